This is an optimization exercise on Yosys and OpenROAD, whose aim is small area, a short achievable clock period and few clock cycles per item, not a production implementation. At most, simulation tests tie the RTL to the original design; equivalence was not proved. Runs are listed by start time; runs that overlapped did not see each other's results, and the first one shown may already differ from the original design. The series may have gaps, and a smaller design here may also do less where the tests do not look. Only the layout flow was run in runs 4, 7, 10, 12, 21 and 22; the RTL was not checked for function there. Power is estimated from default activity; no workload was simulated.

## design/flow/config.mk

```make
export PLATFORM = sky130hd
export DESIGN_NAME = cnnTop
export DESIGN_NICKNAME = cnnTop
export VERILOG_FILES = /design/flow/design.v
export SDC_FILE = /design/flow/constraint.sdc
export NUM_CORES = 4
export LEC_CHECK = 0
export CAP_MARGIN = 20
export CORE_MARGIN = 2
export CORE_UTILIZATION = 40
export SLEW_MARGIN = 20
```

## design/flow/constraint.sdc

```tcl
create_clock -name core_clock -period 8.0 [get_ports {i_clk}]
set_input_delay 1.6000 -clock core_clock [delete_from_list [all_inputs] [get_ports {i_clk}]]
set_output_delay 1.6000 -clock core_clock [all_outputs]
set_load 0.01 [all_outputs]
```

## design/flow/design.v

```verilog
package cnnPkg;
    typedef enum logic [1:0] {
        IDLE,        
        CONV,        
        CLASSIFY,    
        FINISH       
    } seqState_t;
    typedef enum logic [1:0] {
        KERNEL_BOX,
        KERNEL_VEDGE,
        KERNEL_HEDGE,
        KERNEL_CENTER
    } kernelOp_t;
    typedef logic [8:0][4-1:0] kernelWeights_t;
    typedef logic signed [14-1:0] convPixel_t;   
    typedef logic signed [14-1:0] average_t;     
endpackage
`timescale 1ns/1ps
module layerSequencer (
    input  logic                   i_clk,
    input  logic                   i_rstN,
    input  logic                   i_start,
    input  logic                   i_layerDone,
    input  logic                   i_resultDone,
    output logic                   o_busy,
    output logic                   o_convStart,
    output cnnPkg::kernelOp_t      o_opcode,
    output cnnPkg::kernelWeights_t o_weights,
    output logic                   o_classify
);
    localparam logic [4-1:0] W_ZERO = '0;
    localparam logic [4-1:0] W_ONE  = 4'(1);
    localparam logic [4-1:0] W_TWO  = 4'(2);
    localparam logic [4-1:0] W_NEG  = {4{1'b1}};   
    cnnPkg::seqState_t state;
    always_ff @(posedge i_clk) begin
        if (!i_rstN) begin
            state       <= cnnPkg::IDLE;
            o_opcode    <= cnnPkg::KERNEL_BOX;
            o_convStart <= 1'b0;
        end else begin
            o_convStart <= 1'b0;   
            case (state)
                cnnPkg::IDLE: begin
                    if (i_start) begin
                        state       <= cnnPkg::CONV;
                        o_opcode    <= cnnPkg::KERNEL_BOX;   
                        o_convStart <= 1'b1;
                    end
                end
                cnnPkg::CONV: begin
                    if (i_layerDone) begin
                        if (o_opcode == cnnPkg::kernelOp_t'(4 - 1)) begin
                            state <= cnnPkg::CLASSIFY;   
                        end else begin
                            o_opcode    <= cnnPkg::kernelOp_t'(o_opcode + 2'd1);
                            o_convStart <= 1'b1;
                        end
                    end
                end
                cnnPkg::CLASSIFY: state <= cnnPkg::FINISH;
                cnnPkg::FINISH: begin
                    if (i_resultDone) begin
                        state <= cnnPkg::IDLE;
                    end
                end
                default: state <= cnnPkg::IDLE;
            endcase
        end
    end
    assign o_busy     = (state != cnnPkg::IDLE);
    assign o_classify = (state == cnnPkg::CLASSIFY);   
    always_comb begin
        case (o_opcode)
            cnnPkg::KERNEL_BOX:   o_weights = {9{W_ONE}};
            cnnPkg::KERNEL_VEDGE: o_weights = {W_ONE, W_ZERO, W_NEG,
                                               W_ONE, W_ZERO, W_NEG,
                                               W_ONE, W_ZERO, W_NEG};
            cnnPkg::KERNEL_HEDGE: o_weights = {W_ONE, W_ONE, W_ONE,
                                               W_ZERO, W_ZERO, W_ZERO,
                                               W_NEG, W_NEG, W_NEG};
            default:              o_weights = {W_ZERO, W_ZERO, W_ZERO,
                                               W_ZERO, W_TWO, W_ZERO,
                                               W_ZERO, W_ZERO, W_ZERO};
        endcase
    end
endmodule
`timescale 1ns/1ps
module tileBuffer (
    input  logic                   i_clk,
    input  logic                   i_locked,
    input  logic                   i_wrEn,
    input  logic [6-1:0] i_wrAddr,
    input  logic [8-1:0]  i_wrData,
    input  logic [6-1:0] i_rdAddr,
    output logic [8-1:0]  o_rdData
);
    logic [8-1:0] mem [64];
    always_ff @(posedge i_clk) begin
        if (i_wrEn) begin
            mem[i_wrAddr] <= i_wrData;
        end
    end
    always_ff @(posedge i_clk) begin
        o_rdData <= mem[i_rdAddr];   
    end
endmodule
`timescale 1ns/1ps
module convEngine (
    input  logic                   i_clk,
    input  logic                   i_rstN,
    input  logic                   i_start,
    input  cnnPkg::kernelWeights_t i_weights,
    input  logic [8-1:0]  i_rdData,
    output logic [6-1:0] o_rdAddr,
    output logic                   o_pixelValid,
    output cnnPkg::convPixel_t     o_pixel,
    output logic                   o_layerDone
);
    localparam int DIM_W = 6 / 2;   
    localparam int WIN_W = DIM_W + 2;         
    typedef enum logic [1:0] {
        ENG_IDLE,
        ENG_TAP,    
        ENG_ACC,    
        ENG_EMIT    
    } engState_t;
    engState_t                      state;
    logic [DIM_W-1:0]               row;
    logic [DIM_W-1:0]               col;
    logic [3:0]                     tap;
    logic [1:0]                     tapR;
    logic [1:0]                     tapC;
    logic [WIN_W-1:0]               winRow;
    logic [WIN_W-1:0]               winCol;
    logic                           inTile;
    logic                           lastPixel;
    logic                           tapValidD;
    logic                           tapInD;
    logic signed [4-1:0] tapWeightD;
    logic signed [14-1:0]  product;
    cnnPkg::convPixel_t             acc;
    logic                           doneDly;
    logic [9*4-1:0]     weightsFlat;   
    always_comb begin
        if (tap < 4'd3) begin
            tapR = 2'd0;
            tapC = tap[1:0];
        end else if (tap < 4'd6) begin
            tapR = 2'd1;
            tapC = 2'(tap - 4'd3);
        end else begin
            tapR = 2'd2;
            tapC = 2'(tap - 4'd6);
        end
    end
    assign winRow = WIN_W'(row) + WIN_W'(tapR) - WIN_W'(1);
    assign winCol = WIN_W'(col) + WIN_W'(tapC) - WIN_W'(1);
    assign inTile = (winRow < WIN_W'(8)) && (winCol < WIN_W'(8));
    assign o_rdAddr  = {winRow[DIM_W-1:0], winCol[DIM_W-1:0]};
    assign lastPixel = (row == DIM_W'(8 - 1)) && (col == DIM_W'(8 - 1));
    assign weightsFlat = i_weights;
    always_ff @(posedge i_clk) begin
        tapInD     <= inTile;           
        tapWeightD <= weightsFlat[tap*4 +: 4];
        if (state == ENG_EMIT) begin
            o_pixel <= acc;
        end
    end
    assign product = $signed({1'b0, i_rdData}) * tapWeightD;
    always_ff @(posedge i_clk) begin
        if (!i_rstN) begin
            state        <= ENG_IDLE;
            row          <= '0;
            col          <= '0;
            tap          <= '0;
            tapValidD    <= 1'b0;
            acc          <= '0;
            o_pixelValid <= 1'b0;
            doneDly      <= 1'b0;
            o_layerDone  <= 1'b0;
        end else begin
            o_pixelValid <= 1'b0;
            doneDly      <= 1'b0;
            o_layerDone  <= doneDly;   
            tapValidD    <= (state == ENG_TAP);
            if (tapValidD && tapInD) begin
                acc <= acc + product;   
            end
            case (state)
                ENG_IDLE: begin
                    if (i_start) begin
                        state <= ENG_TAP;
                        row   <= '0;
                        col   <= '0;
                        tap   <= '0;
                        acc   <= '0;
                    end
                end
                ENG_TAP: begin
                    if (tap == 4'd8) begin
                        tap   <= '0;
                        state <= ENG_ACC;
                    end else begin
                        tap <= tap + 4'd1;
                    end
                end
                ENG_ACC: state <= ENG_EMIT;
                ENG_EMIT: begin
                    o_pixelValid <= 1'b1;
                    acc          <= '0;
                    col          <= col + DIM_W'(1);
                    if (col == DIM_W'(8 - 1)) begin
                        row <= row + DIM_W'(1);   
                    end
                    if (lastPixel) begin
                        state   <= ENG_IDLE;
                        doneDly <= 1'b1;
                    end else begin
                        state <= ENG_TAP;
                    end
                end
                default: state <= ENG_IDLE;
            endcase
        end
    end
endmodule
`timescale 1ns/1ps
module poolClassifier (
    input  logic                            i_clk,
    input  logic                            i_rstN,
    input  cnnPkg::kernelOp_t               i_opcode,
    input  logic                            i_pixelValid,
    input  cnnPkg::convPixel_t              i_pixel,
    input  logic                            i_layerDone,
    input  logic                            i_classify,
    output logic signed [24-1:0] o_result,
    output logic                            o_led,
    output logic                            o_resultDone
);
    localparam int POOL_SHIFT = $clog2(64);   
    cnnPkg::average_t                avgReg [4];
    logic signed [20-1:0]    layerSum;
    logic signed [24-1:0] macAcc;
    logic signed [24-1:0] macTerm;
    logic signed [24-1:0] macSum;
    logic                            macActive;
    cnnPkg::kernelOp_t               macSel;
    localparam logic signed [4-1:0] FC_BOX   = 4'(1);
    localparam logic signed [4-1:0] FC_VEDGE = 4'(2);
    localparam logic signed [4-1:0] FC_HEDGE = 4'(-3);
    localparam logic signed [4-1:0] FC_CTR   = 4'(-1);
    function automatic logic signed [4-1:0] fcWeight(input cnnPkg::kernelOp_t op);
        case (op)
            cnnPkg::KERNEL_BOX:   fcWeight = FC_BOX;
            cnnPkg::KERNEL_VEDGE: fcWeight = FC_VEDGE;
            cnnPkg::KERNEL_HEDGE: fcWeight = FC_HEDGE;
            default:              fcWeight = FC_CTR;
        endcase
    endfunction
    always_ff @(posedge i_clk) begin
        if (!i_rstN) begin
            layerSum <= '0;
        end else if (i_layerDone) begin
            layerSum <= '0;   
        end else if (i_pixelValid) begin
            layerSum <= layerSum + i_pixel;
        end
    end
    always_ff @(posedge i_clk) begin
        if (i_layerDone) begin
            avgReg[i_opcode] <= cnnPkg::average_t'(layerSum >>> POOL_SHIFT);
        end
    end
    assign macTerm = avgReg[macSel] * fcWeight(macSel);
    assign macSum  = macAcc + macTerm;
    always_ff @(posedge i_clk) begin
        if (!i_rstN) begin
            macActive    <= 1'b0;
            macSel       <= cnnPkg::KERNEL_BOX;
            macAcc       <= '0;
            o_result     <= '0;
            o_led        <= 1'b0;
            o_resultDone <= 1'b0;
        end else begin
            o_resultDone <= 1'b0;
            if (i_classify && !macActive) begin
                macActive <= 1'b1;
                macSel    <= cnnPkg::KERNEL_BOX;
                macAcc    <= '0;
            end else if (macActive) begin
                macAcc <= macSum;   
                macSel <= cnnPkg::kernelOp_t'(macSel + 2'd1);
                if (macSel == cnnPkg::kernelOp_t'(4 - 1)) begin
                    macActive    <= 1'b0;
                    o_result     <= macSum;
                    o_led        <= macSum[24-1];   
                    o_resultDone <= 1'b1;
                end
            end
        end
    end
endmodule
`timescale 1ns/1ps
module cnnTop (
    input  logic                            i_clk,
    input  logic                            i_rstN,
    input  logic                            i_wrEn,
    input  logic [6-1:0]          i_wrAddr,
    input  logic [8-1:0]           i_wrData,
    input  logic                            i_start,
    output logic                            o_busy,
    output logic                            o_done,
    output logic signed [24-1:0] o_result,
    output logic                            o_led
);
    logic                   convStart;
    logic                   classify;
    logic                   layerDone;
    cnnPkg::kernelOp_t      opcode;
    cnnPkg::kernelWeights_t weights;
    layerSequencer sequencerBlock (
        .i_clk(i_clk),
        .i_rstN(i_rstN),
        .i_start(i_start),
        .i_layerDone(layerDone),
        .i_resultDone(o_done),
        .o_busy(o_busy),
        .o_convStart(convStart),
        .o_opcode(opcode),
        .o_weights(weights),
        .o_classify(classify)
    );
    logic [6-1:0] rdAddr;
    logic [8-1:0]  rdData;
    logic                   pixelValid;
    cnnPkg::convPixel_t     pixel;
    tileBuffer tileBufferBlock (
        .i_clk(i_clk),
        .i_locked(o_busy),   
        .i_wrEn(i_wrEn),
        .i_wrAddr(i_wrAddr),
        .i_wrData(i_wrData),
        .i_rdAddr(rdAddr),
        .o_rdData(rdData)
    );
    convEngine convEngineBlock (
        .i_clk(i_clk),
        .i_rstN(i_rstN),
        .i_start(convStart),
        .i_weights(weights),
        .i_rdData(rdData),
        .o_rdAddr(rdAddr),
        .o_pixelValid(pixelValid),
        .o_pixel(pixel),
        .o_layerDone(layerDone)
    );
    poolClassifier poolClassifierBlock (
        .i_clk(i_clk),
        .i_rstN(i_rstN),
        .i_opcode(opcode),
        .i_pixelValid(pixelValid),
        .i_pixel(pixel),
        .i_layerDone(layerDone),
        .i_classify(classify),
        .o_result(o_result),
        .o_led(o_led),
        .o_resultDone(o_done)
    );
endmodule
```

## design/flow/run.sh

```bash
#!/bin/bash
# synth_recipe.tcl (not shown) runs the flow's synth.tcl, then flattens the netlist and writes it again
# the make line also repeats each setting of config.mk as NAME=value (left out here)
make -C /OpenROAD-flow-scripts/flow DESIGN_CONFIG=/design/flow/config.mk WORK_HOME=/design/flow/orfs CLKGATE_MAP_FILE= SYNTH_SCRIPT=/design/flow/synth_recipe.tcl finish
```

==> metrics.md, run 1 <==
| Metric | Value |
|---|---|
| FF+latch area | 19900 µm² |
| DRC Markers | 0 |
| Clk root buf | clkbuf_16 |
| Area of the multi-input gates | 12400 µm² |
| Initial antenna violation count | 0 |
| Max H-tree Level | 3 |
| Vias in the first global route | 20653 |
| Asr flop ratio synth | 0 |
| R2R setup slack | 680 ps |
| P_leak | 13.1 nW |
| Hold_sp | convEngineBlock.doneDly |
| Seq/Total Area, Yosys | 0.603 |
| Setup repair after global routing missed its margin | false |
| Post-route setup slack | 685 ps |
| Fraction of layout cells with a size suffix above 1 | 0.100 |
| PortBufs | 44 |
| Fmax | 137 MHz |
| Final min period | 7320 ps |
| RePlAce Congestion | 0.849 |
| Setup CP Type | register to register |
| Top Ports | 45 |
| Cells after synthesis | 2498 |
| DP Worst Slack | 720 ps |
| Largest net degree at the start of global routing | 68 |
| TritonCTS clock tree | built |
| Router iterations before antenna repair | 5 |
| #FFs+latches synth | 703 |
| Initial Util | 0.403 |
| Synth top area share | 0.529 |
| Fillers | 7258 |
| DRT iter0 DRCs | 1546 |
| Required time of the critical path | 8550 ps |
| Outcome | timing/DRC/antenna clean |
| Routed via count | 20255 |
| Setup TNS | 0 ps |
| Most common cell after layout, fill and taps aside | edfxtp_1 |
| CTS buffer count | 73 |
| Peak VDD IR | 0.189 mV |
| Ys flop type | edfxtp_1 |
| Final hold violations | 0 |
| Average cell area after synthesis | 13.2 µm² |
| Clk buf depth | 3 |
| Startpoint types | register |
| Warnings, synthesis | 4 |
| Worst hold path type | register to register |
| Pwr dens | 306 nW/µm² |
| First-pass GRT wire length | 117000 µm |
| Core Area | 81800 µm² |
| Post-Syn Area | 33000 µm² |
| Setup Fix Bufs, Post-CTS | 0 |
| GRT overflow | 0 |
| Post-DR wirelength/cell | 20.3 µm |
| CTS sink cnt | 703 |
| Layout net count | 2751 |
| Die outline height | 291 µm |
| Site Rows | 105 |
| Cells on worst reg2reg path | 24 |
| Largest cells by area after synthesis | edfxtp_1 (53%), dfxtp_1 (7.3%), mux4_2 (5.8%) |
| Area grow syn2layout | 11.9% |
| Die ar. | 84800 µm² |
| Cell taking the most area after synthesis | edfxtp_1 |
| Syn nets | 2707 |
| GRT Total Usage | 0.175 |
| Worst clock skew | 31.1 ps |
| Final setup viols | 0 |
| Final period util | 0.914 |
| Hold-fix buffers, CTS | 0 |
| Die X-Extent | 291 µm |
| Hold Path Depth | 1 |
| Fin. max-slew vios | 0 |
| Post-DRT Antenna Nets | 0 |
| CP Max Fanout | 8 |
| Endpoint class of the critical path | register |
| Worst skew pair latency | 630 ps |
| Worst endpoint data arrival time | 7860 ps |
| Post-synth EDFFs | 582 |
| Detailed Place HPWL | 47800 µm |
| Synth cell types | 73 |
| Via/cell ratio | 5.52 |
| Max-cap violations | 0 |
| Clock transition at path regs | 60 ps |
| Leading cell types in the layout, fill and taps excluded | edfxtp_1 (582), nand2_1 (274), nor2_1 (200) |
| Post-cts sizing count | 0 |
| Slew headroom | 0.316 |
| FF-to-FF End | poolClassifierBlock.macAcc[23] |
| Slew @ Worst Pin | 1020 ps |
| Hold EP | convEngineBlock.o_layerDone |
| Routed WL | 74300 µm |
| Ant diodes | 0 |
## routing by layer
| layer | up-vias | global-route usage | part of all wire |
|---|---|---|---|
| li1 | 9423 | - | - |
| met1 | 10168 | 0.239 | 0.44 |
| met2 | 558 | 0.291 | 0.49 |
| met3 | 106 | 0.0288 | 0.055 |
| met4 | 0 | 0.0447 | 0.021 |
| met5 | - | 0 | 0 |
## worst max path at each step
stage / from / cells after the start / endpoint
6_report: register / 24 / poolClassifierBlock.macAcc[23]
5_1_grt: register / 24 / poolClassifierBlock.macAcc[23]
4_1_cts: register / 24 / poolClassifierBlock.o_led
3_5_place_dp: register / 24 / poolClassifierBlock.o_led
3_3_place_gp: register / 24 / poolClassifierBlock.macAcc[23]
2_1_floorplan: register / 27 / poolClassifierBlock.macAcc[23]
## critical path, cell delays in order, from the launching register on
cell and delay (ps):
dfxtp_1 630, mux4_2 600, or2_2 320, fa_1 520
fa_1 540, fa_1 480, inv_1 70, ha_1 170
inv_1 60, fa_1 390, nor2b_1 160, o31a_1 220
o21ai_0 180, a31oi_1 280, nor4_1 80, a311oi_1 430
inv_1 240, ha_1 410, o21a_1 210, nor2_1 150
a31oi_1 110, a221o_1 340, xor2_1 170, or3_1 330
a21oi_1 150
## layout make-up
class | count | area share
multi-input cells | 1607 | 0.335
well taps | 1070 | 0.0362
inverters | 76 | 0.00772
clock buffers | 86 | 0.0510
flip-flops and latches | 703 | 0.539
clock inverters | 45 | 0.0113
repair buffers | 81 | 0.0198
## logic make-up (layout without fill, tap and decap cells)
kind of cell             count (synthesis)  in the layout  share of synthesized area
XOR/XNOR                                63             63                     0.0169
buffers and inverters                  188            288                     0.0229
multiplexers                           174            174                     0.0853
AO/OA/AOI/OAI                          369            369                     0.0741
flip-flops                             703            703                      0.603
adder cells (fa/ha/maj)                191            191                     0.0833
AND/OR/NAND/NOR                        810            810                      0.115
## cells in the mapped netlist (all sizes together), types with 30 or more instances
cell    count
edfxtp    582
nand2     274
nor2      201
ha        143
dfxtp     121
nand3      98
a21oi      93
mux4       85
mux2i      81
o21ai      78
clkbuf     77
inv        74
nor2b      56
fa         48
xnor2      39
buf        35
and2       34
nand4      32
a32oi      30
## per-stage QoR
step,hold slack [ps],util,instances,power (mW),area (µm²)
3_5_place_dp,423,0.423,3537,8.13,34600
4_1_cts,437,0.451,3668,11.4,36900
3_3_place_gp,417,0.423,3537,8.05,34600
6_report,433,0.451,3668,11.3,36900
5_1_grt,461,0.451,3668,12.0,36900
2_1_floorplan,412,-,2498,7.09,33000
## state kept, by name, summed over array words and instances, names as in the netlist, 3 cells and up, named ones only
signal / count
convEngineBlock.acc: 14
poolClassifierBlock.layerSum: 20
convEngineBlock.o_pixel: 14
poolClassifierBlock.o_result: 23
tileBufferBlock.mem: 512
convEngineBlock.tap: 4
convEngineBlock.col: 3
poolClassifierBlock.avgReg: 56
convEngineBlock.row: 3
poolClassifierBlock.macAcc: 24
convEngineBlock.tapWeightD: 3
tileBufferBlock.o_rdData: 8
## where the power goes
part / leakage, nW / internal [mW] / switching [mW]
Clock: 1.12 / 1.78 / 1.47
Sequential: 6.28 / 4.07 / 0.104
Combinational: 5.75 / 1.57 / 2.29
Testbench counts, summed over its fixed seeds: cycles 370,816, images 128.
==> run 2: changes to the inputs <==
==> design/flow/design.v (replaced) <==
`timescale 1ns/1ps
module cnnTop (
    input  logic                            i_clk,
    input  logic                            i_rstN,
    input  logic                            i_wrEn,
    input  logic [6-1:0]          i_wrAddr,
    input  logic [8-1:0]           i_wrData,
    input  logic                            i_start,
    output logic                            o_busy,
    output logic                            o_done,
    output logic signed [24-1:0] o_result,
    output logic                            o_led
);
    logic                   wrQ;
    logic [6-1:0] addrQ;
    logic [8-1:0]  dataQ;
    always_ff @(posedge i_clk) begin
        if (!i_rstN) wrQ <= 1'b0;
        else         wrQ <= i_wrEn;
        addrQ <= i_wrAddr;
        dataQ <= i_wrData;
    end
    logic [8-1:0] mem [64];
    logic [8-1:0] memData;
    logic                  memAll;
    assign memAll  = !i_rstN;
    assign memData = dataQ & {8{i_rstN}};
    always_ff @(posedge i_clk) begin
        for (int p = 0; p < 64; p++) begin
            if (memAll || (wrQ && addrQ == 6'(p))) mem[p] <= memData;
        end
    end
    logic              dlValid;
    logic signed [8:0] delta;      
    logic              r0Q, r7Q, c0Q, c7Q;
    always_ff @(posedge i_clk) begin
        if (!i_rstN) dlValid <= 1'b0;
        else         dlValid <= wrQ;
        delta <= $signed({1'b0, dataQ}) - $signed({1'b0, mem[addrQ]});
        r0Q   <= addrQ[5:3] == 3'd0;
        r7Q   <= addrQ[5:3] == 3'd7;
        c0Q   <= addrQ[2:0] == 3'd0;
        c7Q   <= addrQ[2:0] == 3'd7;
    end
    logic        [16:0] s0;    
    logic signed [13:0] s1;    
    logic signed [13:0] s2;    
    logic        [13:0] sT;    
    logic signed [16:0] t0;
    logic signed [13:0] t1, t2;
    logic rbQ, cbQ;
    assign rbQ = r0Q | r7Q;
    assign cbQ = c0Q | c7Q;
    always_comb begin
        case ({rbQ, cbQ})
            2'b00:   t0 = 17'(delta) * 17'sd9;
            2'b11:   t0 = 17'(delta) * 17'sd4;
            default: t0 = 17'(delta) * 17'sd6;
        endcase
        if (c7Q || c0Q) begin
            t1 = rbQ ? 14'(delta) * 14'sd2 : 14'(delta) * 14'sd3;
            if (c0Q) t1 = -t1;
        end else begin
            t1 = '0;
        end
        if (r7Q || r0Q) begin
            t2 = cbQ ? 14'(delta) * 14'sd2 : 14'(delta) * 14'sd3;
            if (r0Q) t2 = -t2;
        end else begin
            t2 = '0;
        end
    end
    always_ff @(posedge i_clk) begin
        if (!i_rstN) begin
            s0 <= '0;
            s1 <= '0;
            s2 <= '0;
            sT <= '0;
        end else if (dlValid) begin
            s0 <= s0 + 17'(t0);
            s1 <= s1 + t1;
            s2 <= s2 + t2;
            sT <= sT + 14'(delta);
        end
    end
    logic signed [12:0] a0, a1, a2, a3;
    logic signed [12:0] res;
    assign a0  = 13'($signed({1'b0, s0[16:6]}));
    assign a1  = 13'(s1 >>> 6);
    assign a2  = 13'(s2 >>> 6);
    assign a3  = 13'($signed({1'b0, sT[13:5]}));
    assign res = a0 + 13'sd2 * a1 - 13'sd3 * a2 - a3;
    logic busy;
    logic [2:0] runPipe;
    logic accept;
    assign accept = i_start && !busy;
    always_ff @(posedge i_clk) begin
        if (!i_rstN) begin
            busy     <= 1'b0;
            runPipe  <= '0;
            o_done   <= 1'b0;
            o_result <= '0;
        end else begin
            runPipe <= {runPipe[1:0], accept};
            o_done  <= runPipe[2];
            if (accept)      busy <= 1'b1;
            else if (o_done) busy <= 1'b0;
            if (runPipe[2]) o_result <= 24'(res);
        end
    end
    assign o_busy = busy;
    assign o_led  = o_result[24-1];
endmodule
==> metrics.md, run 2 <==
| Metric | Value |
|---|---|
| Outcome | timing/DRC/antenna clean |
| GRT overflow | 0 |
| Average cell area after synthesis | 12.7 µm² |
| Die ar. | 73200 µm² |
| Post-route setup slack | 2560 ps |
| Setup CP Type | register to register |
| Die outline height | 271 µm |
| Slew @ Worst Pin | 1180 ps |
| Router iterations before antenna repair | 6 |
| Final hold slack | 428 ps |
| Largest family of logic cells by synthesized area | compound AO/OA/AOI/OAI gates |
| Worst endpoint data arrival time | 5970 ps |
| Biggest regs | mem (512), s0 (17) |
| DP Area | 30200 µm² |
| Largest net degree at the start of global routing | 74 |
| Clk buf depth | 3 |
| P_leak | 11.7 nW |
| Fin. max-slew vios | 0 |
| Fin util | 0.465 |
| Endpoint class of the critical path | register |
| DRT iter0 DRCs | 2276 |
| Mux share of post-synthesis cell area | 0.0251 |
| Vias in the first global route | 19406 |
| Syn nets | 2414 |
| Final period util | 0.680 |
| Commonest cells in the netlist | edfxtp_1 (512), nand2_1 (223), a22oi_1 (208), nor2_1 (134), ha_1 (118) |
| Startpoint types | register |
| TritonCTS clock tree | built |
| Post-Syn Area | 28400 µm² |
| Post-DR wirelength/cell | 28.6 µm |
| Final cell count without fillers | 3343 |
| Clk root buf | clkbuf_16 |
| Final min period | 5440 ps |
| Simple-gate share of the synthesized area | 0.109 |
| Warnings, synthesis | 2 |
| Routed via count | 20111 |
| Worst clock skew | 53.2 ps |
| Die X-Extent | 271 µm |
| Routed WL | 95500 µm |
| Synth cell types | 70 |
| CTS sink cnt | 618 |
| Setup repair after global routing missed its margin | false |
| Most common cell after layout, fill and taps aside | edfxtp_1 |
| Final setup viols | 0 |
| CTS buffer count | 70 |
| Cells after DPL | 3216 |
| Number of flip-flops under the largest register name | 512 |
| Fraction of layout cells with a size suffix above 1 | 0.0878 |
| Worst skew pair latency | 650 ps |
| Count leader, synth | edfxtp_1 |
| Post-cts sizing count | 0 |
| Site Rows | 97 |
| Clock transition at path regs | 60 ps |
| Area grow syn2layout | 14.8% |
| Setup TNS | 0 ps |
| Top Ports | 45 |
| First-pass GRT wire length | 136000 µm |
| DRC Markers | 0 |
| Detailed Place HPWL | 65300 µm |
| Pwr dens | 329 nW/µm² |
| #FFs+latches synth | 618 |
| Peak VDD IR | 0.333 mV |
| Initial Util | 0.405 |
| Initial antenna violation count | 3 |
| Slew headroom | 0.214 |
| Final hold violations | 0 |
| Biggest register | mem |
| Adder-Cell Fraction of Synth Area | 0.0756 |
| Worst hold path type | register to register |
| Cell taking the most area after synthesis | edfxtp_1 |
| PnR Total Power | 10.7 mW |
| Max H-tree Level | 3 |
| Design area | 32600 µm² |
| Required time of the critical path | 8530 ps |
| PortBufs | 44 |
| Cells after synthesis | 2245 |
| Leading cell types in the layout, fill and taps excluded | edfxtp_1 (512), nand2_1 (223), a22oi_1 (208) |
| Max-cap violations | 0 |
| RePlAce Congestion | 0.942 |
| Asr flop ratio synth | 0 |
| Seq/Total Area, Yosys | 0.616 |
| Largest cells by area after synthesis | edfxtp_1 (54%), dfxtp_1 (7.5%), a22oi_1 (5.5%) |
| DP Worst Slack | 2600 ps |
| Setup Fix Bufs, Post-CTS | 0 |
| GRT Total Usage | 0.257 |
| Synth top area share | 0.541 |
| Post-synthesis compound-gate area fraction | 0.130 |
| Post-DRT Antenna Nets | 0 |
| Ys flop type | edfxtp_1 |
| Via/cell ratio | 6.02 |
| Fmax | 184 MHz |
| Xor/xnor cell area share of the yosys netlist | 0.0203 |
| Post-synth EDFFs | 512 |
| Hold-fix buffers, CTS | 0 |
| CP Max Fanout | 16 |
| Layout net count | 2517 |
| Core Area | 70100 µm² |
[run 2: cell count changes after synthesis, sizes merged, moves of 25 or more]
cell,previous run,this run
clkbuf,77,48
nand3,98,54
edfxtp,582,512
ha,143,118
nor2,201,134
a22oi,2,208
a21oi,93,67
mux4,85,0
nand2,274,224
a32oi,30,2
[run 2: power breakdown]
| group | internal (mW) | leakage, nW | switching (mW) |
|---|---|---|---|
| logic | 1.34 | 4.75 | 2.02 |
| registers | 3.80 | 5.81 | 0.194 |
| clock network | 1.97 | 1.17 | 1.41 |
[run 2: path summary, 6_finish.rpt]
kind	start	slack [ps]	depth (start not counted)	to
hold / removal	runPipe[0]	430	1	runPipe[1]
setup reg to reg	delta[0]	2560	20	s1[13]
setup / recovery	delta[0]	2560	20	s1[13]
hold reg to reg	runPipe[0]	430	1	runPipe[1]
[run 2: layout make-up]
cell class                 instances  area [µm²]
sequential                       618       17500
clock buffer                      77        1790
fill                            6311       37500
timing repair buffer             113         956
multi-input combinational       1462       10300
inverter                          83         314
clock inverter                    49         643
tap                              940        1180
antenna                            1        2.50
[run 2: critical path, stage by stage (launching register included)]
cell and delay [ps]:
dfxtp_1 660, ha_1 240, ha_1 190, inv_1 70, fa_1 450, xor2_1 300
a31oi_1 190, o21a_1 250, nor2_1 390, nand2_1 80, mux2_2 270, o221ai_1 190
ha_1 320, and3_1 190, a21oi_1 90, o21ai_0 120, o41ai_1 470, o21ai_0 210
or2_2 300, mux2i_1 170, mux2i_1 200
[run 2: logic make-up after synthesis]
group / Yosys count
multiplexers: 70
AND/OR/NAND/NOR: 650
XOR/XNOR: 66
flip-flops: 618
buffers and inverters: 165
AO/OA/AOI/OAI: 524
adder cells (fa/ha/maj): 152
[run 2: per-layer routing]
metal,vias to the layer above,part of all wire,global-route usage
met2,1029,0.47,0.428
met4,4,0.053,0.123
met3,245,0.089,0.0529
met5,-,0.00024,0
li1,8795,-,-
met1,10038,0.38,0.321
Testbench counts for the RTL of run 2, summed over its fixed seeds: cycles 8,576, images 128.
==> run 3: changes to the inputs <==
--- a/design/flow/config.mk
+++ b/design/flow/config.mk
@@ -6,6 +6,8 @@
 export NUM_CORES = 4
 export LEC_CHECK = 0
+export ABC_CLOCK_PERIOD_IN_PS = 2500
 export CAP_MARGIN = 20
 export CORE_MARGIN = 2
 export CORE_UTILIZATION = 40
+export SETUP_SLACK_MARGIN = 5
 export SLEW_MARGIN = 20
==> metrics.md, run 3 <==
| Metric | Value |
|---|---|
| Outcome | timing/DRC/antenna clean |
| FF+latch area | 17600 µm² |
| DP Worst Slack | 2990 ps |
| PortBufs | 44 |
| DRC Markers | 0 |
| Router iterations before antenna repair | 6 |
| Cell taking the most area after synthesis | edfxtp_1 |
| Cells on worst reg2reg path | 17 |
| CP Max Fanout | 5 |
| Syn nets | 2414 |
| First-pass GRT wire length | 150000 µm |
| Worst clock skew | 48.4 ps |
| TritonCTS clock tree | built |
| Clk buf depth | 3 |
| Post-synth EDFFs | 512 |
| Vias in the first global route | 21129 |
| Biggest regs | mem (512), s0 (17) |
| Die ar. | 73200 µm² |
| Fillers | 5763 |
| Asr flop ratio synth | 0 |
| GRT Total Usage | 0.283 |
| Die X-Extent | 271 µm |
| Setup CP Type | register to register |
| #FFs+latches synth | 618 |
| Hold-fix buffers, CTS | 0 |
| Final setup viols | 0 |
| Crit-path most repeated cell | ha_4 |
| Largest cells by area after synthesis | edfxtp_1 (54%), dfxtp_1 (7.5%), a22oi_1 (5.5%) |
| Slew headroom | 0.369 |
| Max H-tree Level | 3 |
| Die outline height | 271 µm |
| Hold_sp | runPipe[1] |
| Hold EP | runPipe[2] |
| Fin util | 0.540 |
| Synth top area share | 0.541 |
| Warnings, synthesis | 2 |
| GRT overflow | 0 |
| RePlAce Congestion | 0.985 |
| Sw power | 4.73 mW |
| Post-DRT Antenna Nets | 0 |
| Layout net count | 2794 |
| CP max stage delay | 610 ps |
| Fin. max-slew vios | 0 |
| Clock transition at path regs | 50 ps |
| Average cell area after synthesis | 12.7 µm² |
| Setup repair after global routing missed its margin | true |
| Seq/Total Area, Yosys | 0.616 |
| Post-DR wirelength/cell | 29.6 µm |
| Routed WL | 107000 µm |
| Crit path max-delay family | adder cells |
| Pwr dens | 348 nW/µm² |
| Biggest register | mem |
| Peak VDD IR | 0.285 mV |
| Initial Util | 0.405 |
| Total internal power | 8.47 mW |
| Top Ports | 45 |
| CTS sink cnt | 618 |
| Final period util | 0.537 |
| Final hold violations | 0 |
| Post-Syn Area | 28400 µm² |
| FF-to-FF End | s2[13] |
| Crit path cell chain | ha_4, ha_4, inv_2, fa_2, nand4b_1, nand3_2, nand2_2, o41a_1, buf_6, a21oi_4, mux2_4, ha_4, nor3_2, o41ai_2, nand2_1, mux2i_4, mux2i_1 |
| Flop pwr share | 0.304 |
| Commonest cells in the netlist | edfxtp_1 (512), nand2_1 (223), a22oi_1 (208), nor2_1 (134), ha_1 (118) |
| Worst skew pair latency | 640 ps |
| Final hold slack | 432 ps |
| Worst r2r src | delta[2] |
| Clock share of power | 0.234 |
| Ant diodes | 0 |
| Most common cell after layout, fill and taps aside | edfxtp_1 |
| Net Sw Frac | 0.358 |
| R2R setup slack | 3700 ps |
| Area grow syn2layout | 33.4% |
| Clk root buf | clkbuf_16 |
| Slowest cell on the critical path | fa_2 |
| Ys flop type | edfxtp_1 |
| Leading cell types in the layout, fill and taps excluded | edfxtp_1 (512), buf_4 (257), nand2_1 (181) |
| Startpoint types | register |
| Worst hold path type | register to register |
| Initial antenna violation count | 3 |
| Fraction of layout cells with a size suffix above 1 | 0.340 |
| P_leak | 13.7 nW |
| Via/cell ratio | 6.11 |
| Hold Path Depth | 1 |
| Endpoint class of the critical path | register |
| Max-cap violations | 0 |
| DRT iter0 DRCs | 3003 |
| Detailed Place HPWL | 66000 µm |
| Synth cell types | 70 |
| WP depth | 17 |
| CTS buffer count | 69 |
| Worst endpoint data arrival time | 4840 ps |
| Number of flip-flops under the largest register name | 512 |
| Site Rows | 97 |
| Count leader, synth | edfxtp_1 |
| Cells after synthesis | 2245 |
| Fmax | 233 MHz |
| PnR Total Power | 13.2 mW |
| Required time of the critical path | 8540 ps |
| Combinational share of power | 0.462 |
| Post-route setup slack | 3700 ps |
| Area of the multi-input gates | 13200 µm² |
| Largest net degree at the start of global routing | 67 |
| Slew @ Worst Pin | 946 ps |
| Core Area | 70100 µm² |
| Setup TNS | 0 ps |
| CP Buf/Inv Count | 2 |
| Final min period | 4300 ps |
| Routed via count | 22122 |
-- run 3: how the worst max path moves through the flow --
stage / startpoint / to / slack (ps)
after global routing: delta[2] / s2[13] / 3560
after CTS: delta[2] / s1[13] / 3760
after floorplan: delta[4] / s1[13] / 3840
after global placement: delta[0] / s1[13] / 3040
after detailed placement: delta[0] / s1[13] / 2990
final: delta[2] / s2[13] / 3700
-- run 3: timing repair --
item,CTS,global route
setup buffers,206,87
pin swaps,155,134
hold endpoints to repair,0,0
cloned,6,2
gates resized for setup,410,210
setup endpoints to repair,473,61
-- run 3: final cells by class --
| class | count | share of cell area |
|---|---|---|
| inverters | 83 | 0.00868 |
| multi-input cells | 1468 | 0.348 |
| well taps | 940 | 0.0310 |
| clock buffers | 89 | 0.0478 |
| clock inverters | 38 | 0.00961 |
| flip-flops and latches | 618 | 0.464 |
| repair buffers | 385 | 0.0904 |
-- run 3: power by group through the flow --
stage	sequential [mW]	clock (mW)	combinational [mW]
floorplan	3.99	0	2.85
CTS	4.00	3.10	4.83
global placement	4.07	0	3.64
finish	4.02	3.08	6.09
detailed placement	4.08	0	3.69
global route	4.04	3.22	6.54
-- run 3: cell families (layout without fill, tap and decap cells) --
group / Yosys count / after routing / share of synthesized area
AO/OA/AOI/OAI: 524 / 524 / 0.130
multiplexers: 70 / 70 / 0.0251
AND/OR/NAND/NOR: 650 / 656 / 0.109
adder cells (fa/ha/maj): 152 / 152 / 0.0756
flip-flops: 618 / 618 / 0.616
buffers and inverters: 165 / 595 / 0.0241
XOR/XNOR: 66 / 66 / 0.0203
-- run 3: through the flow --
stage,std cells,area [µm²]
floorplan,2245,29000
global placement,3192,30600
detailed placement,3192,30600
CTS,3531,36200
global route,3621,37900
finish,3621,37900
-- run 3: routing by layer --
layer | GRT usage | vias to the layer above | share of wire
met4 | 0.109 | 2 | 0.044
li1 | - | 9377 | -
met5 | 0 | - | 0.00010
met1 | 0.393 | 11023 | 0.39
met3 | 0.0817 | 285 | 0.13
met2 | 0.420 | 1435 | 0.43
==> run 4: changes to the inputs <==
==> design/flow/design.v (replaced) <==
`timescale 1ns/1ps
module cnnTop (
    input  logic                            i_clk,
    input  logic                            i_rstN,
    input  logic                            i_wrEn,
    input  logic [6-1:0]          i_wrAddr,
    input  logic [8-1:0]           i_wrData,
    input  logic                            i_start,
    output logic                            o_busy,
    output logic                            o_done,
    output logic signed [24-1:0] o_result,
    output logic                            o_led
);
    logic [8-1:0] mem [64];
    logic [8-1:0] memData;
    assign memData = i_wrData & {8{i_rstN}};
    always_ff @(posedge i_clk) begin
        for (int p = 0; p < 64; p++) begin
            if (!i_rstN || (i_wrEn && i_wrAddr == 6'(p))) mem[p] <= memData;
        end
    end
    logic                  wrValid;
    logic [8-1:0] oldPix;
    logic [8-1:0] newPix;
    logic                  r0A, r7A, c0A, c7A;
    always_ff @(posedge i_clk) begin
        wrValid <= i_wrEn && i_rstN;
        oldPix  <= mem[i_wrAddr];
        newPix  <= i_wrData;
        r0A     <= i_wrAddr[5:3] == 3'd0;
        r7A     <= i_wrAddr[5:3] == 3'd7;
        c0A     <= i_wrAddr[2:0] == 3'd0;
        c7A     <= i_wrAddr[2:0] == 3'd7;
    end
    logic signed [8:0] diffA;
    logic              rbA, cbA;
    assign diffA = wrValid ? $signed({1'b0, newPix}) - $signed({1'b0, oldPix}) : 9'sd0;
    assign rbA   = r0A | r7A;
    assign cbA   = c0A | c7A;
    function automatic logic [17:0] csaSum(input logic [17:0] a, b, c);
        csaSum = a ^ b ^ c;
    endfunction
    function automatic logic [17:0] csaCry(input logic [17:0] a, b, c);
        csaCry = ((a & b) | (a & c) | (b & c)) << 1;
    endfunction
    logic [5:0] dl;
    logic [5:0] x0, y0, x1, y1, x2, y2;
    logic [5:0] l0Sum, l0Cry, l1Sum, l1Cry, l2Sum, l2Cry;
    assign dl = diffA[5:0];
    assign x0 = (rbA | cbA) ? dl << 2 : dl << 3;
    assign y0 = (rbA ^ cbA) ? dl << 1 : (rbA | cbA) ? 6'd0 : dl;
    assign x1 = (cbA ? dl << 1 : 6'd0) ^ {6{c0A}};
    assign y1 = (cbA && !rbA ? dl : 6'd0) ^ {6{c0A}};
    assign x2 = (rbA ? dl << 1 : 6'd0) ^ {6{r0A}};
    assign y2 = (rbA && !cbA ? dl : 6'd0) ^ {6{r0A}};
    logic signed [8:0] diffB;
    logic              r0B, r7B, c0B, c7B;
    logic [5:0]        l0, l1, l2;    
    logic [4:0]        l3h;           
    assign l0Sum = 6'(csaSum(18'(l0), 18'(x0), 18'(y0)));
    assign l0Cry = 6'(csaCry(18'(l0), 18'(x0), 18'(y0)));
    assign l1Sum = 6'(csaSum(18'(l1), 18'(x1), 18'(y1)));
    assign l1Cry = 6'(csaCry(18'(l1), 18'(x1), 18'(y1))) | 6'(c0A);
    assign l2Sum = 6'(csaSum(18'(l2), 18'(x2), 18'(y2)));
    assign l2Cry = 6'(csaCry(18'(l2), 18'(x2), 18'(y2))) | 6'(r0A);
    always_ff @(posedge i_clk) begin
        if (!i_rstN) begin
            diffB <= '0;
            l0    <= '0;
            l1    <= '0;
            l2    <= '0;
            l3h   <= '0;
        end else begin
            diffB <= diffA;
            l0    <= l0Sum + l0Cry;
            l1    <= l1Sum + l1Cry + 6'(c0A);
            l2    <= l2Sum + l2Cry + 6'(r0A);
            l3h   <= l3h + dl[4:0];
        end
        r0B <= r0A;
        r7B <= r7A;
        c0B <= c0A;
        c7B <= c7A;
    end
    logic [12:0] dB, xq, yq, zq, tqSum, tqCry;
    logic [1:0]  cq;
    assign dB = 13'(diffB);
    always_comb begin
        xq = '0;
        yq = '0;
        zq = '0;
        cq = 2'd0;
        case ({r0B, r7B, c0B, c7B})
            4'b0000: begin xq = dB << 3;    yq = ~dB;        cq = 2'd1; end
            4'b0010: begin xq = ~(dB << 1);                  cq = 2'd1; end
            4'b0001: begin xq = dB << 3;    yq = dB << 1;              end
            4'b1000: begin xq = dB << 3;    yq = dB << 2;   zq = dB;   end
            4'b0100: begin xq = ~(dB << 2); yq = ~dB;        cq = 2'd2; end
            4'b1010: begin xq = dB << 2;                                end
            4'b1001: begin xq = dB << 3;    yq = dB << 2;              end
            4'b0110: begin xq = ~(dB << 3);                  cq = 2'd1; end
            default: ;
        endcase
    end
    assign tqSum = 13'(csaSum(18'(xq), 18'(yq), 18'(zq)));
    assign tqCry = 13'(csaCry(18'(xq), 18'(yq), 18'(zq))) | 13'(cq[1]);
    logic [9:0] ca, cb, cc, ce, cf, cs1, cc1, cs2, cc2, cs3, cc3, cSum;
    assign ca  = 10'(l0);
    assign cb  = 10'(l1) << 1;
    assign cc  = ~(10'(l2) << 1);
    assign ce  = ~(10'(l2));
    assign cf  = ~(10'(l3h) << 1);
    assign cs1 = 10'(csaSum(18'(ca), 18'(cb), 18'(cc)));
    assign cc1 = 10'(csaCry(18'(ca), 18'(cb), 18'(cc))) | 10'd1;
    assign cs2 = 10'(csaSum(18'(ce), 18'(cf), 18'(cs1)));
    assign cc2 = 10'(csaCry(18'(ce), 18'(cf), 18'(cs1))) | 10'd1;
    assign cs3 = 10'(csaSum(18'(cc1), 18'(cc2), 18'(cs2)));
    assign cc3 = 10'(csaCry(18'(cc1), 18'(cc2), 18'(cs2))) | 10'd1;
    assign cSum = cs3 + cc3;
    logic [12:0] tq;
    logic [3:0]  flC;    
    always_ff @(posedge i_clk) begin
        if (!i_rstN) begin
            tq  <= '0;
            flC <= '0;
        end else begin
            tq  <= tqSum + tqCry + 13'(cq[0] | cq[1]);
            flC <= cSum[9:6];
        end
    end
    logic [17:0] q;
    logic [17:0] tqExt, rSum, rCry, resFull;
    assign tqExt   = {{5{tq[12]}}, tq};
    assign rSum    = csaSum(q, tqExt, {~{{10{flC[3]}}, flC}, 6'b111111});
    assign rCry    = csaCry(q, tqExt, {~{{10{flC[3]}}, flC}, 6'b111111}) | 18'd1;
    assign resFull = rSum + rCry;
    logic       busy;
    logic [2:0] runPipe;
    logic       accept;
    assign accept = i_start && !busy;
    always_ff @(posedge i_clk) begin
        if (!i_rstN) begin
            q        <= '0;
            busy     <= 1'b0;
            runPipe  <= '0;
            o_done   <= 1'b0;
            o_result <= '0;
        end else begin
            q       <= q + tqExt;
            runPipe <= {runPipe[1:0], accept};
            o_done  <= runPipe[2];
            if (accept)      busy <= 1'b1;
            else if (o_done) busy <= 1'b0;
            if (runPipe[2]) o_result <= 24'($signed(resFull[17:6]));
        end
    end
    assign o_busy = busy;
    assign o_led  = o_result[24-1];
endmodule
--- a/design/flow/config.mk
+++ b/design/flow/config.mk
@@ -6,5 +6,4 @@
 export NUM_CORES = 4
 export LEC_CHECK = 0
-export ABC_CLOCK_PERIOD_IN_PS = 2500
 export CAP_MARGIN = 20
 export CORE_MARGIN = 2
==> metrics.md, run 4 <==
| Metric | Value |
|---|---|
| DRT iter0 DRCs | 2270 |
| Syn nets | 2230 |
| Combinational share of power | 0.300 |
| Max H-tree Level | 3 |
| Worst clock skew | 21.2 ps |
| Crit path cell chain | or3_4, nor2_4, fa_1, inv_1, fa_2, inv_2, fa_2, a21o_1, a21oi_2, nor2b_2, o21a_1, o41ai_4, o21ai_2, a31oi_1, mux2i_1 |
| Synth top area share | 0.566 |
| Commonest cells in the netlist | edfxtp_1 (512), a22oi_1 (232), nand2_1 (192), nor2_1 (158), inv_1 (136) |
| Leading cell types in the layout, fill and taps excluded | edfxtp_1 (512), a22oi_1 (196), nand2_1 (138) |
| Routed via count | 19247 |
| Synth cell types | 62 |
| First-pass GRT wire length | 139000 µm |
| Site Rows | 95 |
| GRT overflow | 0 |
| Core Area | 67300 µm² |
| Max-cap violations | 0 |
| DP Area | 29200 µm² |
| Net Sw Frac | 0.312 |
| Warnings, synthesis | 2 |
| Slew headroom | 0.365 |
| Number of flip-flops under the largest register name | 512 |
| TritonCTS clock tree | built |
| DRC Markers | 0 |
| Ys flop type | edfxtp_1 |
| Design area | 34300 µm² |
| Final hold violations | 0 |
| Startpoint types | register |
| Area of the multi-input gates | 10800 µm² |
| Worst hold path type | register to register |
| PortBufs | 44 |
| Outcome | timing/DRC/antenna clean |
| Peak VDD IR | 0.273 mV |
| Pwr dens | 306 nW/µm² |
| Crit-path most repeated cell | fa_2 |
| Biggest register | mem |
| Setup repair after global routing missed its margin | true |
| Final min period | 3550 ps |
| Post-synth EDFFs | 512 |
| Post-DRT Antenna Nets | 0 |
| CTS buffer count | 68 |
| Clk buf depth | 3 |
| Clk root buf | clkbuf_16 |
| CP max stage delay | 430 ps |
| Cell taking the most area after synthesis | edfxtp_1 |
| Crit path max-delay family | compound AO/OA/AOI/OAI gates |
| Worst endpoint data arrival time | 4070 ps |
| Detailed Place HPWL | 64500 µm |
| Post-Syn Area | 27200 µm² |
| CP Buf/Inv Count | 2 |
| Endpoint class of the critical path | register |
| Clock transition at path regs | 60 ps |
| Sw power | 3.28 mW |
| Router iterations before antenna repair | 6 |
| Slowest cell on the critical path | or3_4 |
| Ant diodes | 0 |
| Seq/Total Area, Yosys | 0.646 |
| Setup CP Type | register to register |
| Setup TNS | 0 ps |
| Flop pwr share | 0.392 |
| Routed WL | 99500 µm |
| Initial antenna violation count | 2 |
| Final hold slack | 423 ps |
| Total internal power | 7.21 mW |
| Worst skew pair latency | 640 ps |
| Die outline height | 265 µm |
| Fin. max-slew vios | 0 |
| CP Max Fanout | 5 |
| Fraction of layout cells with a size suffix above 1 | 0.265 |
| Vias in the first global route | 18542 |
| Fillers | 5723 |
| Most common cell after layout, fill and taps aside | edfxtp_1 |
| Largest cells by area after synthesis | edfxtp_1 (57%), dfxtp_1 (8.0%), a22oi_1 (6.4%) |
| Largest net degree at the start of global routing | 65 |
| Die ar. | 70000 µm² |
| Fin util | 0.510 |
| Die X-Extent | 265 µm |
| Layout net count | 2434 |
| Fmax | 282 MHz |
| DP Worst Slack | 2590 ps |
| Via/cell ratio | 6.02 |
| CTS sink cnt | 621 |
| Top Ports | 45 |
| Count leader, synth | edfxtp_1 |
| P_leak | 12.6 nW |
| Initial Util | 0.404 |
| Required time of the critical path | 8520 ps |
| Biggest regs | mem (512), q (18), tq (13) |
| GRT Total Usage | 0.282 |
| FF+latch area | 17600 µm² |
| Average cell area after synthesis | 13.2 µm² |
| Cells after synthesis | 2066 |
| Clock share of power | 0.308 |
| Post-route setup slack | 4450 ps |
| Final period util | 0.444 |
| Slew @ Worst Pin | 952 ps |
| Post-DR wirelength/cell | 31.1 µm |
| Final setup viols | 0 |
| #FFs+latches synth | 621 |
| Area grow syn2layout | 26.2% |
| Asr flop ratio synth | 0 |
| RePlAce Congestion | 0.966 |
run 4: cell types whose count changed in the layout (fill, tap and decap cells not counted), sizes merged, moves of 19 or more:
cell / change
buf: -178
nor2b: -58
inv: +52
mux2i: -48
nand2: -32
ha: -29
nor2: +27
a22oi: +24
fa: +24
nand3: -22
o21ai: -19
run 4: area by class of cell:
type,instances,area share
sequential,621,0.513
multi-input combinational,1242,0.314
timing repair buffer,201,0.0595
clock buffer,91,0.0536
tap,873,0.0318
inverter,136,0.0155
clock inverter,31,0.0125
run 4: logic make-up after synthesis:
| family | Yosys count | synth area share |
|---|---|---|
| XOR/XNOR | 68 | 0.0219 |
| adder cells (fa/ha/maj) | 146 | 0.0830 |
| AND/OR/NAND/NOR | 560 | 0.0950 |
| buffers and inverters | 205 | 0.0307 |
| multiplexers | 18 | 0.00672 |
| flip-flops | 621 | 0.646 |
| AO/OA/AOI/OAI | 448 | 0.117 |
run 4: routing by layer:
metal | GRT usage | routed length, µm | vias to the layer above
li1 | - | - | 8139
met1 | 0.374 | 39300 | 9777
met3 | 0.0572 | 9150 | 234
met4 | 0.150 | 6040 | 2
met2 | 0.439 | 45000 | 1095
met5 | 0 | 13 | -
run 4: metrics by stage:
step	power, mW	instances
6_report	10.5	3195
5_1_grt	11.0	3195
2_1_floorplan	6.06	2066
4_1_cts	10.3	3146
3_5_place_dp	6.78	2927
3_3_place_gp	6.71	2927
run 4: what timing repair did:
action	in CTS	in global routing
resized for setup	255	111
endpoints found under the hold margin	0	0
hold buffers	0	0
setup buffers	94	46
pin swaps	80	76
setup endpoints to repair	574	175
gates cloned	3	3
run 4: worst paths after layout:
check	startpoint	end	slack [ps]	cells after the start
setup / recovery	r0B	tq[12]	4450	15
hold / removal	c7A	c7B	420	0
setup reg to reg	r0B	tq[12]	4450	15
hold reg to reg	c7A	c7B	420	0
run 4: power groups by stage:
| stage | clock network [mW] | registers, mW | logic [mW] |
|---|---|---|---|
| final | 3.23 | 4.11 | 3.14 |
| after global routing | 3.37 | 4.15 | 3.50 |
| after detailed placement | 0 | 4.17 | 2.62 |
| after floorplan | 0 | 4.08 | 1.98 |
| after global placement | 0 | 4.17 | 2.55 |
| after CTS | 3.26 | 4.11 | 2.94 |
==> run 5: changes to the inputs <==
--- a/design/flow/design.v
+++ b/design/flow/design.v
@@ -54,8 +54,6 @@
     assign x2 = (rbA ? dl << 1 : 6'd0) ^ {6{r0A}};
     assign y2 = (rbA && !cbA ? dl : 6'd0) ^ {6{r0A}};
-    logic signed [8:0] diffB;
-    logic              r0B, r7B, c0B, c7B;
-    logic [5:0]        l0, l1, l2;    
-    logic [4:0]        l3h;           
+    logic [5:0] l0, l1, l2;    
+    logic [4:0] l3h;           
     assign l0Sum = 6'(csaSum(18'(l0), 18'(x0), 18'(y0)));
     assign l0Cry = 6'(csaCry(18'(l0), 18'(x0), 18'(y0)));
@@ -66,24 +64,18 @@
     always_ff @(posedge i_clk) begin
         if (!i_rstN) begin
-            diffB <= '0;
-            l0    <= '0;
-            l1    <= '0;
-            l2    <= '0;
-            l3h   <= '0;
+            l0  <= '0;
+            l1  <= '0;
+            l2  <= '0;
+            l3h <= '0;
         end else begin
-            diffB <= diffA;
-            l0    <= l0Sum + l0Cry;
-            l1    <= l1Sum + l1Cry + 6'(c0A);
-            l2    <= l2Sum + l2Cry + 6'(r0A);
-            l3h   <= l3h + dl[4:0];
+            l0  <= l0Sum + l0Cry;
+            l1  <= l1Sum + l1Cry + 6'(c0A);
+            l2  <= l2Sum + l2Cry + 6'(r0A);
+            l3h <= l3h + dl[4:0];
         end
-        r0B <= r0A;
-        r7B <= r7A;
-        c0B <= c0A;
-        c7B <= c7A;
     end
-    logic [12:0] dB, xq, yq, zq, tqSum, tqCry;
+    logic [12:0] dA, xq, yq, zq;
     logic [1:0]  cq;
-    assign dB = 13'(diffB);
+    assign dA = 13'(diffA);
     always_comb begin
         xq = '0;
@@ -91,18 +83,23 @@
         zq = '0;
         cq = 2'd0;
-        case ({r0B, r7B, c0B, c7B})
-            4'b0000: begin xq = dB << 3;    yq = ~dB;        cq = 2'd1; end
-            4'b0010: begin xq = ~(dB << 1);                  cq = 2'd1; end
-            4'b0001: begin xq = dB << 3;    yq = dB << 1;              end
-            4'b1000: begin xq = dB << 3;    yq = dB << 2;   zq = dB;   end
-            4'b0100: begin xq = ~(dB << 2); yq = ~dB;        cq = 2'd2; end
-            4'b1010: begin xq = dB << 2;                                end
-            4'b1001: begin xq = dB << 3;    yq = dB << 2;              end
-            4'b0110: begin xq = ~(dB << 3);                  cq = 2'd1; end
+        case ({r0A, r7A, c0A, c7A})
+            4'b0000: begin xq = dA << 3;    yq = ~dA;        cq = 2'd1; end
+            4'b0010: begin xq = ~(dA << 1);                  cq = 2'd1; end
+            4'b0001: begin xq = dA << 3;    yq = dA << 1;              end
+            4'b1000: begin xq = dA << 3;    yq = dA << 2;   zq = dA;   end
+            4'b0100: begin xq = ~(dA << 2); yq = ~dA;        cq = 2'd2; end
+            4'b1010: begin xq = dA << 2;                                end
+            4'b1001: begin xq = dA << 3;    yq = dA << 2;              end
+            4'b0110: begin xq = ~(dA << 3);                  cq = 2'd1; end
             default: ;
         endcase
     end
-    assign tqSum = 13'(csaSum(18'(xq), 18'(yq), 18'(zq)));
-    assign tqCry = 13'(csaCry(18'(xq), 18'(yq), 18'(zq))) | 13'(cq[1]);
+    logic [12:0] tqS, tqC;     
+    logic        tqX;
+    always_ff @(posedge i_clk) begin
+        tqS <= 13'(csaSum(18'(xq), 18'(yq), 18'(zq)));
+        tqC <= 13'(csaCry(18'(xq), 18'(yq), 18'(zq))) | 13'(cq != 2'd0);
+        tqX <= cq[1];
+    end
     logic [9:0] ca, cb, cc, ce, cf, cs1, cc1, cs2, cc2, cs3, cc3, cSum;
     assign ca  = 10'(l0);
@@ -118,21 +115,18 @@
     assign cc3 = 10'(csaCry(18'(cc1), 18'(cc2), 18'(cs2))) | 10'd1;
     assign cSum = cs3 + cc3;
-    logic [12:0] tq;
-    logic [3:0]  flC;    
+    logic [17:0] q;
+    logic [17:0] qSum, qCry;
+    logic [3:0]  flC;          
+    logic        rstD;         
+    assign qSum = csaSum(q, {{5{tqS[12]}}, tqS}, {{5{tqC[12]}}, tqC});
+    assign qCry = csaCry(q, {{5{tqS[12]}}, tqS}, {{5{tqC[12]}}, tqC}) | 18'(tqX);
     always_ff @(posedge i_clk) begin
-        if (!i_rstN) begin
-            tq  <= '0;
-            flC <= '0;
-        end else begin
-            tq  <= tqSum + tqCry + 13'(cq[0] | cq[1]);
-            flC <= cSum[9:6];
-        end
+        rstD <= !i_rstN;
+        if (!i_rstN || rstD) q <= '0;
+        else                 q <= qSum + qCry;
+        flC <= cSum[9:6];
     end
-    logic [17:0] q;
-    logic [17:0] tqExt, rSum, rCry, resFull;
-    assign tqExt   = {{5{tq[12]}}, tq};
-    assign rSum    = csaSum(q, tqExt, {~{{10{flC[3]}}, flC}, 6'b111111});
-    assign rCry    = csaCry(q, tqExt, {~{{10{flC[3]}}, flC}, 6'b111111}) | 18'd1;
-    assign resFull = rSum + rCry;
+    logic [11:0] resNext;
+    assign resNext = q[17:6] - {{8{flC[3]}}, flC};
     logic       busy;
     logic [2:0] runPipe;
@@ -141,5 +135,4 @@
     always_ff @(posedge i_clk) begin
         if (!i_rstN) begin
-            q        <= '0;
             busy     <= 1'b0;
             runPipe  <= '0;
@@ -147,10 +140,9 @@
             o_result <= '0;
         end else begin
-            q       <= q + tqExt;
             runPipe <= {runPipe[1:0], accept};
             o_done  <= runPipe[2];
             if (accept)      busy <= 1'b1;
             else if (o_done) busy <= 1'b0;
-            if (runPipe[2]) o_result <= 24'($signed(resFull[17:6]));
+            if (runPipe[2]) o_result <= 24'($signed(resNext));
         end
     end
==> metrics.md, run 5 <==
| Metric | Value |
|---|---|
| Fin util | 0.497 |
| Xor/xnor cell area share of the yosys netlist | 0.0188 |
| Hold-fix buffers, CTS | 0 |
| Setup CP Type | register to register |
| Final period util | 0.425 |
| Fraction of layout cells with a size suffix above 1 | 0.248 |
| Vias in the first global route | 18199 |
| Slowest cell on the critical path | fa_1 |
| Leading cell types in the layout, fill and taps excluded | edfxtp_1 (512), a22oi_1 (206), nand2_1 (157) |
| Number of flip-flops under the largest register name | 512 |
| Worst endpoint data arrival time | 3940 ps |
| Largest net degree at the start of global routing | 96 |
| Adder-Cell Fraction of Synth Area | 0.0777 |
| Outcome | timing/DRC/antenna clean |
| Asr flop ratio synth | 0 |
| Post-Syn Area | 26900 µm² |
| Count leader, synth | edfxtp_1 |
| Worst clock skew | 48.0 ps |
| Final min period | 3400 ps |
| Most common cell after layout, fill and taps aside | edfxtp_1 |
| Final hold violations | 0 |
| Core Area | 66900 µm² |
| Routed WL | 99400 µm |
| Syn nets | 2138 |
| Max-cap violations | 0 |
| P_leak | 12.1 nW |
| Ys flop type | edfxtp_1 |
| GRT overflow | 0 |
| TritonCTS clock tree | built |
| Setup TNS | 0 ps |
| Cells after synthesis | 1990 |
| DRC Markers | 0 |
| Synth cell types | 79 |
| Post-synthesis compound-gate area fraction | 0.113 |
| DRT iter0 DRCs | 2253 |
| Worst skew pair latency | 640 ps |
| Biggest regs | mem (512), q (18), tqC (13) |
| CTS buffer count | 69 |
| Post-DRT Antenna Nets | 0 |
| Cell taking the most area after synthesis | edfxtp_1 |
| Post-synth EDFFs | 512 |
| Design area | 33200 µm² |
| CP max stage delay | 460 ps |
| Top Ports | 45 |
| Biggest register | mem |
| Simple-gate share of the synthesized area | 0.104 |
| DP Area | 28700 µm² |
| CP Max Fanout | 3 |
| Warnings, synthesis | 2 |
| Crit path cell chain | inv_4, ha_4, nor2b_4, o31a_1, or3_4, o22ai_4, fa_1, ha_4, a21o_1, a21oi_2, xnor2_2, xnor2_1, or2_0, a21oi_1 |
| Die X-Extent | 264 µm |
| Die outline height | 264 µm |
| Commonest cells in the netlist | edfxtp_1 (512), a22oi_1 (247), nand2_1 (202), nor2_1 (131), dfxtp_1 (110) |
| Endpoint class of the critical path | register |
| Initial antenna violation count | 1 |
| Synth top area share | 0.571 |
| Router iterations before antenna repair | 5 |
| Setup repair after global routing missed its margin | true |
| Post-DR wirelength/cell | 32.1 µm |
| Routed via count | 18752 |
| Required time of the critical path | 8540 ps |
| First-pass GRT wire length | 139000 µm |
| Mux share of post-synthesis cell area | 0.00516 |
| Clk buf depth | 3 |
| Die ar. | 69400 µm² |
| Final setup viols | 0 |
| Max H-tree Level | 3 |
| Detailed Place HPWL | 66900 µm |
| Slew headroom | 0.236 |
| RePlAce Congestion | 1.01 |
| Seq/Total Area, Yosys | 0.652 |
| Pwr dens | 312 nW/µm² |
| Clock transition at path regs | 60 ps |
| Final hold slack | 437 ps |
| Worst hold path type | register to register |
| Startpoint types | register |
| Initial Util | 0.403 |
| PortBufs | 44 |
| Average cell area after synthesis | 13.5 µm² |
| Area grow syn2layout | 23.4% |
| Slew @ Worst Pin | 1140 ps |
| Largest family of logic cells by synthesized area | compound AO/OA/AOI/OAI gates |
| Peak VDD IR | 0.331 mV |
| Layout net count | 2316 |
| Fmax | 294 MHz |
| Clk root buf | clkbuf_16 |
| CTS sink cnt | 622 |
| Site Rows | 95 |
| Fin. max-slew vios | 0 |
| Crit-path most repeated cell | ha_4 |
| GRT Total Usage | 0.285 |
| #FFs+latches synth | 622 |
| Largest cells by area after synthesis | edfxtp_1 (57%), dfxtp_1 (8.2%), a22oi_1 (6.9%) |
| Via/cell ratio | 6.05 |
-- run 5: kinds of logic after synthesis --
kind of cell             after synthesis
AND/OR/NAND/NOR                      563
multiplexers                          13
adder cells (fa/ha/maj)              130
XOR/XNOR                              53
buffers and inverters                186
flip-flops                           622
AO/OA/AOI/OAI                        423
-- run 5: per-layer routing --
layer  GRT usage  vias up  part of all wire
li1            -     7898                 -
met1       0.366     9470              0.37
met2       0.455     1157              0.47
met3      0.0619      225              0.10
met4       0.149        2             0.059
met5           0        -          0.000091
-- run 5: worst paths after layout --
kind              startpoint    endpoint  slack [ps]  depth (start not counted)
setup / recovery   oldPix[1]       l0[5]        4600                         14
hold / removal    runPipe[0]  runPipe[1]         440                          1
setup reg to reg   oldPix[1]       l0[5]        4600                         14
hold reg to reg   runPipe[0]  runPipe[1]         440                          1
-- run 5: worst max-delay path: cells and delay by family (launching register included) --
kind | cells | cell delay [ps]
AND/OR/NAND/NOR | 3 | 810
AO/OA/AOI/OAI | 5 | 880
XOR/XNOR | 2 | 240
flip-flops | 1 | 390
adder cells (fa/ha/maj) | 3 | 920
buffers and inverters | 1 | 40
-- run 5: power by group --
group          internal (mW)  switching, mW  total [mW]
registers               3.91          0.224        4.14
logic                   1.26           1.64        2.90
clock network           1.97           1.36        3.33
total                   7.14           3.23        10.4
-- run 5: cell type report --
class,instances,area [µm²]
Inverter,107,428
Timing Repair Buffer,185,1760
Fill cell,5725,33700
Sequential cell,622,17600
Multi-Input combinational cell,1183,10000
Antenna cell,1,2.50
Clock inverter,37,477
Tap cell,873,1090
Clock buffer,89,1880
-- run 5: through the flow --
stage / std cells / worst slack [ps] / total power, mW
finish: 3097 / 4600 / 10.4
global route: 3096 / 4470 / 10.9
CTS: 3079 / 4620 / 10.3
detailed placement: 2851 / 2820 / 6.64
global placement: 2849 / 2300 / 6.57
floorplan: 1990 / 4700 / 5.93
-- run 5: what timing repair did --
action	in CTS	in global routing
setup buffers	101	17
resized for setup	239	77
pin swaps	90	45
cloned	1	0
endpoints found under the setup margin	580	105
Testbench counts for the RTL of run 5, summed over its fixed seeds: cycles 8,576, images 128.
==> run 6: changes to the inputs <==
--- a/design/flow/config.mk
+++ b/design/flow/config.mk
@@ -9,4 +9,7 @@
 export CORE_MARGIN = 2
 export CORE_UTILIZATION = 40
+export CTS_BUF_LIST = sky130_fd_sc_hd__clkbuf_8
+export CTS_CLUSTER_DIAMETER = 50
+export CTS_CLUSTER_SIZE = 16
 export SETUP_SLACK_MARGIN = 5
 export SLEW_MARGIN = 20
==> metrics.md, run 6 <==
| Metric | Value |
|---|---|
| Outcome | timing/DRC/antenna clean |
| Required time of the critical path | 8620 ps |
| GRT Total Usage | 0.285 |
| CTS buffer count | 69 |
| Setup TNS | 0 ps |
| Startpoint types | register |
| Routed via count | 18668 |
| Setup CP Type | register to register |
| Slew headroom | 0.303 |
| Number of flip-flops under the largest register name | 512 |
| Layout net count | 2307 |
| Setup repair after global routing missed its margin | true |
| Die ar. | 69400 µm² |
| Post-DRT Antenna Nets | 0 |
| DRC Markers | 0 |
| CP Max Fanout | 3 |
| Leading cell types in the layout, fill and taps excluded | edfxtp_1 (512), a22oi_1 (215), nand2_1 (160) |
| Worst r2r src | oldPix[1] |
| GRT overflow | 0 |
| Final setup viols | 0 |
| Core Area | 66900 µm² |
| PortBufs | 44 |
| Die X-Extent | 264 µm |
| Worst hold path type | register to register |
| Fraction of layout cells with a size suffix above 1 | 0.254 |
| Fin util | 0.483 |
| Site Rows | 95 |
| Cells after DPL | 2851 |
| Final period util | 0.426 |
| Warnings, synthesis | 2 |
| CTS sink cnt | 622 |
| Cells on worst reg2reg path | 14 |
| Final hold violations | 0 |
| Slowest cell on the critical path | fa_1 |
| Crit-path most repeated cell | ha_4 |
| Fmax | 293 MHz |
| Slew @ Worst Pin | 1040 ps |
| Clk buf depth | 3 |
| Final cell count without fillers | 3087 |
| Via/cell ratio | 6.05 |
| Ys flop type | edfxtp_1 |
| R2R setup slack | 4590 ps |
| Routed WL | 99700 µm |
| Worst clock skew | 74.7 ps |
| Biggest register | mem |
| Fin. max-slew vios | 0 |
| Post-synth EDFFs | 512 |
| Cells after synthesis | 1990 |
| DRT iter0 DRCs | 2444 |
| Most common cell after layout, fill and taps aside | edfxtp_1 |
| RePlAce Congestion | 1.01 |
| CP max stage delay | 460 ps |
| Seq/Total Area, Yosys | 0.652 |
| Clock transition at path regs | 100 ps |
| Top Ports | 45 |
| Synth cell types | 79 |
| Worst skew pair latency | 730 ps |
| Router iterations before antenna repair | 6 |
| Area grow syn2layout | 20.0% |
| First-pass GRT wire length | 138000 µm |
| Initial antenna violation count | 2 |
| Die outline height | 264 µm |
| Hold_sp | busy |
| Crit path cell chain | inv_4, ha_4, nor2b_4, o31a_1, or3_4, o22ai_4, fa_1, ha_4, a21o_1, a21oi_2, xnor2_2, xnor2_1, or2_0, a21oi_1 |
| Vias in the first global route | 18195 |
| Final min period | 3410 ps |
| Cell taking the most area after synthesis | edfxtp_1 |
| Crit path max-delay family | adder cells |
| P_leak | 11.6 nW |
| Synth top area share | 0.571 |
| Pwr dens | 291 nW/µm² |
| Asr flop ratio synth | 0 |
| Hold-fix buffers, CTS | 0 |
| Largest cells by area after synthesis | edfxtp_1 (57%), dfxtp_1 (8.2%), a22oi_1 (6.9%) |
| Largest net degree at the start of global routing | 96 |
| #FFs+latches synth | 622 |
| Hold EP | runPipe[0] |
| Max-cap violations | 0 |
| Clk root buf | clkbuf_8 |
| CP Buf/Inv Count | 1 |
| Biggest regs | mem (512), q (18), tqC (13) |
| Worst endpoint data arrival time | 4030 ps |
| Count leader, synth | edfxtp_1 |
| Endpoint class of the critical path | register |
| FF-to-FF End | l0[5] |
| TritonCTS clock tree | built |
| Detailed Place HPWL | 66900 µm |
| Post-Syn Area | 26900 µm² |
| Peak VDD IR | 0.347 mV |
| Initial Util | 0.403 |
| Syn nets | 2138 |
| Average cell area after synthesis | 13.5 µm² |
| Hold Path Depth | 1 |
| Post-DR wirelength/cell | 32.3 µm |
| Max H-tree Level | 3 |
| Commonest cells in the netlist | edfxtp_1 (512), a22oi_1 (247), nand2_1 (202), nor2_1 (131), dfxtp_1 (110) |
[run 6: logic make-up after synthesis]
| kind of cell | synth area share |
|---|---|
| xor+xnor | 0.0188 |
| mux | 0.00516 |
| compound gates | 0.113 |
| flops | 0.652 |
| fa+ha+maj | 0.0777 |
| buf+inv | 0.0298 |
| simple gates | 0.104 |
[run 6: power by group]
group | switching [mW] | internal, mW | total, mW | leakage [nW]
Clock | 1.34 | 1.03 | 2.36 | 0.776
Sequential | 0.222 | 3.91 | 4.13 | 5.86
Combinational | 1.65 | 1.26 | 2.91 | 4.98
[run 6: worst max path at each step]
stage / from / end / slack, ps / depth (start not counted)
final: oldPix[1] / l0[5] / 4590 / 14
after global placement: i_wrAddr[4] / mem[39][0] / 2300 / 6
after CTS: oldPix[0] / l1[5] / 4610 / 15
after detailed placement: i_wrAddr[4] / oldPix[3] / 2820 / 8
after global routing: oldPix[1] / l0[5] / 4470 / 14
after floorplan: r7A / l0[5] / 4700 / 15
[run 6: what timing repair did]
| item | CTS | global route |
|---|---|---|
| setup buffers | 96 | 13 |
| gates cloned | 1 | 0 |
| setup endpoints to repair | 583 | 62 |
| pin swaps | 74 | 68 |
| gates resized for setup | 279 | 87 |
[run 6: per-stage QoR]
stage               power (mW)  hold slack (ps)  area, µm²  worst slack, ps
finish                    9.40              435      32300             4590
floorplan                 5.93              412      27500             4700
CTS                       9.30              441      31800             4610
global route              9.91              448      32300             4470
detailed placement        6.64              422      28700             2820
global placement          6.57              419      28700             2300
[run 6: layout make-up]
| class | count | area (µm²) |
|---|---|---|
| inverters | 107 | 433 |
| flip-flops and latches | 622 | 17600 |
| repair buffers | 176 | 1700 |
| well taps | 873 | 1090 |
| multi-input cells | 1183 | 9990 |
| fillers | 5802 | 34600 |
| diodes | 1 | 2.50 |
| clock inverters | 55 | 538 |
| clock buffers | 70 | 963 |
[run 6: routing by layer]
layer	track usage	up-vias	routed length [µm]	part of all wire
li1	-	7871	-	-
met4	0.144	2	6030	0.060
met5	0	-	10	0.00010
met2	0.455	1081	46200	0.46
met1	0.365	9472	37900	0.38
met3	0.0638	242	9550	0.096
==> run 7: changes to the inputs <==
--- a/design/flow/design.v
+++ b/design/flow/design.v
@@ -24,4 +24,8 @@
     logic [8-1:0] newPix;
     logic                  r0A, r7A, c0A, c7A;
+    logic                  x0s4, y0s2, y0s1, x1En, y1En, x2En, y2En;
+    logic                  rbIn, cbIn;
+    assign rbIn = i_wrAddr[5:3] == 3'd0 || i_wrAddr[5:3] == 3'd7;
+    assign cbIn = i_wrAddr[2:0] == 3'd0 || i_wrAddr[2:0] == 3'd7;
     always_ff @(posedge i_clk) begin
         wrValid <= i_wrEn && i_rstN;
@@ -32,4 +36,11 @@
         c0A     <= i_wrAddr[2:0] == 3'd0;
         c7A     <= i_wrAddr[2:0] == 3'd7;
+        x0s4    <= rbIn || cbIn;
+        y0s2    <= rbIn != cbIn;
+        y0s1    <= !rbIn && !cbIn;
+        x1En    <= cbIn;
+        y1En    <= cbIn && !rbIn;
+        x2En    <= rbIn;
+        y2En    <= rbIn && !cbIn;
     end
     logic signed [8:0] diffA;
@@ -48,30 +59,31 @@
     logic [5:0] l0Sum, l0Cry, l1Sum, l1Cry, l2Sum, l2Cry;
     assign dl = diffA[5:0];
-    assign x0 = (rbA | cbA) ? dl << 2 : dl << 3;
-    assign y0 = (rbA ^ cbA) ? dl << 1 : (rbA | cbA) ? 6'd0 : dl;
-    assign x1 = (cbA ? dl << 1 : 6'd0) ^ {6{c0A}};
-    assign y1 = (cbA && !rbA ? dl : 6'd0) ^ {6{c0A}};
-    assign x2 = (rbA ? dl << 1 : 6'd0) ^ {6{r0A}};
-    assign y2 = (rbA && !cbA ? dl : 6'd0) ^ {6{r0A}};
+    assign x0 = x0s4 ? dl << 2 : dl << 3;
+    assign y0 = ((dl << 1) & {6{y0s2}}) | (dl & {6{y0s1}});
+    assign x1 = ((dl << 1) & {6{x1En}}) ^ {6{c0A}};
+    assign y1 = (dl & {6{y1En}}) ^ {6{c0A}};
+    assign x2 = ((dl << 1) & {6{x2En}}) ^ {6{r0A}};
+    assign y2 = (dl & {6{y2En}}) ^ {6{r0A}};
     logic [5:0] l0, l1, l2;    
     logic [4:0] l3h;           
-    assign l0Sum = 6'(csaSum(18'(l0), 18'(x0), 18'(y0)));
-    assign l0Cry = 6'(csaCry(18'(l0), 18'(x0), 18'(y0)));
-    assign l1Sum = 6'(csaSum(18'(l1), 18'(x1), 18'(y1)));
-    assign l1Cry = 6'(csaCry(18'(l1), 18'(x1), 18'(y1))) | 6'(c0A);
-    assign l2Sum = 6'(csaSum(18'(l2), 18'(x2), 18'(y2)));
-    assign l2Cry = 6'(csaCry(18'(l2), 18'(x2), 18'(y2))) | 6'(r0A);
+    assign l0Sum = 6'(csaSum(18'(l0Fb), 18'(x0), 18'(y0)));
+    assign l0Cry = 6'(csaCry(18'(l0Fb), 18'(x0), 18'(y0)));
+    assign l1Sum = 6'(csaSum(18'(l1Fb), 18'(x1), 18'(y1)));
+    assign l1Cry = 6'(csaCry(18'(l1Fb), 18'(x1), 18'(y1))) | 6'(c0A);
+    assign l2Sum = 6'(csaSum(18'(l2Fb), 18'(x2), 18'(y2)));
+    assign l2Cry = 6'(csaCry(18'(l2Fb), 18'(x2), 18'(y2))) | 6'(r0A);
+    logic       rstD;
+    logic [5:0] l0Fb, l1Fb, l2Fb;
+    logic [4:0] l3Fb;
+    assign l0Fb = l0 & {6{!rstD}};
+    assign l1Fb = l1 & {6{!rstD}};
+    assign l2Fb = l2 & {6{!rstD}};
+    assign l3Fb = l3h & {5{!rstD}};
     always_ff @(posedge i_clk) begin
-        if (!i_rstN) begin
-            l0  <= '0;
-            l1  <= '0;
-            l2  <= '0;
-            l3h <= '0;
-        end else begin
-            l0  <= l0Sum + l0Cry;
-            l1  <= l1Sum + l1Cry + 6'(c0A);
-            l2  <= l2Sum + l2Cry + 6'(r0A);
-            l3h <= l3h + dl[4:0];
-        end
+        rstD <= !i_rstN;
+        l0   <= l0Sum + l0Cry;
+        l1   <= {l1Sum, 1'b1} + {l1Cry, c0A} >> 1;
+        l2   <= {l2Sum, 1'b1} + {l2Cry, r0A} >> 1;
+        l3h  <= l3Fb + dl[4:0];
     end
     logic [12:0] dA, xq, yq, zq;
@@ -118,12 +130,13 @@
     logic [17:0] qSum, qCry;
     logic [3:0]  flC;          
-    logic        rstD;         
-    assign qSum = csaSum(q, {{5{tqS[12]}}, tqS}, {{5{tqC[12]}}, tqC});
-    assign qCry = csaCry(q, {{5{tqS[12]}}, tqS}, {{5{tqC[12]}}, tqC}) | 18'(tqX);
+    logic        rstD2;        
+    logic [17:0] qFb;
+    assign qFb  = q & {18{!rstD && !rstD2}};
+    assign qSum = csaSum(qFb, {{5{tqS[12]}}, tqS}, {{5{tqC[12]}}, tqC});
+    assign qCry = csaCry(qFb, {{5{tqS[12]}}, tqS}, {{5{tqC[12]}}, tqC}) | 18'(tqX);
     always_ff @(posedge i_clk) begin
-        rstD <= !i_rstN;
-        if (!i_rstN || rstD) q <= '0;
-        else                 q <= qSum + qCry;
-        flC <= cSum[9:6];
+        rstD2 <= rstD;
+        q     <= qSum + qCry;
+        flC   <= cSum[9:6];
     end
     logic [11:0] resNext;
==> metrics.md, run 7 <==
| Metric | Value |
|---|---|
| Pwr dens | 297 nW/µm² |
| Setup repair after global routing missed its margin | true |
| Final setup viols | 0 |
| CP Max Fanout | 4 |
| Post-DRT Antenna Nets | 0 |
| Peak VDD IR | 0.289 mV |
| Post-synth EDFFs | 512 |
| Post-Syn Area | 27700 µm² |
| Initial antenna violation count | 1 |
| Area grow syn2layout | 19.2% |
| P_leak | 12.1 nW |
| Hold-fix buffers, CTS | 0 |
| Number of flip-flops under the largest register name | 512 |
| Layout net count | 2391 |
| Clock transition at path regs | 100 ps |
| Via/cell ratio | 5.93 |
| Max H-tree Level | 3 |
| Slew @ Worst Pin | 1010 ps |
| GRT overflow | 0 |
| Die ar. | 71300 µm² |
| Routed via count | 19123 |
| Final hold violations | 0 |
| Biggest regs | mem (512), q (18), tqC (13) |
| Commonest cells in the netlist | edfxtp_1 (512), a22oi_1 (236), nand2_1 (218), inv_1 (160), dfxtp_1 (118) |
| Final period util | 0.425 |
| Syn nets | 2231 |
| #FFs+latches synth | 630 |
| Worst r2r src | oldPix[2] |
| Worst hold path type | register to register |
| Max-cap violations | 0 |
| Crit path cell chain | inv_2, ha_4, a21boi_4, o21a_1, or3_4, inv_8, buf_12, nand2_2, xnor2_2, fa_1, inv_1, ha_4, inv_1, o21bai_2, a21oi_2, xnor2_2, xnor2_1 |
| Fraction of layout cells with a size suffix above 1 | 0.253 |
| PortBufs | 44 |
| Asr flop ratio synth | 0 |
| Biggest register | mem |
| Clk buf depth | 3 |
| Core Area | 68600 µm² |
| Setup TNS | 0 ps |
| Clk root buf | clkbuf_8 |
| Die X-Extent | 267 µm |
| Fmax | 294 MHz |
| Setup CP Type | register to register |
| Warnings, synthesis | 2 |
| Final min period | 3400 ps |
| Synth top area share | 0.556 |
| R2R setup slack | 4600 ps |
| Post-route setup slack | 4600 ps |
| CTS sink cnt | 630 |
| Leading cell types in the layout, fill and taps excluded | edfxtp_1 (512), a22oi_1 (203), nand2_1 (171) |
| Most common cell after layout, fill and taps aside | edfxtp_1 |
| Site Rows | 96 |
| FF-to-FF End | l1[5] |
| DP Worst Slack | 2440 ps |
| PnR Total Power | 9.79 mW |
| Seq/Total Area, Yosys | 0.641 |
| Hold EP | runPipe[1] |
| Startpoint types | register |
| Final hold slack | 431 ps |
| Cells on worst reg2reg path | 17 |
| Fin. max-slew vios | 0 |
| DRC Markers | 0 |
| Final cell count without fillers | 3226 |
| Endpoint class of the critical path | register |
| Worst endpoint data arrival time | 3960 ps |
| Fillers | 5951 |
| GRT Total Usage | 0.275 |
| Required time of the critical path | 8560 ps |
| Routed WL | 98800 µm |
| TritonCTS clock tree | built |
| Vias in the first global route | 18166 |
| Top Ports | 45 |
| First-pass GRT wire length | 137000 µm |
| Cell taking the most area after synthesis | edfxtp_1 |
| RePlAce Congestion | 1.00 |
| Largest cells by area after synthesis | edfxtp_1 (56%), dfxtp_1 (8.5%), a22oi_1 (6.4%) |
| Cells after synthesis | 2083 |
| DRT iter0 DRCs | 2501 |
| Slowest cell on the critical path | fa_1 |
| Detailed Place HPWL | 65600 µm |
| Ant diodes | 0 |
| Die outline height | 267 µm |
| Slew headroom | 0.323 |
| Count leader, synth | edfxtp_1 |
| CTS buffer count | 70 |
| Hold Path Depth | 1 |
| Initial Util | 0.403 |
| Hold_sp | runPipe[0] |
| Largest net degree at the start of global routing | 65 |
| Synth cell types | 78 |
| Average cell area after synthesis | 13.3 µm² |
| Cells after DPL | 2996 |
| Worst skew pair latency | 710 ps |
| Worst clock skew | 40.1 ps |
| CP max stage delay | 500 ps |
| Router iterations before antenna repair | 5 |
| Post-DR wirelength/cell | 30.6 µm |
| Outcome | timing/DRC/antenna clean |
| Ys flop type | edfxtp_1 |
run 7: changes by cell type after synthesis, moves of 8 or more:
cell      before  now
nand2_1      202  218
a22o_1         2   15
a22oi_1      247  236
nor2_1       131  114
inv_1        103  160
nor2b_1        9   18
nand3_1       14   22
nand2b_1      14   23
nor2_4         2   10
o21ai_0       32   21
dfxtp_1      110  118
xnor2_1       32   53
run 7: layout make-up:
type	instances	area, µm²	area share
clock buffers	72	991	0.0301
well taps	931	1160	0.0353
inverters	163	638	0.0194
flip-flops and latches	630	17800	0.539
clock inverters	52	563	0.0171
repair buffers	165	1500	0.0456
multi-input cells	1213	10300	0.314
run 7: cells by family after synthesis:
logic type,count (synthesis),synth area share
multiplexers,9,0.00335
XOR/XNOR,70,0.0222
AND/OR/NAND/NOR,578,0.108
adder cells (fa/ha/maj),130,0.0751
buffers and inverters,243,0.0389
AO/OA/AOI/OAI,423,0.112
flip-flops,630,0.641
run 7: worst max-delay path by stage:
stage,from,to,slack (ps),depth (start not counted)
after floorplan,newPix[0],l1[5],4710,19
after global placement,i_wrAddr[4],oldPix[5],2390,7
after detailed placement,i_wrAddr[5],oldPix[5],2440,7
after CTS,oldPix[2],l1[5],4630,17
after global routing,c0A,l1[5],4450,13
final,oldPix[2],l1[5],4600,17
run 7: where the power goes:
group | switching [mW] | total (mW) | internal [mW]
logic | 1.78 | 3.14 | 1.36
clock network | 1.39 | 2.43 | 1.04
registers | 0.236 | 4.22 | 3.98
run 7: worst max-delay path: cells and delay by family, from the launching register on:
family | cells | cell delay, ps
fa+ha+maj | 3 | 1020
xor+xnor | 3 | 430
compound gates | 4 | 550
flops | 1 | 380
buf+inv | 5 | 370
simple gates | 2 | 480
run 7: metrics by stage:
stage | cell area (µm²) | util
floorplan | 28100 | -
global placement | 29300 | 0.428
detailed placement | 29300 | 0.428
CTS | 32200 | 0.469
global route | 33000 | 0.481
finish | 33000 | 0.481
run 7: routing by layer:
| metal | GRT usage | share of wire |
|---|---|---|
| met1 | 0.393 | 0.42 |
| met2 | 0.409 | 0.44 |
| met3 | 0.0677 | 0.11 |
| met4 | 0.0970 | 0.037 |
| met5 | 0 | 0 |
run 7: what timing repair did:
action	CTS	global route
setup buffers	61	41
gates resized for setup	258	97
pin swaps	63	48
hold endpoints to repair	0	0
endpoints found under the setup margin	849	291
gates cloned	2	2
==> run 8: changes to the inputs <==
==> design/flow/design.v (replaced) <==
`timescale 1ns/1ps
module cnnTop (
    input  logic                            i_clk,
    input  logic                            i_rstN,
    input  logic                            i_wrEn,
    input  logic [6-1:0]          i_wrAddr,
    input  logic [8-1:0]           i_wrData,
    input  logic                            i_start,
    output logic                            o_busy,
    output logic                            o_done,
    output logic signed [24-1:0] o_result,
    output logic                            o_led
);
    function automatic logic [17:0] csaSum(input logic [17:0] a, b, c);
        csaSum = a ^ b ^ c;
    endfunction
    function automatic logic [17:0] csaCry(input logic [17:0] a, b, c);
        csaCry = ((a & b) | (a & c) | (b & c)) << 1;
    endfunction
    logic [3:0] rstPipe;
    always_ff @(posedge i_clk) begin
        rstPipe <= {rstPipe[2:0], !i_rstN};
    end
    logic                   wrQ;
    logic [6-1:0] addrQ;
    logic [8-1:0]  dataQ;
    always_ff @(posedge i_clk) begin
        if (!i_rstN) wrQ <= 1'b0;
        else         wrQ <= i_wrEn;
        addrQ <= i_wrAddr;
        dataQ <= i_wrData;
    end
    logic [8-1:0] mem [64];
    logic [8-1:0] memData;
    assign memData = dataQ & {8{!rstPipe[0]}};
    always_ff @(posedge i_clk) begin
        for (int p = 0; p < 64; p++) begin
            if (rstPipe[0] || (wrQ && addrQ == 6'(p))) mem[p] <= memData;
        end
    end
    logic                  wr1;
    logic [8-1:0] oldPix;
    logic [8-1:0] newPix;
    logic                  r0a, r7a, c0a, c7a;
    always_ff @(posedge i_clk) begin
        wr1    <= wrQ;
        oldPix <= mem[addrQ];
        newPix <= dataQ;
        r0a    <= addrQ[5:3] == 3'd0;
        r7a    <= addrQ[5:3] == 3'd7;
        c0a    <= addrQ[2:0] == 3'd0;
        c7a    <= addrQ[2:0] == 3'd7;
    end
    logic signed [8:0] diff;
    logic              r0, r7, c0, c7;
    logic              xs3, xs2, xs1, xn, ys2, ys1, ys0, yn, zs, cOne, cTwo;
    always_ff @(posedge i_clk) begin
        diff <= wr1 ? $signed({1'b0, newPix}) - $signed({1'b0, oldPix}) : 9'sd0;
        r0   <= r0a;
        r7   <= r7a;
        c0   <= c0a;
        c7   <= c7a;
        {xs3, xs2, xs1, xn, ys2, ys1, ys0, yn, zs, cOne, cTwo} <= '0;
        case ({r0a, r7a, c0a, c7a})
            4'b0000: {xs3, ys0, yn, cOne}       <= '1;
            4'b0010: {xs1, xn, cOne}            <= '1;
            4'b0001: {xs3, ys1}                 <= '1;
            4'b1000: {xs3, ys2, zs}             <= '1;
            4'b0100: {xs2, xn, ys0, yn, cOne, cTwo} <= '1;
            4'b1010: {xs2}                      <= '1;
            4'b1001: {xs3, ys2}                 <= '1;
            4'b0110: {xs3, xn, cOne}            <= '1;
            default: ;
        endcase
    end
    logic rb, cb;
    assign rb = r0 | r7;
    assign cb = c0 | c7;
    logic [5:0] dl;
    logic [5:0] x0, y0, x1, y1, x2, y2;
    logic [5:0] l0Sum, l0Cry, l1Sum, l1Cry, l2Sum, l2Cry;
    logic [5:0] l0, l1, l2;    
    logic [4:0] l3h;           
    logic [5:0] l0Fb, l1Fb, l2Fb;
    logic [4:0] l3Fb;
    assign dl = diff[5:0];
    assign x0 = (rb | cb) ? dl << 2 : dl << 3;
    assign y0 = (rb ^ cb) ? dl << 1 : (rb | cb) ? 6'd0 : dl;
    assign x1 = (cb ? dl << 1 : 6'd0) ^ {6{c0}};
    assign y1 = (cb && !rb ? dl : 6'd0) ^ {6{c0}};
    assign x2 = (rb ? dl << 1 : 6'd0) ^ {6{r0}};
    assign y2 = (rb && !cb ? dl : 6'd0) ^ {6{r0}};
    assign l0Fb = l0 & {6{!rstPipe[2]}};
    assign l1Fb = l1 & {6{!rstPipe[2]}};
    assign l2Fb = l2 & {6{!rstPipe[2]}};
    assign l3Fb = l3h & {5{!rstPipe[2]}};
    assign l0Sum = 6'(csaSum(18'(l0Fb), 18'(x0), 18'(y0)));
    assign l0Cry = 6'(csaCry(18'(l0Fb), 18'(x0), 18'(y0)));
    assign l1Sum = 6'(csaSum(18'(l1Fb), 18'(x1), 18'(y1)));
    assign l1Cry = 6'(csaCry(18'(l1Fb), 18'(x1), 18'(y1))) | 6'(c0);
    assign l2Sum = 6'(csaSum(18'(l2Fb), 18'(x2), 18'(y2)));
    assign l2Cry = 6'(csaCry(18'(l2Fb), 18'(x2), 18'(y2))) | 6'(r0);
    logic [12:0] d13, xq, yq, zq, tqSum, tqCry;
    logic [12:0] tq;
    assign d13 = 13'(diff);
    assign xq  = (((d13 << 3) & {13{xs3}}) | ((d13 << 2) & {13{xs2}}) | ((d13 << 1) & {13{xs1}})) ^ {13{xn}};
    assign yq  = (((d13 << 2) & {13{ys2}}) | ((d13 << 1) & {13{ys1}}) | (d13 & {13{ys0}})) ^ {13{yn}};
    assign zq  = d13 & {13{zs}};
    assign tqSum = 13'(csaSum(18'(xq), 18'(yq), 18'(zq)));
    assign tqCry = 13'(csaCry(18'(xq), 18'(yq), 18'(zq))) | 13'(cTwo);
    always_ff @(posedge i_clk) begin
        l0  <= l0Sum + l0Cry;
        l1  <= 6'(({l1Sum, 1'b1} + {l1Cry, c0}) >> 1);
        l2  <= 6'(({l2Sum, 1'b1} + {l2Cry, r0}) >> 1);
        l3h <= l3Fb + dl[4:0];
        tq  <= 13'(({tqSum, 1'b1} + {tqCry, cOne}) >> 1);
    end
    logic [17:0] q;
    logic [7:0]  cU;    
    logic [7:0]  cV;    
    always_ff @(posedge i_clk) begin
        q  <= (q & {18{!rstPipe[3]}}) + {{5{tq[12]}}, tq};
        cU <= 8'(l0) + {1'b0, l1, 1'b0};
        cV <= 8'(l2) + {1'b0, l2, 1'b0} + {2'b0, l3h, 1'b0};
    end
    logic [17:0] rSum, rCry, resFull;
    assign rSum    = csaSum(q, {10'h3ff, ~cU}, {10'd0, cV});
    assign rCry    = csaCry(q, {10'h3ff, ~cU}, {10'd0, cV});
    assign resFull = 18'(({rSum, 1'b1} + {rCry, 1'b1}) >> 1);
    logic       busy;
    logic [4:0] runPipe;
    logic       accept;
    assign accept = i_start && !busy;
    always_ff @(posedge i_clk) begin
        if (!i_rstN) begin
            busy     <= 1'b0;
            runPipe  <= '0;
            o_done   <= 1'b0;
            o_result <= '0;
        end else begin
            runPipe <= {runPipe[3:0], accept};
            o_done  <= runPipe[4];
            if (accept)      busy <= 1'b1;
            else if (o_done) busy <= 1'b0;
            if (runPipe[4]) o_result <= 24'($signed(resFull[17:6]));
        end
    end
    assign o_busy = busy;
    assign o_led  = o_result[24-1];
endmodule
--- a/design/flow/config.mk
+++ b/design/flow/config.mk
@@ -8,5 +8,5 @@
 export CAP_MARGIN = 20
 export CORE_MARGIN = 2
-export CORE_UTILIZATION = 40
+export CORE_UTILIZATION = 60
 export CTS_BUF_LIST = sky130_fd_sc_hd__clkbuf_8
 export CTS_CLUSTER_DIAMETER = 50
==> metrics.md, run 8 <==
| Metric | Value |
|---|---|
| Met3 Track Usage GR | 0.0711 |
| Simple-gate share of the synthesized area | 0.0729 |
| Seq/Total Area, Yosys | 0.664 |
| Cell taking the most area after synthesis | edfxtp_1 |
| Required time of the critical path | 8320 ps |
| P_leak | 11.6 nW |
| Worst clock skew | 51.0 ps |
| Endpoint class of the critical path | register |
| Fraction of layout cells with a size suffix above 1 | 0.124 |
| Adder-Cell Fraction of Synth Area | 0.0698 |
| Warnings, synthesis | 2 |
| Number of flip-flops under the largest register name | 512 |
| Final hold violations | 0 |
| Setup repair after global routing missed its margin | true |
| Hold-fix buffers, CTS | 0 |
| Fmax | 330 MHz |
| Post-synthesis compound-gate area fraction | 0.131 |
| Mux share of post-synthesis cell area | 0.00649 |
| Startpoint types | register |
| Average cell area after synthesis | 14.0 µm² |
| Flop pwr share | 0.504 |
| Worst hold path type | register to register |
| Vias in the first global route | 17022 |
| GRT Total Usage | 0.354 |
| Post-synth EDFFs | 512 |
| Syn nets | 2132 |
| Fin util | 0.672 |
| #FFs+latches synth | 664 |
| Setup TNS | 0 ps |
| Ys flop type | edfxtp_1 |
| Synth top area share | 0.554 |
| PortBufs | 44 |
| Xor/xnor cell area share of the yosys netlist | 0.0306 |
| FF+latch area | 18500 µm² |
| Post-route setup slack | 4970 ps |
| Total internal power | 5.98 mW |
| Final setup viols | 0 |
| Slowest cell on the critical path | nor2_1 |
| CTS buffer count | 56 |
| Worst endpoint data arrival time | 3360 ps |
| Ant diodes | 0 |
| Via/cell ratio | 6.61 |
| TritonCTS clock tree | built |
| Routed via count | 18003 |
| Combinational share of power | 0.276 |
| Slew @ Worst Pin | 1200 ps |
| Clock share of power | 0.220 |
| CP max stage delay | 850 ps |
| CTS sink cnt | 664 |
| Biggest regs | mem (512), q (18), tq (13) |
| Max-cap violations | 0 |
| DP Worst Slack | 4490 ps |
| Clk root buf | clkbuf_8 |
| Largest net degree at the start of global routing | 66 |
| Fillers | 3332 |
| Final min period | 3030 ps |
| Slew headroom | 0.197 |
| GRT overflow | 0 |
| Clock transition at path regs | 100 ps |
| M2 GR Usage | 0.563 |
| Outcome | timing/DRC/antenna clean |
| Initial antenna violation count | 1 |
| Layout net count | 2236 |
| Clk buf depth | 3 |
| Pwr dens | 287 nW/µm² |
| Die outline height | 219 µm |
| Fin. max-slew vios | 0 |
| Post-DR wirelength/cell | 30.8 µm |
| Post-Syn Area | 27800 µm² |
| Area grow syn2layout | 10.1% |
| First-pass GRT wire length | 119000 µm |
| Largest cells by area after synthesis | edfxtp_1 (55%), dfxtp_1 (11%), a22oi_1 (6.0%) |
| Initial Util | 0.610 |
| DRC Markers | 0 |
| Core Area | 45500 µm² |
| RePlAce Congestion | 1.04 |
| Die X-Extent | 219 µm |
| Final period util | 0.379 |
| Grt peak-use layer | met2 |
| Post-DRT Antenna Nets | 0 |
| Site Rows | 78 |
| Leading cell types in the layout, fill and taps excluded | edfxtp_1 (512), a22oi_1 (221), nor2_1 (132) |
| Asr flop ratio synth | 0 |
| CP Max Fanout | 9 |
| Net Sw Frac | 0.319 |
| Setup CP Type | register to register |
| Cells after synthesis | 1985 |
| Most common cell after layout, fill and taps aside | edfxtp_1 |
| DRT iter0 DRCs | 2450 |
| Area of the multi-input gates | 8940 µm² |
| Router iterations before antenna repair | 6 |
| Sw power | 2.80 mW |
| Count leader, synth | edfxtp_1 |
| Commonest cells in the netlist | edfxtp_1 (512), a22oi_1 (223), dfxtp_1 (152), nor2_1 (142), inv_1 (103) |
| Crit path cell chain | and2b_1, nand2_1, nor2_1, buf_4, a21o_1 |
| Top Ports | 45 |
| Worst skew pair latency | 710 ps |
| Routed WL | 84000 µm |
| Peak VDD IR | 0.402 mV |
| Die ar. | 48000 µm² |
| Max H-tree Level | 2 |
| Biggest register | mem |
| Largest family of logic cells by synthesized area | compound AO/OA/AOI/OAI gates |
| GR Util met1 | 0.449 |
| Detailed Place HPWL | 56600 µm |
| Synth cell types | 69 |
[run 8: changes by cell type in the layout (fill, tap and decap cells not counted), sizes merged, moves of 16 or more]
cell   change
ha        +16
nor2b     +23
buf       -64
dfxtp     +34
a21o      +72
xor2      +16
fa        -17
nand2    -163
inv       -62
[run 8: final cells by class]
class,instances,area share
Clock buffer,56,0.0252
Multi-Input combinational cell,1147,0.293
Tap cell,600,0.0246
Sequential cell,664,0.605
Timing Repair Buffer,114,0.0297
Inverter,106,0.0133
Clock inverter,37,0.00983
[run 8: routing by layer]
metal / routed length (µm) / share of wire / up-vias
li1: - / - / 7741
met5: 11 / 0.00013 / -
met2: 39300 / 0.47 / 1144
met4: 5970 / 0.071 / 2
met1: 29900 / 0.36 / 8839
met3: 8750 / 0.10 / 277
[run 8: worst paths after layout]
path,start,to,slack (ps),cells past startpoint
setup / recovery,addrQ[1],mem[2][1],4970,5
hold / removal,rstPipe[1],rstPipe[2],340,0
setup reg to reg,addrQ[1],mem[2][1],4970,5
hold reg to reg,rstPipe[1],rstPipe[2],340,0
[run 8: kinds of logic (layout without fill, tap and decap cells)]
family | count (synthesis) | count (layout)
AOI/OAI and AO/OA | 497 | 497
DFF | 664 | 664
buffers and inverters | 174 | 313
muxes | 17 | 17
and+or+nand+nor | 407 | 407
adders and majority gates | 129 | 129
xor gates and xnor gates | 97 | 97
[run 8: critical path, delay by kind of cell (launching register included)]
family                 cells  cell delay (ps)
and+or+nand+nor            3             1230
AOI/OAI and AO/OA          1              610
DFF                        1              520
buffers and inverters      1              320
[run 8: what timing repair did]
| action | 4_1_cts | 5_1_grt |
|---|---|---|
| pin swaps | 1 | 16 |
| setup buffers | 3 | 20 |
| setup endpoints to repair | 52 | 27 |
| gates resized for setup | 74 | 54 |
[run 8: power groups by stage]
stage	sequential, mW	clock, mW	combinational (mW)
after global placement	4.51	0	2.25
after CTS	4.44	1.94	2.35
after global routing	4.46	2.07	2.71
final	4.42	1.94	2.42
after floorplan	4.37	0	1.84
after detailed placement	4.52	0	2.31
[run 8: stage by stage]
stage	total power, mW	cell area [µm²]	std cells	hold slack [ps]
final	8.78	30600	2724	335
after global routing	9.23	30600	2724	357
after CTS	8.73	30300	2704	335
after detailed placement	6.82	29100	2608	312
after global placement	6.76	29100	2608	312
after floorplan	6.20	27800	1985	310
Testbench counts for the RTL of run 8, summed over its fixed seeds: cycles 8,832, images 128.
==> run 9: changes to the inputs <==
--- a/design/flow/config.mk
+++ b/design/flow/config.mk
@@ -8,5 +8,5 @@
 export CAP_MARGIN = 20
 export CORE_MARGIN = 2
-export CORE_UTILIZATION = 60
+export CORE_UTILIZATION = 70
 export CTS_BUF_LIST = sky130_fd_sc_hd__clkbuf_8
 export CTS_CLUSTER_DIAMETER = 50
==> metrics.md, run 9 <==
| Metric | Value |
|---|---|
| Crit path max-delay family | simple AND/OR/NAND/NOR gates |
| Final hold slack | 338 ps |
| Area grow syn2layout | 9.56% |
| Final cell count without fillers | 2637 |
| Endpoint class of the critical path | register |
| Clk root buf | clkbuf_8 |
| Cells after DPL | 2526 |
| Worst clock skew | 51.1 ps |
| Worst r2r src | addrQ[2] |
| Count leader, synth | edfxtp_1 |
| Asr flop ratio synth | 0 |
| Die outline height | 203 µm |
| Layout net count | 2230 |
| Peak VDD IR | 0.259 mV |
| Post-DRT Antenna Nets | 0 |
| Setup CP Type | register to register |
| Area of the multi-input gates | 8970 µm² |
| Detailed Place HPWL | 57100 µm |
| Pwr dens | 292 nW/µm² |
| Outcome | timing/DRC/antenna clean |
| FF+latch area | 18500 µm² |
| #FFs+latches synth | 664 |
| Biggest regs | mem (512), q (18), tq (13) |
| CP max stage delay | 730 ps |
| Via/cell ratio | 7.10 |
| DRC Markers | 0 |
| Final setup viols | 0 |
| Worst endpoint data arrival time | 3430 ps |
| Initial antenna violation count | 4 |
| Crit path cell chain | nor2b_1, nand2_1, nor2_1, buf_4, a21o_1 |
| Syn nets | 2132 |
| Startpoint types | register |
| Setup TNS | 0 ps |
| Post-route setup slack | 4890 ps |
| Setup repair after global routing missed its margin | true |
| Warnings, synthesis | 2 |
| Routed WL | 84600 µm |
| Cell taking the most area after synthesis | edfxtp_1 |
| Average cell area after synthesis | 14.0 µm² |
| Number of flip-flops under the largest register name | 512 |
| Clk buf depth | 3 |
| Ys flop type | edfxtp_1 |
| Post-synth EDFFs | 512 |
| Final hold violations | 0 |
| Commonest cells in the netlist | edfxtp_1 (512), a22oi_1 (223), dfxtp_1 (152), nor2_1 (142), inv_1 (103) |
| CTS sink cnt | 664 |
| PortBufs | 44 |
| Max-cap violations | 0 |
| GRT overflow | 0 |
| Required time of the critical path | 8330 ps |
| Biggest register | mem |
| Die ar. | 41300 µm² |
| DRT iter0 DRCs | 3470 |
| Worst hold path type | register to register |
| CP Max Fanout | 9 |
| Post-DR wirelength/cell | 32.1 µm |
| Router iterations before antenna repair | 7 |
| Leading cell types in the layout, fill and taps excluded | edfxtp_1 (512), a22oi_1 (222), nor2_1 (130), dfxtp_1 (130), inv_1 (115) |
| Fillers | 2295 |
| Max H-tree Level | 2 |
| Clock transition at path regs | 90 ps |
| Fin. max-slew vios | 0 |
| Largest cells by area after synthesis | edfxtp_1 (55%), dfxtp_1 (11%), a22oi_1 (6.0%) |
| Most common cell after layout, fill and taps aside | edfxtp_1 |
| P_leak | 11.5 nW |
| Fraction of layout cells with a size suffix above 1 | 0.124 |
| RePlAce Congestion | 1.04 |
| Hold_sp | rstPipe[1] |
| Slew headroom | 0.242 |
| Vias in the first global route | 17807 |
| DP Worst Slack | 4570 ps |
| Initial Util | 0.713 |
| First-pass GRT wire length | 121000 µm |
| Hold-fix buffers, CTS | 0 |
| Final period util | 0.388 |
| Die X-Extent | 203 µm |
| Cells after synthesis | 1985 |
| Synth top area share | 0.554 |
| Worst skew pair latency | 730 ps |
| Slowest cell on the critical path | a21o_1 |
| Routed via count | 18730 |
| Post-Syn Area | 27800 µm² |
| Core Area | 38900 µm² |
| CTS buffer count | 53 |
| CP Buf/Inv Count | 1 |
| Critical path launch point | addrQ[2] |
| Seq/Total Area, Yosys | 0.664 |
| Top Ports | 45 |
| Largest net degree at the start of global routing | 66 |
| Synth cell types | 69 |
| Fmax | 322 MHz |
| Site Rows | 72 |
| Final min period | 3110 ps |
| TritonCTS clock tree | built |
| GRT Total Usage | 0.418 |
| Slew @ Worst Pin | 1130 ps |
run 9: changes by cell type in the layout (fill, tap and decap cells not counted), moves of 3 or more:
cell and change:
clkinv_1 -3, clkinv_2 -3, dlygate4sd2_1 -6, buf_2 +10
inv_1 +4, nor4_1 +4, nor4_2 -4, inv_8 -3
clkbuf_2 -7, nor2_4 +3
run 9: final timing paths:
check             cells past startpoint  slack, ps          to
setup reg to reg                      5       4890  mem[53][3]
hold / removal                        0        340  rstPipe[2]
setup / recovery                      5       4890  mem[53][3]
hold reg to reg                       0        340  rstPipe[2]
run 9: cells by family after synthesis:
group	share of synthesized area
flops	0.664
compound gates	0.131
simple gates	0.0729
buf+inv	0.0258
fa+ha+maj	0.0698
xor+xnor	0.0306
mux	0.00649
run 9: final cells by class:
type                            instances  share of cell area
Antenna cell                            2            0.000165
Inverter                              106              0.0134
Tap cell                              518              0.0213
Timing Repair Buffer                  111              0.0288
Multi-Input combinational cell       1147               0.295
Clock buffer                           54              0.0244
Clock inverter                         35             0.00914
Sequential cell                       664               0.608
run 9: routing by layer:
metal	wire, µm	up-vias	global-route usage	part of all wire
li1	-	7714	-	-
met3	15500	311	0.189	0.18
met4	4480	6	0.180	0.053
met2	34700	1663	0.573	0.41
met5	40	-	0.00119	0.00047
met1	29900	9036	0.581	0.35
run 9: what timing repair did:
action	4_1_cts	5_1_grt
endpoints found under the setup margin	48	40
pin swaps	1	18
setup buffers	8	12
gates resized for setup	97	60
run 9: metrics by stage:
step                      utilization  area, µm²  power [mW]
final                           0.781      30400        8.88
after detailed placement        0.744      29000        6.86
after global routing            0.781      30400        9.28
after CTS                       0.773      30100        8.68
after floorplan                     -      27800        6.20
after global placement          0.744      28900        6.77
run 9: where the power goes:
| part | internal (mW) | total (mW) | switching (mW) |
|---|---|---|---|
| clock | 0.721 | 1.88 | 1.16 |
| combinational | 1.10 | 2.60 | 1.50 |
| sequential | 4.17 | 4.41 | 0.243 |
==> run 10: changes to the inputs <==
--- a/design/flow/design.v
+++ b/design/flow/design.v
@@ -23,18 +23,30 @@
     end
     logic                   wrQ;
-    logic [6-1:0] addrQ;
+    logic [7:0]             rowQ, colQ;
     logic [8-1:0]  dataQ;
     always_ff @(posedge i_clk) begin
         if (!i_rstN) wrQ <= 1'b0;
         else         wrQ <= i_wrEn;
-        addrQ <= i_wrAddr;
+        for (int i = 0; i < 8; i++) begin
+            rowQ[i] <= !i_rstN || (i_wrEn && i_wrAddr[5:3] == 3'(i));
+            colQ[i] <= !i_rstN || i_wrAddr[2:0] == 3'(i);
+        end
         dataQ <= i_wrData;
     end
-    logic [8-1:0] mem [64];
-    logic [8-1:0] memData;
+    logic [8-1:0]      mem [64];
+    logic [8-1:0]      memData;
+    logic [64-1:0] wordSel;
+    logic [8-1:0]      oldRead;
     assign memData = dataQ & {8{!rstPipe[0]}};
+    always_comb begin
+        oldRead = '0;
+        for (int p = 0; p < 64; p++) begin
+            wordSel[p] = rowQ[p / 8] && colQ[p % 8];
+            oldRead    = oldRead | (mem[p] & {8{wordSel[p]}});
+        end
+    end
     always_ff @(posedge i_clk) begin
         for (int p = 0; p < 64; p++) begin
-            if (rstPipe[0] || (wrQ && addrQ == 6'(p))) mem[p] <= memData;
+            if (wordSel[p]) mem[p] <= memData;
         end
     end
@@ -45,10 +57,10 @@
     always_ff @(posedge i_clk) begin
         wr1    <= wrQ;
-        oldPix <= mem[addrQ];
+        oldPix <= oldRead;
         newPix <= dataQ;
-        r0a    <= addrQ[5:3] == 3'd0;
-        r7a    <= addrQ[5:3] == 3'd7;
-        c0a    <= addrQ[2:0] == 3'd0;
-        c7a    <= addrQ[2:0] == 3'd7;
+        r0a    <= rowQ[0];
+        r7a    <= rowQ[7];
+        c0a    <= colQ[0];
+        c7a    <= colQ[7];
     end
     logic signed [8:0] diff;
--- a/design/flow/config.mk
+++ b/design/flow/config.mk
@@ -8,5 +8,5 @@
 export CAP_MARGIN = 20
 export CORE_MARGIN = 2
-export CORE_UTILIZATION = 70
+export CORE_UTILIZATION = 40
 export CTS_BUF_LIST = sky130_fd_sc_hd__clkbuf_8
 export CTS_CLUSTER_DIAMETER = 50
==> metrics.md, run 10 <==
| Metric | Value |
|---|---|
| DP Worst Slack | 4490 ps |
| Biggest register | mem |
| Worst clock skew | 81.1 ps |
| Combinational share of power | 0.242 |
| Synth top area share | 0.550 |
| CTS buffer count | 71 |
| Final min period | 2950 ps |
| Area of the multi-input gates | 8710 µm² |
| Asr flop ratio synth | 0 |
| Average cell area after synthesis | 14.2 µm² |
| Worst hold path type | register to register |
| #FFs+latches synth | 674 |
| Router iterations before antenna repair | 7 |
| Peak VDD IR | 0.254 mV |
| Total internal power | 6.18 mW |
| TritonCTS clock tree | built |
| DRT iter0 DRCs | 1836 |
| Net Sw Frac | 0.312 |
| Fin util | 0.461 |
| Die X-Extent | 268 µm |
| Layout net count | 2216 |
| Ys flop type | edfxtp_1 |
| Post-Syn Area | 27900 µm² |
| Sw power | 2.80 mW |
| Design area | 31700 µm² |
| Setup TNS | 0 ps |
| DRC Markers | 0 |
| Setup CP Type | register to register |
| Final period util | 0.369 |
| Initial Util | 0.406 |
| Leading cell types in the layout, fill and taps excluded | edfxtp_1 (512), dfxtp_1 (139), a22oi_1 (108), buf_4 (108), inv_1 (106) |
| Fillers | 5996 |
| DP Area | 29700 µm² |
| PortBufs | 44 |
| Top Ports | 45 |
| Core Area | 68800 µm² |
| Routed via count | 17329 |
| Area grow syn2layout | 13.5% |
| Endpoint class of the critical path | register |
| RePlAce Congestion | 0.851 |
| Via/cell ratio | 5.67 |
| Worst skew pair latency | 720 ps |
| Vias in the first global route | 16667 |
| Clock transition at path regs | 80 ps |
| Outcome | timing/DRC/antenna clean |
| Syn nets | 2117 |
| Number of flip-flops under the largest register name | 512 |
| Worst endpoint data arrival time | 3550 ps |
| Fmax | 339 MHz |
| Largest cells by area after synthesis | edfxtp_1 (55%), dfxtp_1 (12%), ha_1 (3.9%) |
| Count leader, synth | edfxtp_1 |
| Clk root buf | clkbuf_8 |
| GRT overflow | 0 |
| Synth cell types | 59 |
| Post-DR wirelength/cell | 24.4 µm |
| P_leak | 11.5 nW |
| CP max stage delay | 550 ps |
| Max H-tree Level | 3 |
| Routed WL | 74600 µm |
| First-pass GRT wire length | 109000 µm |
| Pwr dens | 283 nW/µm² |
| Detailed Place HPWL | 47500 µm |
| Site Rows | 96 |
| Die outline height | 268 µm |
| Flop pwr share | 0.487 |
| GRT Total Usage | 0.207 |
| Required time of the critical path | 8600 ps |
| Most common cell after layout, fill and taps aside | edfxtp_1 |
| Slowest cell on the critical path | fa_1 |
| Final hold violations | 0 |
| Seq/Total Area, Yosys | 0.666 |
| Final setup viols | 0 |
| Post-synth EDFFs | 512 |
| Commonest cells in the netlist | edfxtp_1 (512), dfxtp_1 (162), a22oi_1 (110), clkbuf_1 (110), inv_1 (106) |
| FF+latch area | 18700 µm² |
| Initial antenna violation count | 1 |
| Cell taking the most area after synthesis | edfxtp_1 |
| Clk buf depth | 3 |
| Crit path cell chain | or2_2, inv_2, ha_4, nand3_1, o21ai_1, fa_1, fa_1, a21o_1, a21oi_1, xnor2_1, xnor2_1 |
| Slew @ Worst Pin | 1020 ps |
| Max-cap violations | 0 |
| Largest net degree at the start of global routing | 65 |
| Clock share of power | 0.272 |
| Warnings, synthesis | 2 |
| CTS sink cnt | 674 |
| Die ar. | 72000 µm² |
| Cells after synthesis | 1970 |
| Startpoint types | register |
| Setup repair after global routing missed its margin | true |
| Fin. max-slew vios | 0 |
| Slew headroom | 0.320 |
| Fraction of layout cells with a size suffix above 1 | 0.157 |
| Post-DRT Antenna Nets | 0 |
| Post-route setup slack | 5050 ps |
| CP Max Fanout | 11 |
| Biggest regs | mem (512), q (18), tq (13) |
-- run 10: worst paths after layout --
kind           endpoint  startpoint  slack (ps)  depth (start not counted)
min reg2reg  rstPipe[2]  rstPipe[1]         330                          0
min          rstPipe[2]  rstPipe[1]         330                          0
max               l0[5]          r7        5050                         11
max reg2reg       l0[5]          r7        5050                         11
-- run 10: power by group through the flow --
stage	Sequential [mW]	Clock (mW)	Combinational, mW
CTS	4.37	2.49	2.15
floorplan	4.38	0	1.52
global route	4.41	2.62	2.39
global placement	4.45	0	2.07
finish	4.37	2.44	2.17
detailed placement	4.46	0	2.11
-- run 10: final cells by class --
type / count / area share
antenna: 1 / 0.0000789
clock buffer: 72 / 0.0312
clock inverter: 54 / 0.0179
inverter: 107 / 0.0127
multi-input combinational: 1061 / 0.275
sequential: 674 / 0.589
tap: 931 / 0.0367
timing repair buffer: 154 / 0.0377
-- run 10: per-stage QoR --
stage / instances / power (mW) / hold slack (ps)
final: 3054 / 8.97 / 328
after global routing: 3054 / 9.42 / 341
after detailed placement: 2898 / 6.57 / 314
after CTS: 3036 / 9.01 / 331
after global placement: 2898 / 6.51 / 314
after floorplan: 1970 / 5.91 / 310
-- run 10: per-layer routing --
metal / GRT usage / wire [µm] / vias to the layer above
met2: 0.331 / 34500 / 788
met4: 0.0730 / 2400 / 0
met5: 0 / 0 / -
met1: 0.286 / 31100 / 8777
li1: - / - / 7626
met3: 0.0342 / 6570 / 138
-- run 10: logic make-up after synthesis --
family,Yosys count,synth area share
multiplexers,21,0.00801
AND/OR/NAND/NOR,357,0.0686
buffers and inverters,235,0.0333
adder cells (fa/ha/maj),129,0.0693
flip-flops,674,0.666
XOR/XNOR,98,0.0307
AO/OA/AOI/OAI,456,0.124
-- run 10: what timing repair did --
action | CTS | global route
pin swaps | 8 | 32
endpoints found under the setup margin | 46 | 23
setup buffers | 12 | 17
hold buffers | 0 | 0
gates resized for setup | 101 | 57
-- run 10: worst max-delay path: cells and delay by family, from the launching register on --
family	cells	cell delay, ps
xor+xnor	2	320
compound gates	3	450
flops	1	340
fa+ha+maj	3	1230
buf+inv	1	110
simple gates	2	440
==> run 11: changes to the inputs <==
--- a/design/flow/design.v
+++ b/design/flow/design.v
@@ -23,30 +23,18 @@
     end
     logic                   wrQ;
-    logic [7:0]             rowQ, colQ;
+    logic [6-1:0] addrQ;
     logic [8-1:0]  dataQ;
     always_ff @(posedge i_clk) begin
         if (!i_rstN) wrQ <= 1'b0;
         else         wrQ <= i_wrEn;
-        for (int i = 0; i < 8; i++) begin
-            rowQ[i] <= !i_rstN || (i_wrEn && i_wrAddr[5:3] == 3'(i));
-            colQ[i] <= !i_rstN || i_wrAddr[2:0] == 3'(i);
-        end
+        addrQ <= i_wrAddr;
         dataQ <= i_wrData;
     end
-    logic [8-1:0]      mem [64];
-    logic [8-1:0]      memData;
-    logic [64-1:0] wordSel;
-    logic [8-1:0]      oldRead;
+    logic [8-1:0] mem [64];
+    logic [8-1:0] memData;
     assign memData = dataQ & {8{!rstPipe[0]}};
-    always_comb begin
-        oldRead = '0;
-        for (int p = 0; p < 64; p++) begin
-            wordSel[p] = rowQ[p / 8] && colQ[p % 8];
-            oldRead    = oldRead | (mem[p] & {8{wordSel[p]}});
-        end
-    end
     always_ff @(posedge i_clk) begin
         for (int p = 0; p < 64; p++) begin
-            if (wordSel[p]) mem[p] <= memData;
+            if (rstPipe[0] || (wrQ && addrQ == 6'(p))) mem[p] <= memData;
         end
     end
@@ -57,10 +45,10 @@
     always_ff @(posedge i_clk) begin
         wr1    <= wrQ;
-        oldPix <= oldRead;
+        oldPix <= mem[addrQ];
         newPix <= dataQ;
-        r0a    <= rowQ[0];
-        r7a    <= rowQ[7];
-        c0a    <= colQ[0];
-        c7a    <= colQ[7];
+        r0a    <= addrQ[5:3] == 3'd0;
+        r7a    <= addrQ[5:3] == 3'd7;
+        c0a    <= addrQ[2:0] == 3'd0;
+        c7a    <= addrQ[2:0] == 3'd7;
     end
     logic signed [8:0] diff;
==> metrics.md, run 11 <==
| Metric | Value |
|---|---|
| Warnings, synthesis | 2 |
| CP Max Fanout | 9 |
| Hold Path Depth | 0 |
| Router iterations before antenna repair | 6 |
| Hold EP | rstPipe[2] |
| Slew @ Worst Pin | 1150 ps |
| Post-route setup slack | 5030 ps |
| Layout net count | 2253 |
| Initial antenna violation count | 3 |
| GRT Total Usage | 0.244 |
| Cells after DPL | 2944 |
| DRC Markers | 0 |
| Final cell count without fillers | 3096 |
| Die X-Extent | 267 µm |
| Endpoint class of the critical path | register |
| Die ar. | 71500 µm² |
| Commonest cells in the netlist | edfxtp_1 (512), a22oi_1 (223), dfxtp_1 (152), nor2_1 (142), inv_1 (103) |
| TritonCTS clock tree | built |
| Leading cell types in the layout, fill and taps excluded | edfxtp_1 (512), a22oi_1 (221), dfxtp_1 (132) |
| Worst hold path type | register to register |
| Pwr dens | 294 nW/µm² |
| Clk root buf | clkbuf_8 |
| Final hold slack | 329 ps |
| Cell taking the most area after synthesis | edfxtp_1 |
| Peak VDD IR | 0.225 mV |
| Area grow syn2layout | 13.7% |
| Site Rows | 96 |
| GRT overflow | 0 |
| Final min period | 2970 ps |
| Number of flip-flops under the largest register name | 512 |
| Final setup viols | 0 |
| RePlAce Congestion | 0.984 |
| CP Buf/Inv Count | 0 |
| Setup CP Type | register to register |
| Worst clock skew | 73.2 ps |
| Post-Syn Area | 27800 µm² |
| Synth cell types | 69 |
| Synth top area share | 0.554 |
| Setup repair after global routing missed its margin | true |
| DP Worst Slack | 4340 ps |
| Fraction of layout cells with a size suffix above 1 | 0.148 |
| Clk buf depth | 3 |
| Setup TNS | 0 ps |
| PortBufs | 44 |
| Syn nets | 2132 |
| Final hold violations | 0 |
| Hold-fix buffers, CTS | 0 |
| Post-DRT Antenna Nets | 0 |
| Startpoint types | register |
| Max-cap violations | 0 |
| Fin util | 0.460 |
| FF-to-FF End | mem[30][3] |
| CTS buffer count | 71 |
| CP max stage delay | 830 ps |
| Die outline height | 267 µm |
| Crit path cell chain | and2b_1, nand3_1, nor2_2, a21o_1 |
| Routed WL | 87100 µm |
| Biggest regs | mem (512), q (18), tq (13) |
| Post-synth EDFFs | 512 |
| Average cell area after synthesis | 14.0 µm² |
| Worst skew pair latency | 750 ps |
| Slowest cell on the critical path | nor2_2 |
| Count leader, synth | edfxtp_1 |
| Detailed Place HPWL | 58000 µm |
| Max H-tree Level | 3 |
| Required time of the critical path | 8320 ps |
| Outcome | timing/DRC/antenna clean |
| Biggest register | mem |
| Via/cell ratio | 5.81 |
| Top Ports | 45 |
| Cells after synthesis | 1985 |
| Routed via count | 17987 |
| P_leak | 11.8 nW |
| Asr flop ratio synth | 0 |
| Clock transition at path regs | 90 ps |
| Ys flop type | edfxtp_1 |
| DRT iter0 DRCs | 2494 |
| Cells on worst reg2reg path | 4 |
| Core Area | 68600 µm² |
| Worst endpoint data arrival time | 3290 ps |
| Initial Util | 0.405 |
| CTS sink cnt | 664 |
| Hold_sp | rstPipe[1] |
| Final period util | 0.371 |
| R2R setup slack | 5030 ps |
| #FFs+latches synth | 664 |
| Most common cell after layout, fill and taps aside | edfxtp_1 |
| Vias in the first global route | 17374 |
| First-pass GRT wire length | 124000 µm |
| Seq/Total Area, Yosys | 0.664 |
| Post-DR wirelength/cell | 28.1 µm |
| Worst r2r src | addrQ[1] |
| Largest net degree at the start of global routing | 66 |
| Slew headroom | 0.232 |
| Largest cells by area after synthesis | edfxtp_1 (55%), dfxtp_1 (11%), a22oi_1 (6.0%) |
| Crit path max-delay family | simple AND/OR/NAND/NOR gates |
| Fmax | 337 MHz |
| Fin. max-slew vios | 0 |
-- run 11: changes by cell type after synthesis, sizes merged, moves of 30 or more --
| cell | change |
|---|---|
| a21o | +61 |
| a221oi | -30 |
| a222oi | -30 |
| a22o | -69 |
| a22oi | +113 |
| and2 | -71 |
| clkbuf | -72 |
| nor2 | +76 |
-- run 11: final cells by class --
class / count / area [µm²]
clock buffer: 73 / 1000
antenna: 3 / 7.51
multi-input combinational: 1147 / 9000
inverter: 106 / 405
clock inverter: 56 / 574
timing repair buffer: 116 / 905
sequential: 664 / 18500
fill: 6050 / 37000
tap: 931 / 1160
-- run 11: stage by stage --
step | power (mW) | cell area [µm²]
after floorplan | 6.20 | 27800
after global placement | 6.72 | 29500
after detailed placement | 6.78 | 29500
after CTS | 9.23 | 31200
after global routing | 9.75 | 31500
final | 9.26 | 31500
-- run 11: report_power, final --
group          total [mW]  leakage (nW)  internal [mW]  switching [mW]
combinational        2.40          4.76           1.06            1.34
clock                2.46         0.800           1.09            1.37
sequential           4.40          6.22           4.17           0.229
-- run 11: cell families (layout without fill, tap and decap cells) --
logic type,count (synthesis),in the layout,synth area share
flops,664,664,0.664
compound gates,497,497,0.131
simple gates,407,407,0.0729
buf+inv,174,351,0.0258
fa+ha+maj,129,129,0.0698
xor+xnor,97,97,0.0306
mux,17,17,0.00649
other cells,0,3,0
-- run 11: routing by layer --
| layer | track usage | share of wire | vias up |
|---|---|---|---|
| met4 | 0.112 | 0.052 | 2 |
| li1 | - | - | 7799 |
| met2 | 0.390 | 0.46 | 1026 |
| met3 | 0.0615 | 0.098 | 215 |
| met5 | 0 | 0.00016 | - |
| met1 | 0.311 | 0.38 | 8945 |
-- run 11: timing repair --
action	in CTS	in global routing
pin swaps	4	24
resized for setup	108	57
setup endpoints to repair	60	43
setup buffers	7	13
-- run 11: worst max path at each step --
stage | start | endpoint | slack (ps) | depth (start not counted)
global placement | addrQ[4] | oldPix[6] | 4380 | 8
global route | diff[0] | tq[10] | 4950 | 13
detailed placement | addrQ[4] | oldPix[6] | 4340 | 8
floorplan | ys0 | tq[9] | 4980 | 14
CTS | o_result[11] | o_result[19] | 4940 | 2
finish | addrQ[1] | mem[30][3] | 5030 | 4
Testbench counts for the RTL of run 11, summed over its fixed seeds: cycles 8,832, images 128.
==> run 12: changes to the inputs <==
--- a/design/flow/design.v
+++ b/design/flow/design.v
@@ -23,18 +23,30 @@
     end
     logic                   wrQ;
-    logic [6-1:0] addrQ;
+    logic [7:0]             rowQ, colQ;
     logic [8-1:0]  dataQ;
     always_ff @(posedge i_clk) begin
         if (!i_rstN) wrQ <= 1'b0;
         else         wrQ <= i_wrEn;
-        addrQ <= i_wrAddr;
+        for (int i = 0; i < 8; i++) begin
+            rowQ[i] <= !i_rstN || (i_wrEn && i_wrAddr[5:3] == 3'(i));
+            colQ[i] <= !i_rstN || i_wrAddr[2:0] == 3'(i);
+        end
         dataQ <= i_wrData;
     end
-    logic [8-1:0] mem [64];
-    logic [8-1:0] memData;
+    logic [8-1:0]      mem [64];
+    logic [8-1:0]      memData;
+    logic [64-1:0] wordSel;
+    logic [8-1:0]      oldRead;
     assign memData = dataQ & {8{!rstPipe[0]}};
+    always_comb begin
+        oldRead = '0;
+        for (int p = 0; p < 64; p++) begin
+            wordSel[p] = rowQ[p / 8] && colQ[p % 8];
+            oldRead    = oldRead | (mem[p] & {8{wordSel[p]}});
+        end
+    end
     always_ff @(posedge i_clk) begin
         for (int p = 0; p < 64; p++) begin
-            if (rstPipe[0] || (wrQ && addrQ == 6'(p))) mem[p] <= memData;
+            if (wordSel[p]) mem[p] <= memData;
         end
     end
@@ -45,10 +57,10 @@
     always_ff @(posedge i_clk) begin
         wr1    <= wrQ;
-        oldPix <= mem[addrQ];
+        oldPix <= oldRead;
         newPix <= dataQ;
-        r0a    <= addrQ[5:3] == 3'd0;
-        r7a    <= addrQ[5:3] == 3'd7;
-        c0a    <= addrQ[2:0] == 3'd0;
-        c7a    <= addrQ[2:0] == 3'd7;
+        r0a    <= rowQ[0];
+        r7a    <= rowQ[7];
+        c0a    <= colQ[0];
+        c7a    <= colQ[7];
     end
     logic signed [8:0] diff;
@@ -116,16 +128,25 @@
         tq  <= 13'(({tqSum, 1'b1} + {tqCry, cOne}) >> 1);
     end
+    logic [9:0] ca, cbv, cc, ce, cf, cs1, cc1, cs2, cc2, cs3, cc3, cSum;
+    assign ca  = 10'(l0);
+    assign cbv = 10'(l1) << 1;
+    assign cc  = ~(10'(l2) << 1);
+    assign ce  = ~(10'(l2));
+    assign cf  = ~(10'(l3h) << 1);
+    assign cs1 = 10'(csaSum(18'(ca), 18'(cbv), 18'(cc)));
+    assign cc1 = 10'(csaCry(18'(ca), 18'(cbv), 18'(cc))) | 10'd1;
+    assign cs2 = 10'(csaSum(18'(ce), 18'(cf), 18'(cs1)));
+    assign cc2 = 10'(csaCry(18'(ce), 18'(cf), 18'(cs1))) | 10'd1;
+    assign cs3 = 10'(csaSum(18'(cc1), 18'(cc2), 18'(cs2)));
+    assign cc3 = 10'(csaCry(18'(cc1), 18'(cc2), 18'(cs2))) | 10'd1;
+    assign cSum = cs3 + cc3;
     logic [17:0] q;
-    logic [7:0]  cU;    
-    logic [7:0]  cV;    
+    logic [3:0]  flC;          
     always_ff @(posedge i_clk) begin
-        q  <= (q & {18{!rstPipe[3]}}) + {{5{tq[12]}}, tq};
-        cU <= 8'(l0) + {1'b0, l1, 1'b0};
-        cV <= 8'(l2) + {1'b0, l2, 1'b0} + {2'b0, l3h, 1'b0};
+        q   <= (q & {18{!rstPipe[3]}}) + {{5{tq[12]}}, tq};
+        flC <= cSum[9:6];
     end
-    logic [17:0] rSum, rCry, resFull;
-    assign rSum    = csaSum(q, {10'h3ff, ~cU}, {10'd0, cV});
-    assign rCry    = csaCry(q, {10'h3ff, ~cU}, {10'd0, cV});
-    assign resFull = 18'(({rSum, 1'b1} + {rCry, 1'b1}) >> 1);
+    logic [11:0] resNext;
+    assign resNext = q[17:6] - {{8{flC[3]}}, flC};
     logic       busy;
     logic [4:0] runPipe;
@@ -143,5 +164,5 @@
             if (accept)      busy <= 1'b1;
             else if (o_done) busy <= 1'b0;
-            if (runPipe[4]) o_result <= 24'($signed(resFull[17:6]));
+            if (runPipe[4]) o_result <= 24'($signed(resNext));
         end
     end
==> metrics.md, run 12 <==
| Metric | Value |
|---|---|
| Slew @ Worst Pin | 987 ps |
| Synth top area share | 0.554 |
| Crit path cell chain | fa_1, inv_1, fa_1, inv_1, fa_1, ha_1, o21a_1, o21a_1, o21ai_2, a21oi_2, o21a_1, nor2_1 |
| Site Rows | 96 |
| Area grow syn2layout | 11.4% |
| Core Area | 68600 µm² |
| Final hold violations | 0 |
| Peak VDD IR | 0.387 mV |
| CP max stage delay | 540 ps |
| Slew headroom | 0.342 |
| PnR Total Power | 8.37 mW |
| Setup repair after global routing missed its margin | true |
| Leading cell types in the layout, fill and taps excluded | edfxtp_1 (512), dfxtp_1 (128), a22oi_1 (121) |
| Ys flop type | edfxtp_1 |
| P_leak | 10.9 nW |
| Clk root buf | clkbuf_8 |
| Flop pwr share | 0.509 |
| Worst clock skew | 50.8 ps |
| CP Max Fanout | 3 |
| Fraction of layout cells with a size suffix above 1 | 0.146 |
| Initial Util | 0.405 |
| Endpoint class of the critical path | register |
| Setup CP Type | register to register |
| Post-synth EDFFs | 512 |
| Die X-Extent | 267 µm |
| Post-DR wirelength/cell | 25.2 µm |
| Warnings, synthesis | 2 |
| Net Sw Frac | 0.308 |
| Top Ports | 45 |
| Clk buf depth | 3 |
| Seq/Total Area, Yosys | 0.662 |
| DP Area | 29400 µm² |
| Routed via count | 16952 |
| Commonest cells in the netlist | edfxtp_1 (512), dfxtp_1 (150), a22oi_1 (123), ha_1 (81), a22o_1 (77) |
| Final min period | 3130 ps |
| Fmax | 320 MHz |
| Combinational share of power | 0.247 |
| Syn nets | 2090 |
| Crit path max-delay family | adder cells |
| Required time of the critical path | 8610 ps |
| Routed WL | 75100 µm |
| Count leader, synth | edfxtp_1 |
| RePlAce Congestion | 0.826 |
| Startpoint types | register |
| TritonCTS clock tree | built |
| Total internal power | 5.80 mW |
| Slowest cell on the critical path | fa_1 |
| Largest net degree at the start of global routing | 65 |
| Worst hold path type | register to register |
| Max H-tree Level | 2 |
| Ant diodes | 0 |
| Final period util | 0.391 |
| Biggest regs | mem (512), q (18), tq (13) |
| Clock transition at path regs | 90 ps |
| First-pass GRT wire length | 110000 µm |
| Worst skew pair latency | 710 ps |
| Largest cells by area after synthesis | edfxtp_1 (55%), dfxtp_1 (11%), ha_1 (3.7%) |
| Worst endpoint data arrival time | 3740 ps |
| Die outline height | 267 µm |
| Number of flip-flops under the largest register name | 512 |
| CTS buffer count | 58 |
| DRC Markers | 0 |
| Post-Syn Area | 27800 µm² |
| Average cell area after synthesis | 14.3 µm² |
| Cells after synthesis | 1947 |
| DRT iter0 DRCs | 1873 |
| PortBufs | 44 |
| Via/cell ratio | 5.68 |
| Detailed Place HPWL | 47100 µm |
| Layout net count | 2163 |
| #FFs+latches synth | 662 |
| Biggest register | mem |
| Most common cell after layout, fill and taps aside | edfxtp_1 |
| Fin. max-slew vios | 0 |
| CP Buf/Inv Count | 2 |
| Max-cap violations | 0 |
| Sw power | 2.58 mW |
| Fillers | 6078 |
| Die ar. | 71500 µm² |
| Synth cell types | 70 |
| Vias in the first global route | 16471 |
| Post-DRT Antenna Nets | 0 |
| GRT overflow | 0 |
| Design area | 30900 µm² |
| Pwr dens | 271 nW/µm² |
| Clock share of power | 0.244 |
| Asr flop ratio synth | 0 |
| Cell taking the most area after synthesis | edfxtp_1 |
| CTS sink cnt | 662 |
| Router iterations before antenna repair | 8 |
| Initial antenna violation count | 0 |
| Outcome | timing/DRC/antenna clean |
| Setup TNS | 0 ps |
| Final setup viols | 0 |
| GRT Total Usage | 0.209 |
## run 12: final cells by class
class	instances	area [µm²]	area share
clock inverter	32	338	0.0109
clock buffer	60	826	0.0267
inverter	77	289	0.00935
tap	931	1160	0.0377
sequential	662	18400	0.597
timing repair buffer	141	1100	0.0357
multi-input combinational	1080	8750	0.283
## run 12: final timing paths
check        start  endpoint  slack, ps  cells after the start
max reg2reg  l1[1]    flC[1]       4870                     12
min reg2reg    wrQ       wr1        340                      0
min            wrQ       wr1        340                      0
max          l1[1]    flC[1]       4870                     12
## run 12: timing repair
item	in CTS	in global routing
setup buffers	13	6
resized for setup	112	36
setup endpoints to repair	47	24
pin swaps	15	16
gates cloned	0	0
hold buffers	0	0
endpoints found under the hold margin	0	0
## run 12: logic make-up after synthesis
logic type | after synthesis | synth area share
simple gates | 405 | 0.0776
compound gates | 457 | 0.129
xor+xnor | 79 | 0.0249
flops | 662 | 0.662
fa+ha+maj | 125 | 0.0683
mux | 14 | 0.00555
buf+inv | 205 | 0.0328
## run 12: power by group through the flow
stage | Clock, mW | Sequential (mW) | Combinational (mW)
finish | 2.05 | 4.26 | 2.07
detailed placement | 0 | 4.35 | 1.98
global placement | 0 | 4.34 | 1.92
CTS | 2.09 | 4.27 | 2.06
global route | 2.22 | 4.30 | 2.32
floorplan | 0 | 4.28 | 1.46
## run 12: routing by layer
layer / routed length, µm / up-vias / part of all wire / GRT usage
li1: - / 7519 / - / -
met1: 30900 / 8598 / 0.41 / 0.285
met2: 35800 / 720 / 0.48 / 0.345
met3: 6200 / 115 / 0.083 / 0.0321
met4: 2160 / 0 / 0.029 / 0.0623
met5: 0 / - / 0 / 0
## run 12: per-stage QoR
stage | std cells | worst slack (ps) | hold slack [ps] | utilization
finish | 2983 | 4870 | 336 | 0.451
global placement | 2872 | 4160 | 311 | 0.429
floorplan | 1947 | 5010 | 310 | -
detailed placement | 2872 | 4170 | 317 | 0.429
CTS | 2977 | 4810 | 339 | 0.448
global route | 2983 | 4700 | 348 | 0.451
==> run 13: changes to the inputs <==
==> design/flow/design.v: back to that of run 8 <==
--- a/design/flow/config.mk
+++ b/design/flow/config.mk
@@ -10,6 +10,6 @@
 export CORE_UTILIZATION = 40
 export CTS_BUF_LIST = sky130_fd_sc_hd__clkbuf_8
-export CTS_CLUSTER_DIAMETER = 50
-export CTS_CLUSTER_SIZE = 16
+export CTS_CLUSTER_DIAMETER = 40
+export CTS_CLUSTER_SIZE = 20
 export SETUP_SLACK_MARGIN = 5
 export SLEW_MARGIN = 20
==> metrics.md, run 13 <==
| Metric | Value |
|---|---|
| CP Max Fanout | 4 |
| Clock share of power | 0.322 |
| Fillers | 6012 |
| Clk buf depth | 3 |
| Ant diodes | 0 |
| Seq/Total Area, Yosys | 0.664 |
| Slowest cell on the critical path | dfxtp_4 |
| Peak VDD IR | 0.225 mV |
| Largest net degree at the start of global routing | 66 |
| Endpoint class of the critical path | output port |
| Syn nets | 2132 |
| Clk root buf | clkbuf_8 |
| Post-DRT Antenna Nets | 0 |
| GRT overflow | 0 |
| Net Sw Frac | 0.306 |
| Via/cell ratio | 5.77 |
| Layout net count | 2274 |
| Cells after DPL | 2944 |
| Cells after synthesis | 1985 |
| Average cell area after synthesis | 14.0 µm² |
| PnR Total Power | 9.99 mW |
| Final cell count without fillers | 3141 |
| Most common cell after layout, fill and taps aside | edfxtp_1 |
| Top Ports | 45 |
| Initial antenna violation count | 1 |
| CTS buffer count | 96 |
| Die outline height | 267 µm |
| Pwr dens | 310 nW/µm² |
| Required time of the critical path | 6400 ps |
| Asr flop ratio synth | 0 |
| FF+latch area | 18500 µm² |
| Vias in the first global route | 17637 |
| Synth cell types | 69 |
| Die ar. | 71500 µm² |
| Hold-fix buffers, CTS | 0 |
| Warnings, synthesis | 2 |
| Outcome | timing/DRC/antenna clean |
| Fraction of layout cells with a size suffix above 1 | 0.160 |
| Number of flip-flops under the largest register name | 512 |
| Core Area | 68600 µm² |
| CP max stage delay | 340 ps |
| Clock transition at path regs | 60 ps |
| DRT iter0 DRCs | 2501 |
| Cells on worst reg2reg path | 8 |
| Leading cell types in the layout, fill and taps excluded | edfxtp_1 (512), a22oi_1 (222), dfxtp_1 (132) |
| P_leak | 12.1 nW |
| Worst endpoint data arrival time | 1440 ps |
| Fin util | 0.470 |
| Site Rows | 96 |
| Startpoint types | register |
| Area grow syn2layout | 16.1% |
| Detailed Place HPWL | 58000 µm |
| Fmax | 329 MHz |
| Setup TNS | 0 ps |
| Count leader, synth | edfxtp_1 |
| RePlAce Congestion | 0.984 |
| Final hold violations | 0 |
| Combinational share of power | 0.238 |
| Worst clock skew | 47.9 ps |
| Max-cap violations | 0 |
| Worst hold path type | register to register |
| Biggest register | mem |
| Crit path cell chain | buf_4, dlygate4sd2_1 |
| GRT Total Usage | 0.245 |
| Synth top area share | 0.554 |
| DRC Markers | 0 |
| PortBufs | 44 |
| Fin. max-slew vios | 0 |
| Initial Util | 0.405 |
| Ys flop type | edfxtp_1 |
| First-pass GRT wire length | 125000 µm |
| #FFs+latches synth | 664 |
| Final min period | 3040 ps |
| Biggest regs | mem (512), q (18), tq (13) |
| Cell taking the most area after synthesis | edfxtp_1 |
| Routed via count | 18111 |
| Area of the multi-input gates | 8950 µm² |
| Flop pwr share | 0.440 |
| Max H-tree Level | 3 |
| Hold Path Depth | 0 |
| Setup repair after global routing missed its margin | true |
| Final setup viols | 0 |
| TritonCTS clock tree | built |
| Largest cells by area after synthesis | edfxtp_1 (55%), dfxtp_1 (11%), a22oi_1 (6.0%) |
| Post-DR wirelength/cell | 27.8 µm |
| Final hold slack | 327 ps |
| Sw power | 3.05 mW |
| CTS sink cnt | 664 |
| Setup CP Type | register to output port |
| Die X-Extent | 267 µm |
| Slew @ Worst Pin | 1110 ps |
| Total internal power | 6.94 mW |
| Post-synth EDFFs | 512 |
| Slew headroom | 0.259 |
| Worst skew pair latency | 730 ps |
| Commonest cells in the netlist | edfxtp_1 (512), a22oi_1 (223), dfxtp_1 (152), nor2_1 (142), inv_1 (103) |
| Router iterations before antenna repair | 5 |
| Post-Syn Area | 27800 µm² |
| Routed WL | 87400 µm |
| Final period util | 0.380 |
[run 13: per-layer routing]
| layer | up-vias | wire length (µm) | GRT usage |
|---|---|---|---|
| li1 | 7864 | - | - |
| met1 | 8951 | 33400 | 0.312 |
| met2 | 1058 | 40800 | 0.398 |
| met3 | 238 | 8590 | 0.0552 |
| met4 | 0 | 4650 | 0.117 |
| met5 | - | 0 | 0 |
[run 13: final cells by class]
class	count	area share
clock buffers	99	0.0423
clock inverters	82	0.0293
flip-flops and latches	664	0.574
inverters	106	0.0126
well taps	931	0.0362
multi-input cells	1147	0.278
repair buffers	112	0.0280
[run 13: what timing repair did]
action	in CTS	in global routing
gates resized for setup	88	54
gates cloned	0	0
hold endpoints to repair	0	0
setup buffers	7	9
pin swaps	2	11
setup endpoints to repair	61	48
[run 13: power by group through the flow]
stage,Sequential [mW],Combinational [mW],Clock [mW]
floorplan,4.37,1.84,0
global placement,4.48,2.24,0
detailed placement,4.49,2.30,0
CTS,4.41,2.33,3.25
global route,4.44,2.68,3.38
finish,4.40,2.37,3.22
[run 13: cells by family (layout without fill, tap and decap cells)]
group / count (synthesis) / in the layout / synth area share
AOI/OAI and AO/OA: 497 / 497 / 0.131
xor gates and xnor gates: 97 / 97 / 0.0306
adders and majority gates: 129 / 129 / 0.0698
buffers and inverters: 174 / 399 / 0.0258
DFF: 664 / 664 / 0.664
muxes: 17 / 17 / 0.00649
and+or+nand+nor: 407 / 407 / 0.0729
[run 13: path summary, 6_finish.rpt]
path,startpoint,to,slack [ps]
worst max-delay path,o_result[11],o_result[16],4960
worst min-delay path,rstPipe[1],rstPipe[2],330
worst max register to register,addrQ[1],oldPix[0],4990
worst min register to register,rstPipe[1],rstPipe[2],330
[run 13: worst max-delay path, delay by kind of cell, from the launching register on]
kind / cells / cell delay [ps]
buffers and inverters: 2 / 410
DFF: 1 / 340
[run 13: metrics by stage]
stage / cell area [µm²] / setup slack, ps
after detailed placement: 29500 / 4340
final: 32200 / 4960
after CTS: 32000 / 4850
after global routing: 32200 / 4900
after global placement: 29500 / 4380
after floorplan: 27800 / 4980
Testbench counts for the RTL of run 13, summed over its fixed seeds: cycles 8,832, images 128.
==> run 14: changes to the inputs <==
--- a/design/flow/config.mk
+++ b/design/flow/config.mk
@@ -9,7 +9,7 @@
 export CORE_MARGIN = 2
 export CORE_UTILIZATION = 40
-export CTS_BUF_LIST = sky130_fd_sc_hd__clkbuf_8
-export CTS_CLUSTER_DIAMETER = 40
-export CTS_CLUSTER_SIZE = 20
+export CTS_BUF_LIST = sky130_fd_sc_hd__clkbuf_16
+export CTS_CLUSTER_DIAMETER = 80
+export CTS_CLUSTER_SIZE = 30
 export SETUP_SLACK_MARGIN = 5
 export SLEW_MARGIN = 20
==> metrics.md, run 14 <==
| Metric | Value |
|---|---|
| Site Rows | 96 |
| Post-DRT Antenna Nets | 0 |
| Post-synth EDFFs | 512 |
| CP Buf/Inv Count | 1 |
| Fraction of layout cells with a size suffix above 1 | 0.118 |
| Cell taking the most area after synthesis | edfxtp_1 |
| Initial Util | 0.405 |
| Endpoint class of the critical path | register |
| Ys flop type | edfxtp_1 |
| Synth cell types | 69 |
| Top Ports | 45 |
| Design area | 31200 µm² |
| Average cell area after synthesis | 14.0 µm² |
| Largest cells by area after synthesis | edfxtp_1 (55%), dfxtp_1 (11%), a22oi_1 (6.0%) |
| Vias in the first global route | 17052 |
| Layout net count | 2216 |
| Routed WL | 86100 µm |
| Pwr dens | 286 nW/µm² |
| Fillers | 6055 |
| Fin util | 0.455 |
| Setup TNS | 0 ps |
| CTS buffer count | 34 |
| CP max stage delay | 630 ps |
| Clk root buf | clkbuf_16 |
| Slew @ Worst Pin | 1080 ps |
| Outcome | timing/DRC/antenna clean |
| Syn nets | 2132 |
| Post-DR wirelength/cell | 28.5 µm |
| Peak VDD IR | 0.225 mV |
| Fmax | 332 MHz |
| Asr flop ratio synth | 0 |
| RePlAce Congestion | 0.984 |
| Cells after synthesis | 1985 |
| Startpoint types | register |
| Area of the multi-input gates | 9020 µm² |
| GRT overflow | 0 |
| Seq/Total Area, Yosys | 0.664 |
| GRT Total Usage | 0.240 |
| Required time of the critical path | 8220 ps |
| Worst clock skew | 41.2 ps |
| Setup repair after global routing missed its margin | true |
| Clock transition at path regs | 100 ps |
| First-pass GRT wire length | 122000 µm |
| Die ar. | 71500 µm² |
| CP Max Fanout | 9 |
| TritonCTS clock tree | built |
| Leading cell types in the layout, fill and taps excluded | edfxtp_1 (512), a22oi_1 (221), dfxtp_1 (132) |
| #FFs+latches synth | 664 |
| Crit path cell chain | nor2b_1, nand2_1, nor2_2, buf_4, a21o_1 |
| Detailed Place HPWL | 58000 µm |
| Synth top area share | 0.554 |
| Final period util | 0.376 |
| Via/cell ratio | 5.84 |
| Count leader, synth | edfxtp_1 |
| DP Area | 29500 µm² |
| Biggest register | mem |
| DRT iter0 DRCs | 2361 |
| Worst skew pair latency | 620 ps |
| Router iterations before antenna repair | 5 |
| Largest net degree at the start of global routing | 66 |
| Final min period | 3010 ps |
| Die outline height | 267 µm |
| DRC Markers | 0 |
| Setup CP Type | register to register |
| Die X-Extent | 267 µm |
| Max-cap violations | 0 |
| Area grow syn2layout | 12.5% |
| Clk buf depth | 3 |
| Core Area | 68600 µm² |
| Final setup viols | 0 |
| Slew headroom | 0.277 |
| Routed via count | 17646 |
| Worst hold path type | register to register |
| Fin. max-slew vios | 0 |
| Most common cell after layout, fill and taps aside | edfxtp_1 |
| Max H-tree Level | 2 |
| Warnings, synthesis | 2 |
| Slowest cell on the critical path | dfxtp_1 |
| Initial antenna violation count | 1 |
| Crit path max-delay family | simple AND/OR/NAND/NOR gates |
| Biggest regs | mem (512), q (18), tq (13) |
| Final hold violations | 0 |
| Post-Syn Area | 27800 µm² |
| Commonest cells in the netlist | edfxtp_1 (512), a22oi_1 (223), dfxtp_1 (152), nor2_1 (142), inv_1 (103) |
| P_leak | 11.6 nW |
| CTS sink cnt | 664 |
| Worst endpoint data arrival time | 3230 ps |
| PortBufs | 44 |
| Number of flip-flops under the largest register name | 512 |
| FF+latch area | 18500 µm² |
run 14: cell count changes in the layout (fill, tap and decap cells not counted), moves of 8 or more:
cell | before | now
inv_6 | 15 | 2
clkbuf_16 | 0 | 36
clkinv_1 | 9 | 1
clkbuf_8 | 99 | 0
clkinv_2 | 13 | 0
bufinv_16 | 15 | 1
run 14: worst paths after layout:
check / start / endpoint / slack (ps) / cells past startpoint
worst max-delay path: addrQ[2] / mem[53][0] / 4990 / 5
worst min-delay path: rstPipe[1] / rstPipe[2] / 330 / 0
worst max register to register: addrQ[2] / mem[53][0] / 4990 / 5
worst min register to register: rstPipe[1] / rstPipe[2] / 330 / 0
run 14: final cells by class:
class / count / share of cell area
clock inverter: 22 / 0.00890
sequential: 664 / 0.592
antenna: 1 / 0.0000802
multi-input combinational: 1147 / 0.289
tap: 931 / 0.0373
timing repair buffer: 116 / 0.0308
clock buffer: 36 / 0.0289
inverter: 106 / 0.0130
run 14: kinds of logic after synthesis:
family | Yosys count | synth area share
buffers and inverters | 174 | 0.0258
AND/OR/NAND/NOR | 407 | 0.0729
flip-flops | 664 | 0.664
adder cells (fa/ha/maj) | 129 | 0.0698
multiplexers | 17 | 0.00649
XOR/XNOR | 97 | 0.0306
AO/OA/AOI/OAI | 497 | 0.131
run 14: power breakdown:
part	leakage (nW)	switching (mW)	internal, mW
combinational	4.79	1.34	1.06
clock	0.560	1.22	0.912
sequential	6.22	0.229	4.17
total	11.6	2.78	6.14
run 14: worst register-to-register path, cell delays in order, from the launching register on:
cell,delay (ps)
dfxtp_1,630
nor2b_1,330
nand2_1,180
nor2_2,590
buf_4,290
a21o_1,630
run 14: repair_timing:
action / CTS / global route
pin swaps: 2 / 26
hold buffers: 0 / 0
resized for setup: 71 / 63
setup endpoints to repair: 60 / 44
gates cloned: 0 / 0
setup buffers: 6 / 14
run 14: through the flow:
step / hold WS, ps / cells / worst slack (ps) / power [mW]
after detailed placement: 312 / 2944 / 4340 / 6.78
after floorplan: 310 / 1985 / 4980 / 6.20
after CTS: 333 / 3008 / 4920 / 8.88
after global placement: 312 / 2944 / 4380 / 6.72
after global routing: 340 / 3022 / 4890 / 9.38
final: 333 / 3023 / 4990 / 8.92
run 14: layer usage:
layer | part of all wire | global-route usage
met4 | 0.055 | 0.113
met5 | 0.00014 | 0
met3 | 0.094 | 0.0498
met2 | 0.47 | 0.389
met1 | 0.38 | 0.310
==> run 15: changes to the inputs <==
==> design/flow/flow/run.sh (new file) <==
#!/bin/bash
# The standard layout, with clock tree synthesis told not to add dummy loads.
# The CTS arguments are otherwise those the standard flow builds from config.mk.
set -euo pipefail
export CTS_ARGS="-sink_clustering_enable -repair_clock_nets -sink_clustering_size 16 -sink_clustering_max_diameter 50 -buf_list sky130_fd_sc_hd__clkbuf_8 -dont_use_dummy_load"
bash standard.sh finish > standard_make.log 2>&1
==> design/flow/standard.sh (new file) <==
#!/bin/bash
# synth_recipe.tcl (not shown) runs the flow's synth.tcl, then flattens the netlist and writes it again
# the make line also repeats each setting of config.mk as NAME=value (left out here)
make -C /OpenROAD-flow-scripts/flow DESIGN_CONFIG=/design/flow/config.mk WORK_HOME=/design/flow/orfs CLKGATE_MAP_FILE= SYNTH_SCRIPT=/design/flow/synth_recipe.tcl "${@:-finish}"
--- a/design/flow/config.mk
+++ b/design/flow/config.mk
@@ -9,7 +9,7 @@
 export CORE_MARGIN = 2
 export CORE_UTILIZATION = 40
-export CTS_BUF_LIST = sky130_fd_sc_hd__clkbuf_16
-export CTS_CLUSTER_DIAMETER = 80
-export CTS_CLUSTER_SIZE = 30
+export CTS_BUF_LIST = sky130_fd_sc_hd__clkbuf_8
+export CTS_CLUSTER_DIAMETER = 50
+export CTS_CLUSTER_SIZE = 16
 export SETUP_SLACK_MARGIN = 5
 export SLEW_MARGIN = 20
removed: design/flow/run.sh
==> metrics.md, run 15 <==
| Metric | Value |
|---|---|
| Outcome | timing/DRC/antenna clean |
| CTS sink cnt | 664 |
| Clk buf depth | 3 |
| Number of flip-flops under the largest register name | 512 |
| Routed WL | 86600 µm |
| Detailed Place HPWL | 58000 µm |
| Largest net degree at the start of global routing | 66 |
| Xor/xnor cell area share of the yosys netlist | 0.0306 |
| Biggest register | mem |
| Vias in the first global route | 17208 |
| Crit path cell chain | buf_6, nor2_4, fa_1, ha_1, a21o_1, a21oi_4, o21bai_1, a211o_1, buf_4, a31oi_4, o21ai_1, a21oi_1, xnor2_1 |
| Area of the multi-input gates | 8950 µm² |
| Most common cell after layout, fill and taps aside | edfxtp_1 |
| GRT Total Usage | 0.243 |
| Post-DR wirelength/cell | 28.6 µm |
| Initial antenna violation count | 1 |
| Critical path launch point | diff[0] |
| Asr flop ratio synth | 0 |
| Setup TNS | 0 ps |
| Max H-tree Level | 3 |
| Slew headroom | 0.249 |
| RePlAce Congestion | 0.984 |
| Largest cells by area after synthesis | edfxtp_1 (55%), dfxtp_1 (11%), a22oi_1 (6.0%) |
| First-pass GRT wire length | 123000 µm |
| #FFs+latches synth | 664 |
| Worst endpoint data arrival time | 3570 ps |
| Mux share of post-synthesis cell area | 0.00649 |
| Top Ports | 45 |
| Synth top area share | 0.554 |
| Hold_sp | dataQ[0] |
| Endpoint class of the critical path | register |
| CP Max Fanout | 6 |
| P_leak | 11.5 nW |
| Setup repair after global routing missed its margin | true |
| Post-synth EDFFs | 512 |
| Routed via count | 17829 |
| Worst r2r src | diff[0] |
| Syn nets | 2132 |
| Average cell area after synthesis | 14.0 µm² |
| Clock transition at path regs | 90 ps |
| GRT overflow | 0 |
| Peak VDD IR | 0.225 mV |
| Ys flop type | edfxtp_1 |
| Fraction of layout cells with a size suffix above 1 | 0.117 |
| Cell taking the most area after synthesis | edfxtp_1 |
| Post-Syn Area | 27800 µm² |
| Count leader, synth | edfxtp_1 |
| Layout net count | 2249 |
| Final min period | 3000 ps |
| Required time of the critical path | 8570 ps |
| Post-synthesis compound-gate area fraction | 0.131 |
| CP max stage delay | 470 ps |
| Max-cap violations | 0 |
| Adder-Cell Fraction of Synth Area | 0.0698 |
| Post-DRT Antenna Nets | 0 |
| Fmax | 334 MHz |
| Final period util | 0.374 |
| Final cell count without fillers | 3031 |
| FF+latch area | 18500 µm² |
| Die X-Extent | 267 µm |
| Crit path max-delay family | compound AO/OA/AOI/OAI gates |
| CP Buf/Inv Count | 2 |
| Seq/Total Area, Yosys | 0.664 |
| Warnings, synthesis | 2 |
| Slowest cell on the critical path | fa_1 |
| Die ar. | 71500 µm² |
| Final setup viols | 0 |
| Largest family of logic cells by synthesized area | compound AO/OA/AOI/OAI gates |
| Commonest cells in the netlist | edfxtp_1 (512), a22oi_1 (223), dfxtp_1 (152), nor2_1 (142), inv_1 (103) |
| Setup CP Type | register to register |
| Final hold violations | 0 |
| CTS buffer count | 71 |
| Worst hold path type | register to register |
| Ant diodes | 0 |
| Router iterations before antenna repair | 5 |
| Simple-gate share of the synthesized area | 0.0729 |
| Worst skew pair latency | 730 ps |
| DRC Markers | 0 |
| Area grow syn2layout | 11.3% |
| Leading cell types in the layout, fill and taps excluded | edfxtp_1 (512), a22oi_1 (221), dfxtp_1 (132) |
| Biggest regs | mem (512), q (18), tq (13) |
| Initial Util | 0.405 |
| Cells after synthesis | 1985 |
| Hold-fix buffers, CTS | 0 |
| Site Rows | 96 |
| Clk root buf | clkbuf_8 |
| Core Area | 68600 µm² |
| Slew @ Worst Pin | 1120 ps |
| Via/cell ratio | 5.88 |
| Fin. max-slew vios | 0 |
| Synth cell types | 69 |
| DRT iter0 DRCs | 2581 |
| TritonCTS clock tree | built |
| Pwr dens | 281 nW/µm² |
| Die outline height | 267 µm |
| Cells after DPL | 2944 |
| Startpoint types | register |
| PortBufs | 44 |
| Fillers | 6092 |
| Worst clock skew | 129 ps |
run 15: report_power, final:
| group | internal [mW] | switching, mW | leakage [nW] |
|---|---|---|---|
| combinational | 1.05 | 1.33 | 4.78 |
| clock | 0.789 | 1.11 | 0.510 |
| sequential | 4.17 | 0.229 | 6.22 |
| total | 6.01 | 2.67 | 11.5 |
run 15: final cells by class:
| class | count | share of cell area |
|---|---|---|
| clock buffers | 71 | 0.0316 |
| inverters | 106 | 0.0130 |
| flip-flops and latches | 664 | 0.598 |
| multi-input cells | 1147 | 0.290 |
| repair buffers | 112 | 0.0298 |
| well taps | 931 | 0.0377 |
run 15: metrics by stage:
stage,setup WS (ps),instance area [µm²],power (mW),hold slack (ps),utilization
CTS,4920,30600,8.67,296,0.446
global placement,4380,29500,6.72,312,0.430
floorplan,4980,27800,6.20,310,-
detailed placement,4340,29500,6.78,312,0.430
finish,5000,30900,8.68,297,0.451
global route,4830,30900,9.16,321,0.451
run 15: logic make-up (layout without fill, tap and decap cells):
kind of cell	count (synthesis)	after routing
AND/OR/NAND/NOR	407	407
flip-flops	664	664
AO/OA/AOI/OAI	497	497
buffers and inverters	174	289
multiplexers	17	17
adder cells (fa/ha/maj)	129	129
XOR/XNOR	97	97
run 15: worst paths after layout:
| path | end | cells after the start | slack [ps] |
|---|---|---|---|
| worst max-delay path | tq[12] | 13 | 5000 |
| worst min register to register | newPix[0] | 0 | 300 |
| worst max register to register | tq[12] | 13 | 5000 |
| worst min-delay path | newPix[0] | 0 | 300 |
run 15: repair_timing:
action,CTS,global route
resized for setup,70,46
setup buffers,3,13
pin swaps,4,17
endpoints found under the setup margin,60,34
run 15: metal layers:
layer / vias up / track usage / wire [µm]
li1: 7726 / - / -
met1: 8865 / 0.311 / 32900
met3: 198 / 0.0579 / 8820
met4: 2 / 0.106 / 4260
met5: - / 0 / 16
met2: 1038 / 0.393 / 40600
==> run 16: changes to the inputs <==
--- a/design/flow/config.mk
+++ b/design/flow/config.mk
@@ -8,5 +8,5 @@
 export CAP_MARGIN = 20
 export CORE_MARGIN = 2
-export CORE_UTILIZATION = 40
+export CORE_UTILIZATION = 50
 export CTS_BUF_LIST = sky130_fd_sc_hd__clkbuf_8
 export CTS_CLUSTER_DIAMETER = 50
==> metrics.md, run 16 <==
| Metric | Value |
|---|---|
| Outcome | timing/DRC/antenna clean |
| Clock share of power | 0.209 |
| Cell taking the most area after synthesis | edfxtp_1 |
| Router iterations before antenna repair | 7 |
| Die X-Extent | 240 µm |
| Required time of the critical path | 8500 ps |
| Warnings, synthesis | 2 |
| Worst hold path type | register to register |
| Mux share of post-synthesis cell area | 0.00649 |
| CTS buffer count | 66 |
| #FFs+latches synth | 664 |
| Vias in the first global route | 16911 |
| Adder-Cell Fraction of Synth Area | 0.0698 |
| Setup CP Type | register to register |
| Detailed Place HPWL | 59900 µm |
| Cells on worst reg2reg path | 9 |
| Post-synthesis compound-gate area fraction | 0.131 |
| Simple-gate share of the synthesized area | 0.0729 |
| Count leader, synth | edfxtp_1 |
| DRC Markers | 0 |
| P_leak | 11.5 nW |
| Sw power | 2.75 mW |
| Commonest cells in the netlist | edfxtp_1 (512), a22oi_1 (223), dfxtp_1 (152), nor2_1 (142), inv_1 (103) |
| Initial Util | 0.505 |
| Xor/xnor cell area share of the yosys netlist | 0.0306 |
| Hold-fix buffers, CTS | 0 |
| Final min period | 2970 ps |
| Leading cell types in the layout, fill and taps excluded | edfxtp_1 (512), a22oi_1 (219), dfxtp_1 (132) |
| Total internal power | 6.00 mW |
| Max H-tree Level | 3 |
| Clk root buf | clkbuf_8 |
| CTS sink cnt | 664 |
| Combinational share of power | 0.288 |
| Peak VDD IR | 0.180 mV |
| Worst endpoint data arrival time | 3480 ps |
| Core Area | 55000 µm² |
| Largest net degree at the start of global routing | 66 |
| RePlAce Congestion | 1.01 |
| Biggest regs | mem (512), q (18), tq (13) |
| Largest family of logic cells by synthesized area | compound AO/OA/AOI/OAI gates |
| Routed via count | 18104 |
| Fin. max-slew vios | 0 |
| Post-Syn Area | 27800 µm² |
| Hold Path Depth | 0 |
| Endpoint class of the critical path | register |
| Slew @ Worst Pin | 1060 ps |
| Cells after synthesis | 1985 |
| Synth top area share | 0.554 |
| Seq/Total Area, Yosys | 0.664 |
| Post-route setup slack | 5030 ps |
| Asr flop ratio synth | 0 |
| Synth cell types | 69 |
| Syn nets | 2132 |
| Die ar. | 57400 µm² |
| Final setup viols | 0 |
| Area grow syn2layout | 10.6% |
| Clock transition at path regs | 80 ps |
| Die outline height | 240 µm |
| DRT iter0 DRCs | 2690 |
| GRT overflow | 0 |
| Worst skew pair latency | 690 ps |
| Post-DRT Antenna Nets | 0 |
| Via/cell ratio | 6.35 |
| GRT Total Usage | 0.311 |
| Ys flop type | edfxtp_1 |
| Final hold violations | 0 |
| Startpoint types | register |
| TritonCTS clock tree | built |
| Site Rows | 86 |
| Layout net count | 2251 |
| Most common cell after layout, fill and taps aside | edfxtp_1 |
| Slew headroom | 0.290 |
| Biggest register | mem |
| Routed WL | 88600 µm |
| Post-synth EDFFs | 512 |
| Largest cells by area after synthesis | edfxtp_1 (55%), dfxtp_1 (11%), a22oi_1 (6.0%) |
| Net Sw Frac | 0.314 |
| Pwr dens | 285 nW/µm² |
| Fraction of layout cells with a size suffix above 1 | 0.121 |
| Worst clock skew | 89.7 ps |
| Setup TNS | 0 ps |
| Max-cap violations | 0 |
| Top Ports | 45 |
| Fillers | 4483 |
| Initial antenna violation count | 2 |
| DP Worst Slack | 4550 ps |
| Fmax | 336 MHz |
| First-pass GRT wire length | 124000 µm |
| CP Max Fanout | 9 |
| Final period util | 0.372 |
| Average cell area after synthesis | 14.0 µm² |
| PortBufs | 44 |
| Clk buf depth | 3 |
| Flop pwr share | 0.503 |
| Setup repair after global routing missed its margin | true |
| Number of flip-flops under the largest register name | 512 |
| Post-DR wirelength/cell | 31.1 µm |
run 16: cell counts after synthesis:
Identical to the previous run, type by type.
run 16: per-stage QoR:
step	power [mW]	instance area [µm²]	utilization	instances	hold WS (ps)
2_1_floorplan	6.20	27800	-	1985	310
3_3_place_gp	6.81	29300	0.533	2765	315
3_5_place_dp	6.85	29300	0.533	2766	315
4_1_cts	8.66	30400	0.552	2837	310
5_1_grt	9.23	30700	0.558	2851	334
6_report	8.75	30700	0.558	2851	304
run 16: layout make-up:
type	count	area [µm²]	area share
sequential	664	18500	0.602
tap	748	936	0.0305
antenna	1	2.50	0.0000815
clock buffer	66	908	0.0296
multi-input combinational	1147	8980	0.293
inverter	106	408	0.0133
timing repair buffer	119	975	0.0318
run 16: power by group through the flow:
stage          logic (mW)  registers (mW)  clock network [mW]
2_1_floorplan        1.84            4.37                   0
3_3_place_gp         2.32            4.49                   0
3_5_place_dp         2.35            4.49                   0
4_1_cts              2.39            4.42                1.85
5_1_grt              2.81            4.44                1.97
6_report             2.52            4.40                1.83
run 16: path summary, 6_finish.rpt:
path                            startpoint    endpoint  slack, ps
worst max register to register    addrQ[0]   oldPix[3]       5030
worst min register to register  rstPipe[1]  rstPipe[2]        300
worst min-delay path            rstPipe[1]  rstPipe[2]        300
worst max-delay path              addrQ[0]   oldPix[3]       5030
run 16: metal layers:
metal / track usage / vias up / part of all wire
met5: 0 / - / 0.00015
met4: 0.0877 / 2 / 0.033
met3: 0.0846 / 175 / 0.13
met2: 0.450 / 1227 / 0.42
met1: 0.460 / 8989 / 0.41
li1: - / 7711 / -
run 16: worst max-delay path, cell delays in order, from the launching register on:
cell and delay [ps]:
dfxtp_1 470, and2b_1 260, nand3_1 250, nor2_2 250
a22o_1 300, a221oi_2 370, nand3_1 120, nor4_1 430
buf_4 250, a21oi_1 80
run 16: logic make-up (layout without fill, tap and decap cells):
logic type | after synthesis | after routing
adders and majority gates | 129 | 129
xor gates and xnor gates | 97 | 97
muxes | 17 | 17
buffers and inverters | 174 | 291
and+or+nand+nor | 407 | 407
DFF | 664 | 664
other | 0 | 1
AOI/OAI and AO/OA | 497 | 497
run 16: timing repair:
item / CTS / global route
setup endpoints to repair: 50 / 25
resized for setup: 66 / 54
setup buffers: 5 / 13
pin swaps: 3 / 30
gates cloned: 0 / 0
==> run 17: changes to the inputs <==
==> design/flow/flow/run.sh (replaced) <==
#!/bin/bash
# The standard layout, with clock tree synthesis told not to add dummy loads.
# The CTS arguments are otherwise those the standard flow builds from config.mk.
set -euo pipefail
export CTS_ARGS="-sink_clustering_enable -repair_clock_nets -sink_clustering_size 30 -sink_clustering_max_diameter 80 -buf_list sky130_fd_sc_hd__clkbuf_16 -dont_use_dummy_load"
bash standard.sh finish > standard_make.log 2>&1
==> design/flow/config.mk (replaced) <==
export PLATFORM = sky130hd
export DESIGN_NAME = cnnTop
export DESIGN_NICKNAME = cnnTop
export VERILOG_FILES = /design/flow/design.v
export SDC_FILE = /design/flow/constraint.sdc
export NUM_CORES = 4
export LEC_CHECK = 0
export CAP_MARGIN = 20
export CELL_PAD_IN_SITES_DETAIL_PLACEMENT = 0
export CELL_PAD_IN_SITES_GLOBAL_PLACEMENT = 0
export CORE_MARGIN = 2
export CORE_UTILIZATION = 40
export SETUP_SLACK_MARGIN = 5
export SLEW_MARGIN = 20
==> metrics.md, run 17 <==
| Metric | Value |
|---|---|
| Outcome | timing/DRC/antenna clean |
| Cell taking the most area after synthesis | edfxtp_1 |
| Worst clock skew | 74.4 ps |
| #FFs+latches synth | 664 |
| Final min period | 2950 ps |
| Final period util | 0.369 |
| Max H-tree Level | 2 |
| Max-cap violations | 0 |
| Fmax | 338 MHz |
| Top Ports | 45 |
| Core Area | 68600 µm² |
| First-pass GRT wire length | 122000 µm |
| Post-Syn Area | 27800 µm² |
| Slew @ Worst Pin | 1130 ps |
| Worst hold path type | register to register |
| Via/cell ratio | 5.88 |
| DRT iter0 DRCs | 2513 |
| Setup TNS | 0 ps |
| Setup CP Type | register to register |
| Clk buf depth | 3 |
| Synth top area share | 0.554 |
| Post-route setup slack | 5050 ps |
| PortBufs | 44 |
| Combinational share of power | 0.278 |
| Biggest regs | mem (512), q (18), tq (13) |
| Die X-Extent | 267 µm |
| Fillers | 6072 |
| Post-DRT Antenna Nets | 0 |
| Worst skew pair latency | 610 ps |
| GRT Total Usage | 0.240 |
| Initial antenna violation count | 0 |
| Die outline height | 267 µm |
| Final setup viols | 0 |
| Peak VDD IR | 0.221 mV |
| Worst r2r src | addrQ[2] |
| TritonCTS clock tree | built |
| P_leak | 11.4 nW |
| Startpoint types | register |
| Routed WL | 86000 µm |
| Die ar. | 71500 µm² |
| Seq/Total Area, Yosys | 0.664 |
| Post-DR wirelength/cell | 28.7 µm |
| GRT overflow | 0 |
| Clock transition at path regs | 110 ps |
| Fraction of layout cells with a size suffix above 1 | 0.103 |
| Endpoint class of the critical path | register |
| Largest cells by area after synthesis | edfxtp_1 (55%), dfxtp_1 (11%), a22oi_1 (6.0%) |
| Most common cell after layout, fill and taps aside | edfxtp_1 |
| Cells after synthesis | 1985 |
| Count leader, synth | edfxtp_1 |
| Site Rows | 96 |
| Syn nets | 2132 |
| Final hold violations | 0 |
| Commonest cells in the netlist | edfxtp_1 (512), a22oi_1 (223), dfxtp_1 (152), nor2_1 (142), inv_1 (103) |
| Router iterations before antenna repair | 6 |
| DRC Markers | 0 |
| Detailed Place HPWL | 58000 µm |
| Net Sw Frac | 0.304 |
| Area grow syn2layout | 10.9% |
| DP Worst Slack | 4340 ps |
| Largest net degree at the start of global routing | 66 |
| Layout net count | 2211 |
| Setup repair after global routing missed its margin | true |
| Pwr dens | 279 nW/µm² |
| Biggest register | mem |
| Asr flop ratio synth | 0 |
| Hold_sp | rstPipe[1] |
| Flop pwr share | 0.511 |
| CP Max Fanout | 9 |
| CTS sink cnt | 664 |
| RePlAce Congestion | 0.984 |
| Average cell area after synthesis | 14.0 µm² |
| Fin. max-slew vios | 0 |
| Clock share of power | 0.211 |
| Required time of the critical path | 8180 ps |
| Clk root buf | clkbuf_16 |
| Vias in the first global route | 16934 |
| CP max stage delay | 620 ps |
| Total internal power | 5.99 mW |
| Critical path launch point | addrQ[2] |
| Routed via count | 17610 |
| Worst endpoint data arrival time | 3130 ps |
| CTS buffer count | 34 |
| Leading cell types in the layout, fill and taps excluded | edfxtp_1 (512), a22oi_1 (221), dfxtp_1 (132) |
| Warnings, synthesis | 2 |
| Synth cell types | 69 |
| Crit path cell chain | nor2b_1, nand2_1, nor2_2, buf_4, a21o_1 |
| Post-synth EDFFs | 512 |
| Ys flop type | edfxtp_1 |
| Sw power | 2.62 mW |
| Slowest cell on the critical path | dfxtp_1 |
| Slew headroom | 0.245 |
| Number of flip-flops under the largest register name | 512 |
| Initial Util | 0.405 |
-- run 17: cell counts after synthesis --
Identical to the previous run, type by type.
-- run 17: final cells by class --
| type | instances | area [µm²] | share of cell area |
|---|---|---|---|
| inverter | 106 | 403 | 0.0131 |
| antenna | 1 | 2.50 | 0.0000813 |
| sequential | 664 | 18500 | 0.600 |
| tap | 931 | 1160 | 0.0378 |
| multi-input combinational | 1147 | 8980 | 0.292 |
| clock buffer | 34 | 851 | 0.0276 |
| timing repair buffer | 111 | 913 | 0.0297 |
-- run 17: cell families after synthesis --
group / share of synthesized area
AO/OA/AOI/OAI: 0.131
XOR/XNOR: 0.0306
adder cells (fa/ha/maj): 0.0698
buffers and inverters: 0.0258
flip-flops: 0.664
multiplexers: 0.00649
AND/OR/NAND/NOR: 0.0729
-- run 17: routing by layer --
metal | part of all wire | track usage
met5 | 0 | 0
met4 | 0.051 | 0.111
met3 | 0.096 | 0.0411
met2 | 0.47 | 0.389
met1 | 0.38 | 0.316
-- run 17: timing repair --
action,in CTS,in global routing
hold buffers,0,0
pin swaps,3,18
resized for setup,71,44
setup buffers,5,10
setup endpoints to repair,62,28
-- run 17: critical path: cells and delay by family (launching register included) --
kind                   cells  cell delay (ps)
and+or+nand+nor            3             1060
DFF                        1              620
AOI/OAI and AO/OA          1              600
buffers and inverters      1              280
-- run 17: final timing paths --
path,slack [ps],endpoint,depth (start not counted)
max,5050,mem[53][0],5
min,320,rstPipe[2],0
max reg2reg,5050,mem[53][0],5
min reg2reg,320,rstPipe[2],0
-- run 17: metrics by stage --
step / instance area, µm² / cells / hold WS, ps / power, mW / utilization
2_1_floorplan: 27800 / 1985 / 310 / 6.20 / -
3_3_place_gp: 29500 / 2944 / 312 / 6.72 / 0.430
3_5_place_dp: 29500 / 2944 / 312 / 6.78 / 0.430
4_1_cts: 30500 / 2983 / 323 / 8.57 / 0.445
5_1_grt: 30800 / 2993 / 330 / 9.05 / 0.449
6_report: 30800 / 2994 / 323 / 8.60 / 0.449
-- run 17: power groups by stage --
stage | sequential [mW] | combinational, mW | clock, mW
after global routing | 4.44 | 2.69 | 1.92
after floorplan | 4.37 | 1.84 | 0
after global placement | 4.48 | 2.24 | 0
after CTS | 4.41 | 2.33 | 1.83
final | 4.40 | 2.39 | 1.82
after detailed placement | 4.49 | 2.30 | 0
==> run 18: changes to the inputs <==
--- a/design/flow/config.mk
+++ b/design/flow/config.mk
@@ -7,8 +7,7 @@
 export LEC_CHECK = 0
 export CAP_MARGIN = 20
-export CELL_PAD_IN_SITES_DETAIL_PLACEMENT = 0
-export CELL_PAD_IN_SITES_GLOBAL_PLACEMENT = 0
 export CORE_MARGIN = 2
 export CORE_UTILIZATION = 40
+export GPL_TIMING_DRIVEN = 0
 export SETUP_SLACK_MARGIN = 5
 export SLEW_MARGIN = 20
==> metrics.md, run 18 <==
| Metric | Value |
|---|---|
| Hold-fix buffers, CTS | 0 |
| Via/cell ratio | 5.91 |
| Warnings, synthesis | 2 |
| Design area | 31300 µm² |
| Synth cell types | 69 |
| Die outline height | 267 µm |
| Clock transition at path regs | 110 ps |
| Syn nets | 2132 |
| Post-synth EDFFs | 512 |
| M1 WL | 32800 µm |
| Detailed Place HPWL | 60000 µm |
| Pwr dens | 276 nW/µm² |
| Die X-Extent | 267 µm |
| Initial Util | 0.405 |
| Hold EP | newPix[5] |
| Biggest register | mem |
| Post-route setup slack | 4900 ps |
| Commonest cells in the netlist | edfxtp_1 (512), a22oi_1 (223), dfxtp_1 (152), nor2_1 (142), inv_1 (103) |
| Worst skew pair latency | 690 ps |
| Ant diodes | 0 |
| DR WL met3 | 9090 µm |
| PnR Total Power | 8.65 mW |
| Final hold violations | 0 |
| Top Ports | 45 |
| Initial antenna violation count | 2 |
| CTS sink cnt | 664 |
| Cells on worst reg2reg path | 9 |
| Max H-tree Level | 1 |
| GRT Total Usage | 0.242 |
| DP Worst Slack | 4360 ps |
| Outcome | timing/DRC/antenna clean |
| Setup CP Type | register to register |
| Max-cap violations | 0 |
| #FFs+latches synth | 664 |
| Final min period | 3100 ps |
| Post-DRT Antenna Nets | 0 |
| Largest cells by area after synthesis | edfxtp_1 (55%), dfxtp_1 (11%), a22oi_1 (6.0%) |
| Routed via count | 17915 |
| Asr flop ratio synth | 0 |
| Cells after synthesis | 1985 |
| CP Max Fanout | 9 |
| Average cell area after synthesis | 14.0 µm² |
| Post-DR wirelength/cell | 28.8 µm |
| Final period util | 0.388 |
| First-pass GRT wire length | 122000 µm |
| Core Area | 68600 µm² |
| GRT overflow | 0 |
| Fmax | 322 MHz |
| DRC Markers | 0 |
| Leading cell types in the layout, fill and taps excluded | edfxtp_1 (512), a22oi_1 (219), dfxtp_1 (139) |
| Required time of the critical path | 8460 ps |
| Worst r2r src | addrQ[4] |
| Fraction of layout cells with a size suffix above 1 | 0.138 |
| Site Rows | 96 |
| DRT iter0 DRCs | 2554 |
| Detail Route met2 WL | 40800 µm |
| Hold_sp | dataQ[5] |
| Worst hold path type | register to register |
| Synth top area share | 0.554 |
| Ys flop type | edfxtp_1 |
| Slew @ Worst Pin | 1180 ps |
| Vias in the first global route | 17168 |
| Seq/Total Area, Yosys | 0.664 |
| Largest net degree at the start of global routing | 39 |
| Final setup viols | 0 |
| Layout net count | 2249 |
| Setup TNS | 0 ps |
| Worst clock skew | 134 ps |
| Die ar. | 71500 µm² |
| Fin util | 0.457 |
| P_leak | 11.5 nW |
| TritonCTS clock tree | built |
| Most common cell after layout, fill and taps aside | edfxtp_1 |
| Startpoint types | register |
| Clk buf depth | 3 |
| Routed WL | 87400 µm |
| R2R setup slack | 4900 ps |
| PortBufs | 43 |
| Cell taking the most area after synthesis | edfxtp_1 |
| Biggest regs | mem (512), q (18), tq (13) |
| Worst endpoint data arrival time | 3570 ps |
| Number of flip-flops under the largest register name | 512 |
| Top routing layer in use | met4 |
| CTS buffer count | 31 |
| Slew headroom | 0.212 |
| Clk root buf | clkbuf_16 |
| Count leader, synth | edfxtp_1 |
| Endpoint class of the critical path | register |
| DP Area | 29900 µm² |
| Setup repair after global routing missed its margin | true |
| FF-to-FF End | oldPix[6] |
| Area grow syn2layout | 13.0% |
| RePlAce Congestion | 0.999 |
| Router iterations before antenna repair | 6 |
| Fin. max-slew vios | 0 |
| Hold Path Depth | 0 |
| Peak VDD IR | 0.189 mV |
| Post-Syn Area | 27800 µm² |
[run 18: cell count changes in the layout (fill, tap and decap cells not counted), sizes merged]
cell,delta
diode,-1
buf,+23
clkdlybuf4s50,-1
dlygate4sd2,-13
clkbuf,+29
clkinv,-1
inv,+1
[run 18: cell type report]
cell class	instances	area [µm²]
plain buffers	68	450
clock buffers	31	776
fillers	6054	37200
inverters	106	410
multi-input cells	1147	9190
flip-flops and latches	664	18400
well taps	931	1160
repair buffers	84	918
[run 18: how the worst max path moves through the flow]
stage                          start          to  slack (ps)  depth (start not counted)
final                       addrQ[4]   oldPix[6]        4900                          9
after global routing             xs3      tq[10]        4780                         11
after CTS                 rstPipe[3]       q[16]        4960                         13
after detailed placement  rstPipe[3]       q[16]        4360                         13
after global placement    rstPipe[0]  mem[41][6]        2010                          3
after floorplan                  ys0       tq[9]        4980                         14
[run 18: per-layer routing]
layer	vias up	track usage
li1	7732	-
met1	8887	0.311
met2	1079	0.397
met3	217	0.0457
met4	0	0.111
met5	-	0
[run 18: where the power goes]
| group | internal (mW) | switching (mW) |
|---|---|---|
| combinational | 1.13 | 1.44 |
| clock | 0.689 | 1.04 |
| sequential | 4.17 | 0.188 |
| total | 5.99 | 2.66 |
[run 18: per-stage QoR]
step | instances | hold slack [ps]
global route | 3031 | 294
floorplan | 1985 | 310
CTS | 3023 | 296
global placement | 2959 | 311
detailed placement | 2983 | 331
finish | 3031 | 293
[run 18: logic make-up (layout without fill, tap and decap cells)]
group                    count (synthesis)  in the layout  synth area share
flip-flops                             664            664             0.664
XOR/XNOR                                97             97            0.0306
AO/OA/AOI/OAI                          497            497             0.131
multiplexers                            17             17           0.00649
AND/OR/NAND/NOR                        407            407            0.0729
buffers and inverters                  174            289            0.0258
adder cells (fa/ha/maj)                129            129            0.0698
[run 18: timing repair]
| action | 4_1_cts | 5_1_grt |
|---|---|---|
| setup buffers | 9 | 8 |
| endpoints found under the hold margin | 0 | 0 |
| pin swaps | 19 | 47 |
| endpoints found under the setup margin | 51 | 50 |
| gates resized for setup | 150 | 82 |
[run 18: worst max-delay path, stage by stage (launching register included)]
cell,delay [ps]
dfxtp_1,480
or2_1,140
buf_2,250
nor2_1,140
and2_1,180
clkbuf_2,310
a22oi_2,450
nand4_1,180
nor4_2,550
a21oi_1,200
==> run 19: changes to the inputs <==
--- a/design/flow/config.mk
+++ b/design/flow/config.mk
@@ -9,5 +9,7 @@
 export CORE_MARGIN = 2
 export CORE_UTILIZATION = 40
-export GPL_TIMING_DRIVEN = 0
+export CTS_BUF_LIST = sky130_fd_sc_hd__clkbuf_16
+export CTS_CLUSTER_DIAMETER = 80
+export CTS_CLUSTER_SIZE = 30
 export SETUP_SLACK_MARGIN = 5
 export SLEW_MARGIN = 20
==> metrics.md, run 19 <==
| Metric | Value |
|---|---|
| Outcome | timing/DRC/antenna clean |
| Hold Path Depth | 0 |
| Post-Syn Area | 27800 µm² |
| Required time of the critical path | 8180 ps |
| Biggest regs | mem (512), q (18), tq (13) |
| Final min period | 2950 ps |
| GRT overflow | 0 |
| Die X-Extent | 267 µm |
| Vias in the first global route | 16934 |
| Final hold violations | 0 |
| Slew headroom | 0.245 |
| Largest cells by area after synthesis | edfxtp_1 (55%), dfxtp_1 (11%), a22oi_1 (6.0%) |
| Area of the multi-input gates | 8980 µm² |
| Initial Util | 0.405 |
| Pwr dens | 279 nW/µm² |
| Ys flop type | edfxtp_1 |
| FF+latch area | 18500 µm² |
| Slew @ Worst Pin | 1130 ps |
| Clk buf depth | 3 |
| First-pass GRT wire length | 122000 µm |
| Cell taking the most area after synthesis | edfxtp_1 |
| Worst skew pair latency | 610 ps |
| Initial antenna violation count | 0 |
| M1 WL | 33100 µm |
| Startpoint types | register |
| Worst endpoint data arrival time | 3130 ps |
| Hold_sp | rstPipe[1] |
| Synth top area share | 0.554 |
| Asr flop ratio synth | 0 |
| Worst r2r src | addrQ[2] |
| Clk root buf | clkbuf_16 |
| FF-to-FF End | mem[53][0] |
| DRC Markers | 0 |
| Core Area | 68600 µm² |
| CTS buffer count | 34 |
| Cells on worst reg2reg path | 5 |
| Fillers | 6072 |
| Number of flip-flops under the largest register name | 512 |
| Router iterations before antenna repair | 6 |
| Detail Route met2 WL | 40300 µm |
| Worst clock skew | 74.4 ps |
| TritonCTS clock tree | built |
| Final setup viols | 0 |
| Hold EP | rstPipe[2] |
| Final period util | 0.369 |
| Peak VDD IR | 0.221 mV |
| Max-cap violations | 0 |
| Detailed Place HPWL | 58000 µm |
| Worst hold path type | register to register |
| Fin util | 0.449 |
| DR WL met3 | 8270 µm |
| Endpoint class of the critical path | register |
| Fraction of layout cells with a size suffix above 1 | 0.103 |
| Setup repair after global routing missed its margin | true |
| Routed via count | 17610 |
| Max H-tree Level | 2 |
| Seq/Total Area, Yosys | 0.664 |
| Routed WL | 86000 µm |
| Via/cell ratio | 5.88 |
| Layout net count | 2211 |
| #FFs+latches synth | 664 |
| Top Ports | 45 |
| Setup TNS | 0 ps |
| Biggest register | mem |
| Largest net degree at the start of global routing | 66 |
| Warnings, synthesis | 2 |
| Clock transition at path regs | 110 ps |
| Cells after synthesis | 1985 |
| Count leader, synth | edfxtp_1 |
| Top routing layer in use | met4 |
| DRT iter0 DRCs | 2513 |
| Synth cell types | 69 |
| Die ar. | 71500 µm² |
| Post-DR wirelength/cell | 28.7 µm |
| PortBufs | 44 |
| Fmax | 338 MHz |
| P_leak | 11.4 nW |
| Die outline height | 267 µm |
| Commonest cells in the netlist | edfxtp_1 (512), a22oi_1 (223), dfxtp_1 (152), nor2_1 (142), inv_1 (103) |
| CTS sink cnt | 664 |
| Most common cell after layout, fill and taps aside | edfxtp_1 |
| Leading cell types in the layout, fill and taps excluded | edfxtp_1 (512), a22oi_1 (221), dfxtp_1 (132) |
| Post-DRT Antenna Nets | 0 |
| Site Rows | 96 |
| Post-synth EDFFs | 512 |
| Syn nets | 2132 |
| Average cell area after synthesis | 14.0 µm² |
| Fin. max-slew vios | 0 |
| RePlAce Congestion | 0.984 |
| Area grow syn2layout | 10.9% |
| Setup CP Type | register to register |
| CP Max Fanout | 9 |
| R2R setup slack | 5050 ps |
| GRT Total Usage | 0.240 |
## run 19: changes by cell type in the layout (fill, tap and decap cells not counted), sizes merged
| cell | before | now |
|---|---|---|
| inv | 105 | 104 |
| clkdlybuf4s50 | 16 | 17 |
| dlygate4sd2 | 14 | 27 |
| buf | 90 | 67 |
| clkinv | 1 | 2 |
| diode | 0 | 1 |
| clkbuf | 63 | 34 |
## run 19: worst max-delay path by stage
stage / startpoint / endpoint / cells past startpoint
2_1_floorplan: ys0 / tq[9] / 14
3_3_place_gp: addrQ[4] / oldPix[6] / 8
3_5_place_dp: addrQ[4] / oldPix[6] / 8
4_1_cts: c0 / l0[5] / 12
5_1_grt: c0 / l0[5] / 12
6_report: addrQ[2] / mem[53][0] / 5
## run 19: cells by family (layout without fill, tap and decap cells)
family	count (synthesis)	after routing	share of synthesized area
other	0	1	0
and+or+nand+nor	407	407	0.0729
AOI/OAI and AO/OA	497	497	0.131
xor gates and xnor gates	97	97	0.0306
buffers and inverters	174	251	0.0258
muxes	17	17	0.00649
adders and majority gates	129	129	0.0698
DFF	664	664	0.664
## run 19: final cells by class
| class | count | share of cell area |
|---|---|---|
| Inverter | 106 | 0.0131 |
| Tap cell | 931 | 0.0378 |
| Multi-Input combinational cell | 1147 | 0.292 |
| Clock buffer | 34 | 0.0276 |
| Timing Repair Buffer | 111 | 0.0297 |
| Antenna cell | 1 | 0.0000813 |
| Sequential cell | 664 | 0.600 |
## run 19: stage by stage
step / setup WS (ps) / area, µm² / std cells / hold WS [ps] / power [mW]
floorplan: 4980 / 27800 / 1985 / 310 / 6.20
finish: 5050 / 30800 / 2994 / 323 / 8.60
global placement: 4380 / 29500 / 2944 / 312 / 6.72
global route: 4890 / 30800 / 2993 / 330 / 9.05
CTS: 4910 / 30500 / 2983 / 323 / 8.57
detailed placement: 4340 / 29500 / 2944 / 312 / 6.78
## run 19: layer usage
metal	vias to the layer above	global-route usage
li1	7655	-
met5	-	0
met1	8734	0.316
met2	1034	0.389
met4	0	0.111
met3	187	0.0411
## run 19: what timing repair did
| action | 4_1_cts | 5_1_grt |
|---|---|---|
| hold buffers | 0 | 0 |
| setup buffers | 5 | 10 |
| pin swaps | 3 | 18 |
| setup endpoints to repair | 62 | 28 |
| resized for setup | 71 | 44 |
## run 19: report_power, final
part           total (mW)  leakage, nW  internal, mW  switching (mW)
registers            4.40         6.22          4.17           0.229
clock network        1.82        0.419         0.765            1.05
logic                2.39         4.78          1.05            1.33
total                8.60         11.4          5.99            2.62
## run 19: critical path, cell delays in order (launching register included)
cell and delay (ps):
dfxtp_1 620, nor2b_1 320, nand2_1 170, nor2_2 570, buf_4 280, a21o_1 600
==> run 20: changes to the inputs <==
--- a/design/flow/config.mk
+++ b/design/flow/config.mk
@@ -14,2 +14,3 @@
 export SETUP_SLACK_MARGIN = 5
 export SLEW_MARGIN = 20
+export TNS_END_PERCENT = 10
==> metrics.md, run 20 <==
| Metric | Value |
|---|---|
| Asr flop ratio synth | 0 |
| Most common cell after layout, fill and taps aside | edfxtp_1 |
| Cells after synthesis | 1985 |
| Router iterations before antenna repair | 6 |
| Core Area | 68600 µm² |
| Crit path max-delay family | buffers and inverters |
| Slew headroom | 0.207 |
| Final setup viols | 0 |
| Worst clock skew | 110 ps |
| Worst hold path type | register to register |
| Endpoint class of the critical path | output port |
| Detailed Place HPWL | 57600 µm |
| Fmax | 317 MHz |
| Final min period | 3160 ps |
| Cells on worst reg2reg path | 7 |
| CTS sink cnt | 664 |
| Final hold violations | 0 |
| RePlAce Congestion | 1.00 |
| Syn nets | 2132 |
| Worst skew pair latency | 660 ps |
| PnR Total Power | 8.50 mW |
| Die ar. | 71500 µm² |
| Outcome | timing/DRC/antenna clean |
| Initial Util | 0.405 |
| Clk root buf | clkbuf_16 |
| DRC Markers | 0 |
| Post-Syn Area | 27800 µm² |
| Fin. max-slew vios | 0 |
| Cell taking the most area after synthesis | edfxtp_1 |
| CP Buf/Inv Count | 1 |
| CP Max Fanout | 15 |
| Area of the multi-input gates | 8860 µm² |
| Post-DR wirelength/cell | 28.5 µm |
| Slew @ Worst Pin | 1180 ps |
| FF+latch area | 18500 µm² |
| R2R setup slack | 4880 ps |
| Fraction of layout cells with a size suffix above 1 | 0.0932 |
| #FFs+latches synth | 664 |
| Commonest cells in the netlist | edfxtp_1 (512), a22oi_1 (223), dfxtp_1 (152), nor2_1 (142), inv_1 (103) |
| Via/cell ratio | 5.97 |
| Hold-fix buffers, CTS | 0 |
| Warnings, synthesis | 2 |
| Site Rows | 96 |
| DRT iter0 DRCs | 2611 |
| Hold EP | rstPipe[2] |
| Count leader, synth | edfxtp_1 |
| Synth top area share | 0.554 |
| Hold_sp | rstPipe[1] |
| Hold Path Depth | 0 |
| Routed via count | 17777 |
| Clk buf depth | 3 |
| TritonCTS clock tree | built |
| Die outline height | 267 µm |
| Synth cell types | 69 |
| Area grow syn2layout | 9.94% |
| Crit path cell chain | clkdlybuf4s50_1 |
| First-pass GRT wire length | 121000 µm |
| Worst r2r src | addrQ[0] |
| Final period util | 0.395 |
| Post-synth EDFFs | 512 |
| Slowest cell on the critical path | clkdlybuf4s50_1 |
| CP max stage delay | 560 ps |
| Post-DRT Antenna Nets | 0 |
| Peak VDD IR | 0.179 mV |
| Vias in the first global route | 17050 |
| Leading cell types in the layout, fill and taps excluded | edfxtp_1 (512), a22oi_1 (222), nor2_1 (132) |
| Ant diodes | 0 |
| Top Ports | 45 |
| Pwr dens | 279 nW/µm² |
| Average cell area after synthesis | 14.0 µm² |
| GRT Total Usage | 0.236 |
| Max H-tree Level | 1 |
| Initial antenna violation count | 0 |
| Setup CP Type | register to output port |
| Largest cells by area after synthesis | edfxtp_1 (55%), dfxtp_1 (11%), a22oi_1 (6.0%) |
| Required time of the critical path | 6400 ps |
| Max-cap violations | 0 |
| Largest net degree at the start of global routing | 69 |
| Seq/Total Area, Yosys | 0.664 |
| Worst endpoint data arrival time | 1560 ps |
| Biggest regs | mem (512), q (18), tq (13) |
| GRT overflow | 0 |
| CTS buffer count | 29 |
| Setup TNS | 0 ps |
| Setup repair after global routing missed its margin | true |
| Biggest register | mem |
| Routed WL | 84900 µm |
| Startpoint types | register |
| Number of flip-flops under the largest register name | 512 |
| PortBufs | 44 |
| P_leak | 11.2 nW |
| Layout net count | 2198 |
| FF-to-FF End | oldPix[5] |
| Fillers | 6068 |
| Ys flop type | edfxtp_1 |
| Clock transition at path regs | 110 ps |
| Die X-Extent | 267 µm |
## run 20: cell counts after synthesis
Identical to the previous run, type by type.
## run 20: worst max path at each step
stage | startpoint | cells past startpoint | slack, ps | endpoint
5_1_grt | o_result[11] | 1 | 4760 | o_result[20]
3_5_place_dp | diff[0] | 12 | 4530 | tq[9]
6_report | o_result[11] | 1 | 4840 | o_result[16]
3_3_place_gp | c0 | 12 | 4580 | l0[5]
2_1_floorplan | diff[0] | 14 | 4960 | tq[9]
4_1_cts | o_result[11] | 1 | 4800 | o_result[20]
## run 20: layout make-up
cell class	instances	share of cell area
flip-flops and latches	664	0.605
inverters	106	0.0133
well taps	931	0.0382
repair buffers	103	0.0290
clock buffers	29	0.0238
multi-input cells	1147	0.290
## run 20: logic make-up (layout without fill, tap and decap cells)
| kind of cell | after synthesis | after routing | synth area share |
|---|---|---|---|
| AND/OR/NAND/NOR | 407 | 407 | 0.0729 |
| buffers and inverters | 174 | 238 | 0.0258 |
| AO/OA/AOI/OAI | 497 | 497 | 0.131 |
| multiplexers | 17 | 17 | 0.00649 |
| XOR/XNOR | 97 | 97 | 0.0306 |
| adder cells (fa/ha/maj) | 129 | 129 | 0.0698 |
| flip-flops | 664 | 664 | 0.664 |
## run 20: metrics by stage
step	cell area, µm²	hold WS [ps]	utilization	cells	setup WS, ps
6_report	30500	349	0.445	2980	4840
2_1_floorplan	27800	310	-	1985	4960
4_1_cts	30300	355	0.442	2974	4800
5_1_grt	30500	359	0.445	2980	4760
3_5_place_dp	29500	328	0.430	2940	4530
3_3_place_gp	29500	316	0.430	2939	4580
## run 20: metal layers
layer | GRT usage | up-vias | share of wire
met2 | 0.362 | 1082 | 0.44
met4 | 0.0856 | 0 | 0.040
met5 | 0 | - | 0
met1 | 0.328 | 8911 | 0.40
met3 | 0.0528 | 173 | 0.12
li1 | - | 7611 | -
## run 20: timing repair
action,CTS,global route
cloned,0,0
resized for setup,33,41
setup endpoints to repair,64,85
setup buffers,5,5
pin swaps,1,7
## run 20: power by group
group / internal [mW] / switching [mW] / leakage, nW
Sequential: 4.17 / 0.225 / 6.21
Combinational: 1.04 / 1.41 / 4.61
Clock: 0.649 / 1.02 / 0.357
Total: 5.86 / 2.65 / 11.2
==> run 21: changes to the inputs <==
--- a/design/flow/design.v
+++ b/design/flow/design.v
@@ -54,5 +54,4 @@
     logic signed [8:0] diff;
     logic              r0, r7, c0, c7;
-    logic              xs3, xs2, xs1, xn, ys2, ys1, ys0, yn, zs, cOne, cTwo;
     always_ff @(posedge i_clk) begin
         diff <= wr1 ? $signed({1'b0, newPix}) - $signed({1'b0, oldPix}) : 9'sd0;
@@ -61,16 +60,4 @@
         c0   <= c0a;
         c7   <= c7a;
-        {xs3, xs2, xs1, xn, ys2, ys1, ys0, yn, zs, cOne, cTwo} <= '0;
-        case ({r0a, r7a, c0a, c7a})
-            4'b0000: {xs3, ys0, yn, cOne}       <= '1;
-            4'b0010: {xs1, xn, cOne}            <= '1;
-            4'b0001: {xs3, ys1}                 <= '1;
-            4'b1000: {xs3, ys2, zs}             <= '1;
-            4'b0100: {xs2, xn, ys0, yn, cOne, cTwo} <= '1;
-            4'b1010: {xs2}                      <= '1;
-            4'b1001: {xs3, ys2}                 <= '1;
-            4'b0110: {xs3, xn, cOne}            <= '1;
-            default: ;
-        endcase
     end
     logic rb, cb;
@@ -103,4 +90,19 @@
     logic [12:0] d13, xq, yq, zq, tqSum, tqCry;
     logic [12:0] tq;
+    logic        xs3, xs2, xs1, xn, ys2, ys1, ys0, yn, zs, cOne, cTwo;
+    always_comb begin
+        {xs3, xs2, xs1, xn, ys2, ys1, ys0, yn, zs, cOne, cTwo} = '0;
+        case ({r0, r7, c0, c7})
+            4'b0000: {xs3, ys0, yn, cOne}           = '1;
+            4'b0010: {xs1, xn, cOne}                = '1;
+            4'b0001: {xs3, ys1}                     = '1;
+            4'b1000: {xs3, ys2, zs}                 = '1;
+            4'b0100: {xs2, xn, ys0, yn, cOne, cTwo} = '1;
+            4'b1010: {xs2}                          = '1;
+            4'b1001: {xs3, ys2}                     = '1;
+            4'b0110: {xs3, xn, cOne}                = '1;
+            default: ;
+        endcase
+    end
     assign d13 = 13'(diff);
     assign xq  = (((d13 << 3) & {13{xs3}}) | ((d13 << 2) & {13{xs2}}) | ((d13 << 1) & {13{xs1}})) ^ {13{xn}};
--- a/design/flow/config.mk
+++ b/design/flow/config.mk
@@ -14,3 +14,2 @@
 export SETUP_SLACK_MARGIN = 5
 export SLEW_MARGIN = 20
-export TNS_END_PERCENT = 10
==> metrics.md, run 21 <==
| Metric | Value |
|---|---|
| Post-synth EDFFs | 512 |
| Final min period | 2980 ps |
| Setup TNS | 0 ps |
| Final hold violations | 0 |
| Via/cell ratio | 5.92 |
| Hold-fix buffers, CTS | 0 |
| Slowest cell on the critical path | dfxtp_1 |
| Worst skew pair latency | 640 ps |
| Peak VDD IR | 0.259 mV |
| Crit path cell chain | or2_4, nor2_1, a22o_1, a221oi_1, nand3_1, nor4_2, a21oi_1 |
| Number of flip-flops under the largest register name | 512 |
| Clk buf depth | 3 |
| DRC Markers | 0 |
| Vias in the first global route | 17168 |
| Setup repair after global routing missed its margin | true |
| Count leader, synth | edfxtp_1 |
| PortBufs | 44 |
| DP Worst Slack | 4530 ps |
| Worst r2r src | addrQ[4] |
| CTS buffer count | 34 |
| Cells after synthesis | 1983 |
| Post-DRT Antenna Nets | 0 |
| Ys flop type | edfxtp_1 |
| Fin. max-slew vios | 0 |
| Die outline height | 268 µm |
| Pwr dens | 280 nW/µm² |
| FF-to-FF End | oldPix[4] |
| Initial Util | 0.405 |
| R2R setup slack | 5020 ps |
| Commonest cells in the netlist | edfxtp_1 (512), a22oi_1 (212), dfxtp_1 (152), nor2_1 (124), inv_1 (100) |
| Max H-tree Level | 2 |
| Final hold slack | 328 ps |
| Fmax | 335 MHz |
| Hold_sp | rstPipe[1] |
| Post-Syn Area | 27800 µm² |
| Synth cell types | 61 |
| Layout net count | 2213 |
| Cell taking the most area after synthesis | edfxtp_1 |
| Routed WL | 86500 µm |
| Worst hold path type | register to register |
| CP Max Fanout | 17 |
| Average cell area after synthesis | 14.0 µm² |
| Asr flop ratio synth | 0 |
| DRT iter0 DRCs | 2471 |
| CP Buf/Inv Count | 0 |
| Warnings, synthesis | 2 |
| RePlAce Congestion | 0.983 |
| Detailed Place HPWL | 58600 µm |
| Die X-Extent | 268 µm |
| Hold EP | rstPipe[2] |
| Seq/Total Area, Yosys | 0.662 |
| Core Area | 68700 µm² |
| Final period util | 0.373 |
| Die ar. | 71700 µm² |
| Biggest register | mem |
| Worst clock skew | 115 ps |
| Site Rows | 96 |
| Biggest regs | mem (512), q (18), tq (13) |
| Top Ports | 45 |
| CTS sink cnt | 664 |
| Most common cell after layout, fill and taps aside | edfxtp_1 |
| Post-DR wirelength/cell | 28.9 µm |
| Initial antenna violation count | 2 |
| Setup CP Type | register to register |
| Clk root buf | clkbuf_16 |
| Fraction of layout cells with a size suffix above 1 | 0.112 |
| Router iterations before antenna repair | 6 |
| Slew headroom | 0.319 |
| P_leak | 11.4 nW |
| Leading cell types in the layout, fill and taps excluded | edfxtp_1 (512), a22oi_1 (212), dfxtp_1 (134) |
| CP max stage delay | 520 ps |
| Syn nets | 2130 |
| Endpoint class of the critical path | register |
| Clock transition at path regs | 100 ps |
| Startpoint types | register |
| Crit path max-delay family | simple AND/OR/NAND/NOR gates |
| #FFs+latches synth | 664 |
| GRT overflow | 0 |
| TritonCTS clock tree | built |
| Largest net degree at the start of global routing | 67 |
| First-pass GRT wire length | 123000 µm |
| Final setup viols | 0 |
| Synth top area share | 0.553 |
| Area grow syn2layout | 11.0% |
| GRT Total Usage | 0.241 |
| Hold Path Depth | 0 |
| Worst endpoint data arrival time | 3360 ps |
| Post-route setup slack | 5020 ps |
| Max-cap violations | 0 |
| Slew @ Worst Pin | 1020 ps |
| Routed via count | 17739 |
| Required time of the critical path | 8380 ps |
| Outcome | timing/DRC/antenna clean |
| Cells on worst reg2reg path | 7 |
| Largest cells by area after synthesis | edfxtp_1 (55%), dfxtp_1 (11%), a22oi_1 (5.7%) |
run 21: repair_timing:
action,CTS,global route
gates cloned,0,0
gates resized for setup,71,47
setup buffers,2,20
hold endpoints to repair,0,0
pin swaps,8,23
endpoints found under the setup margin,51,21
run 21: layout make-up:
type                            instances  area, µm²
Fill cell                            6135      37800
Sequential cell                       664      18500
Multi-Input combinational cell       1148       9060
Tap cell                              931       1160
Timing Repair Buffer                  116        947
Clock buffer                           34        851
Inverter                              102        388
Antenna cell                            1       2.50
run 21: worst register-to-register path, cell delays in order (launching register included):
cell,delay (ps)
dfxtp_1,520
or2_4,380
nor2_1,290
a22o_1,380
a221oi_1,360
nand3_1,150
nor4_2,520
a21oi_1,220
run 21: cell families (layout without fill, tap and decap cells):
group / after synthesis / count (layout) / synth area share
XOR/XNOR: 97 / 97 / 0.0305
flip-flops: 664 / 664 / 0.662
buffers and inverters: 171 / 252 / 0.0263
other: 0 / 1 / 0
adder cells (fa/ha/maj): 129 / 129 / 0.0696
AO/OA/AOI/OAI: 493 / 493 / 0.128
AND/OR/NAND/NOR: 412 / 412 / 0.0768
multiplexers: 17 / 17 / 0.00648
run 21: worst max-delay path by stage:
| stage | start | slack, ps | cells after the start | end |
|---|---|---|---|---|
| after global placement | diff[0] | 4470 | 13 | tq[9] |
| final | addrQ[4] | 5020 | 7 | oldPix[4] |
| after global routing | ys0 | 4920 | 14 | tq[9] |
| after CTS | ys0 | 4890 | 14 | tq[9] |
| after floorplan | diff[0] | 4970 | 14 | tq[9] |
| after detailed placement | diff[3] | 4530 | 12 | tq[12] |
run 21: per-layer routing:
metal | vias to the layer above | global-route usage | part of all wire
li1 | 7646 | - | -
met1 | 8883 | 0.310 | 0.38
met2 | 991 | 0.389 | 0.47
met3 | 217 | 0.0513 | 0.097
met4 | 2 | 0.120 | 0.056
met5 | - | 0 | 0.00015
run 21: through the flow:
step	cell area (µm²)	std cells	power, mW	util
after floorplan	27800	1983	6.10	-
after global placement	29500	2939	6.61	0.430
after detailed placement	29500	2939	6.69	0.430
after CTS	30500	2975	8.54	0.444
after global routing	30900	2995	9.11	0.450
final	30900	2996	8.66	0.450
run 21: where the power goes:
group	leakage, nW	internal [mW]	total [mW]	switching (mW)
Sequential	6.21	4.17	4.41	0.237
Combinational	4.77	1.09	2.44	1.35
Clock	0.419	0.764	1.81	1.05
Total	11.4	6.02	8.66	2.64
==> run 22: changes to the inputs <==
--- a/design/flow/design.v
+++ b/design/flow/design.v
@@ -33,9 +33,23 @@
     logic [8-1:0] mem [64];
     logic [8-1:0] memData;
+    logic [7:0]            rowSel, colSel;
+    logic [64-1:0] wordSel;
+    logic [8-1:0] oldRead;
     assign memData = dataQ & {8{!rstPipe[0]}};
+    always_comb begin
+        for (int i = 0; i < 8; i++) begin
+            rowSel[i] = rstPipe[0] || (wrQ && addrQ[5:3] == 3'(i));
+            colSel[i] = rstPipe[0] || addrQ[2:0] == 3'(i);
+        end
+        for (int p = 0; p < 64; p++) wordSel[p] = rowSel[p / 8] && colSel[p % 8];
+    end
     always_ff @(posedge i_clk) begin
         for (int p = 0; p < 64; p++) begin
-            if (rstPipe[0] || (wrQ && addrQ == 6'(p))) mem[p] <= memData;
+            if (wordSel[p]) mem[p] <= memData;
         end
+    end
+    always_comb begin
+        oldRead = '0;
+        for (int p = 0; p < 64; p++) oldRead = oldRead | (mem[p] & {8{wordSel[p]}});
     end
     logic                  wr1;
@@ -45,5 +59,5 @@
     always_ff @(posedge i_clk) begin
         wr1    <= wrQ;
-        oldPix <= mem[addrQ];
+        oldPix <= oldRead;
         newPix <= dataQ;
         r0a    <= addrQ[5:3] == 3'd0;
@@ -54,4 +68,5 @@
     logic signed [8:0] diff;
     logic              r0, r7, c0, c7;
+    logic              xs3, xs2, xs1, xn, ys2, ys1, ys0, yn, zs, cOne, cTwo;
     always_ff @(posedge i_clk) begin
         diff <= wr1 ? $signed({1'b0, newPix}) - $signed({1'b0, oldPix}) : 9'sd0;
@@ -60,4 +75,16 @@
         c0   <= c0a;
         c7   <= c7a;
+        {xs3, xs2, xs1, xn, ys2, ys1, ys0, yn, zs, cOne, cTwo} <= '0;
+        case ({r0a, r7a, c0a, c7a})
+            4'b0000: {xs3, ys0, yn, cOne}       <= '1;
+            4'b0010: {xs1, xn, cOne}            <= '1;
+            4'b0001: {xs3, ys1}                 <= '1;
+            4'b1000: {xs3, ys2, zs}             <= '1;
+            4'b0100: {xs2, xn, ys0, yn, cOne, cTwo} <= '1;
+            4'b1010: {xs2}                      <= '1;
+            4'b1001: {xs3, ys2}                 <= '1;
+            4'b0110: {xs3, xn, cOne}            <= '1;
+            default: ;
+        endcase
     end
     logic rb, cb;
@@ -90,19 +117,4 @@
     logic [12:0] d13, xq, yq, zq, tqSum, tqCry;
     logic [12:0] tq;
-    logic        xs3, xs2, xs1, xn, ys2, ys1, ys0, yn, zs, cOne, cTwo;
-    always_comb begin
-        {xs3, xs2, xs1, xn, ys2, ys1, ys0, yn, zs, cOne, cTwo} = '0;
-        case ({r0, r7, c0, c7})
-            4'b0000: {xs3, ys0, yn, cOne}           = '1;
-            4'b0010: {xs1, xn, cOne}                = '1;
-            4'b0001: {xs3, ys1}                     = '1;
-            4'b1000: {xs3, ys2, zs}                 = '1;
-            4'b0100: {xs2, xn, ys0, yn, cOne, cTwo} = '1;
-            4'b1010: {xs2}                          = '1;
-            4'b1001: {xs3, ys2}                     = '1;
-            4'b0110: {xs3, xn, cOne}                = '1;
-            default: ;
-        endcase
-    end
     assign d13 = 13'(diff);
     assign xq  = (((d13 << 3) & {13{xs3}}) | ((d13 << 2) & {13{xs2}}) | ((d13 << 1) & {13{xs1}})) ^ {13{xn}};
==> metrics.md, run 22 <==
| Metric | Value |
|---|---|
| Biggest regs | mem (512), q (18), tq (13) |
| Core Area | 68600 µm² |
| Final period util | 0.418 |
| GRT overflow | 0 |
| DRC Markers | 0 |
| GRT Total Usage | 0.220 |
| Largest cells by area after synthesis | edfxtp_1 (56%), dfxtp_1 (11%), ha_1 (3.9%) |
| Worst clock skew | 135 ps |
| Startpoint types | register |
| Warnings, synthesis | 2 |
| Slowest cell on the critical path | fa_1 |
| Setup CP Type | register to register |
| Fillers | 5964 |
| Die ar. | 71300 µm² |
| Syn nets | 2086 |
| Setup repair after global routing missed its margin | true |
| Post-synth EDFFs | 512 |
| PnR Total Power | 8.39 mW |
| Seq/Total Area, Yosys | 0.666 |
| Biggest register | mem |
| Routed via count | 17437 |
| Detailed Place HPWL | 53100 µm |
| Fin. max-slew vios | 0 |
| Crit path cell chain | buf_6, a222oi_1, xnor2_1, fa_1, ha_4, and3_4, a21oi_2, o21ai_2, or4_4, a2111o_1, o211a_1 |
| Fraction of layout cells with a size suffix above 1 | 0.139 |
| Final hold slack | 353 ps |
| Clk root buf | clkbuf_16 |
| Post-DR wirelength/cell | 26.3 µm |
| Final setup viols | 0 |
| Required time of the critical path | 8470 ps |
| Average cell area after synthesis | 14.3 µm² |
| Setup TNS | 0 ps |
| Leading cell types in the layout, fill and taps excluded | edfxtp_1 (512), a22oi_1 (141), nor2_1 (139) |
| Die outline height | 267 µm |
| Max-cap violations | 0 |
| Ys flop type | edfxtp_1 |
| CP Max Fanout | 6 |
| Clock transition at path regs | 110 ps |
| TritonCTS clock tree | built |
| Max H-tree Level | 1 |
| Post-Syn Area | 27700 µm² |
| Slew headroom | 0.275 |
| Synth top area share | 0.556 |
| Clk buf depth | 3 |
| Slew @ Worst Pin | 1090 ps |
| Worst endpoint data arrival time | 3820 ps |
| Site Rows | 96 |
| DRT iter0 DRCs | 2262 |
| Area grow syn2layout | 12.6% |
| Initial Util | 0.403 |
| Top Ports | 45 |
| Endpoint class of the critical path | register |
| Cells after DPL | 2926 |
| Most common cell after layout, fill and taps aside | edfxtp_1 |
| Pwr dens | 269 nW/µm² |
| Cells after synthesis | 1938 |
| Count leader, synth | edfxtp_1 |
| RePlAce Congestion | 0.980 |
| Peak VDD IR | 0.204 mV |
| Fmax | 299 MHz |
| Number of flip-flops under the largest register name | 512 |
| Routed WL | 79000 µm |
| Cell taking the most area after synthesis | edfxtp_1 |
| Outcome | timing/DRC/antenna clean |
| Hold-fix buffers, CTS | 0 |
| CTS sink cnt | 664 |
| Die X-Extent | 267 µm |
| Worst skew pair latency | 680 ps |
| CP max stage delay | 610 ps |
| Synth cell types | 70 |
| CTS buffer count | 30 |
| PortBufs | 44 |
| Vias in the first global route | 16435 |
| Final cell count without fillers | 3007 |
| Commonest cells in the netlist | edfxtp_1 (512), dfxtp_1 (152), nor2_1 (145), a22oi_1 (142), inv_1 (97) |
| Worst hold path type | register to register |
| #FFs+latches synth | 664 |
| Router iterations before antenna repair | 5 |
| Asr flop ratio synth | 0 |
| Largest net degree at the start of global routing | 65 |
| Post-DRT Antenna Nets | 0 |
| Layout net count | 2225 |
| Via/cell ratio | 5.80 |
| Final hold violations | 0 |
| Initial antenna violation count | 4 |
| Final min period | 3340 ps |
| First-pass GRT wire length | 115000 µm |
| P_leak | 11.2 nW |
run 22: cell types whose count changed in the layout (fill, tap and decap cells not counted), sizes merged, moves of 9 or more:
| cell | delta |
|---|---|
| a22oi | -70 |
| buf | +59 |
| a21o | -56 |
| nand4 | -30 |
| a22o | +25 |
| a221oi | +22 |
| a222oi | +21 |
| xor2 | -14 |
| a21oi | -12 |
| nor2 | +12 |
| o22ai | +11 |
| nand3 | +10 |
| xnor2 | +10 |
| o21bai | -9 |
run 22: cell families after synthesis:
logic type	share of synthesized area
AOI/OAI and AO/OA	0.129
DFF	0.666
muxes	0.00696
xor gates and xnor gates	0.0294
adders and majority gates	0.0704
buffers and inverters	0.0262
and+or+nand+nor	0.0722
run 22: through the flow:
step	utilization	setup WS [ps]	instance area (µm²)
final	0.454	4660	31100
after global routing	0.454	4560	31100
after CTS	0.450	4780	30800
after detailed placement	0.432	4260	29600
after global placement	0.432	4220	29600
after floorplan	-	4900	27700
run 22: power by group:
part | total (mW) | switching [mW] | internal [mW]
clock network | 1.68 | 1.01 | 0.667
logic | 2.38 | 1.41 | 0.962
registers | 4.34 | 0.187 | 4.15
total | 8.39 | 2.61 | 5.78
run 22: layout make-up:
cell class	instances	area, µm²	share of cell area
tap	931	1160	0.0374
clock buffer	30	751	0.0241
timing repair buffer	176	1470	0.0472
sequential	664	18500	0.594
antenna	1	2.50	0.0000803
multi-input combinational	1107	8900	0.286
inverter	98	368	0.0118
run 22: worst max-delay path, delay by kind of cell, from the launching register on:
family,cells,cell delay [ps]
DFF,1,380
and+or+nand+nor,2,650
AOI/OAI and AO/OA,5,1070
buffers and inverters,1,110
adders and majority gates,2,830
xor gates and xnor gates,1,170
run 22: what timing repair did:
action | in CTS | in global routing
endpoints found under the setup margin | 54 | 26
cloned | 0 | 0
pin swaps | 14 | 26
resized for setup | 82 | 52
setup buffers | 35 | 15
run 22: worst paths after layout:
check / start / to / slack (ps) / cells after the start
worst min-delay path: rstPipe[1] / rstPipe[2] / 350 / 0
worst max-delay path: xs2 / tq[12] / 4660 / 11
worst min register to register: rstPipe[1] / rstPipe[2] / 350 / 0
worst max register to register: xs2 / tq[12] / 4660 / 11
run 22: per-layer routing:
metal	global-route usage	wire (µm)
met1	0.317	34000
met5	0	11
met4	0.0867	3460
met2	0.320	33300
met3	0.0507	8220

==> separate check: timing with driven ports <==
In the flow no input, the clock included, has a driving cell. The finished layouts below were timed again as built, in two steps.
Step 1: set_driving_cell puts a clkbuf_16 on i_clk and a buf_2 on each other input, an assumption about the parent block.
Step 2 adds t to the input delays and takes it off the output delays; t is the mean of the earliest and latest rising clock arrival at the registers after step 1. Input paths then give back, and output paths get back, about the clock's delay inside the block.
Slacks: ideal ports / drivers / drivers and shift; pairs: ideal ports / drivers.
run | t (ns) | setup slack, ns | latest minus earliest clock arrival (ns) | worst register clock-pin slew, ns
run 1 | 0.684 | 0.685 / 0.685 / 0.685 | 0.032 / 0.032 | 0.07 / 0.07
run 2 | 0.687 | 2.560 / 2.560 / 2.560 | 0.054 / 0.054 | 0.07 / 0.07
run 3 | 0.674 | 3.703 / 3.703 / 3.703 | 0.049 / 0.049 | 0.07 / 0.07
run 4 | 0.681 | 4.450 / 4.450 / 4.130 | 0.033 / 0.033 | 0.07 / 0.07
run 5 | 0.678 | 4.598 / 4.598 / 4.262 | 0.049 / 0.049 | 0.07 / 0.07
run 6 | 0.754 | 4.590 / 4.590 / 4.153 | 0.075 / 0.075 | 0.11 / 0.11
run 7 | 0.744 | 4.602 / 4.602 / 4.162 | 0.055 / 0.055 | 0.11 / 0.11
run 8 | 0.741 | 4.966 / 4.966 / 4.966 | 0.054 / 0.054 | 0.11 / 0.11
run 9 | 0.760 | 4.892 / 4.892 / 4.892 | 0.053 / 0.053 | 0.11 / 0.11
run 10 | 0.737 | 5.049 / 5.013 / 4.477 | 0.082 / 0.082 | 0.11 / 0.11
run 11 | 0.758 | 5.029 / 5.018 / 5.029 | 0.093 / 0.093 | 0.11 / 0.11
run 12 | 0.742 | 4.871 / 4.871 / 4.871 | 0.053 / 0.052 | 0.11 / 0.11
run 13 | 0.767 | 4.959 / 4.900 / 4.991 | 0.052 / 0.052 | 0.08 / 0.08
run 14 | 0.651 | 4.992 / 4.950 / 4.992 | 0.055 / 0.055 | 0.12 / 0.12
run 15 | 0.710 | 5.005 / 5.005 / 5.005 | 0.146 / 0.146 | 0.10 / 0.10
run 16 | 0.689 | 5.026 / 5.026 / 5.001 | 0.120 / 0.120 | 0.10 / 0.10
run 17 | 0.621 | 5.045 / 5.045 / 5.045 | 0.104 / 0.103 | 0.12 / 0.12
run 18 | 0.689 | 4.896 / 4.896 / 4.896 | 0.134 / 0.134 | 0.12 / 0.12
run 19 | 0.621 | 5.045 / 5.045 / 5.045 | 0.104 / 0.103 | 0.12 / 0.12
run 20 | 0.669 | 4.844 / 4.778 / 4.881 | 0.110 / 0.110 | 0.12 / 0.12
run 21 | 0.635 | 5.016 / 5.016 / 4.675 | 0.126 / 0.127 | 0.12 / 0.12
run 22 | 0.682 | 4.657 / 4.657 / 4.608 | 0.147 / 0.147 | 0.12 / 0.12
After both steps setup and hold are still met in every run listed. The setup slack of run 10, which loses most, moves by -0.036 ns with the drivers and by -0.572 ns with both steps.
